From an optimization exercise on the open Yosys and OpenROAD flow, aimed at small area, a short achievable clock period and few clock cycles per item; shortcuts taken in it are not production practice. Where RTL was checked, it was by simulation tests only, not by an equivalence proof against the original. Order is by start time. A run may have started before the one above it ended, and the first run may already hold edits. Not every run is shown, and edits may drop behaviour that the tests do not exercise. Only the layout flow was run in runs 3 to 8, 10 and 12 to 15; the RTL was not checked for function there.

--- run.sh ---
#!/bin/bash
# synth_recipe.tcl (not shown) runs the flow's synth.tcl, then flattens the netlist and writes it again
# the make line also repeats each setting of config.mk as NAME=value (left out here)
make -C /OpenROAD-flow-scripts/flow DESIGN_CONFIG=/design/flow/config.mk WORK_HOME=/design/flow/orfs CLKGATE_MAP_FILE= SYNTH_SCRIPT=/design/flow/synth_recipe.tcl finish
--- design.v ---
package alu_pkg;
  localparam int reg_w      = 64;
  localparam int imm_w      = 32;
  localparam int flags_w    = 16;
  localparam int fifo_depth = 4;
  localparam int adr_w      = 3;
  localparam int req_w      = 3 * reg_w;
  localparam int rsp_w      = reg_w + flags_w;
  localparam int flag_cf = 0;
  localparam int flag_pf = 2;
  localparam int flag_zf = 6;
  localparam int flag_sf = 7;
  localparam int flag_of = 11;
  localparam logic [adr_w-1:0] adr_s      = 3'd0;
  localparam logic [adr_w-1:0] adr_t      = 3'd1;
  localparam logic [adr_w-1:0] adr_cmd    = 3'd2;
  localparam logic [adr_w-1:0] adr_result = 3'd3;
  localparam logic [adr_w-1:0] adr_flags  = 3'd4;
  typedef logic [reg_w-1:0]   word_t;
  typedef logic [flags_w-1:0] flags_t;
  typedef enum logic [3:0] {
    op_add  = 4'd0,
    op_sub  = 4'd1,
    op_adc  = 4'd2,
    op_sbb  = 4'd3,
    op_and  = 4'd4,
    op_or   = 4'd5,
    op_xor  = 4'd6,
    op_sll  = 4'd7,
    op_mov  = 4'd8,
    op_cmp  = 4'd9,
    op_test = 4'd10
  } opcode_t;
  typedef enum logic [1:0] {w8, w16, w32, w64} width_t;
  typedef struct packed {
    logic [reg_w-imm_w-8:0] pad;
    logic [imm_w-1:0]       imm;
    logic                   use_imm;
    width_t                 width;
    opcode_t                opcode;
  } cmd_t;
  typedef struct packed {
    cmd_t  cmd;
    word_t s;
    word_t t;
  } alu_req_t;
  typedef struct packed {
    word_t  d;
    flags_t flags;
  } alu_rsp_t;
  typedef struct packed {
    logic             cyc;
    logic             stb;
    logic             we;
    logic [adr_w-1:0] adr;
    word_t            wdata;
  } wb_req_t;
  typedef struct packed {
    logic  ack;
    word_t rdata;
  } wb_rsp_t;
  function automatic word_t mask_to_width(word_t x, width_t w);
    case (w)
      2'd0:     mask_to_width = {56'b0, x[7:0]};
      2'd1:     mask_to_width = {48'b0, x[15:0]};
      2'd2:     mask_to_width = {32'b0, x[31:0]};
      default: mask_to_width = x;
    endcase
  endfunction
  function automatic logic msb_of(word_t x, width_t w);
    case (w)
      2'd0:     msb_of = x[7];
      2'd1:     msb_of = x[15];
      2'd2:     msb_of = x[31];
      default: msb_of = x[63];
    endcase
  endfunction
  function automatic logic even_parity(word_t x);
    even_parity = ~^x[7:0];
  endfunction
  function automatic flags_t make_flags(word_t r, width_t w, logic cf, logic of);
    flags_t f;
    f          = '0;
    f[flag_cf] = cf;
    f[flag_pf] = even_parity(r);
    f[flag_zf] = (r == '0);
    f[flag_sf] = msb_of(r, w);
    f[flag_of] = of;
    make_flags = f;
  endfunction
endpackage
`timescale 1ns/10ps
module sync_fifo #(
  parameter int  width     = 8,
  parameter int  depth     = alu_pkg::fifo_depth
) (
  input  logic     clk,
  input  logic     rst,
  input  logic     push,
  input  logic [width-1:0] wdata,
  input  logic     pop,
  output logic [width-1:0] rdata,
  output logic     full,
  output logic     empty
);
  localparam int ptr_w = (depth > 1) ? $clog2(depth) : 1;
  logic [width-1:0] mem [depth];
  logic [ptr_w-1:0] wr_ptr;
  logic [ptr_w-1:0] rd_ptr;
  logic [ptr_w:0]   count;
  assign full  = (count == (ptr_w+1)'(depth));
  assign empty = (count == '0);
  assign rdata = mem[rd_ptr];
  function automatic logic [ptr_w-1:0] next_ptr(logic [ptr_w-1:0] p);
    next_ptr = (p == ptr_w'(depth - 1)) ? '0 : p + 1'b1;
  endfunction
  always_ff @(posedge clk) begin
    if (push) begin
      mem[wr_ptr] <= wdata;
    end
  end
  always_ff @(posedge clk) begin
    if (rst) begin
      wr_ptr <= '0;
      rd_ptr <= '0;
      count  <= '0;
    end else begin
      if (push) begin
        wr_ptr <= next_ptr(wr_ptr);
      end
      if (pop) begin
        rd_ptr <= next_ptr(rd_ptr);
      end
      case ({push, pop})
        2'b10:   count <= count + 1'b1;
        2'b01:   count <= count - 1'b1;
        default: count <= count;
      endcase
    end
  end
endmodule
`timescale 1ns/10ps
module alu_arith (
  input  alu_pkg::opcode_t op,
  input  alu_pkg::width_t  width,
  input  alu_pkg::word_t   s,
  input  alu_pkg::word_t   t,
  input  logic             cf_in,
  output alu_pkg::word_t   d,
  output alu_pkg::flags_t  flags
);
  logic                    subtract;
  logic                    use_cf;
  logic                    cin;
  logic                    carry_out;
  logic                    carry_msb;
  alu_pkg::word_t          t_eff;
  alu_pkg::word_t          d_m;
  logic [alu_pkg::reg_w:0] sum;
  logic [alu_pkg::reg_w:0] carries;
  assign subtract = (op == alu_pkg::op_sub) || (op == alu_pkg::op_sbb) ||
                    (op == alu_pkg::op_cmp);
  assign use_cf   = (op == alu_pkg::op_adc) || (op == alu_pkg::op_sbb);
  assign t_eff = subtract ? ~t : t;
  assign cin   = subtract ? !(use_cf && cf_in) : (use_cf && cf_in);
  assign sum     = {1'b0, s} + {1'b0, t_eff} + (alu_pkg::reg_w + 1)'(cin);
  assign carries = sum ^ {1'b0, s} ^ {1'b0, t_eff};
  always_comb begin
    case (width)
      alu_pkg::w8:  {carry_out, carry_msb} = {carries[8], carries[7]};
      alu_pkg::w16: {carry_out, carry_msb} = {carries[16], carries[15]};
      alu_pkg::w32: {carry_out, carry_msb} = {carries[32], carries[31]};
      default:      {carry_out, carry_msb} = {carries[64], carries[63]};
    endcase
  end
  assign d_m = alu_pkg::mask_to_width(sum[alu_pkg::reg_w-1:0], width);
  assign d   = (op == alu_pkg::op_cmp) ? '0 : d_m;
  assign flags = alu_pkg::make_flags(d_m, width, carry_out ^ subtract,
                                     carry_out ^ carry_msb);
endmodule
`timescale 1ns/10ps
module alu_logic (
  input  alu_pkg::opcode_t op,
  input  alu_pkg::width_t  width,
  input  alu_pkg::word_t   s,
  input  alu_pkg::word_t   t,
  input  alu_pkg::flags_t  flags_in,
  output alu_pkg::word_t   d,
  output alu_pkg::flags_t  flags
);
  alu_pkg::word_t raw;
  alu_pkg::word_t r;
  logic           is_mov;
  always_comb begin
    is_mov = 1'b0;
    case (op)
      alu_pkg::op_and,
      alu_pkg::op_test: raw = s & t;
      alu_pkg::op_or:   raw = s | t;
      alu_pkg::op_xor:  raw = s ^ t;
      alu_pkg::op_sll:  raw = s << t[5:0];
      default: begin
        raw    = t;
        is_mov = 1'b1;
      end
    endcase
  end
  assign r = alu_pkg::mask_to_width(raw, width);
  assign d = (op == alu_pkg::op_test) ? '0 : r;
  assign flags = is_mov ? flags_in : alu_pkg::make_flags(r, width, 1'b0, 1'b0);
endmodule
`timescale 1ns/10ps
module alu_exec (
  input  logic              clk,
  input  logic              rst,
  input  alu_pkg::alu_req_t req_data,
  input  logic              req_empty,
  output logic              req_pop,
  output alu_pkg::alu_rsp_t rsp_data,
  input  logic              rsp_full,
  output logic              rsp_push
);
  alu_pkg::alu_req_t s1_req;
  alu_pkg::alu_req_t s1_next;
  logic              s1_valid;
  logic              s2_valid;
  logic              s1_advance;
  logic              use_arith;
  alu_pkg::word_t    arith_d;
  alu_pkg::word_t    logic_d;
  alu_pkg::flags_t   flags_q;
  alu_pkg::flags_t   flags_next;
  alu_pkg::flags_t   arith_flags;
  alu_pkg::flags_t   logic_flags;
  assign rsp_push   = s2_valid && !rsp_full;
  assign s1_advance = s1_valid && (!s2_valid || !rsp_full);
  assign req_pop    = !req_empty && (!s1_valid || s1_advance);
  always_comb begin
    s1_next = req_data;
    if (req_data.cmd.use_imm) begin
      s1_next.t = {{(alu_pkg::reg_w - alu_pkg::imm_w){req_data.cmd.imm[alu_pkg::imm_w-1]}},
                   req_data.cmd.imm};
    end
  end
  always_comb begin
    case (s1_req.cmd.opcode)
      alu_pkg::op_add, alu_pkg::op_sub, alu_pkg::op_adc,
      alu_pkg::op_sbb, alu_pkg::op_cmp: use_arith = 1'b1;
      default:                          use_arith = 1'b0;
    endcase
  end
  assign flags_next = use_arith ? arith_flags : logic_flags;
  alu_arith arith0 (
    .op    (s1_req.cmd.opcode),
    .width (s1_req.cmd.width),
    .s     (s1_req.s),
    .t     (s1_req.t),
    .cf_in (flags_q[alu_pkg::flag_cf]),
    .d     (arith_d),
    .flags (arith_flags)
  );
  alu_logic logic0 (
    .op       (s1_req.cmd.opcode),
    .width    (s1_req.cmd.width),
    .s        (s1_req.s),
    .t        (s1_req.t),
    .flags_in (flags_q),
    .d        (logic_d),
    .flags    (logic_flags)
  );
  always_ff @(posedge clk) begin
    if (rst) begin
      s1_valid <= 1'b0;
      s2_valid <= 1'b0;
      flags_q  <= '0;
    end else begin
      if (req_pop) begin
        s1_valid <= 1'b1;
      end else if (s1_advance) begin
        s1_valid <= 1'b0;
      end
      if (s1_advance) begin
        s2_valid <= 1'b1;
        flags_q  <= flags_next;
      end else if (rsp_push) begin
        s2_valid <= 1'b0;
      end
    end
  end
  always_ff @(posedge clk) begin
    if (req_pop) begin
      s1_req <= s1_next;
    end
    if (s1_advance) begin
      rsp_data.d     <= use_arith ? arith_d : logic_d;
      rsp_data.flags <= flags_next;
    end
  end
endmodule
`timescale 1ns/10ps
module wb_port (
  input  logic               clk,
  input  logic               rst,
  input  alu_pkg::wb_req_t   bus,
  output alu_pkg::wb_rsp_t   bus_rsp,
  output logic               req_push,
  output alu_pkg::alu_req_t  req_data,
  input  logic               req_full,
  output logic               rsp_pop,
  input  alu_pkg::alu_rsp_t  rsp_data,
  input  logic               rsp_empty
);
  alu_pkg::word_t  s_q;
  alu_pkg::word_t  t_q;
  alu_pkg::word_t  rdata_q;
  alu_pkg::word_t  rdata_next;
  alu_pkg::flags_t last_flags;
  logic            ack_q;
  logic            cmd_wr;
  logic            result_rd;
  logic            ready;
  logic            accept;
  assign cmd_wr    = bus.we && (bus.adr == alu_pkg::adr_cmd);
  assign result_rd = !bus.we && (bus.adr == alu_pkg::adr_result);
  assign ready  = cmd_wr ? !req_full : (result_rd ? !rsp_empty : 1'b1);
  assign accept = bus.cyc && bus.stb && !ack_q && ready;
  always_comb begin
    rdata_next = '0;
    if (!bus.we) begin
      case (bus.adr)
        alu_pkg::adr_s:      rdata_next = s_q;
        alu_pkg::adr_t:      rdata_next = t_q;
        alu_pkg::adr_result: rdata_next = rsp_data.d;
        alu_pkg::adr_flags:  rdata_next = {48'b0, last_flags};
        default:             rdata_next = '0;
      endcase
    end
  end
  always_ff @(posedge clk) begin
    if (rst) begin
      ack_q      <= 1'b0;
      req_push   <= 1'b0;
      rsp_pop    <= 1'b0;
      last_flags <= '0;
    end else begin
      ack_q    <= accept;
      req_push <= accept && cmd_wr;
      rsp_pop  <= accept && result_rd;
      if (accept && result_rd) begin
        last_flags <= rsp_data.flags;
      end
    end
  end
  always_ff @(posedge clk) begin
    if (accept && bus.we && bus.adr == alu_pkg::adr_s) begin
      s_q <= bus.wdata;
    end
    if (accept && bus.we && bus.adr == alu_pkg::adr_t) begin
      t_q <= bus.wdata;
    end
    if (accept && cmd_wr) begin
      req_data <= {bus.wdata, s_q, t_q};
    end
    if (accept) begin
      rdata_q <= rdata_next;
    end
  end
  assign bus_rsp.ack   = ack_q;
  assign bus_rsp.rdata = rdata_q;
endmodule
`timescale 1ns/10ps
module alu_unit (
  input  logic                      clk,
  input  logic                      rst,
  input  logic                      bus_cyc,
  input  logic                      bus_stb,
  input  logic                      bus_we,
  input  logic [alu_pkg::adr_w-1:0] bus_adr,
  input  logic [alu_pkg::reg_w-1:0] bus_wdata,
  output logic                      bus_ack,
  output logic [alu_pkg::reg_w-1:0] bus_rdata
);
  alu_pkg::wb_req_t  bus;
  alu_pkg::wb_rsp_t  bus_rsp;
  logic              req_push;
  logic              req_pop;
  logic              req_full;
  logic              req_empty;
  logic              rsp_push;
  logic              rsp_pop;
  logic              rsp_full;
  logic              rsp_empty;
  alu_pkg::alu_req_t req_wdata;
  alu_pkg::alu_req_t req_rdata;
  alu_pkg::alu_rsp_t rsp_wdata;
  alu_pkg::alu_rsp_t rsp_rdata;
  assign bus       = {bus_cyc, bus_stb, bus_we, bus_adr, bus_wdata};
  assign bus_ack   = bus_rsp.ack;
  assign bus_rdata = bus_rsp.rdata;
  wb_port port0 (
    .clk       (clk),
    .rst       (rst),
    .bus       (bus),
    .bus_rsp   (bus_rsp),
    .req_push  (req_push),
    .req_data  (req_wdata),
    .req_full  (req_full),
    .rsp_pop   (rsp_pop),
    .rsp_data  (rsp_rdata),
    .rsp_empty (rsp_empty)
  );
  sync_fifo #(
    .width     (alu_pkg::req_w),
    .depth     (alu_pkg::fifo_depth)
  ) req_fifo0 (
    .clk   (clk),
    .rst   (rst),
    .push  (req_push),
    .wdata (req_wdata),
    .pop   (req_pop),
    .rdata (req_rdata),
    .full  (req_full),
    .empty (req_empty)
  );
  alu_exec exec0 (
    .clk       (clk),
    .rst       (rst),
    .req_data  (req_rdata),
    .req_empty (req_empty),
    .req_pop   (req_pop),
    .rsp_data  (rsp_wdata),
    .rsp_full  (rsp_full),
    .rsp_push  (rsp_push)
  );
  sync_fifo #(
    .width     (alu_pkg::rsp_w),
    .depth     (alu_pkg::fifo_depth)
  ) rsp_fifo0 (
    .clk   (clk),
    .rst   (rst),
    .push  (rsp_push),
    .wdata (rsp_wdata),
    .pop   (rsp_pop),
    .rdata (rsp_rdata),
    .full  (rsp_full),
    .empty (rsp_empty)
  );
endmodule
--- constraint.sdc ---
create_clock -name core_clock -period 5.5 [get_ports {clk}]
set_input_delay 1.1000 -clock core_clock [delete_from_list [all_inputs] [get_ports {clk}]]
set_output_delay 1.1000 -clock core_clock [all_outputs]
set_load 0.01 [all_outputs]
--- config.mk ---
export PLATFORM = sky130hd
export DESIGN_NAME = alu_unit
export DESIGN_NICKNAME = alu_unit
export VERILOG_FILES = /design/flow/design.v
export SDC_FILE = /design/flow/constraint.sdc
export NUM_CORES = 4
export LEC_CHECK = 0
export CAP_MARGIN = 20
export CORE_MARGIN = 2
export CORE_UTILIZATION = 40
export SLEW_MARGIN = 20
==> flow_metrics.tcl, run 1 <==
set metrics [dict create \
    start_util 0.402 \
    drv_slew 0 \
    mappedNetlistNets 5167 \
    globalRouteOverflowTotal 0 \
    die_height_um 436 \
    yosys_warnings 6 \
    finalWeightedCongestion 1.04 \
    grt_util_all_layers 0.258 \
    core-area_um2 185000 \
    asyncSetResetFlopFracSynth 0 \
    cts_tree "done" \
    postRouteWirelength_um 249000 \
    cts_resized 0 \
    critical_path_arrival_ns 5.94 \
    grt_antenna_before_repair 17 \
    regToRegSetupSlack_ns 0.32 \
    finalWorstPathRequiredPeriod_ns 5.18 \
    wire_length_of_the_first_global_routing_pass_um 351000 \
    clkLatencyLatePin_ns 0.87 \
    yosysUniqueCellTypes 89 \
    top_layer_used "met5" \
    ys_seq_elements 1616 \
    cts-root-to-sink-buffers 3 \
    layout.filler_cells 16200 \
    nNetsFinal 5464 \
    synth_largest_area_cell "sky130_fd_sc_hd__edfxtp_1" \
    drive_gt1_frac 0.194 \
    post_synth_instance_area_um2 74600 \
    hold_path_class "flop to flop" \
    worst_hold_startpoint "port0.t_q[45]" \
    dr_wl_met3_um 20500 \
    route.vias.total 46900 \
    adder_and_majority_cell_fraction_of_the_synthesized_area 0.0366 \
    r2r_cells 22 \
    worstSetupStartpointType "flop" \
    min_delay_path_depth 0 \
    ys_top_cells_by_area "sky130_fd_sc_hd__edfxtp_1 63%, sky130_fd_sc_hd__mux4_2 11%, sky130_fd_sc_hd__ha_1 3.6%, sky130_fd_sc_hd__mux2i_1 2.2%, sky130_fd_sc_hd__a21oi_1 1.6%" \
    report.final.setup_viol 0 \
    fin_crit_sh 0.942 \
    syn_to_final_growth_pct 15.2 \
    synth_comb_area_leader "multiplexers" \
    slew_headroom 0.133 \
    drt_pass1_iterations 7 \
    synth_xor_xnor_area_share 0.0167 \
    utilization 0.464 \
    rr_endpoint "exec0.flags_q[6]" \
    hold_buffers 0 \
    number_of_h_tree_levels 4 \
    timing.fmax_mhz 193 \
    placed_cell_area_um2 80600 \
    placement.setup.worst_slack_ns 0.512 \
    setup_total_negative_slack_ns 0 \
    post-dp-hpwl_um 176000 \
    endpoint_kind "flop" \
    final_area_um2 86000 \
    run_status "no timing/DRC/antenna violations" \
    first_global_vias 46200 \
    synthesized_instance_count 4879 \
    number_of_endpoints_with_negative_hold_slack_in_the_final_report 0 \
    port_buffers 136 \
    post_cts.repair.setup_buffers 0 \
    synth_enable_flop_cells 1561 \
    timing.critical_path.required_ns 6.25 \
    clock_sinks 1616 \
    placementRows 158 \
    die_area_um2 190000 \
    synth.avg_cell_area_um2 15.3 \
    drc_errors 0 \
    yosys_most_used_dff "sky130_fd_sc_hd__edfxtp_1" \
    ys_seq_area_frac 0.643 \
    drt-initial-drc-count 5691 \
    met2_length_um 113000 \
    grt_setup_unrepaired "no" \
    critical_path.max_fanout 5 \
    synth.area.mux_share 0.141 \
    critical_path_class "flop to flop" \
    grt_start_max_net_pins 109 \
    cts-root-buf "sky130_fd_sc_hd__clkbuf_16" \
    io-pin-count 137 \
    post-route-worst-setup-slack_ns 0.318 \
    cts_buffers 162 \
    die-width_um 436 \
    synth_top_area_share 0.628 \
    worst_tran_pin_value_ns 1.30 \
    max_cap_viol_count 0 \
    post_drt_wl_per_cell_um 32.0 \
    viasPerCell 6.02 \
    drt.antenna.violating_nets 0 \
    min_to "port0.req_data[45]" \
    skew_ns 0.0816 \
    synth-compound-area-share 0.0782 \
    synthSimpleGateAreaFrac 0.0574 \
    wirelength_met1_um 104000 \
    clk_slew_on_worst_s_h_paths_ns 0.08 \
    r2r-start "exec0.s1_req[129]" \
]
[per-stage QoR]
stage	instances	hold WS, ns
after CTS	7784	0.394
after detailed placement	7491	0.432
after global routing	7786	0.407
after global placement	7491	0.428
after floorplan	4879	0.421
final	7789	0.413
[flip-flops by register name, indices dropped and copies added, names as in the netlist, 3 cells and up, named ones only]
| signal | flops |
|---|---|
| port0.s_q | 64 |
| rsp_fifo0.mem | 320 |
| exec0.flags_q | 16 |
| req_fifo0.mem | 668 |
| exec0.s1_req | 134 |
| rsp_fifo0.count | 3 |
| port0.t_q | 64 |
| exec0.rsp_data | 80 |
| port0.req_data | 167 |
| req_fifo0.count | 3 |
| port0.last_flags | 16 |
| port0.rdata_q | 64 |
[cell usage after synthesis (35+ instances only)]
library cell,instances
sky130_fd_sc_hd__ha_1,212
sky130_fd_sc_hd__nand4_1,50
sky130_fd_sc_hd__nand3_1,43
sky130_fd_sc_hd__o211ai_1,52
sky130_fd_sc_hd__mux2i_1,164
sky130_fd_sc_hd__nor3_1,48
sky130_fd_sc_hd__inv_1,195
sky130_fd_sc_hd__buf_2,42
sky130_fd_sc_hd__nand2_1,296
sky130_fd_sc_hd__buf_1,53
sky130_fd_sc_hd__o21ai_0,196
sky130_fd_sc_hd__a221oi_1,36
sky130_fd_sc_hd__and2_1,35
sky130_fd_sc_hd__xnor2_1,107
sky130_fd_sc_hd__a21oi_1,240
sky130_fd_sc_hd__dfxtp_1,55
sky130_fd_sc_hd__o22ai_1,42
sky130_fd_sc_hd__mux4_2,350
sky130_fd_sc_hd__edfxtp_1,1561
sky130_fd_sc_hd__mux2_2,80
sky130_fd_sc_hd__nor2_1,279
sky130_fd_sc_hd__clkbuf_1,202
[per-layer routing]
metal,track usage,vias to the layer above
li1,-,19800
met4,0.109,2
met5,0,-
met1,0.357,24300
met2,0.396,2302
met3,0.0553,500
[placed cells by master (no fill, tap or decap), types with 16 or more instances in the layout]
cell                                 n
sky130_fd_sc_hd__buf_12             26
sky130_fd_sc_hd__and3_1             24
sky130_fd_sc_hd__nand2b_1           24
sky130_fd_sc_hd__o31ai_1            17
sky130_fd_sc_hd__inv_1             193
sky130_fd_sc_hd__o22ai_1            42
sky130_fd_sc_hd__a22oi_1            29
sky130_fd_sc_hd__o21ai_0           196
sky130_fd_sc_hd__and2_1             31
sky130_fd_sc_hd__clkinv_1           32
sky130_fd_sc_hd__buf_4             279
sky130_fd_sc_hd__dfxtp_1            51
sky130_fd_sc_hd__ha_1              212
sky130_fd_sc_hd__nand4_1            50
sky130_fd_sc_hd__o211ai_1           52
sky130_fd_sc_hd__o21a_1             24
sky130_fd_sc_hd__nor3_1             46
sky130_fd_sc_hd__or3_1              25
sky130_fd_sc_hd__clkbuf_16         163
sky130_fd_sc_hd__a21oi_1           239
sky130_fd_sc_hd__a211oi_1           32
sky130_fd_sc_hd__clkdlybuf4s50_1   134
sky130_fd_sc_hd__mux2i_1           164
sky130_fd_sc_hd__a21o_1             16
sky130_fd_sc_hd__clkinv_2           27
sky130_fd_sc_hd__clkbuf_1           32
sky130_fd_sc_hd__nand3_1            43
sky130_fd_sc_hd__nand2_1           296
sky130_fd_sc_hd__o221ai_1           17
sky130_fd_sc_hd__a221oi_1           36
sky130_fd_sc_hd__nor2_1            275
sky130_fd_sc_hd__mux2_2             80
sky130_fd_sc_hd__xor2_1             25
sky130_fd_sc_hd__a31oi_1            23
sky130_fd_sc_hd__xnor2_1           107
sky130_fd_sc_hd__mux4_2            349
sky130_fd_sc_hd__edfxtp_1         1561
[area by class of cell]
cell class / instances / area [µm²] / area share
repair buffers: 440 / 3960 / 0.0461
clock buffers: 200 / 4270 / 0.0497
flip-flops and latches: 1616 / 48000 / 0.558
inverters: 200 / 753 / 0.00876
clock inverters: 93 / 1080 / 0.0125
well taps: 2480 / 3100 / 0.0361
multi-input cells: 2756 / 24800 / 0.288
diodes: 4 / 10.0 / 0.000116
[cell families (layout without fill, tap and decap cells)]
group	after synthesis	after routing
other	0	4
adder cells (fa/ha/maj)	216	216
AND/OR/NAND/NOR	914	914
buffers and inverters	507	933
XOR/XNOR	136	136
multiplexers	599	599
AO/OA/AOI/OAI	891	891
flip-flops	1616	1616
[critical path, cell delays in order, from the launching register on]
cell                        delay [ns]
sky130_fd_sc_hd__edfxtp_1         0.46
sky130_fd_sc_hd__nor2b_2          0.19
sky130_fd_sc_hd__a32oi_1          0.19
sky130_fd_sc_hd__nor2_1           0.10
sky130_fd_sc_hd__fa_1             0.46
sky130_fd_sc_hd__inv_1            0.10
sky130_fd_sc_hd__fa_1             0.21
sky130_fd_sc_hd__nand2b_1         0.14
sky130_fd_sc_hd__a21o_1           0.18
sky130_fd_sc_hd__buf_4            0.15
sky130_fd_sc_hd__nand2_1          0.09
sky130_fd_sc_hd__xnor2_1          0.49
sky130_fd_sc_hd__ha_1             0.25
sky130_fd_sc_hd__nand4_1          0.15
sky130_fd_sc_hd__nor2_1           0.20
sky130_fd_sc_hd__o31ai_1          0.11
sky130_fd_sc_hd__a211oi_1         0.25
sky130_fd_sc_hd__o2111ai_1        0.14
sky130_fd_sc_hd__nor4_1           0.30
sky130_fd_sc_hd__nand4_1          0.16
sky130_fd_sc_hd__nor4bb_1         0.29
sky130_fd_sc_hd__nand4_1          0.18
sky130_fd_sc_hd__a311oi_1         0.28
[how the worst max path moves through the flow]
stage / depth (start not counted) / endpoint / start / slack, ns
2_1_floorplan: 20 / exec0.flags_q[6] / exec0.s1_req[129] / 0.003
3_3_place_gp: 19 / exec0.flags_q[6] / exec0.s1_req[128] / 0.29
3_5_place_dp: 23 / exec0.flags_q[6] / exec0.s1_req[128] / 0.51
4_1_cts: 18 / exec0.rsp_data[11] / exec0.s1_req[129] / 0.44
5_1_grt: 19 / exec0.flags_q[6] / exec0.s1_req[129] / 0.08
6_report: 22 / exec0.flags_q[6] / exec0.s1_req[129] / 0.32
Testbench counts, summed over its fixed seeds: cycles 23,077, ops 3,200.
Power of run 1 is not shown: the default activity estimate is doubtful for this run.
==> run 2, diff against run 1 <==
==> design.v (replaced) <==
package alu_pkg;
  localparam int reg_w   = 64;
  localparam int imm_w   = 32;
  localparam int flags_w = 16;
  localparam int adr_w   = 3;
endpackage
`timescale 1ns/10ps
module alu_unit (
  input  logic        clk,
  input  logic        rst,
  input  logic        bus_cyc,
  input  logic        bus_stb,
  input  logic        bus_we,
  input  logic [2:0]  bus_adr,
  input  logic [63:0] bus_wdata,
  output logic        bus_ack,
  output logic [63:0] bus_rdata
);
  logic [63:0] s_q;
  logic [63:0] t_q;
  logic        c_valid;
  logic [3:0]  c_op;
  logic [1:0]  c_w;
  logic        c_use_imm;
  logic [31:0] c_imm;
  logic [63:0] q_d  [4];
  logic [4:0]  q_f  [4];
  logic [1:0]  wr_ptr;
  logic [1:0]  rd_ptr;
  logic [2:0]  count;
  logic [4:0]  chain;
  logic [4:0]  last_f;
  logic        pres;
  logic        rd_res;
  logic        wr_acc;
  logic        rd_acc;
  assign pres    = bus_cyc && bus_stb;
  assign rd_res  = !bus_we && (bus_adr == 3'd3);
  assign bus_ack = pres && !(rd_res && (count == 3'd0));
  assign wr_acc  = pres && bus_we;
  assign rd_acc  = pres && rd_res && (count != 3'd0);
  always_comb begin
    case (bus_adr)
      3'd0:    bus_rdata = s_q;
      3'd1:    bus_rdata = t_q;
      3'd3:    bus_rdata = q_d[rd_ptr];
      3'd4:    bus_rdata = {52'd0, last_f[4], 3'd0, last_f[3], last_f[2], 3'd0, last_f[1], 1'b0, last_f[0]};
      default: bus_rdata = '0;
    endcase
  end
  logic [63:0] t_e;
  logic [63:0] tx;
  logic        sub;
  logic        arith;
  logic        keep;
  logic        cin;
  logic [64:0] sum;
  logic [63:0] carries;
  logic        c_hi;
  logic        c_lo;
  logic [63:0] raw;
  logic [63:0] r;
  logic [63:0] mask;
  logic [63:0] zc;
  logic        zf_add;
  logic        zf_log;
  logic [4:0]  f_new;
  assign t_e   = c_use_imm ? {{32{c_imm[31]}}, c_imm} : t_q;
  assign sub   = (c_op == 4'd1) || (c_op == 4'd3) || (c_op == 4'd9);
  assign arith = (c_op <= 4'd3) || (c_op == 4'd9);
  assign keep  = (c_op == 4'd8) || (c_op >= 4'd11);
  assign cin   = sub ^ ((c_op[3:1] == 3'd1) && chain[0]);
  assign tx    = sub ? ~t_e : t_e;
  assign sum   = {1'b0, s_q} + {1'b0, tx} + {64'd0, cin};
  assign carries = sum[63:0] ^ s_q ^ tx;
  always_comb begin
    case (c_w)
      2'd0:    begin mask = 64'h0000_0000_0000_00ff; c_hi = carries[8];  c_lo = carries[7];  end
      2'd1:    begin mask = 64'h0000_0000_0000_ffff; c_hi = carries[16]; c_lo = carries[15]; end
      2'd2:    begin mask = 64'h0000_0000_ffff_ffff; c_hi = carries[32]; c_lo = carries[31]; end
      default: begin mask = '1;                      c_hi = sum[64];     c_lo = carries[63]; end
    endcase
  end
  assign zc = (s_q ^ tx) ^ {s_q[62:0] | tx[62:0], cin};
  assign zf_add = ((zc & mask) == '0);
  always_comb begin
    case (c_op)
      4'd0, 4'd1, 4'd2, 4'd3, 4'd9: raw = sum[63:0];
      4'd4, 4'd10:                  raw = s_q & t_e;
      4'd5:                         raw = s_q | t_e;
      4'd6:                         raw = s_q ^ t_e;
      4'd7:                         raw = s_q << t_e[5:0];
      default:                      raw = t_e;
    endcase
  end
  assign r      = raw & mask;
  assign zf_log = (r == '0);
  always_comb begin
    logic sf;
    case (c_w)
      2'd0:    sf = raw[7];
      2'd1:    sf = raw[15];
      2'd2:    sf = raw[31];
      default: sf = raw[63];
    endcase
    if (keep) begin
      f_new = chain;
    end else begin
      f_new[0] = arith && (c_hi ^ sub);
      f_new[1] = ~^raw[7:0];
      f_new[2] = arith ? zf_add : zf_log;
      f_new[3] = sf;
      f_new[4] = arith && (c_hi ^ c_lo);
    end
  end
  always_ff @(posedge clk) begin
    if (rst) begin
      c_valid <= 1'b0;
      wr_ptr  <= '0;
      rd_ptr  <= '0;
      count   <= '0;
      chain   <= '0;
      last_f  <= '0;
    end else begin
      c_valid <= wr_acc && (bus_adr == 3'd2);
      if (c_valid) begin
        wr_ptr <= wr_ptr + 2'd1;
        chain  <= f_new;
      end
      if (rd_acc) begin
        rd_ptr <= rd_ptr + 2'd1;
        last_f <= q_f[rd_ptr];
      end
      count <= count + {2'd0, c_valid} - {2'd0, rd_acc};
    end
  end
  always_ff @(posedge clk) begin
    if (wr_acc && bus_adr == 3'd0) s_q <= bus_wdata;
    if (wr_acc && bus_adr == 3'd1) t_q <= bus_wdata;
    if (wr_acc && bus_adr == 3'd2) begin
      c_op      <= bus_wdata[3:0];
      c_w       <= bus_wdata[5:4];
      c_use_imm <= bus_wdata[6];
      c_imm     <= bus_wdata[38:7];
    end
    if (c_valid) begin
      q_d[wr_ptr] <= ((c_op == 4'd9) || (c_op == 4'd10)) ? 64'd0 : r;
      q_f[wr_ptr] <= f_new;
    end
  end
endmodule
==> run 2 against run 1 <==
Still clean. Via count down 30%. Critical path depth up 2. Utilization up 5.7 points. Clock skew down 0.050 ns. Sequential cell count down 1153. Non-clock buffer count up 468. Worst setup slack worse by 0.17 ns. Synthesized cell count down 30%. Final cell count down 32%. Largest cell class is now multi-input combinational cells. Highest routed layer is now met4.
==> flow_metrics.tcl, run 2 <==
set metrics [dict create \
    run_status "no timing/DRC/antenna violations" \
    worstSetupStartpoint "c_op[1]" \
    start_util 0.403 \
    synth_enable_flop_cells 443 \
    synth.avg_cell_area_um2 10.2 \
    largest_reg_flops 256 \
    post_synth_instance_area_um2 34900 \
    die_area_um2 89700 \
    drt_pass1_iterations 6 \
    finalWeightedCongestion 1.07 \
    hold_buffers 0 \
    synth.top_cells.by_count "443 x sky130_fd_sc_hd__edfxtp_1, 318 x sky130_fd_sc_hd__nor2_1, 311 x sky130_fd_sc_hd__a21oi_1, 266 x sky130_fd_sc_hd__ha_1, 226 x sky130_fd_sc_hd__nand2_1" \
    drt.antenna.violating_nets 0 \
    layout_top_registers "q_d x256, s_q x64, t_q x64" \
    report.final.setup_viol 0 \
    syn_to_final_growth_pct 29.0 \
    synth.most_common_cell "sky130_fd_sc_hd__edfxtp_1" \
    globalRouteOverflowTotal 0 \
    number_of_endpoints_with_negative_hold_slack_in_the_final_report 0 \
    endpoint_kind "flop" \
    post_drt_wl_per_cell_um 31.2 \
    drc_errors 0 \
    drv_slew 0 \
    r2r-start "c_op[1]" \
    max_cap_viol_count 0 \
    placementRows 108 \
    grt_util_all_layers 0.363 \
    port_buffers 136 \
    core-area_um2 86600 \
    viasPerCell 6.20 \
    grt_antenna_before_repair 5 \
    timing.fmax_mhz 187 \
    yosys_warnings 1 \
    route.vias.total 33100 \
    post-dp-hpwl_um 129000 \
    setup_total_negative_slack_ns 0 \
    yosysUniqueCellTypes 93 \
    yosys_most_used_dff "sky130_fd_sc_hd__edfxtp_1" \
    cts-root-to-sink-buffers 3 \
    layout.filler_cells 7908 \
    number_of_h_tree_levels 2 \
    timing.critical_path.mode_cell "sky130_fd_sc_hd__buf_4" \
    die-width_um 299 \
    worst_setup_path_endpoint "q_f[2][2]" \
    mappedNetlistNets 3777 \
    synth_largest_area_cell "sky130_fd_sc_hd__edfxtp_1" \
    skew_ns 0.0318 \
    die_height_um 299 \
    cts_tree "done" \
    most-common-layout-cells "755 x sky130_fd_sc_hd__buf_4, 443 x sky130_fd_sc_hd__edfxtp_1, 308 x sky130_fd_sc_hd__nor2_1" \
    cts-root-buf "sky130_fd_sc_hd__clkbuf_16" \
    worst_hold_startpoint "chain[1]" \
    ys_top_cells_by_area "sky130_fd_sc_hd__edfxtp_1 38%, sky130_fd_sc_hd__ha_1 9.5%, sky130_fd_sc_hd__mux4_2 7.9%, sky130_fd_sc_hd__mux2i_1 4.5%, sky130_fd_sc_hd__a21oi_1 4.5%" \
    finalWorstPathRequiredPeriod_ns 5.35 \
    multi_input_comb_area_um2 20300 \
    synthesized_instance_count 3436 \
    critical_path_class "flop to flop" \
    critical_path.max_fanout 12 \
    io-pin-count 137 \
    postRouteWirelength_um 166000 \
    rr_endpoint "q_f[2][2]" \
    grt_start_max_net_pins 68 \
    wire_length_of_the_first_global_routing_pass_um 233000 \
    hold_path_class "flop to flop" \
    timing.critical_path.required_ns 5.91 \
    fin_crit_sh 0.973 \
    drt-initial-drc-count 4024 \
    crit_chain "nand2b_4 -> a21oi_4 -> nand2_4 -> buf_12 -> buf_12 -> xnor2_1 -> buf_4 -> inv_1 -> ha_1 -> a21oi_1 -> o21ai_0 -> buf_4 -> or4_1 -> a21boi_1 -> buf_4 -> o21ai_0 -> a41oi_1 -> buf_4 -> a221oi_2 -> a2111oi_0 -> nand4_1 -> nor4_2 -> nand2_2 -> a21oi_4" \
    worst_tran_pin_value_ns 0.995 \
    placement.setup.worst_slack_ns -0.432 \
    ys_seq_elements 463 \
    regMostFlops "q_d" \
    first_global_vias 32300 \
    final_common_cell "sky130_fd_sc_hd__buf_4" \
    worstSetupStartpointType "flop" \
    nNetsFinal 4488 \
    critical_path_arrival_ns 5.76 \
    clkLatencyLatePin_ns 0.59 \
    drive_gt1_frac 0.278 \
    synth_top_area_share 0.381 \
    asyncSetResetFlopFracSynth 0 \
    slew_headroom 0.335 \
    post-route-worst-setup-slack_ns 0.150 \
    storage_cell_area_um2 13700 \
    cts_buffers 43 \
    clk_slew_on_worst_s_h_paths_ns 0.06 \
    regToRegSetupSlack_ns 0.15 \
    crit_path_top_delay_cell "sky130_fd_sc_hd__or4_1" \
    whs_ns 0.503 \
    r2r_cells 24 \
    critical_path.max_stage_delay_ns 0.45 \
    clock_sinks 463 \
    ys_seq_area_frac 0.392 \
]
[run 2: cell count changes in the layout (fill, tap and decap cells not counted), moves of 30 or more]
cell                        change
sky130_fd_sc_hd__buf_4        +476
sky130_fd_sc_hd__edfxtp_1    -1118
sky130_fd_sc_hd__o21ai_0       -65
sky130_fd_sc_hd__nor2_1        +33
sky130_fd_sc_hd__ha_1          +38
sky130_fd_sc_hd__a21oi_1       +39
sky130_fd_sc_hd__clkbuf_16    -119
sky130_fd_sc_hd__inv_1         +30
sky130_fd_sc_hd__mux2_2        -65
sky130_fd_sc_hd__dfxtp_1       -33
sky130_fd_sc_hd__mux4_2       -227
sky130_fd_sc_hd__nand2_1       -73
[run 2: worst min-delay path by stage]
stage | end | slack, ns | cells after the start
final | chain[1] | 0.50 | 2
after global routing | chain[1] | 0.53 | 2
after CTS | chain[1] | 0.49 | 2
after detailed placement | chain[1] | 0.48 | 2
after global placement | chain[1] | 0.47 | 2
after floorplan | last_f[0] | 0.46 | 2
[run 2: cell families (layout without fill, tap and decap cells)]
logic type | count (synthesis) | in the layout | synth area share
compound gates | 885 | 885 | 0.162
simple gates | 862 | 862 | 0.115
buf+inv | 470 | 1212 | 0.0518
flops | 463 | 463 | 0.392
mux | 306 | 306 | 0.137
fa+ha+maj | 269 | 269 | 0.0970
xor+xnor | 181 | 181 | 0.0454
other cells | 0 | 1 | 0
[run 2: cell type report]
class	count	area share
Sequential cell	463	0.304
Clock buffer	54	0.0255
Tap cell	1155	0.0321
Inverter	228	0.0191
Antenna cell	1	0.0000555
Multi-Input combinational cell	2503	0.452
Timing Repair Buffer	908	0.163
Clock inverter	22	0.00428
[run 2: worst max-delay path, delay by kind of cell, from the launching register on]
family                   cells  cell delay [ns]
AO/OA/AOI/OAI                9             1.93
AND/OR/NAND/NOR              6             1.37
buffers and inverters        7             1.05
flip-flops                   1             0.40
XOR/XNOR                     1             0.23
adder cells (fa/ha/maj)      1             0.19
[run 2: timing repair]
action | CTS | global route
resized for setup | 52 | 150
pin swaps | 6 | 38
setup buffers | 5 | 6
setup endpoints to repair | 10 | 15
gates cloned | 0 | 1
[run 2: metal layers]
layer | track usage | vias to the layer above | part of all wire
li1 | - | 14300 | -
met1 | 0.448 | 16200 | 0.38
met2 | 0.567 | 1979 | 0.45
met3 | 0.0660 | 552 | 0.084
met4 | 0.276 | 0 | 0.093
met5 | 0 | - | 0
[run 2: metrics by stage]
step / util / instance area, µm² / cells
final: 0.520 / 45100 / 5334
after global routing: 0.520 / 45100 / 5333
after CTS: 0.512 / 44400 / 5326
after detailed placement: 0.494 / 42800 / 5245
after global placement: 0.494 / 42800 / 5245
after floorplan: - / 34900 / 3436
Testbench counts for the RTL of run 2, summed over its fixed seeds: cycles 11,245, ops 3,200.
Power of run 2 is not shown: the default activity estimate is doubtful for this run.
==> run 3, diff against run 2 <==
--- a/design.v
+++ b/design.v
@@ -71,8 +71,27 @@
   assign keep  = (c_op == 4'd8) || (c_op >= 4'd11);
   assign cin   = sub ^ ((c_op[3:1] == 3'd1) && chain[0]);
   assign tx    = sub ? ~t_e : t_e;
-  assign sum   = {1'b0, s_q} + {1'b0, tx} + {64'd0, cin};
-  assign carries = sum[63:0] ^ s_q ^ tx;
+  logic [63:0] pp;
+  logic [63:0] gg;
+  logic [63:0] gk [7];
+  logic [63:0] pk [7];
+  assign pp = s_q ^ tx;
+  assign gg = s_q & tx;
+  assign gk[0] = {gg[63:1], gg[0] | (pp[0] & cin)};
+  assign pk[0] = pp;
+  for (genvar l = 0; l < 6; l++) begin : g_ks
+    for (genvar i = 0; i < 64; i++) begin : g_bit
+      if (i >= (1 << l)) begin : g_op
+        assign gk[l+1][i] = gk[l][i] | (pk[l][i] & gk[l][i - (1 << l)]);
+        assign pk[l+1][i] = pk[l][i] & pk[l][i - (1 << l)];
+      end else begin : g_pass
+        assign gk[l+1][i] = gk[l][i];
+        assign pk[l+1][i] = pk[l][i];
+      end
+    end
+  end
+  assign carries = {gk[6][62:0], cin};
+  assign sum     = {gk[6][63], pp ^ carries};
   always_comb begin
     case (c_w)
       2'd0:    begin mask = 64'h0000_0000_0000_00ff; c_hi = carries[8];  c_lo = carries[7];  end
@@ -81,14 +100,14 @@
       default: begin mask = '1;                      c_hi = sum[64];     c_lo = carries[63]; end
     endcase
   end
-  assign zc = (s_q ^ tx) ^ {s_q[62:0] | tx[62:0], cin};
+  assign zc = pp ^ {pp[62:0] | gg[62:0], cin};
   assign zf_add = ((zc & mask) == '0);
   always_comb begin
     case (c_op)
       4'd0, 4'd1, 4'd2, 4'd3, 4'd9: raw = sum[63:0];
-      4'd4, 4'd10:                  raw = s_q & t_e;
-      4'd5:                         raw = s_q | t_e;
-      4'd6:                         raw = s_q ^ t_e;
+      4'd4, 4'd10:                  raw = gg;
+      4'd5:                         raw = pp | gg;
+      4'd6:                         raw = pp;
       4'd7:                         raw = s_q << t_e[5:0];
       default:                      raw = t_e;
     endcase
--- a/config.mk
+++ b/config.mk
@@ -5,7 +5,9 @@
 export SDC_FILE = /design/flow/constraint.sdc
 export NUM_CORES = 4
 export LEC_CHECK = 0
+export ABC_CLOCK_PERIOD_IN_PS = 4000
 export CAP_MARGIN = 20
 export CORE_MARGIN = 2
 export CORE_UTILIZATION = 40
+export SETUP_SLACK_MARGIN = 1.5
 export SLEW_MARGIN = 20
==> run 3 against run 2 <==
The layout now fails its checks (setup timing). Synthesized cell count is 6.4% lower. Sequential cell count stayed put. Fmax is 5.6% lower. Worst hold slack worse by 0.013 ns. Count of clock-buffer cells in the layout is 9 higher. Non-clock buffer count is 7 higher. Area after synthesis is 7.4% lower. Register-to-register slack worse by 0.32 ns. Critical path type unchanged. Highest routed layer is now met5.
==> flow_metrics.tcl, run 3 <==
set metrics [dict create \
    run_status "complete, but fails checks" \
    layout.failed_checks "setup timing" \
    drt.antenna.violating_nets 0 \
    post_synth_instance_area_um2 32300 \
    finalWorstPathRequiredPeriod_ns 5.67 \
    asyncSetResetFlopFracSynth 0 \
    whs_ns 0.489 \
    regMostFlops "q_d" \
    ys_top_cells_by_area "sky130_fd_sc_hd__edfxtp_1 41%, sky130_fd_sc_hd__mux4_2 6.7%, sky130_fd_sc_hd__mux2i_1 5.7%, sky130_fd_sc_hd__ha_1 5.3%, sky130_fd_sc_hd__a21oi_1 5.0%" \
    ys_seq_elements 463 \
    post-route-worst-setup-slack_ns -0.167 \
    yosys_warnings 3 \
    drt-initial-drc-count 3184 \
    grt_start_max_net_pins 68 \
    worstPathBufferInverterCount 6 \
    io-pin-count 137 \
    min_delay_path_depth 2 \
    synthSimpleGateAreaFrac 0.115 \
    cp_num_cells 25 \
    die-width_um 288 \
    port_buffers 136 \
    final_common_cell "sky130_fd_sc_hd__buf_4" \
    r2r_cells 25 \
    layout.filler_cells 7117 \
    first_global_vias 30200 \
    die_area_um2 83100 \
    slew_headroom 0.288 \
    synth-compound-area-share 0.176 \
    cts_buffers 48 \
    worstSetupStartpointType "flop" \
    clk_slew_on_worst_s_h_paths_ns 0.06 \
    most-common-layout-cells "721 x sky130_fd_sc_hd__buf_4, 443 x sky130_fd_sc_hd__edfxtp_1, 307 x sky130_fd_sc_hd__nor2_1" \
    wire_length_of_the_first_global_routing_pass_um 213000 \
    critical_path_arrival_ns 6.17 \
    timing.critical_path.required_ns 6.00 \
    route.vias.total 30800 \
    yosys_most_used_dff "sky130_fd_sc_hd__edfxtp_1" \
    finalWeightedCongestion 1.07 \
    viasPerCell 6.12 \
    synth_largest_area_cell "sky130_fd_sc_hd__edfxtp_1" \
    grt_setup_unrepaired "yes" \
    start_util 0.403 \
    post_drt_wl_per_cell_um 29.7 \
    syn_to_final_growth_pct 36.0 \
    synth_enable_flop_cells 443 \
    crit_path_top_delay_cell "sky130_fd_sc_hd__or4b_4" \
    yosysUniqueCellTypes 84 \
    drv_slew 0 \
    skew_ns 0.0166 \
    mappedNetlistNets 3428 \
    grt_antenna_before_repair 3 \
    synth_xor_xnor_area_share 0.0499 \
    clock_sinks 463 \
    cts-root-to-sink-buffers 3 \
    worst_path_dominant_cell_family "compound AO/OA/AOI/OAI gates" \
    synth.most_common_cell "sky130_fd_sc_hd__edfxtp_1" \
    drc_errors 0 \
    synthesized_instance_count 3215 \
    largest_reg_flops 256 \
    max_cap_viol_count 0 \
    postRouteWirelength_um 149000 \
    synth_top_area_share 0.412 \
    synth.area.mux_share 0.131 \
    grt_util_all_layers 0.352 \
    cts-root-buf "sky130_fd_sc_hd__clkbuf_16" \
    synth_comb_area_leader "compound AO/OA/AOI/OAI gates" \
    critical_path.max_stage_delay_ns 0.50 \
    adder_and_majority_cell_fraction_of_the_synthesized_area 0.0553 \
    critical_path_class "flop to flop" \
    synth.top_cells.by_count "443 x sky130_fd_sc_hd__edfxtp_1, 330 x sky130_fd_sc_hd__nor2_1, 322 x sky130_fd_sc_hd__a21oi_1, 253 x sky130_fd_sc_hd__nand2_1, 184 x sky130_fd_sc_hd__mux2i_1" \
    layout_top_registers "q_d x256, s_q x64, t_q x64" \
    endpoint_kind "flop" \
    hold_path_class "flop to flop" \
    ys_seq_area_frac 0.424 \
    fin_crit_sh 1.03 \
    clkLatencyLatePin_ns 0.61 \
    die_height_um 288 \
    nNetsFinal 4149 \
    worst_tran_pin_value_ns 1.07 \
    timing.fmax_mhz 176 \
    number_of_h_tree_levels 2 \
    number_of_endpoints_with_negative_hold_slack_in_the_final_report 0 \
    cts_tree "done" \
    report.final.setup_viol 5 \
    core-area_um2 80300 \
    drive_gt1_frac 0.324 \
    critical_path.max_fanout 4 \
    drt_pass1_iterations 6 \
    synth.avg_cell_area_um2 10.1 \
    globalRouteOverflowTotal 0 \
    placementRows 104 \
    post-dp-hpwl_um 116000 \
]
run 3: changes by cell type after synthesis, sizes merged, moves of 12 or more:
cell and delta:
a22oi +14, nand4 -14, nand3 -18, ha -128, nand2 +27, a221oi +16, mux2i +28, o22ai -14
mux4 -33, inv -67, nor2 +12
run 3: tightest hold or removal path, delay by kind of cell, from the launching register on:
family           cells  cell delay [ns]
AO/OA/AOI/OAI        1             0.05
flip-flops           1             0.31
AND/OR/NAND/NOR      1             0.08
run 3: logic make-up after synthesis:
logic type	count (synthesis)
AOI/OAI and AO/OA	897
and+or+nand+nor	829
DFF	463
buffers and inverters	404
muxes	297
xor gates and xnor gates	184
adders and majority gates	141
run 3: metrics by stage:
step / worst slack (ns) / cell area [µm²] / utilization / setup TNS, ns / instances
after floorplan: 0.0741 / 32600 / - / 0 / 3215
after global placement: -0.520 / 39800 / 0.496 / -2.55 / 4888
after detailed placement: -0.564 / 39800 / 0.496 / -2.78 / 4888
after CTS: 0.0447 / 42600 / 0.531 / 0 / 5009
after global routing: -0.389 / 44000 / 0.548 / -1.80 / 5032
final: -0.167 / 44000 / 0.548 / -0.736 / 5033
run 3: final timing paths:
check             startpoint        to  slack [ns]
hold / removal      chain[1]  chain[1]        0.49
setup / recovery     c_op[1]  chain[2]       -0.17
hold reg to reg     chain[1]  chain[1]        0.49
setup reg to reg     c_op[1]  chain[2]       -0.17
run 3: area by class of cell:
| type | instances | area [µm²] | area share |
|---|---|---|---|
| multi-input cells | 2348 | 19300 | 0.438 |
| well taps | 1060 | 1330 | 0.0302 |
| clock buffers | 63 | 1280 | 0.0291 |
| diodes | 1 | 2.50 | 0.0000569 |
| inverters | 160 | 604 | 0.0137 |
| clock inverters | 23 | 204 | 0.00464 |
| flip-flops and latches | 463 | 13700 | 0.312 |
| repair buffers | 915 | 7590 | 0.173 |
run 3: routing by layer:
metal / global-route usage / vias to the layer above / routed length, µm / part of all wire
met3: 0.0704 / 364 / 13200 / 0.088
met2: 0.554 / 1586 / 67200 / 0.45
met4: 0.147 / 6 / 7190 / 0.048
met1: 0.475 / 15300 / 61700 / 0.41
met5: 0 / - / 29 / 0.00019
li1: - / 13500 / - / -
run 3: timing repair:
action	CTS	global route
hold buffers	0	0
pin swaps	65	80
endpoints found under the setup margin	306	314
setup buffers	35	23
gates resized for setup	210	241
Power of run 3 is not shown: the default activity estimate is doubtful for this run.
==> run 4, diff against run 3 <==
--- a/config.mk
+++ b/config.mk
@@ -5,9 +5,9 @@
 export SDC_FILE = /design/flow/constraint.sdc
 export NUM_CORES = 4
 export LEC_CHECK = 0
-export ABC_CLOCK_PERIOD_IN_PS = 4000
+export ABC_CLOCK_PERIOD_IN_PS = 3000
 export CAP_MARGIN = 20
 export CORE_MARGIN = 2
 export CORE_UTILIZATION = 40
-export SETUP_SLACK_MARGIN = 1.5
+export SETUP_SLACK_MARGIN = 2.5
 export SLEW_MARGIN = 20
==> run 4 against run 3 <==
The layout still fails its checks (setup timing). Via count rose by 0.25%. Utilization fell by 0.65 points. Sequential share of layout area rose by 0.38 points. Area after synthesis did not move.
==> flow_metrics.tcl, run 4 <==
set metrics [dict create \
    grt_antenna_before_repair 2 \
    grt_start_max_net_pins 65 \
    utilization 0.541 \
    first_global_vias 29800 \
    yosysUniqueCellTypes 84 \
    placementRows 104 \
    drt-initial-drc-count 3546 \
    postRouteWirelength_um 149000 \
    layout_top_registers "q_d x256, s_q x64, t_q x64" \
    endpoint_kind "flop" \
    cts_tree "done" \
    drive_gt1_frac 0.307 \
    hold_buffers 0 \
    post-route-worst-setup-slack_ns -0.219 \
    drc_errors 0 \
    fin_crit_sh 1.04 \
    clock_sinks 463 \
    cts-root-buf "sky130_fd_sc_hd__clkbuf_16" \
    drv_slew 0 \
    worst_tran_pin_value_ns 1.12 \
    syn_to_final_growth_pct 34.4 \
    viasPerCell 6.17 \
    route.vias.total 30900 \
    grt_util_all_layers 0.352 \
    post-dp-hpwl_um 115000 \
    hold_path_class "flop to flop" \
    clkLatencyLatePin_ns 0.61 \
    clk_slew_on_worst_s_h_paths_ns 0.07 \
    nNetsFinal 4112 \
    cts_buffers 46 \
    die_height_um 288 \
    whs_ns 0.486 \
    timing.fmax_mhz 175 \
    run_status "complete, but fails checks" \
    synthesized_instance_count 3215 \
    final_common_cell "sky130_fd_sc_hd__buf_4" \
    cts-root-to-sink-buffers 3 \
    ys_top_cells_by_area "sky130_fd_sc_hd__edfxtp_1 41%, sky130_fd_sc_hd__mux4_2 6.7%, sky130_fd_sc_hd__mux2i_1 5.7%, sky130_fd_sc_hd__ha_1 5.3%, sky130_fd_sc_hd__a21oi_1 5.0%" \
    globalRouteOverflowTotal 0 \
    slew_headroom 0.256 \
    synth.avg_cell_area_um2 10.1 \
    port_buffers 136 \
    layout.failed_checks "setup timing" \
    die_area_um2 83100 \
    ys_seq_area_frac 0.424 \
    critical_path_class "flop to flop" \
    core-area_um2 80300 \
    number_of_h_tree_levels 2 \
    synth.top_cells.by_count "443 x sky130_fd_sc_hd__edfxtp_1, 330 x sky130_fd_sc_hd__nor2_1, 322 x sky130_fd_sc_hd__a21oi_1, 253 x sky130_fd_sc_hd__nand2_1, 184 x sky130_fd_sc_hd__mux2i_1" \
    asyncSetResetFlopFracSynth 0 \
    report.final.setup_viol 5 \
    max_cap_viol_count 0 \
    placement.setup.worst_slack_ns -0.795 \
    synth_enable_flop_cells 443 \
    mappedNetlistNets 3428 \
    regMostFlops "q_d" \
    wire_length_of_the_first_global_routing_pass_um 211000 \
    grt_setup_unrepaired "yes" \
    worstSetupStartpointType "flop" \
    finalWorstPathRequiredPeriod_ns 5.72 \
    timing.critical_path.required_ns 5.95 \
    skew_ns 0.0233 \
    layout.filler_cells 7227 \
    most-common-layout-cells "674 x sky130_fd_sc_hd__buf_4, 443 x sky130_fd_sc_hd__edfxtp_1, 308 x sky130_fd_sc_hd__nor2_1" \
    ys_seq_elements 463 \
    synth.most_common_cell "sky130_fd_sc_hd__edfxtp_1" \
    yosys_warnings 3 \
    synth_top_area_share 0.412 \
    critical_path_arrival_ns 6.17 \
    post_drt_wl_per_cell_um 29.8 \
    finalWeightedCongestion 1.10 \
    drt_pass1_iterations 7 \
    synth_largest_area_cell "sky130_fd_sc_hd__edfxtp_1" \
    number_of_endpoints_with_negative_hold_slack_in_the_final_report 0 \
    largest_reg_flops 256 \
    post_synth_instance_area_um2 32300 \
    io-pin-count 137 \
    drt.antenna.violating_nets 0 \
    die-width_um 288 \
    yosys_most_used_dff "sky130_fd_sc_hd__edfxtp_1" \
    start_util 0.403 \
    critical_path.max_fanout 6 \
]
[run 4: cell counts after synthesis]
Identical to the previous run, type by type.
[run 4: metrics by stage]
step                std cells  TNS, ns  cell area, µm²
floorplan                3215        0           32700
global placement         4870    -3.56           39800
detailed placement       4870    -3.81           39800
CTS                      4980   -0.554           42700
global route             4994    -1.77           43400
finish                   4999    -1.05           43400
[run 4: repair_timing]
item                                    4_1_cts  5_1_grt
setup buffers                                26       13
endpoints found under the setup margin      348      399
pin swaps                                    59       54
gates cloned                                  1        0
resized for setup                           239      132
[run 4: worst paths after layout]
| path | start | to | slack (ns) | depth (start not counted) |
|---|---|---|---|---|
| setup / recovery | c_op[1] | q_f[3][2] | -0.22 | 25 |
| hold reg to reg | chain[1] | chain[1] | 0.49 | 2 |
| hold / removal | chain[1] | chain[1] | 0.49 | 2 |
| setup reg to reg | c_op[1] | q_f[3][2] | -0.22 | 25 |
[run 4: logic make-up after synthesis]
group	Yosys count	synth area share
flops	463	0.424
buf+inv	404	0.0486
xor+xnor	184	0.0499
simple gates	829	0.115
fa+ha+maj	141	0.0553
compound gates	897	0.176
mux	297	0.131
[run 4: per-layer routing]
metal | GRT usage | wire length (µm)
met1 | 0.479 | 61700
met2 | 0.554 | 66800
met3 | 0.0645 | 13200
met4 | 0.140 | 7190
met5 | 0 | 11
[run 4: worst max-delay path, stage by stage, from the launching register on]
cell and delay (ns):
sky130_fd_sc_hd__edfxtp_1 0.38, sky130_fd_sc_hd__nand2b_4 0.17, sky130_fd_sc_hd__a21oi_4 0.13, sky130_fd_sc_hd__and2_4 0.25, sky130_fd_sc_hd__buf_6 0.14, sky130_fd_sc_hd__xnor2_4 0.12
sky130_fd_sc_hd__fa_2 0.24, sky130_fd_sc_hd__inv_2 0.04, sky130_fd_sc_hd__fa_2 0.33, sky130_fd_sc_hd__nand2b_4 0.17, sky130_fd_sc_hd__a21o_4 0.22, sky130_fd_sc_hd__a2111oi_4 0.41
sky130_fd_sc_hd__o31a_1 0.21, sky130_fd_sc_hd__buf_6 0.13, sky130_fd_sc_hd__nor2_4 0.05, sky130_fd_sc_hd__buf_6 0.11, sky130_fd_sc_hd__o31ai_4 0.26, sky130_fd_sc_hd__a41oi_2 0.17
sky130_fd_sc_hd__xnor2_1 0.17, sky130_fd_sc_hd__a21oi_2 0.16, sky130_fd_sc_hd__or4b_4 0.49, sky130_fd_sc_hd__nor4_4 0.43, sky130_fd_sc_hd__buf_4 0.18, sky130_fd_sc_hd__nand4_1 0.16
sky130_fd_sc_hd__buf_4 0.22, sky130_fd_sc_hd__a31oi_4 0.19
[run 4: area by class of cell]
type                            count  area, µm²  share of cell area
Multi-Input combinational cell   2348      18900               0.435
Sequential cell                   463      13700               0.316
Timing Repair Buffer              880       7450               0.172
Tap cell                         1060       1330              0.0305
Clock buffer                       55       1190              0.0275
Inverter                          160        604              0.0139
Clock inverter                     28        260             0.00599
Antenna cell                        5       12.5            0.000288
Power of run 4 is not shown: the default activity estimate is doubtful for this run.
==> run 5, diff against run 4 <==
==> design.v (replaced) <==
package alu_pkg;
  localparam int reg_w   = 64;
  localparam int imm_w   = 32;
  localparam int flags_w = 16;
  localparam int adr_w   = 3;
endpackage
`timescale 1ns/10ps
module alu_unit (
  input  logic        clk,
  input  logic        rst,
  input  logic        bus_cyc,
  input  logic        bus_stb,
  input  logic        bus_we,
  input  logic [2:0]  bus_adr,
  input  logic [63:0] bus_wdata,
  output logic        bus_ack,
  output logic [63:0] bus_rdata
);
  logic [63:0] s_q;
  logic [63:0] t_q;
  logic        c_valid;
  logic [63:0] c_tx;
  logic        c_sub;
  logic        c_cfuse;
  logic        c_arith;
  logic        c_keep;
  logic        c_zero;
  logic        c_and;
  logic        c_or;
  logic        c_xor;
  logic        c_sll;
  logic        c_mov;
  logic [3:0]  c_w;
  logic [63:0] q_d  [4];
  logic [4:0]  q_f  [4];
  logic [1:0]  wr_ptr;
  logic [1:0]  rd_ptr;
  logic [2:0]  count;
  logic [4:0]  chain;
  logic [4:0]  last_f;
  logic        pres;
  logic        rd_res;
  logic        wr_acc;
  logic        rd_acc;
  logic        cmd_wr;
  assign pres    = bus_cyc && bus_stb;
  assign rd_res  = !bus_we && (bus_adr == 3'd3);
  assign bus_ack = pres && !(rd_res && (count == 3'd0));
  assign wr_acc  = pres && bus_we;
  assign rd_acc  = pres && rd_res && (count != 3'd0);
  assign cmd_wr  = wr_acc && (bus_adr == 3'd2);
  always_comb begin
    case (bus_adr)
      3'd0:    bus_rdata = s_q;
      3'd1:    bus_rdata = t_q;
      3'd3:    bus_rdata = q_d[rd_ptr];
      3'd4:    bus_rdata = {52'd0, last_f[4], 3'd0, last_f[3], last_f[2], 3'd0, last_f[1], 1'b0, last_f[0]};
      default: bus_rdata = '0;
    endcase
  end
  logic [3:0]  op;
  logic        d_sub;
  logic [63:0] d_t;
  assign op    = bus_wdata[3:0];
  assign d_sub = (op == 4'd1) || (op == 4'd3) || (op == 4'd9);
  assign d_t   = bus_wdata[6] ? {{32{bus_wdata[38]}}, bus_wdata[38:7]} : t_q;
  logic        cin;
  logic [63:0] pp;
  logic [63:0] gg;
  logic [63:0] gk [7];
  logic [63:0] pk [7];
  logic [63:0] carries;
  logic        cout;
  logic [63:0] sum;
  logic        c_hi;
  logic        c_lo;
  logic [63:0] mask;
  logic [63:0] zc;
  logic        zf_add;
  logic [63:0] lraw;
  logic [63:0] lr;
  logic [63:0] sr;
  logic [63:0] r;
  logic        zf_log;
  logic        sf;
  logic [4:0]  f_new;
  assign cin = c_sub ^ (c_cfuse && chain[0]);
  assign pp  = s_q ^ c_tx;
  assign gg  = s_q & c_tx;
  assign gk[0] = {gg[63:1], gg[0] | (pp[0] & cin)};
  assign pk[0] = pp;
  for (genvar l = 0; l < 6; l++) begin : g_ks
    for (genvar i = 0; i < 64; i++) begin : g_bit
      if (i >= (1 << l)) begin : g_op
        assign gk[l+1][i] = gk[l][i] | (pk[l][i] & gk[l][i - (1 << l)]);
        assign pk[l+1][i] = pk[l][i] & pk[l][i - (1 << l)];
      end else begin : g_pass
        assign gk[l+1][i] = gk[l][i];
        assign pk[l+1][i] = pk[l][i];
      end
    end
  end
  assign carries = {gk[6][62:0], cin};
  assign cout    = gk[6][63];
  assign sum     = pp ^ carries;
  assign mask = {{32{c_w[3]}}, {16{c_w[3] | c_w[2]}}, {8{!c_w[0]}}, 8'hff};
  always_comb begin
    case (1'b1)
      c_w[0]:  begin c_hi = carries[8];  c_lo = carries[7];  end
      c_w[1]:  begin c_hi = carries[16]; c_lo = carries[15]; end
      c_w[2]:  begin c_hi = carries[32]; c_lo = carries[31]; end
      default: begin c_hi = cout;        c_lo = carries[63]; end
    endcase
  end
  assign zc     = pp ^ {pp[62:0] | gg[62:0], cin};
  assign zf_add = ((zc & mask) == '0);
  assign lraw = ({64{c_and}} & gg) |
                ({64{c_or}}  & (pp | gg)) |
                ({64{c_xor}} & pp) |
                ({64{c_sll}} & (s_q << c_tx[5:0])) |
                ({64{c_mov}} & c_tx);
  assign lr     = lraw & mask;
  assign sr     = sum & mask;
  assign r      = c_arith ? sr : lr;
  assign zf_log = (lr == '0);
  always_comb begin
    case (1'b1)
      c_w[0]:  sf = r[7];
      c_w[1]:  sf = r[15];
      c_w[2]:  sf = r[31];
      default: sf = r[63];
    endcase
    if (c_keep) begin
      f_new = chain;
    end else begin
      f_new[0] = c_arith && (c_hi ^ c_sub);
      f_new[1] = ~^r[7:0];
      f_new[2] = c_arith ? zf_add : zf_log;
      f_new[3] = sf;
      f_new[4] = c_arith && (c_hi ^ c_lo);
    end
  end
  always_ff @(posedge clk) begin
    if (rst) begin
      c_valid <= 1'b0;
      wr_ptr  <= '0;
      rd_ptr  <= '0;
      count   <= '0;
      chain   <= '0;
      last_f  <= '0;
    end else begin
      c_valid <= cmd_wr;
      if (c_valid) begin
        wr_ptr <= wr_ptr + 2'd1;
        chain  <= f_new;
      end
      if (rd_acc) begin
        rd_ptr <= rd_ptr + 2'd1;
        last_f <= q_f[rd_ptr];
      end
      count <= count + {2'd0, c_valid} - {2'd0, rd_acc};
    end
  end
  always_ff @(posedge clk) begin
    if (wr_acc && bus_adr == 3'd0) s_q <= bus_wdata;
    if (wr_acc && bus_adr == 3'd1) t_q <= bus_wdata;
    if (cmd_wr) begin
      c_tx    <= d_sub ? ~d_t : d_t;
      c_sub   <= d_sub;
      c_cfuse <= (op == 4'd2) || (op == 4'd3);
      c_arith <= (op <= 4'd3) || (op == 4'd9);
      c_keep  <= (op == 4'd8) || (op >= 4'd11);
      c_zero  <= (op == 4'd9) || (op == 4'd10);
      c_and   <= (op == 4'd4) || (op == 4'd10);
      c_or    <= (op == 4'd5);
      c_xor   <= (op == 4'd6);
      c_sll   <= (op == 4'd7);
      c_mov   <= (op == 4'd8) || (op >= 4'd11);
      c_w     <= 4'b0001 << bus_wdata[5:4];
    end
    if (c_valid) begin
      q_d[wr_ptr] <= c_zero ? 64'd0 : r;
      q_f[wr_ptr] <= f_new;
    end
  end
endmodule
--- a/config.mk
+++ b/config.mk
@@ -5,9 +5,9 @@
 export SDC_FILE = /design/flow/constraint.sdc
 export NUM_CORES = 4
 export LEC_CHECK = 0
-export ABC_CLOCK_PERIOD_IN_PS = 3000
 export CAP_MARGIN = 20
 export CORE_MARGIN = 2
 export CORE_UTILIZATION = 40
-export SETUP_SLACK_MARGIN = 2.5
+export GPL_TIMING_DRIVEN = 0
+export SETUP_SLACK_MARGIN = 2.0
 export SLEW_MARGIN = 20
==> run 5 against run 4 <==
Now clean on timing, DRC and antenna. Final cell count shrank 8.7%. Critical path depth fell by 8. Worst hold slack worse by 0.0036 ns. Non-clock buffer count down 294. Synthesized cell count down 5.9%. Die area grew 2.3%. Worst setup slack improved by 1.2 ns. Routed wire length increased by 1.5%. Count of clock-buffer cells in the layout grew 16. Global-route usage fell by 0.61 points. Fmax is 28% higher. First-iteration DRC count up 2.8%. Critical endpoint is now q_d[2][36].
==> flow_metrics.tcl, run 5 <==
set metrics [dict create \
    synth.avg_cell_area_um2 10.9 \
    drc_errors 0 \
    number_of_h_tree_levels 2 \
    number_of_endpoints_with_negative_hold_slack_in_the_final_report 0 \
    r2r-start "c_cfuse" \
    fin_crit_sh 0.814 \
    setup_total_negative_slack_ns 0 \
    yosysUniqueCellTypes 89 \
    nNetsFinal 3656 \
    port_buffers 135 \
    skew_ns 0.0297 \
    synthesized_instance_count 3026 \
    worstSetupStartpointType "flop" \
    ys_seq_area_frac 0.449 \
    critical_path_class "flop to flop" \
    clock_sinks 501 \
    globalRouteOverflowTotal 0 \
    grt_antenna_before_repair 2 \
    grt_setup_unrepaired "yes" \
    post-route-worst-setup-slack_ns 1.03 \
    layout.filler_cells 7305 \
    whs_ns 0.483 \
    rr_endpoint "q_d[2][36]" \
    post_drt_wl_per_cell_um 33.1 \
    start_util 0.404 \
    placementRows 105 \
    drt-initial-drc-count 3646 \
    wire_length_of_the_first_global_routing_pass_um 209000 \
    critical_path.max_stage_delay_ns 0.62 \
    critical_path_arrival_ns 4.82 \
    core-area_um2 82000 \
    ys_top_cells_by_area "sky130_fd_sc_hd__edfxtp_1 44%, sky130_fd_sc_hd__mux4_2 8.7%, sky130_fd_sc_hd__ha_1 5.1%, sky130_fd_sc_hd__mux2i_1 4.4%, sky130_fd_sc_hd__xnor2_1 4.4%" \
    grt_util_all_layers 0.345 \
    final_common_cell "sky130_fd_sc_hd__edfxtp_1" \
    post-dp-hpwl_um 116000 \
    worst_path_dominant_cell_family "compound AO/OA/AOI/OAI gates" \
    r2r_cells 17 \
    drv_slew 0 \
    hold_path_class "flop to flop" \
    min_to "chain[4]" \
    min_delay_path_depth 2 \
    endpoint_kind "flop" \
    io-pin-count 137 \
    drt.antenna.violating_nets 0 \
    die_area_um2 85000 \
    synth_enable_flop_cells 481 \
    die-width_um 292 \
    cts_tree "done" \
    clk_slew_on_worst_s_h_paths_ns 0.06 \
    max_cap_viol_count 0 \
    mappedNetlistNets 3236 \
    synth_largest_area_cell "sky130_fd_sc_hd__edfxtp_1" \
    timing.critical_path.required_ns 5.85 \
    worst_hold_startpoint "chain[4]" \
    cts-root-buf "sky130_fd_sc_hd__clkbuf_16" \
    timing.fmax_mhz 224 \
    report.final.setup_viol 0 \
    post_synth_instance_area_um2 33100 \
    synth.most_common_cell "sky130_fd_sc_hd__edfxtp_1" \
    regMostFlops "q_d" \
    asyncSetResetFlopFracSynth 0 \
    drt_pass1_iterations 6 \
    placement.setup.worst_slack_ns -0.902 \
    die_height_um 292 \
    cts-root-to-sink-buffers 3 \
    largest_reg_flops 256 \
    worstPathBufferInverterCount 3 \
    route.vias.total 28900 \
    grt_start_max_net_pins 41 \
    finalWorstPathRequiredPeriod_ns 4.47 \
    run_status "no timing/DRC/antenna violations" \
    crit_chain "nand2_2 -> xor2_4 -> fa_2 -> fa_2 -> nand2b_4 -> a21oi_4 -> o221ai_4 -> a2111oi_4 -> nor3_4 -> o311ai_4 -> buf_6 -> a31oi_4 -> buf_6 -> buf_4 -> xnor2_2 -> o22a_1 -> nor2_4" \
    viasPerCell 6.33 \
    yosys_most_used_dff "sky130_fd_sc_hd__edfxtp_1" \
    slew_headroom 0.217 \
    worst_tran_pin_value_ns 1.17 \
    critical_path.max_fanout 4 \
    finalWeightedCongestion 1.05 \
    hold_buffers 0 \
    placed_cell_area_um2 36500 \
    final_area_um2 43000 \
    most-common-layout-cells "481 x sky130_fd_sc_hd__edfxtp_1, 262 x sky130_fd_sc_hd__nor2_1, 179 x sky130_fd_sc_hd__nand2_1" \
    regToRegSetupSlack_ns 1.03 \
    first_global_vias 27500 \
    drive_gt1_frac 0.280 \
    postRouteWirelength_um 151000 \
    cts_buffers 56 \
    syn_to_final_growth_pct 29.9 \
    synth_top_area_share 0.437 \
    crit_path_top_delay_cell "sky130_fd_sc_hd__edfxtp_1" \
    synth.top_cells.by_count "481 x sky130_fd_sc_hd__edfxtp_1, 312 x sky130_fd_sc_hd__nor2_1, 232 x sky130_fd_sc_hd__a21oi_1, 184 x sky130_fd_sc_hd__nand2_1, 168 x sky130_fd_sc_hd__inv_1" \
    yosys_warnings 3 \
    clkLatencyLatePin_ns 0.65 \
    ys_seq_elements 501 \
]
==> run 5: layout make-up <==
cell class | count | area (µm²) | share of cell area
clock buffers | 71 | 1460 | 0.0339
diodes | 1 | 2.50 | 0.0000582
inverters | 171 | 672 | 0.0156
flip-flops and latches | 501 | 14800 | 0.345
well taps | 1070 | 1340 | 0.0312
plain buffers | 224 | 1690 | 0.0393
repair buffers | 362 | 3590 | 0.0835
clock inverters | 35 | 335 | 0.00780
multi-input cells | 2130 | 19000 | 0.443
==> run 5: repair_timing <==
item,in CTS,in global routing
resized for setup,356,556
cloned,1,0
setup buffers,120,82
endpoints found under the setup margin,381,374
pin swaps,59,123
==> run 5: per-layer routing <==
layer	up-vias	global-route usage	part of all wire
met2	1699	0.522	0.44
met4	2	0.179	0.062
met5	-	0	0.000086
met1	14600	0.451	0.39
met3	422	0.0997	0.11
li1	12200	-	-
==> run 5: worst max-delay path by stage <==
| stage | from | cells after the start | to |
|---|---|---|---|
| after floorplan | bus_adr[2] | 2 | c_and |
| after global placement | c_or | 13 | q_f[0][2] |
| after detailed placement | c_or | 13 | q_f[0][2] |
| after CTS | c_tx[1] | 11 | q_f[2][2] |
| after global routing | c_cfuse | 16 | q_d[3][44] |
| final | c_cfuse | 17 | q_d[2][36] |
==> run 5: cell families (layout without fill, tap and decap cells) <==
group,count (synthesis),after routing,synth area share
simple gates,744,744,0.102
compound gates,731,731,0.144
flops,501,501,0.449
buf+inv,395,863,0.0487
mux,321,321,0.152
xor+xnor,196,196,0.0519
fa+ha+maj,138,138,0.0529
other cells,0,1,0
==> run 5: worst reg2reg max path: stages (launching register included) <==
cell and delay (ns):
sky130_fd_sc_hd__edfxtp_1 0.62, sky130_fd_sc_hd__nand2_2 0.17, sky130_fd_sc_hd__xor2_4 0.24, sky130_fd_sc_hd__fa_2 0.42, sky130_fd_sc_hd__fa_2 0.36, sky130_fd_sc_hd__nand2b_4 0.17
sky130_fd_sc_hd__a21oi_4 0.21, sky130_fd_sc_hd__o221ai_4 0.16, sky130_fd_sc_hd__a2111oi_4 0.48, sky130_fd_sc_hd__nor3_4 0.13, sky130_fd_sc_hd__o311ai_4 0.25, sky130_fd_sc_hd__buf_6 0.17
sky130_fd_sc_hd__a31oi_4 0.12, sky130_fd_sc_hd__buf_6 0.17, sky130_fd_sc_hd__buf_4 0.13, sky130_fd_sc_hd__xnor2_2 0.13, sky130_fd_sc_hd__o22a_1 0.20, sky130_fd_sc_hd__nor2_4 0.05
==> run 5: through the flow <==
step                cells  utilization
floorplan            3026            -
global placement     4231        0.440
detailed placement   4255        0.445
CTS                  4482        0.496
global route         4564        0.524
finish               4565        0.524
Power of run 5 is not shown: the default activity estimate is doubtful for this run.
==> run 6, diff against run 5 <==
--- a/config.mk
+++ b/config.mk
@@ -8,6 +8,5 @@
 export CAP_MARGIN = 20
 export CORE_MARGIN = 2
 export CORE_UTILIZATION = 40
-export GPL_TIMING_DRIVEN = 0
 export SETUP_SLACK_MARGIN = 2.0
 export SLEW_MARGIN = 20
==> run 6 against run 5 <==
Worst hold slack improved by 0.031 ns. First-iteration DRC count grew 4.5%. Final area is 2.1% lower. Still clean on timing, DRC and antenna. Sequential cell count is the same. Clock skew fell by 0.0059 ns. Final cell count shrank 2.3%. Non-clock buffer count decreased by 102. Via count rose by 0.23%. Largest cell class unchanged. Count of clock-buffer cells in the layout decreased by 11. Highest routed layer unchanged. Utilization down 1.1 points.
==> flow_metrics.tcl, run 6 <==
set metrics [dict create \
    timing.critical_path.required_ns 5.96 \
    drt-initial-drc-count 3809 \
    run_status "no timing/DRC/antenna violations" \
    ys_top_cells_by_area "sky130_fd_sc_hd__edfxtp_1 44%, sky130_fd_sc_hd__mux4_2 8.7%, sky130_fd_sc_hd__ha_1 5.1%, sky130_fd_sc_hd__mux2i_1 4.4%, sky130_fd_sc_hd__xnor2_1 4.4%" \
    io-pin-count 137 \
    start_util 0.404 \
    placement.setup.worst_slack_ns 0.535 \
    hold_path_class "flop to flop" \
    drv_slew 0 \
    most-common-layout-cells "481 x sky130_fd_sc_hd__edfxtp_1, 283 x sky130_fd_sc_hd__nor2_1, 244 x sky130_fd_sc_hd__buf_4" \
    postRouteWirelength_um 153000 \
    top_layer_used "met5" \
    synth_top_area_share 0.437 \
    worstPathBufferInverterCount 4 \
    critical_path_class "flop to flop" \
    yosysUniqueCellTypes 89 \
    critical_path_arrival_ns 4.89 \
    crit_path_top_delay_cell "sky130_fd_sc_hd__o41ai_2" \
    placementRows 105 \
    drive_gt1_frac 0.295 \
    max_cap_viol_count 0 \
    clk_slew_on_worst_s_h_paths_ns 0.06 \
    grt_antenna_before_repair 9 \
    die_height_um 292 \
    yosys_warnings 3 \
    asyncSetResetFlopFracSynth 0 \
    post-dp-hpwl_um 110000 \
    ys_seq_area_frac 0.449 \
    grt_start_max_net_pins 75 \
    synth.avg_cell_area_um2 10.9 \
    worst_path_dominant_cell_family "compound AO/OA/AOI/OAI gates" \
    finalWorstPathRequiredPeriod_ns 4.42 \
    synth_enable_flop_cells 481 \
    multi_input_comb_area_um2 18600 \
    drc_errors 0 \
    number_of_h_tree_levels 2 \
    layout.filler_cells 7237 \
    globalRouteOverflowTotal 0 \
    worstSetupStartpointType "flop" \
    drt_pass1_iterations 8 \
    synth.top_cells.by_count "481 x sky130_fd_sc_hd__edfxtp_1, 312 x sky130_fd_sc_hd__nor2_1, 232 x sky130_fd_sc_hd__a21oi_1, 184 x sky130_fd_sc_hd__nand2_1, 168 x sky130_fd_sc_hd__inv_1" \
    finalWeightedCongestion 1.05 \
    route.vias.total 29000 \
    clock_sinks 501 \
    regMostFlops "q_d" \
    die-width_um 292 \
    post_drt_wl_per_cell_um 34.4 \
    critical_path.max_fanout 6 \
    worst_tran_pin_value_ns 1.37 \
    synth.most_common_cell "sky130_fd_sc_hd__edfxtp_1" \
    met2_length_um 67500 \
    post_synth_instance_area_um2 33100 \
    number_of_endpoints_with_negative_hold_slack_in_the_final_report 0 \
    cts_buffers 54 \
    fin_crit_sh 0.804 \
    synth_largest_area_cell "sky130_fd_sc_hd__edfxtp_1" \
    post-route-worst-setup-slack_ns 1.08 \
    viasPerCell 6.50 \
    cts_tree "done" \
    report.final.setup_viol 0 \
    final_common_cell "sky130_fd_sc_hd__edfxtp_1" \
    storage_cell_area_um2 14900 \
    slew_headroom 0.0769 \
    largest_reg_flops 256 \
    synthesized_instance_count 3026 \
    grt_setup_unrepaired "yes" \
    die_area_um2 85000 \
    mappedNetlistNets 3236 \
    wire_length_of_the_first_global_routing_pass_um 214000 \
    crit_chain "buf_6 -> buf_16 -> buf_12 -> mux4_2 -> mux2i_1 -> nor3_1 -> o21ai_0 -> o21ai_0 -> o41ai_2 -> buf_4 -> nand4_1 -> o31a_1 -> a21oi_2" \
    cts-root-buf "sky130_fd_sc_hd__clkbuf_16" \
    setup_total_negative_slack_ns 0 \
    timing.fmax_mhz 226 \
    drt.antenna.violating_nets 0 \
    yosys_most_used_dff "sky130_fd_sc_hd__edfxtp_1" \
    syn_to_final_growth_pct 27.2 \
    timing.critical_path.mode_cell "sky130_fd_sc_hd__o21ai_0" \
    first_global_vias 27500 \
    dr_wl_met3_um 15600 \
    cts-root-to-sink-buffers 3 \
    clkLatencyLatePin_ns 0.65 \
    port_buffers 136 \
    ys_seq_elements 501 \
    core-area_um2 82000 \
    nNetsFinal 3552 \
    endpoint_kind "flop" \
    skew_ns 0.0238 \
    hold_buffers 0 \
    critical_path.max_stage_delay_ns 0.56 \
    wirelength_met1_um 63800 \
    grt_util_all_layers 0.352 \
]
==> run 6: cell count changes in the layout (fill, tap and decap cells not counted), sizes merged, moves of 2 or more <==
cell / before / now
dlymetal6s2s: 40 / 0
inv: 175 / 171
clkdlybuf4s15: 0 / 2
bufbuf: 1 / 3
diode: 1 / 4
buf: 310 / 389
clkbuf: 236 / 81
clkinv: 24 / 27
bufinv: 4 / 8
==> run 6: worst min-delay path, stage by stage (launching register included) <==
cell and delay [ns]:
sky130_fd_sc_hd__dfxtp_1 0.31, sky130_fd_sc_hd__inv_1 0.06, sky130_fd_sc_hd__o32ai_2 0.08
==> run 6: path summary, 6_finish.rpt <==
| kind | from | endpoint | slack [ns] | depth (start not counted) |
|---|---|---|---|---|
| max | c_tx[1] | q_f[1][2] | 1.08 | 13 |
| min | chain[4] | chain[4] | 0.51 | 2 |
| max reg2reg | c_tx[1] | q_f[1][2] | 1.08 | 13 |
| min reg2reg | chain[4] | chain[4] | 0.51 | 2 |
==> run 6: final cells by class <==
class	instances	area share
Antenna cell	4	0.000238
Clock buffer	60	0.0336
Clock inverter	38	0.0102
Inverter	171	0.0163
Multi-Input combinational cell	2130	0.443
Sequential cell	501	0.353
Tap cell	1070	0.0318
Timing Repair Buffer	484	0.112
==> run 6: what timing repair did <==
action | CTS | global route
setup endpoints to repair | 296 | 294
gates resized for setup | 497 | 226
pin swaps | 89 | 89
cloned | 13 | 2
endpoints found under the hold margin | 0 | 0
setup buffers | 141 | 64
==> run 6: per-layer routing <==
metal	track usage	vias to the layer above
met5	0	-
met4	0.116	10
met3	0.0774	357
met2	0.533	1763
met1	0.500	14800
li1	-	12000
==> run 6: kinds of logic after synthesis <==
family	synth area share
simple gates	0.102
flops	0.449
fa+ha+maj	0.0529
xor+xnor	0.0519
compound gates	0.144
mux	0.152
buf+inv	0.0487
==> run 6: through the flow <==
stage               utilization  std cells  hold WS [ns]  cell area, µm²
finish                    0.513       4458         0.514           42100
detailed placement        0.440       4136         0.494           36100
CTS                       0.497       4388         0.509           40800
floorplan                     -       3026         0.454           33400
global route              0.513       4454         0.528           42100
global placement          0.440       4136         0.469           36100
Power of run 6 is not shown: the default activity estimate is doubtful for this run.
==> run 7, diff against run 6 <==
--- a/design.v
+++ b/design.v
@@ -77,7 +77,6 @@
   logic [63:0] mask;
   logic [63:0] zc;
   logic        zf_add;
-  logic [63:0] lraw;
   logic [63:0] lr;
   logic [63:0] sr;
   logic [63:0] r;
@@ -114,15 +113,17 @@
   end
   assign zc     = pp ^ {pp[62:0] | gg[62:0], cin};
   assign zf_add = ((zc & mask) == '0);
-  assign lraw = ({64{c_and}} & gg) |
+  logic [63:0] shl;
+  logic [63:0] braw;
+  assign shl  = (s_q << c_tx[5:0]) & mask;
+  assign braw = ({64{c_and}} & gg) |
                 ({64{c_or}}  & (pp | gg)) |
                 ({64{c_xor}} & pp) |
-                ({64{c_sll}} & (s_q << c_tx[5:0])) |
                 ({64{c_mov}} & c_tx);
-  assign lr     = lraw & mask;
+  assign lr     = (braw & mask) | ({64{c_sll}} & shl);
   assign sr     = sum & mask;
   assign r      = c_arith ? sr : lr;
-  assign zf_log = (lr == '0);
+  assign zf_log = c_sll ? (shl == '0) : ((braw & mask) == '0);
   always_comb begin
     case (1'b1)
       c_w[0]:  sf = r[7];
@@ -164,7 +165,7 @@
   always_ff @(posedge clk) begin
     if (wr_acc && bus_adr == 3'd0) s_q <= bus_wdata;
     if (wr_acc && bus_adr == 3'd1) t_q <= bus_wdata;
-    if (cmd_wr) begin
+    begin
       c_tx    <= d_sub ? ~d_t : d_t;
       c_sub   <= d_sub;
       c_cfuse <= (op == 4'd2) || (op == 4'd3);
==> run 7 against run 6 <==
Via count decreased by 2.8%. Global-route usage decreased by 4.1 points. Utilization about the same. Die area decreased by 1.5%. Synthesized cell count up 2.8%. Non-clock buffer count decreased by 18. Final cell count grew 0.79%. Worst setup slack better by 0.47 ns.
==> flow_metrics.tcl, run 7 <==
set metrics [dict create \
    r2r_cells 14 \
    grt_antenna_before_repair 0 \
    nNetsFinal 3598 \
    grt_util_all_layers 0.311 \
    cts_tree "done" \
    yosys_warnings 3 \
    report.final.setup_viol 0 \
    io-pin-count 137 \
    critical_path.max_fanout 8 \
    die_height_um 289 \
    clk_slew_on_worst_s_h_paths_ns 0.06 \
    post_synth_instance_area_um2 32600 \
    slew_headroom 0.144 \
    worst_hold_startpoint "chain[0]" \
    ys_seq_area_frac 0.432 \
    ys_top_cells_by_area "sky130_fd_sc_hd__edfxtp_1 37%, sky130_fd_sc_hd__mux4_2 9.3%, sky130_fd_sc_hd__dfxtp_1 6.0%, sky130_fd_sc_hd__ha_1 5.2%, sky130_fd_sc_hd__a21oi_1 4.5%" \
    first_global_vias 26700 \
    cts-root-buf "sky130_fd_sc_hd__clkbuf_16" \
    timing.critical_path.mode_cell "sky130_fd_sc_hd__buf_4" \
    synthesized_instance_count 3112 \
    mappedNetlistNets 3322 \
    synth.top_cells.by_count "404 x sky130_fd_sc_hd__edfxtp_1, 333 x sky130_fd_sc_hd__nor2_1, 295 x sky130_fd_sc_hd__a21oi_1, 212 x sky130_fd_sc_hd__nand2_1, 181 x sky130_fd_sc_hd__clkbuf_1" \
    critical_path_arrival_ns 4.44 \
    setup_total_negative_slack_ns 0 \
    finalWorstPathRequiredPeriod_ns 3.96 \
    synth_largest_area_cell "sky130_fd_sc_hd__edfxtp_1" \
    crit_path_top_delay_cell "sky130_fd_sc_hd__dfxtp_4" \
    number_of_h_tree_levels 2 \
    die_area_um2 83800 \
    synth.avg_cell_area_um2 10.5 \
    synth_top_area_share 0.372 \
    drt_pass1_iterations 5 \
    worstSetupStartpointType "flop" \
    hold_path_class "flop to flop" \
    wire_length_of_the_first_global_routing_pass_um 190000 \
    worst_path_dominant_cell_family "multiplexers" \
    port_buffers 136 \
    synth_enable_flop_cells 404 \
    final_common_cell "sky130_fd_sc_hd__edfxtp_1" \
    drt-initial-drc-count 3146 \
    r2r-start "c_tx[1]" \
    grt_setup_unrepaired "yes" \
    hold_buffers 0 \
    endpoint_kind "flop" \
    min_to "chain[0]" \
    post_drt_wl_per_cell_um 29.7 \
    skew_ns 0.0207 \
    grt_start_max_net_pins 65 \
    largest_reg_flops 256 \
    most-common-layout-cells "404 x sky130_fd_sc_hd__edfxtp_1, 314 x sky130_fd_sc_hd__nor2_1, 217 x sky130_fd_sc_hd__buf_4" \
    worstPathBufferInverterCount 5 \
    cts_buffers 53 \
    drive_gt1_frac 0.282 \
    run_status "no timing/DRC/antenna violations" \
    n_antenna_cell 0 \
    die-width_um 289 \
    yosys_most_used_dff "sky130_fd_sc_hd__edfxtp_1" \
    drc_errors 0 \
    fin_crit_sh 0.719 \
    timing.critical_path.required_ns 5.99 \
    regMostFlops "q_d" \
    finalWeightedCongestion 1.09 \
    ys_seq_elements 501 \
    cts-root-to-sink-buffers 3 \
    postRouteWirelength_um 133000 \
    max_cap_viol_count 0 \
    critical_path.max_stage_delay_ns 0.51 \
    yosysUniqueCellTypes 81 \
    regToRegSetupSlack_ns 1.54 \
    min_delay_path_depth 2 \
    timing.fmax_mhz 253 \
    worst_tran_pin_value_ns 1.28 \
    globalRouteOverflowTotal 0 \
    synth.most_common_cell "sky130_fd_sc_hd__edfxtp_1" \
    start_util 0.405 \
    drt.antenna.violating_nets 0 \
    drv_slew 0 \
    placementRows 104 \
    viasPerCell 6.27 \
    clkLatencyLatePin_ns 0.63 \
    crit_chain "buf_12 -> buf_8 -> mux4_2 -> buf_4 -> mux2i_2 -> and2_1 -> inv_1 -> o32ai_1 -> a2111oi_1 -> buf_4 -> nor4_4 -> nand4_1 -> o31ai_4 -> mux2_4" \
    rr_endpoint "q_f[0][2]" \
    number_of_endpoints_with_negative_hold_slack_in_the_final_report 0 \
    core-area_um2 80500 \
    route.vias.total 28200 \
    asyncSetResetFlopFracSynth 0 \
    post-dp-hpwl_um 89800 \
    syn_to_final_growth_pct 26.9 \
    critical_path_class "flop to flop" \
    clock_sinks 501 \
]
[run 7: cell types whose count changed after synthesis, sizes merged, moves of 19 or more]
cell    previous run  this run
dfxtp             20        97
edfxtp           481       404
a21oi            232       295
nand2            184       212
a22oi             43        17
a21o              25        49
clkbuf           157       181
nor2             312       333
nand3             42        23
[run 7: tightest hold or removal path: stages, from the launching register on]
cell and delay, ns:
sky130_fd_sc_hd__dfxtp_2 0.33, sky130_fd_sc_hd__nand2_1 0.05, sky130_fd_sc_hd__a21oi_1 0.05
[run 7: layout make-up]
type | count | area (µm²)
sequential | 501 | 14100
fill | 7212 | 39200
multi-input combinational | 2197 | 18800
inverter | 169 | 669
clock inverter | 31 | 318
tap | 1060 | 1330
timing repair buffer | 466 | 4710
clock buffer | 69 | 1460
[run 7: cell families (layout without fill, tap and decap cells)]
kind of cell / Yosys count / after routing / share of synthesized area
compound gates: 779 / 779 / 0.150
simple gates: 753 / 753 / 0.103
fa+ha+maj: 139 / 139 / 0.0540
buf+inv: 414 / 735 / 0.0497
mux: 326 / 326 / 0.158
flops: 501 / 501 / 0.432
xor+xnor: 200 / 200 / 0.0537
[run 7: metrics by stage]
stage           util  std cells  worst slack, ns  area, µm²  hold slack [ns]
6_report       0.514       4493             1.54      41400            0.477
5_1_grt        0.514       4493             1.51      41400            0.495
4_1_cts        0.496       4415             1.55      39900            0.472
3_5_place_dp   0.436       4134            0.623      35100            0.463
3_3_place_gp   0.436       4134            0.687      35100            0.446
2_1_floorplan      -       3112             1.74      33000            0.437
[run 7: worst max-delay path by stage]
stage | from | endpoint | cells after the start
2_1_floorplan | c_tx[0] | q_d[0][54] | 18
4_1_cts | c_tx[1] | q_f[0][2] | 12
5_1_grt | c_tx[1] | q_f[0][2] | 14
3_5_place_dp | c_tx[2] | q_f[1][4] | 13
6_report | c_tx[1] | q_f[0][2] | 14
3_3_place_gp | c_tx[2] | q_f[0][4] | 13
[run 7: per-layer routing]
layer	routed length [µm]	vias up	track usage
met5	0	-	0
met4	6930	0	0.133
met3	11800	317	0.0494
met2	61300	1605	0.495
met1	53400	14200	0.421
li1	-	12100	-
[run 7: timing repair]
action	4_1_cts	5_1_grt
endpoints found under the setup margin	298	246
resized for setup	481	224
pin swaps	65	93
cloned	13	1
setup buffers	168	77
Power of run 7 is not shown: the default activity estimate is doubtful for this run.
==> run 8, diff against run 7 <==
--- a/config.mk
+++ b/config.mk
@@ -8,5 +8,5 @@
 export CAP_MARGIN = 20
 export CORE_MARGIN = 2
 export CORE_UTILIZATION = 40
-export SETUP_SLACK_MARGIN = 2.0
+export SETUP_SLACK_MARGIN = 1.0
 export SLEW_MARGIN = 20
==> run 8 against run 7 <==
Critical endpoint is now q_d[0][59]. Largest cell class unchanged. Via count is 6.8% lower. Sequential cell count stayed put. Highest routed layer is now met5. Critical path type unchanged. First-iteration DRC count is 6.7% lower. Still clean.
==> flow_metrics.tcl, run 8 <==
set metrics [dict create \
    regMostFlops "q_d" \
    io-pin-count 137 \
    grt_util_all_layers 0.281 \
    drc_errors 0 \
    start_util 0.405 \
    synth.most_common_cell "sky130_fd_sc_hd__edfxtp_1" \
    wire_length_of_the_first_global_routing_pass_um 174000 \
    hold_buffers 0 \
    worst_tran_pin_value_ns 1.21 \
    synth.avg_cell_area_um2 10.5 \
    first_global_vias 25200 \
    post_drt_wl_per_cell_um 28.1 \
    nNetsFinal 3347 \
    number_of_h_tree_levels 2 \
    cts_tree "done" \
    worstSetupStartpointType "flop" \
    drt.antenna.violating_nets 0 \
    mappedNetlistNets 3322 \
    post_cts.repair.setup_buffers 0 \
    crit_chain "inv_1 -> ha_1 -> a21oi_1 -> nand2b_1 -> o211ai_1 -> a31o_2 -> o31ai_1 -> buf_4 -> a21oi_2 -> o21ai_0 -> buf_4 -> a21oi_1 -> o21ai_0 -> xnor2_1 -> o2bb2ai_1" \
    final_common_cell "sky130_fd_sc_hd__edfxtp_1" \
    core-area_um2 80500 \
    grt_setup_unrepaired "no" \
    globalRouteOverflowTotal 0 \
    drt_pass1_iterations 6 \
    critical_path_class "flop to flop" \
    cts_buffers 53 \
    die_height_um 289 \
    postRouteWirelength_um 119000 \
    finalWorstPathRequiredPeriod_ns 4.43 \
    clock_sinks 501 \
    grt_start_max_net_pins 80 \
    clk_slew_on_worst_s_h_paths_ns 0.06 \
    post-dp-hpwl_um 88800 \
    clkLatencyLatePin_ns 0.61 \
    fin_crit_sh 0.805 \
    drv_slew 0 \
    ys_seq_area_frac 0.432 \
    grt_antenna_before_repair 2 \
    cts-root-buf "sky130_fd_sc_hd__clkbuf_16" \
    asyncSetResetFlopFracSynth 0 \
    port_buffers 136 \
    critical_path.max_stage_delay_ns 0.61 \
    setup_total_negative_slack_ns 0 \
    synth_largest_area_cell "sky130_fd_sc_hd__edfxtp_1" \
    timing.critical_path.required_ns 5.79 \
    timing.fmax_mhz 226 \
    die_area_um2 83800 \
    synth_top_area_share 0.372 \
    viasPerCell 6.19 \
    n_antenna_cell 0 \
    yosys_warnings 3 \
    route.vias.total 26200 \
    crit_path_top_delay_cell "sky130_fd_sc_hd__edfxtp_1" \
    run_status "no timing/DRC/antenna violations" \
    report.final.setup_viol 0 \
    drive_gt1_frac 0.117 \
    placementRows 104 \
    syn_to_final_growth_pct 13.2 \
    yosys_most_used_dff "sky130_fd_sc_hd__edfxtp_1" \
    post_synth_instance_area_um2 32600 \
    max_cap_viol_count 0 \
    finalWeightedCongestion 1.03 \
    skew_ns 0.0123 \
    hold_path_class "flop to flop" \
    cts-root-to-sink-buffers 3 \
    endpoint_kind "flop" \
    critical_path.max_fanout 9 \
    drt-initial-drc-count 2935 \
    most-common-layout-cells "404 x sky130_fd_sc_hd__edfxtp_1, 333 x sky130_fd_sc_hd__nor2_1, 294 x sky130_fd_sc_hd__a21oi_1" \
    number_of_endpoints_with_negative_hold_slack_in_the_final_report 0 \
    synth_enable_flop_cells 404 \
    die-width_um 289 \
    synth.top_cells.by_count "404 x sky130_fd_sc_hd__edfxtp_1, 333 x sky130_fd_sc_hd__nor2_1, 295 x sky130_fd_sc_hd__a21oi_1, 212 x sky130_fd_sc_hd__nand2_1, 181 x sky130_fd_sc_hd__clkbuf_1" \
    synthesized_instance_count 3112 \
    ys_seq_elements 501 \
    critical_path_arrival_ns 4.72 \
    yosysUniqueCellTypes 81 \
    ys_top_cells_by_area "sky130_fd_sc_hd__edfxtp_1 37%, sky130_fd_sc_hd__mux4_2 9.3%, sky130_fd_sc_hd__dfxtp_1 6.0%, sky130_fd_sc_hd__ha_1 5.2%, sky130_fd_sc_hd__a21oi_1 4.5%" \
    slew_headroom 0.189 \
    largest_reg_flops 256 \
]
-- run 8: final timing paths --
kind / from / endpoint / slack, ns / cells after the start
worst min-delay path: chain[4] / chain[4] / 0.47 / 2
worst max-delay path: s_q[6] / q_d[0][59] / 1.07 / 15
worst max register to register: s_q[6] / q_d[0][59] / 1.07 / 15
worst min register to register: chain[4] / chain[4] / 0.47 / 2
-- run 8: timing repair --
action / CTS / global route
resized for setup: 1 / 9
endpoints found under the setup margin: 8 / 56
pin swaps: 0 / 0
cloned: 0 / 1
-- run 8: cells by family (layout without fill, tap and decap cells) --
kind of cell | after synthesis | after routing | synth area share
multiplexers | 326 | 326 | 0.158
adder cells (fa/ha/maj) | 139 | 139 | 0.0540
buffers and inverters | 414 | 483 | 0.0497
XOR/XNOR | 200 | 200 | 0.0537
AND/OR/NAND/NOR | 753 | 753 | 0.103
flip-flops | 501 | 501 | 0.432
AO/OA/AOI/OAI | 779 | 779 | 0.150
-- run 8: critical path: cells and delay by family (launching register included) --
family,cells,cell delay [ns]
buffers and inverters,3,0.44
XOR/XNOR,1,0.16
flip-flops,1,0.61
AND/OR/NAND/NOR,1,0.15
adder cells (fa/ha/maj),1,0.42
AO/OA/AOI/OAI,9,2.33
-- run 8: final cells by class --
cell class,instances,area (µm²)
Fill cell,7540,43600
Inverter,169,634
Multi-Input combinational cell,2197,17000
Clock inverter,32,435
Timing Repair Buffer,215,2020
Clock buffer,67,1430
Sequential cell,501,14100
Tap cell,1060,1330
-- run 8: per-stage QoR --
step / util / area, µm² / hold WS [ns] / cells / setup WS (ns)
final: 0.458 / 36900 / 0.466 / 4241 / 1.07
after global routing: 0.458 / 36900 / 0.484 / 4241 / 1.01
after CTS: 0.458 / 36900 / 0.462 / 4240 / 1.00
after detailed placement: 0.434 / 35000 / 0.453 / 4141 / 0.859
after global placement: 0.434 / 35000 / 0.448 / 4141 / 0.968
after floorplan: - / 32600 / 0.437 / 3112 / 1.03
-- run 8: layer usage --
layer  global-route usage  part of all wire
met5                    0           0.00028
met4               0.0976             0.038
met3               0.0359             0.074
met2                0.449              0.46
met1                0.393              0.42
Power of run 8 is not shown: the default activity estimate is doubtful for this run.
==> run 9, diff against run 8 <==
==> design.v (replaced) <==
package alu_pkg;
  localparam int reg_w   = 64;
  localparam int imm_w   = 32;
  localparam int flags_w = 16;
  localparam int adr_w   = 3;
endpackage
`timescale 1ns/10ps
module alu_unit (
  input  logic        clk,
  input  logic        rst,
  input  logic        bus_cyc,
  input  logic        bus_stb,
  input  logic        bus_we,
  input  logic [2:0]  bus_adr,
  input  logic [63:0] bus_wdata,
  output logic        bus_ack,
  output logic [63:0] bus_rdata
);
  logic [63:0] s_q;
  logic [63:0] t_q;
  logic        c_valid;
  logic [63:0] c_tx;
  logic [5:0]  c_sh;
  logic        c_sub;
  logic        c_cfuse;
  logic        c_arith;
  logic        c_keep;
  logic        c_zero;
  logic        c_and;
  logic        c_or;
  logic        c_xor;
  logic        c_sll;
  logic        c_mov;
  logic [3:0]  c_w;
  logic [1:0]  c_wn;
  logic [63:0] q_d    [4];
  logic        q_cf   [4];
  logic        q_of   [4];
  logic        q_keep [4];
  logic        q_zero [4];
  logic [1:0]  q_w    [4];
  logic [1:0]  wr_ptr;
  logic [1:0]  rd_ptr;
  logic [3:0]  count;     
  logic        chain_cf;
  logic [4:0]  last_f;    
  logic        pres;
  logic        rd_res;
  logic        wr_acc;
  logic        rd_acc;
  logic        cmd_wr;
  logic [63:0] head;
  logic        slow_q;
  logic        sl_s;
  logic        sl_t;
  logic        slow_rd;
  logic [63:0] headz;
  logic [63:0] fl;
  assign pres    = bus_cyc && bus_stb;
  assign rd_res  = !bus_we && (bus_adr == 3'd3);
  assign slow_rd = !bus_we && !bus_adr[2] && !(bus_adr[1] && bus_adr[0]);
  assign bus_ack = pres && (bus_we || bus_adr[2] ||
                            ((bus_adr[1] && bus_adr[0]) ? count[0] : slow_q));
  assign wr_acc  = pres && bus_we;
  assign rd_acc  = pres && rd_res && count[0];
  assign cmd_wr  = wr_acc && (bus_adr == 3'd2);
  assign head  = q_d[rd_ptr];
  assign headz = q_zero[rd_ptr] ? 64'd0 : head;
  assign fl    = {52'd0, last_f[4], 3'd0, last_f[3], last_f[2], 3'd0, last_f[1], 1'b0, last_f[0]} &
                 {64{bus_adr[1:0] == 2'd0}};
  assign bus_rdata = slow_q ? (({64{sl_s}} & s_q) | ({64{sl_t}} & t_q)) :
                              (bus_adr[2] ? fl : headz);
  logic       h_sf;
  logic [4:0] h_f;
  always_comb begin
    case (q_w[rd_ptr])
      2'd0:    h_sf = head[7];
      2'd1:    h_sf = head[15];
      2'd2:    h_sf = head[31];
      default: h_sf = head[63];
    endcase
    if (q_keep[rd_ptr]) begin
      h_f = last_f;
    end else begin
      h_f = {q_of[rd_ptr], h_sf, head == 64'd0, ~^head[7:0], q_cf[rd_ptr]};
    end
  end
  logic [3:0]  op;
  logic        d_sub;
  logic [63:0] d_t;
  assign op    = bus_wdata[3:0];
  assign d_sub = (op == 4'd1) || (op == 4'd3) || (op == 4'd9);
  assign d_t   = bus_wdata[6] ? {{32{bus_wdata[38]}}, bus_wdata[38:7]} : t_q;
  logic        cin;
  logic [63:0] pp;
  logic [63:0] gg;
  logic [63:0] gk [7];
  logic [63:0] pk [7];
  logic [63:0] carries;
  logic        cout;
  logic [63:0] sum;
  logic        c_hi;
  logic        c_lo;
  logic [63:0] mask;
  logic [63:0] shl;
  logic [63:0] braw;
  logic [63:0] r;
  logic        cf_new;
  logic        of_new;
  assign cin = c_sub ^ (c_cfuse && chain_cf);
  assign pp  = s_q ^ c_tx;
  assign gg  = s_q & c_tx;
  assign gk[0] = gg;
  assign pk[0] = pp;
  for (genvar l = 0; l < 6; l++) begin : g_ks
    for (genvar i = 0; i < 64; i++) begin : g_bit
      if (i >= (1 << l)) begin : g_op
        assign gk[l+1][i] = gk[l][i] | (pk[l][i] & gk[l][i - (1 << l)]);
        assign pk[l+1][i] = pk[l][i] & pk[l][i - (1 << l)];
      end else begin : g_pass
        assign gk[l+1][i] = gk[l][i];
        assign pk[l+1][i] = pk[l][i];
      end
    end
  end
  assign carries = {gk[6][62:0] | (pk[6][62:0] & {63{cin}}), cin};
  assign cout    = gk[6][63] | (pk[6][63] & cin);
  assign sum     = pp ^ carries;
  assign mask = {{32{c_w[3]}}, {16{c_w[3] | c_w[2]}}, {8{!c_w[0]}}, 8'hff};
  always_comb begin
    case (1'b1)
      c_w[0]:  begin c_hi = carries[8];  c_lo = carries[7];  end
      c_w[1]:  begin c_hi = carries[16]; c_lo = carries[15]; end
      c_w[2]:  begin c_hi = carries[32]; c_lo = carries[31]; end
      default: begin c_hi = cout;        c_lo = carries[63]; end
    endcase
  end
  assign shl  = s_q << c_sh;
  assign braw = ({64{c_and}} & gg) |
                ({64{c_or}}  & (pp | gg)) |
                ({64{c_xor}} & pp) |
                ({64{c_sll}} & shl) |
                ({64{c_mov}} & c_tx);
  assign r      = (c_arith ? sum : braw) & mask;
  assign cf_new = c_arith && (c_hi ^ c_sub);
  assign of_new = c_arith && (c_hi ^ c_lo);
  always_ff @(posedge clk) begin
    if (rst) begin
      c_valid  <= 1'b0;
      slow_q   <= 1'b0;
      wr_ptr   <= '0;
      rd_ptr   <= '0;
      count    <= '0;
      chain_cf <= 1'b0;
      last_f   <= '0;
    end else begin
      c_valid <= cmd_wr;
      slow_q  <= pres && slow_rd && !slow_q;
      if (c_valid) begin
        wr_ptr <= wr_ptr + 2'd1;
        if (!c_keep) chain_cf <= cf_new;
      end
      if (rd_acc) begin
        rd_ptr <= rd_ptr + 2'd1;
        last_f <= h_f;
      end
      case ({c_valid, rd_acc})
        2'b10:   count <= {count[2:0], 1'b1};
        2'b01:   count <= {1'b0, count[3:1]};
        default: count <= count;
      endcase
    end
  end
  always_ff @(posedge clk) begin
    sl_s <= (bus_adr[1:0] == 2'd0);
    sl_t <= (bus_adr[1:0] == 2'd1);
    if (wr_acc && bus_adr == 3'd0) s_q <= bus_wdata;
    if (wr_acc && bus_adr == 3'd1) t_q <= bus_wdata;
    c_tx    <= d_sub ? ~d_t : d_t;
    c_sh    <= d_t[5:0];
    c_sub   <= d_sub;
    c_cfuse <= (op == 4'd2) || (op == 4'd3);
    c_arith <= (op <= 4'd3) || (op == 4'd9);
    c_keep  <= (op == 4'd8) || (op >= 4'd11);
    c_zero  <= (op == 4'd9) || (op == 4'd10);
    c_and   <= (op == 4'd4) || (op == 4'd10);
    c_or    <= (op == 4'd5);
    c_xor   <= (op == 4'd6);
    c_sll   <= (op == 4'd7);
    c_mov   <= (op == 4'd8) || (op >= 4'd11);
    c_w     <= 4'b0001 << bus_wdata[5:4];
    c_wn    <= bus_wdata[5:4];
    if (c_valid) begin
      q_d[wr_ptr]    <= r;
      q_cf[wr_ptr]   <= cf_new;
      q_of[wr_ptr]   <= of_new;
      q_keep[wr_ptr] <= c_keep;
      q_zero[wr_ptr] <= c_zero;
      q_w[wr_ptr]    <= c_wn;
    end
  end
endmodule
--- a/config.mk
+++ b/config.mk
@@ -8,5 +8,5 @@
 export CAP_MARGIN = 20
 export CORE_MARGIN = 2
 export CORE_UTILIZATION = 40
-export SETUP_SLACK_MARGIN = 1.0
+export SETUP_SLACK_MARGIN = 1.5
 export SLEW_MARGIN = 20
==> run 9 against run 8 <==
Worst setup slack improved by 0.48 ns. Global-route usage decreased by 0.24 points. Critical endpoint is now q_d[1][29]. Critical path type unchanged. Via count decreased by 6.9%. Highest routed layer unchanged.
==> flow_metrics.tcl, run 9 <==
set metrics [dict create \
    run_status "no timing/DRC/antenna violations" \
    placementRows 101 \
    grt_start_max_net_pins 65 \
    max_cap_viol_count 0 \
    synth_xor_xnor_area_share 0.0330 \
    yosys_warnings 3 \
    synth.avg_cell_area_um2 11.1 \
    report.final.setup_viol 0 \
    synth.area.mux_share 0.134 \
    critical_path.max_fanout 8 \
    ys_top_cells_by_area "sky130_fd_sc_hd__edfxtp_1 40%, sky130_fd_sc_hd__mux4_2 9.7%, sky130_fd_sc_hd__dfxtp_1 6.8%, sky130_fd_sc_hd__ha_1 5.6%, sky130_fd_sc_hd__a21oi_1 3.9%" \
    yosysUniqueCellTypes 91 \
    drt_pass1_iterations 7 \
    fin_crit_sh 0.718 \
    clk_slew_on_worst_s_h_paths_ns 0.06 \
    route.vias.total 24400 \
    adder_and_majority_cell_fraction_of_the_synthesized_area 0.0562 \
    core-area_um2 76100 \
    final_common_cell "sky130_fd_sc_hd__edfxtp_1" \
    clkLatencyLatePin_ns 0.65 \
    postRouteWirelength_um 113000 \
    drt.antenna.violating_nets 0 \
    timing.critical_path.required_ns 5.81 \
    die-width_um 282 \
    ys_seq_elements 513 \
    cts-root-to-sink-buffers 3 \
    post_drt_wl_per_cell_um 28.7 \
    viasPerCell 6.23 \
    synth_largest_area_cell "sky130_fd_sc_hd__edfxtp_1" \
    die_height_um 282 \
    wire_length_of_the_first_global_routing_pass_um 162000 \
    first_global_vias 23800 \
    endpoint_kind "flop" \
    grt_setup_unrepaired "yes" \
    die_area_um2 79300 \
    synth.most_common_cell "sky130_fd_sc_hd__edfxtp_1" \
    synth-compound-area-share 0.172 \
    synthesized_instance_count 2786 \
    synth_comb_area_leader "compound AO/OA/AOI/OAI gates" \
    most-common-layout-cells "408 x sky130_fd_sc_hd__edfxtp_1, 261 x sky130_fd_sc_hd__nand2_1, 236 x sky130_fd_sc_hd__a21oi_1" \
    synthSimpleGateAreaFrac 0.0906 \
    io-pin-count 137 \
    timing.fmax_mhz 253 \
    number_of_h_tree_levels 2 \
    finalWorstPathRequiredPeriod_ns 3.95 \
    grt_util_all_layers 0.278 \
    n_antenna_cell 0 \
    clock_sinks 513 \
    cts_tree "done" \
    drt-initial-drc-count 2679 \
    setup_total_negative_slack_ns 0 \
    critical_path_arrival_ns 4.26 \
    nNetsFinal 3055 \
    globalRouteOverflowTotal 0 \
    skew_ns 0.0455 \
    drc_errors 0 \
    slew_headroom 0.327 \
    largest_reg_flops 256 \
    ys_seq_area_frac 0.466 \
    critical_path_class "flop to flop" \
    drive_gt1_frac 0.132 \
    cts_buffers 55 \
    post_synth_instance_area_um2 30800 \
    cts-root-buf "sky130_fd_sc_hd__clkbuf_16" \
    layout.filler_cells 6975 \
    asyncSetResetFlopFracSynth 0 \
    start_util 0.405 \
    number_of_endpoints_with_negative_hold_slack_in_the_final_report 0 \
    worst_tran_pin_value_ns 1.00 \
    port_buffers 136 \
    post-dp-hpwl_um 80900 \
    drv_slew 0 \
    syn_to_final_growth_pct 15.9 \
    worstSetupStartpointType "flop" \
    mappedNetlistNets 2996 \
    finalWeightedCongestion 1.01 \
    hold_path_class "flop to flop" \
    yosys_most_used_dff "sky130_fd_sc_hd__edfxtp_1" \
    grt_antenna_before_repair 5 \
    regMostFlops "q_d" \
    synth.top_cells.by_count "408 x sky130_fd_sc_hd__edfxtp_1, 261 x sky130_fd_sc_hd__nand2_1, 238 x sky130_fd_sc_hd__a21oi_1, 169 x sky130_fd_sc_hd__inv_1, 155 x sky130_fd_sc_hd__clkbuf_1" \
    synth_top_area_share 0.397 \
    synth_enable_flop_cells 408 \
]
-- run 9: changes by cell type after synthesis, moves of 22 or more --
cell,previous run,this run
sky130_fd_sc_hd__a22o_1,7,125
sky130_fd_sc_hd__clkbuf_1,181,155
sky130_fd_sc_hd__mux2i_1,147,91
sky130_fd_sc_hd__nor2_1,333,148
sky130_fd_sc_hd__a21o_1,49,27
sky130_fd_sc_hd__a21oi_1,295,238
sky130_fd_sc_hd__xnor2_1,166,88
sky130_fd_sc_hd__nand2_1,212,261
-- run 9: area by class of cell --
type	count	area, µm²	area share
inverter	173	652	0.0182
sequential	513	14400	0.403
multi-input combinational	1886	15100	0.423
clock inverter	31	419	0.0117
clock buffer	73	1490	0.0418
tap	1030	1290	0.0361
timing repair buffer	216	2370	0.0663
-- run 9: cell families after synthesis --
group                    count (synthesis)
AO/OA/AOI/OAI                          779
XOR/XNOR                               116
adder cells (fa/ha/maj)                138
buffers and inverters                  387
flip-flops                             513
multiplexers                           244
AND/OR/NAND/NOR                        609
-- run 9: routing by layer --
layer  share of wire  GRT usage  vias to the layer above
met2            0.48      0.462                     1120
met4           0.038     0.0962                       10
met1            0.41      0.368                    12400
met5         0.00060          0                        -
li1                -          -                    10700
met3           0.075     0.0473                      210
-- run 9: what timing repair did --
item	CTS	global route
setup buffers	13	8
pin swaps	1	2
hold buffers	0	0
endpoints found under the setup margin	92	131
cloned	1	2
resized for setup	19	65
-- run 9: path summary, 6_finish.rpt --
check             cells after the start  slack (ns)   start    endpoint
hold / removal                        0        0.49  c_zero   q_zero[2]
setup reg to reg                     10        1.55  s_q[8]  q_d[1][29]
hold reg to reg                       0        0.49  c_zero   q_zero[2]
setup / recovery                     10        1.55  s_q[8]  q_d[1][29]
-- run 9: through the flow --
step	instances	util	setup slack, ns	area (µm²)	hold slack [ns]
detailed placement	3794	0.436	1.22	33200	0.474
floorplan	2786	-	1.16	30800	0.438
global route	3922	0.470	1.44	35700	0.517
finish	3922	0.470	1.55	35700	0.486
global placement	3794	0.436	1.23	33200	0.450
CTS	3912	0.465	1.47	35400	0.487
-- run 9: worst max-delay path: stages (launching register included) --
cell                       delay (ns)
sky130_fd_sc_hd__edfxtp_1        0.53
sky130_fd_sc_hd__inv_1           0.09
sky130_fd_sc_hd__ha_1            0.46
sky130_fd_sc_hd__a21oi_1         0.24
sky130_fd_sc_hd__o21ai_0         0.15
sky130_fd_sc_hd__a31oi_1         0.31
sky130_fd_sc_hd__o22ai_4         0.17
sky130_fd_sc_hd__a21oi_2         0.46
sky130_fd_sc_hd__nand2_1         0.25
sky130_fd_sc_hd__xnor2_1         0.20
sky130_fd_sc_hd__a211oi_1        0.72
Testbench counts for the RTL of run 9, summed over its fixed seeds: cycles 11,245, ops 3,200.
Power of run 9 is not shown: the default activity estimate is doubtful for this run.
==> run 10, diff against run 9 <==
--- a/design.v
+++ b/design.v
@@ -55,6 +55,8 @@
   logic        sl_t;
   logic        slow_rd;
   logic [63:0] headz;
+  logic        hz_q;      
+  logic [1:0]  rd_next;
   logic [63:0] fl;
   assign pres    = bus_cyc && bus_stb;
   assign rd_res  = !bus_we && (bus_adr == 3'd3);
@@ -64,8 +66,9 @@
   assign wr_acc  = pres && bus_we;
   assign rd_acc  = pres && rd_res && count[0];
   assign cmd_wr  = wr_acc && (bus_adr == 3'd2);
-  assign head  = q_d[rd_ptr];
-  assign headz = q_zero[rd_ptr] ? 64'd0 : head;
+  assign head    = q_d[rd_ptr];
+  assign rd_next = rd_acc ? rd_ptr + 2'd1 : rd_ptr;
+  assign headz = hz_q ? 64'd0 : head;
   assign fl    = {52'd0, last_f[4], 3'd0, last_f[3], last_f[2], 3'd0, last_f[1], 1'b0, last_f[0]} &
                  {64{bus_adr[1:0] == 2'd0}};
   assign bus_rdata = slow_q ? (({64{sl_s}} & s_q) | ({64{sl_t}} & t_q)) :
@@ -114,9 +117,9 @@
   assign pk[0] = pp;
   for (genvar l = 0; l < 6; l++) begin : g_ks
     for (genvar i = 0; i < 64; i++) begin : g_bit
-      if (i >= (1 << l)) begin : g_op
-        assign gk[l+1][i] = gk[l][i] | (pk[l][i] & gk[l][i - (1 << l)]);
-        assign pk[l+1][i] = pk[l][i] & pk[l][i - (1 << l)];
+      if ((i >> l) % 2 == 1) begin : g_op
+        assign gk[l+1][i] = gk[l][i] | (pk[l][i] & gk[l][((i >> l) << l) - 1]);
+        assign pk[l+1][i] = pk[l][i] & pk[l][((i >> l) << l) - 1];
       end else begin : g_pass
         assign gk[l+1][i] = gk[l][i];
         assign pk[l+1][i] = pk[l][i];
@@ -148,6 +151,7 @@
     if (rst) begin
       c_valid  <= 1'b0;
       slow_q   <= 1'b0;
+      hz_q     <= 1'b0;
       wr_ptr   <= '0;
       rd_ptr   <= '0;
       count    <= '0;
@@ -160,8 +164,9 @@
         wr_ptr <= wr_ptr + 2'd1;
         if (!c_keep) chain_cf <= cf_new;
       end
+      hz_q <= (c_valid && wr_ptr == rd_next) ? c_zero : q_zero[rd_next];
       if (rd_acc) begin
-        rd_ptr <= rd_ptr + 2'd1;
+        rd_ptr <= rd_next;
         last_f <= h_f;
       end
       case ({c_valid, rd_acc})
--- a/config.mk
+++ b/config.mk
@@ -8,5 +8,5 @@
 export CAP_MARGIN = 20
 export CORE_MARGIN = 2
 export CORE_UTILIZATION = 40
-export SETUP_SLACK_MARGIN = 1.5
+export SETUP_SLACK_MARGIN = 2.0
 export SLEW_MARGIN = 20
==> run 10 against run 9 <==
Sequential cell count grew 1. Utilization rose by 2.6 points. Register-to-register slack improved by 0.30 ns. Non-clock buffer count increased by 133. Area after synthesis down 3.9%. Clock skew increased by 0.0036 ns. Via count shrank 1.2%. Final area rose by 1.6%. Critical path depth up 3. Count of clock-buffer cells in the layout is 9 lower. Worst setup slack better by 0.30 ns. Final cell count shrank 2.7%.
==> flow_metrics.tcl, run 10 <==
set metrics [dict create \
    skew_ns 0.0491 \
    clock_sinks 514 \
    setup_total_negative_slack_ns 0 \
    die-width_um 276 \
    die_area_um2 76300 \
    post_synth_instance_area_um2 29600 \
    layout.filler_cells 6416 \
    finalWorstPathRequiredPeriod_ns 3.65 \
    ys_seq_elements 514 \
    drt_pass1_iterations 6 \
    run_status "no timing/DRC/antenna violations" \
    post_drt_wl_per_cell_um 29.8 \
    regMostFlops "q_d" \
    drt.antenna.violating_nets 0 \
    synth_enable_flop_cells 408 \
    hold_path_class "flop to flop" \
    start_util 0.405 \
    clk_slew_on_worst_s_h_paths_ns 0.06 \
    final_common_cell "sky130_fd_sc_hd__edfxtp_1" \
    synth.avg_cell_area_um2 11.5 \
    cts-root-buf "sky130_fd_sc_hd__clkbuf_16" \
    placed_cell_area_um2 32100 \
    worst_tran_pin_value_ns 1.13 \
    first_global_vias 22700 \
    asyncSetResetFlopFracSynth 0 \
    critical_path_arrival_ns 4.03 \
    yosys_most_used_dff "sky130_fd_sc_hd__edfxtp_1" \
    viasPerCell 6.32 \
    storage_cell_area_um2 14400 \
    slew_headroom 0.248 \
    final_area_um2 36300 \
    largest_reg_flops 256 \
    synth.most_common_cell "sky130_fd_sc_hd__edfxtp_1" \
    clkLatencyLatePin_ns 0.64 \
    timing.critical_path.required_ns 5.88 \
    placementRows 99 \
    finalWeightedCongestion 0.970 \
    cts_tree "done" \
    synth_largest_area_cell "sky130_fd_sc_hd__edfxtp_1" \
    die_height_um 276 \
    endpoint_kind "flop" \
    worstSetupStartpointType "flop" \
    synth.top_cells.by_count "408 x sky130_fd_sc_hd__edfxtp_1, 246 x sky130_fd_sc_hd__nand2_1, 173 x sky130_fd_sc_hd__a21oi_1, 165 x sky130_fd_sc_hd__inv_1, 144 x sky130_fd_sc_hd__o21ai_0" \
    report.final.setup_viol 0 \
    ys_top_cells_by_area "sky130_fd_sc_hd__edfxtp_1 41%, sky130_fd_sc_hd__mux4_2 9.5%, sky130_fd_sc_hd__dfxtp_1 7.2%, sky130_fd_sc_hd__ha_1 5.8%, sky130_fd_sc_hd__a22o_1 3.8%" \
    route.vias.total 24100 \
    io-pin-count 137 \
    drive_gt1_frac 0.232 \
    fin_crit_sh 0.664 \
    port_buffers 136 \
    nNetsFinal 3020 \
    syn_to_final_growth_pct 22.6 \
    drv_slew 0 \
    synth_top_area_share 0.414 \
    max_cap_viol_count 0 \
    multi_input_comb_area_um2 14800 \
    grt_antenna_before_repair 6 \
    postRouteWirelength_um 114000 \
    cts_buffers 54 \
    ys_seq_area_frac 0.485 \
    synthesized_instance_count 2583 \
    core-area_um2 73200 \
    grt_setup_unrepaired "yes" \
    number_of_endpoints_with_negative_hold_slack_in_the_final_report 0 \
    critical_path.max_fanout 8 \
    number_of_h_tree_levels 2 \
    grt_start_max_net_pins 71 \
    critical_path_class "flop to flop" \
    wire_length_of_the_first_global_routing_pass_um 162000 \
    most-common-layout-cells "408 x sky130_fd_sc_hd__edfxtp_1, 244 x sky130_fd_sc_hd__nand2_1, 158 x sky130_fd_sc_hd__inv_1, 158 x sky130_fd_sc_hd__buf_4, 151 x sky130_fd_sc_hd__a21oi_1" \
    timing.fmax_mhz 274 \
    yosys_warnings 3 \
    grt_util_all_layers 0.290 \
    drt-initial-drc-count 3517 \
    yosysUniqueCellTypes 82 \
    post-dp-hpwl_um 79400 \
    drc_errors 0 \
    cts-root-to-sink-buffers 3 \
    globalRouteOverflowTotal 0 \
    mappedNetlistNets 2793 \
]
run 10: worst paths after layout:
check,endpoint,slack (ns),startpoint,cells after the start
max,q_d[3][53],1.85,c_tx[16],13
max reg2reg,q_d[3][53],1.85,c_tx[16],13
min,q_w[2][0],0.49,c_wn[0],0
min reg2reg,q_w[2][0],0.49,c_wn[0],0
run 10: cell families (layout without fill, tap and decap cells):
group | after synthesis | count (layout) | share of synthesized area
AO/OA/AOI/OAI | 718 | 718 | 0.170
AND/OR/NAND/NOR | 552 | 552 | 0.0865
flip-flops | 514 | 514 | 0.485
buffers and inverters | 346 | 617 | 0.0443
multiplexers | 221 | 221 | 0.128
adder cells (fa/ha/maj) | 138 | 138 | 0.0585
XOR/XNOR | 94 | 94 | 0.0278
other | 0 | 2 | 0
run 10: critical path: stages (launching register included):
cell and delay [ns]:
sky130_fd_sc_hd__dfxtp_1 0.43, sky130_fd_sc_hd__inv_1 0.07, sky130_fd_sc_hd__ha_1 0.37, sky130_fd_sc_hd__nand4_1 0.27
sky130_fd_sc_hd__nor2_4 0.25, sky130_fd_sc_hd__a2111oi_4 0.11, sky130_fd_sc_hd__a211o_4 0.40, sky130_fd_sc_hd__buf_6 0.14
sky130_fd_sc_hd__a2111oi_4 0.37, sky130_fd_sc_hd__buf_6 0.20, sky130_fd_sc_hd__buf_6 0.11, sky130_fd_sc_hd__o211ai_4 0.08
sky130_fd_sc_hd__and4b_1 0.23, sky130_fd_sc_hd__nor4b_4 0.35
run 10: area by class of cell:
cell class / count / area share
Tap cell: 959 / 0.0330
Sequential cell: 514 / 0.397
Antenna cell: 2 / 0.000138
Inverter: 168 / 0.0174
Multi-Input combinational cell: 1723 / 0.409
Clock inverter: 36 / 0.0130
Clock buffer: 64 / 0.0382
Timing Repair Buffer: 349 / 0.0926
run 10: through the flow:
stage | util | instances | hold WS (ns) | setup slack (ns)
finish | 0.496 | 3815 | 0.487 | 1.85
global route | 0.496 | 3813 | 0.499 | 1.79
CTS | 0.483 | 3759 | 0.489 | 1.77
detailed placement | 0.439 | 3561 | 0.474 | 1.10
global placement | 0.439 | 3561 | 0.450 | 1.21
floorplan | - | 2583 | 0.438 | 1.16
run 10: timing repair:
action	4_1_cts	5_1_grt
gates resized for setup	253	155
endpoints found under the setup margin	227	208
setup buffers	93	53
pin swaps	33	51
hold buffers	0	0
cloned	5	1
run 10: metal layers:
layer / GRT usage / wire [µm] / vias up
met5: 0 / 10 / -
met4: 0.0741 / 2630 / 2
met3: 0.0617 / 12500 / 141
met2: 0.421 / 48800 / 1393
met1: 0.437 / 49600 / 12200
li1: - / - / 10300
Power of run 10 is not shown: the default activity estimate is doubtful for this run.
==> run 11, diff against run 10 <==
--- a/design.v
+++ b/design.v
@@ -55,8 +55,6 @@
   logic        sl_t;
   logic        slow_rd;
   logic [63:0] headz;
-  logic        hz_q;      
-  logic [1:0]  rd_next;
   logic [63:0] fl;
   assign pres    = bus_cyc && bus_stb;
   assign rd_res  = !bus_we && (bus_adr == 3'd3);
@@ -66,9 +64,8 @@
   assign wr_acc  = pres && bus_we;
   assign rd_acc  = pres && rd_res && count[0];
   assign cmd_wr  = wr_acc && (bus_adr == 3'd2);
-  assign head    = q_d[rd_ptr];
-  assign rd_next = rd_acc ? rd_ptr + 2'd1 : rd_ptr;
-  assign headz = hz_q ? 64'd0 : head;
+  assign head  = q_d[rd_ptr];
+  assign headz = q_zero[rd_ptr] ? 64'd0 : head;
   assign fl    = {52'd0, last_f[4], 3'd0, last_f[3], last_f[2], 3'd0, last_f[1], 1'b0, last_f[0]} &
                  {64{bus_adr[1:0] == 2'd0}};
   assign bus_rdata = slow_q ? (({64{sl_s}} & s_q) | ({64{sl_t}} & t_q)) :
@@ -117,9 +114,9 @@
   assign pk[0] = pp;
   for (genvar l = 0; l < 6; l++) begin : g_ks
     for (genvar i = 0; i < 64; i++) begin : g_bit
-      if ((i >> l) % 2 == 1) begin : g_op
-        assign gk[l+1][i] = gk[l][i] | (pk[l][i] & gk[l][((i >> l) << l) - 1]);
-        assign pk[l+1][i] = pk[l][i] & pk[l][((i >> l) << l) - 1];
+      if (i >= (1 << l)) begin : g_op
+        assign gk[l+1][i] = gk[l][i] | (pk[l][i] & gk[l][i - (1 << l)]);
+        assign pk[l+1][i] = pk[l][i] & pk[l][i - (1 << l)];
       end else begin : g_pass
         assign gk[l+1][i] = gk[l][i];
         assign pk[l+1][i] = pk[l][i];
@@ -151,7 +148,6 @@
     if (rst) begin
       c_valid  <= 1'b0;
       slow_q   <= 1'b0;
-      hz_q     <= 1'b0;
       wr_ptr   <= '0;
       rd_ptr   <= '0;
       count    <= '0;
@@ -164,9 +160,8 @@
         wr_ptr <= wr_ptr + 2'd1;
         if (!c_keep) chain_cf <= cf_new;
       end
-      hz_q <= (c_valid && wr_ptr == rd_next) ? c_zero : q_zero[rd_next];
       if (rd_acc) begin
-        rd_ptr <= rd_next;
+        rd_ptr <= rd_ptr + 2'd1;
         last_f <= h_f;
       end
       case ({c_valid, rd_acc})
==> run 11 against run 10 <==
Still clean on timing, DRC and antenna. Final cell count increased by 7.8%. Sequential cell count fell by 1. Worst setup slack worse by 0.079 ns. Critical endpoint is now bus_rdata[5].
==> flow_metrics.tcl, run 11 <==
set metrics [dict create \
    cts-root-to-sink-buffers 3 \
    drv_slew 0 \
    run_status "no timing/DRC/antenna violations" \
    utilization 0.496 \
    cts_tree "done" \
    first_global_vias 24600 \
    hold_path_class "flop to flop" \
    post-route-worst-setup-slack_ns 1.77 \
    die-width_um 282 \
    ys_top_cells_by_area "sky130_fd_sc_hd__edfxtp_1 40%, sky130_fd_sc_hd__mux4_2 9.7%, sky130_fd_sc_hd__dfxtp_1 6.8%, sky130_fd_sc_hd__ha_1 5.6%, sky130_fd_sc_hd__a21oi_1 3.9%" \
    synth.most_common_cell "sky130_fd_sc_hd__edfxtp_1" \
    ys_seq_area_frac 0.466 \
    critical_path.max_stage_delay_ns 0.37 \
    route.vias.total 25500 \
    post_drt_wl_per_cell_um 28.5 \
    synth.top_cells.by_count "408 x sky130_fd_sc_hd__edfxtp_1, 261 x sky130_fd_sc_hd__nand2_1, 238 x sky130_fd_sc_hd__a21oi_1, 169 x sky130_fd_sc_hd__inv_1, 155 x sky130_fd_sc_hd__clkbuf_1" \
    r2r-start "c_sh[1]" \
    clk_slew_on_worst_s_h_paths_ns 0.06 \
    drt.antenna.violating_nets 0 \
    synth.avg_cell_area_um2 11.1 \
    regMostFlops "q_d" \
    timing.fmax_mhz 268 \
    critical_path_class "flop to primary output" \
    grt_util_all_layers 0.292 \
    worstPathBufferInverterCount 6 \
    grt_start_max_net_pins 65 \
    cts-root-buf "sky130_fd_sc_hd__clkbuf_16" \
    slew_headroom 0.237 \
    placementRows 101 \
    globalRouteOverflowTotal 0 \
    crit_path_top_delay_cell "sky130_fd_sc_hd__dfxtp_4" \
    synth_enable_flop_cells 408 \
    drc_errors 0 \
    finalWorstPathRequiredPeriod_ns 3.73 \
    yosys_most_used_dff "sky130_fd_sc_hd__edfxtp_1" \
    finalWeightedCongestion 0.999 \
    crit_chain "mux2_4 -> a2111oi_4 -> buf_6 -> buf_6 -> buf_12 -> buf_16 -> buf_12 -> a22o_1 -> buf_2" \
    most-common-layout-cells "408 x sky130_fd_sc_hd__edfxtp_1, 260 x sky130_fd_sc_hd__nand2_1, 214 x sky130_fd_sc_hd__a21oi_1" \
    mappedNetlistNets 2996 \
    start_util 0.405 \
    layout.filler_cells 6847 \
    clock_sinks 513 \
    endpoint_kind "primary output" \
    asyncSetResetFlopFracSynth 0 \
    drt-initial-drc-count 2880 \
    multi_input_comb_area_um2 15700 \
    core-area_um2 76100 \
    postRouteWirelength_um 117000 \
    worstSetupStartpointType "flop" \
    port_buffers 136 \
    critical_path.max_fanout 8 \
    viasPerCell 6.19 \
    max_cap_viol_count 0 \
    drt_pass1_iterations 6 \
    yosys_warnings 3 \
    number_of_h_tree_levels 2 \
    ys_seq_elements 513 \
    nNetsFinal 3246 \
    fin_crit_sh 0.678 \
    drive_gt1_frac 0.239 \
    setup_total_negative_slack_ns 0 \
    post-dp-hpwl_um 80200 \
    storage_cell_area_um2 14400 \
    io-pin-count 137 \
    grt_setup_unrepaired "yes" \
    final_common_cell "sky130_fd_sc_hd__edfxtp_1" \
    synth_largest_area_cell "sky130_fd_sc_hd__edfxtp_1" \
    grt_antenna_before_repair 3 \
    worst_path_dominant_cell_family "buffers and inverters" \
    number_of_endpoints_with_negative_hold_slack_in_the_final_report 0 \
    die_area_um2 79300 \
    post_synth_instance_area_um2 30800 \
    skew_ns 0.0302 \
    placement.setup.worst_slack_ns 1.16 \
    die_height_um 282 \
    yosysUniqueCellTypes 91 \
    report.final.setup_viol 0 \
    largest_reg_flops 256 \
    synthesized_instance_count 2786 \
    critical_path_arrival_ns 2.63 \
    worst_hold_startpoint "c_wn[0]" \
    cts_buffers 54 \
    syn_to_final_growth_pct 22.4 \
    timing.critical_path.required_ns 4.40 \
    synth_top_area_share 0.397 \
    worst_tran_pin_value_ns 1.14 \
    wire_length_of_the_first_global_routing_pass_um 170000 \
    clkLatencyLatePin_ns 0.64 \
]
[run 11: cell type report]
cell class,instances,share of cell area
clock inverter,23,0.00842
antenna,1,0.0000663
clock buffer,79,0.0404
tap,1030,0.0341
timing repair buffer,408,0.102
sequential,513,0.381
inverter,173,0.0174
multi-input combinational,1886,0.417
[run 11: metal layers]
| metal | global-route usage | wire, µm | up-vias |
|---|---|---|---|
| met5 | 0 | 0 | - |
| met4 | 0.0997 | 4070 | 0 |
| met3 | 0.0490 | 9010 | 215 |
| met2 | 0.480 | 56000 | 1221 |
| met1 | 0.393 | 48200 | 13000 |
| li1 | - | - | 11000 |
[run 11: through the flow]
step,instances,instance area [µm²],hold WS [ns]
CTS,4017,36500,0.460
global placement,3790,33200,0.447
global route,4112,37700,0.488
finish,4113,37700,0.457
floorplan,2786,30900,0.438
detailed placement,3791,33200,0.473
[run 11: kinds of logic (layout without fill, tap and decap cells)]
group                    after synthesis  in the layout  share of synthesized area
AO/OA/AOI/OAI                        779            779                      0.172
AND/OR/NAND/NOR                      609            609                     0.0906
flip-flops                           513            513                      0.466
buffers and inverters                387            683                     0.0487
multiplexers                         244            244                      0.134
adder cells (fa/ha/maj)              138            138                     0.0562
XOR/XNOR                             116            116                     0.0330
other                                  0              1                          0
[run 11: path summary, 6_finish.rpt]
kind / cells after the start / to / slack (ns)
worst max-delay path: 9 / bus_rdata[5] / 1.77
worst min-delay path: 0 / q_w[0][0] / 0.46
worst max register to register: 8 / q_d[2][28] / 2.01
worst min register to register: 0 / q_w[0][0] / 0.46
[run 11: worst reg2reg max path: cells and delay by family (launching register included)]
kind	cells	cell delay, ns
AO/OA/AOI/OAI	3	1.30
multiplexers	3	0.89
flip-flops	1	0.60
AND/OR/NAND/NOR	2	0.34
[run 11: repair_timing]
item | 4_1_cts | 5_1_grt
gates cloned | 10 | 0
resized for setup | 348 | 140
endpoints found under the setup margin | 267 | 231
pin swaps | 44 | 58
hold buffers | 0 | 0
setup buffers | 114 | 95
Testbench counts for the RTL of run 11, summed over its fixed seeds: cycles 11,245, ops 3,200.
Power of run 11 is not shown: the default activity estimate is doubtful for this run.
==> run 12, diff against run 11 <==
--- a/design.v
+++ b/design.v
@@ -53,23 +53,25 @@
   logic        slow_q;
   logic        sl_s;
   logic        sl_t;
+  logic        sl_f;
   logic        slow_rd;
   logic [63:0] headz;
+  logic        hz_q;      
+  logic [1:0]  rd_next;
   logic [63:0] fl;
   assign pres    = bus_cyc && bus_stb;
   assign rd_res  = !bus_we && (bus_adr == 3'd3);
-  assign slow_rd = !bus_we && !bus_adr[2] && !(bus_adr[1] && bus_adr[0]);
-  assign bus_ack = pres && (bus_we || bus_adr[2] ||
-                            ((bus_adr[1] && bus_adr[0]) ? count[0] : slow_q));
+  assign slow_rd = !bus_we && (bus_adr != 3'd3);
+  assign bus_ack = pres && (bus_we || ((bus_adr == 3'd3) ? count[0] : slow_q));
   assign wr_acc  = pres && bus_we;
   assign rd_acc  = pres && rd_res && count[0];
   assign cmd_wr  = wr_acc && (bus_adr == 3'd2);
-  assign head  = q_d[rd_ptr];
-  assign headz = q_zero[rd_ptr] ? 64'd0 : head;
-  assign fl    = {52'd0, last_f[4], 3'd0, last_f[3], last_f[2], 3'd0, last_f[1], 1'b0, last_f[0]} &
-                 {64{bus_adr[1:0] == 2'd0}};
-  assign bus_rdata = slow_q ? (({64{sl_s}} & s_q) | ({64{sl_t}} & t_q)) :
-                              (bus_adr[2] ? fl : headz);
+  assign head    = q_d[rd_ptr];
+  assign rd_next = rd_acc ? rd_ptr + 2'd1 : rd_ptr;
+  assign headz = hz_q ? 64'd0 : head;
+  assign fl    = {52'd0, last_f[4], 3'd0, last_f[3], last_f[2], 3'd0, last_f[1], 1'b0, last_f[0]};
+  assign bus_rdata = slow_q ? (({64{sl_s}} & s_q) | ({64{sl_t}} & t_q) | ({64{sl_f}} & fl)) :
+                              headz;
   logic       h_sf;
   logic [4:0] h_f;
   always_comb begin
@@ -114,9 +116,9 @@
   assign pk[0] = pp;
   for (genvar l = 0; l < 6; l++) begin : g_ks
     for (genvar i = 0; i < 64; i++) begin : g_bit
-      if (i >= (1 << l)) begin : g_op
-        assign gk[l+1][i] = gk[l][i] | (pk[l][i] & gk[l][i - (1 << l)]);
-        assign pk[l+1][i] = pk[l][i] & pk[l][i - (1 << l)];
+      if ((i >> l) % 2 == 1) begin : g_op
+        assign gk[l+1][i] = gk[l][i] | (pk[l][i] & gk[l][((i >> l) << l) - 1]);
+        assign pk[l+1][i] = pk[l][i] & pk[l][((i >> l) << l) - 1];
       end else begin : g_pass
         assign gk[l+1][i] = gk[l][i];
         assign pk[l+1][i] = pk[l][i];
@@ -148,6 +150,7 @@
     if (rst) begin
       c_valid  <= 1'b0;
       slow_q   <= 1'b0;
+      hz_q     <= 1'b0;
       wr_ptr   <= '0;
       rd_ptr   <= '0;
       count    <= '0;
@@ -160,8 +163,9 @@
         wr_ptr <= wr_ptr + 2'd1;
         if (!c_keep) chain_cf <= cf_new;
       end
+      hz_q <= (c_valid && wr_ptr == rd_next) ? c_zero : q_zero[rd_next];
       if (rd_acc) begin
-        rd_ptr <= rd_ptr + 2'd1;
+        rd_ptr <= rd_next;
         last_f <= h_f;
       end
       case ({c_valid, rd_acc})
@@ -172,8 +176,9 @@
     end
   end
   always_ff @(posedge clk) begin
-    sl_s <= (bus_adr[1:0] == 2'd0);
-    sl_t <= (bus_adr[1:0] == 2'd1);
+    sl_s <= (bus_adr == 3'd0);
+    sl_t <= (bus_adr == 3'd1);
+    sl_f <= (bus_adr == 3'd4);
     if (wr_acc && bus_adr == 3'd0) s_q <= bus_wdata;
     if (wr_acc && bus_adr == 3'd1) t_q <= bus_wdata;
     c_tx    <= d_sub ? ~d_t : d_t;
==> run 12 against run 11 <==
Non-clock buffer count is 70 lower. Sequential cell count grew 2. Global-route usage increased by 0.23 points. Sequential share of layout area rose by 1.9 points. Critical endpoint is now q_d[3][36].
==> flow_metrics.tcl, run 12 <==
set metrics [dict create \
    route.vias.total 24100 \
    die-width_um 276 \
    io-pin-count 137 \
    synth.avg_cell_area_um2 11.3 \
    die_height_um 276 \
    cts_buffers 54 \
    cts-root-to-sink-buffers 3 \
    worst_hold_startpoint "c_wn[1]" \
    largest_reg_flops 256 \
    timing.critical_path.required_ns 5.82 \
    skew_ns 0.0465 \
    grt_start_max_net_pins 73 \
    r2r_cells 10 \
    clk_slew_on_worst_s_h_paths_ns 0.07 \
    layout.filler_cells 6514 \
    run_status "no timing/DRC/antenna violations" \
    report.final.setup_viol 0 \
    drt-initial-drc-count 3053 \
    synth_top_area_share 0.414 \
    most-common-layout-cells "408 x sky130_fd_sc_hd__edfxtp_1, 262 x sky130_fd_sc_hd__nand2_1, 173 x sky130_fd_sc_hd__a21oi_1" \
    min_delay_path_depth 0 \
    gr-usage-met3 0.0613 \
    drc_errors 0 \
    finalWorstPathRequiredPeriod_ns 3.55 \
    ys_seq_elements 515 \
    asyncSetResetFlopFracSynth 0 \
    synthesized_instance_count 2610 \
    drive_gt1_frac 0.242 \
    yosysUniqueCellTypes 97 \
    first_global_vias 22700 \
    mappedNetlistNets 2820 \
    synth_largest_area_cell "sky130_fd_sc_hd__edfxtp_1" \
    post-dp-hpwl_um 81300 \
    number_of_endpoints_with_negative_hold_slack_in_the_final_report 0 \
    hold_path_class "flop to flop" \
    max_cap_viol_count 0 \
    fin_crit_sh 0.645 \
    setup_total_negative_slack_ns 0 \
    core-area_um2 73100 \
    number_of_h_tree_levels 2 \
    min_to "q_w[1][1]" \
    timing.fmax_mhz 282 \
    post_drt_wl_per_cell_um 30.4 \
    post_synth_instance_area_um2 29600 \
    grt_setup_unrepaired "yes" \
    worstSetupStartpointType "flop" \
    regMostFlops "q_d" \
    cts-root-buf "sky130_fd_sc_hd__clkbuf_16" \
    grt_util_all_layers 0.295 \
    drt.antenna.violating_nets 0 \
    regToRegSetupSlack_ns 1.95 \
    globalRouteOverflowTotal 0 \
    ys_top_cells_by_area "sky130_fd_sc_hd__edfxtp_1 41%, sky130_fd_sc_hd__mux4_2 9.4%, sky130_fd_sc_hd__dfxtp_1 7.2%, sky130_fd_sc_hd__ha_1 5.8%, sky130_fd_sc_hd__mux2i_1 3.8%" \
    met2_routing_resource_usage_after_global_routing 0.434 \
    clkLatencyLatePin_ns 0.64 \
    die_area_um2 76200 \
    wire_length_of_the_first_global_routing_pass_um 165000 \
    nNetsFinal 3040 \
    postRouteWirelength_um 117000 \
    clock_sinks 515 \
    critical_path.max_fanout 6 \
    yosys_most_used_dff "sky130_fd_sc_hd__edfxtp_1" \
    finalWeightedCongestion 0.948 \
    final_common_cell "sky130_fd_sc_hd__edfxtp_1" \
    grtUsageMet1 0.432 \
    globalRoute.busiestLayer "met2" \
    syn_to_final_growth_pct 21.6 \
    worst_tran_pin_value_ns 1.11 \
    yosys_warnings 3 \
    ys_seq_area_frac 0.486 \
    viasPerCell 6.29 \
    placementRows 99 \
    drt_pass1_iterations 22 \
    drv_slew 0 \
    rr_endpoint "q_d[3][36]" \
    grt_antenna_before_repair 4 \
    r2r-start "s_q[25]" \
    slew_headroom 0.259 \
    critical_path_arrival_ns 3.87 \
    synth.top_cells.by_count "408 x sky130_fd_sc_hd__edfxtp_1, 295 x sky130_fd_sc_hd__nand2_1, 185 x sky130_fd_sc_hd__a21oi_1, 179 x sky130_fd_sc_hd__o21ai_0, 159 x sky130_fd_sc_hd__inv_1" \
    port_buffers 136 \
    endpoint_kind "flop" \
    synth.most_common_cell "sky130_fd_sc_hd__edfxtp_1" \
    critical_path_class "flop to flop" \
    cts_tree "done" \
    synth_enable_flop_cells 408 \
    start_util 0.405 \
]
run 12: cell count changes after synthesis, moves of 35 or more:
cell	previous run	this run
sky130_fd_sc_hd__a22o_1	125	2
sky130_fd_sc_hd__a21oi_1	238	185
sky130_fd_sc_hd__a22oi_1	22	75
sky130_fd_sc_hd__clkbuf_1	155	120
sky130_fd_sc_hd__o21ai_0	127	179
sky130_fd_sc_hd__nor2_1	148	106
run 12: worst max-delay path, cell delays in order (launching register included):
cell and delay [ns]:
sky130_fd_sc_hd__edfxtp_1 0.51, sky130_fd_sc_hd__buf_4 0.23, sky130_fd_sc_hd__ha_1 0.25, sky130_fd_sc_hd__a21oi_1 0.15, sky130_fd_sc_hd__o21ai_0 0.19, sky130_fd_sc_hd__a221oi_4 0.32, sky130_fd_sc_hd__o211ai_4 0.18, sky130_fd_sc_hd__nor2_4 0.32
sky130_fd_sc_hd__o21bai_1 0.20, sky130_fd_sc_hd__xnor2_1 0.19, sky130_fd_sc_hd__a21oi_1 0.68
run 12: cell type report:
class	count	area [µm²]	share of cell area
Multi-Input combinational cell	1760	14800	0.411
Sequential cell	515	14400	0.401
Timing Repair Buffer	338	3060	0.0849
Clock buffer	62	1420	0.0395
Tap cell	959	1200	0.0333
Inverter	161	609	0.0169
Clock inverter	40	490	0.0136
Antenna cell	3	7.51	0.000209
run 12: worst max path at each step:
stage / start / to / cells after the start
after global placement: c_sh[2] / q_d[0][16] / 10
final: s_q[25] / q_d[3][36] / 10
after floorplan: bus_adr[2] / t_q[0] / 2
after detailed placement: c_sh[2] / q_d[0][16] / 10
after CTS: flop / bus_rdata[34] / 6
after global routing: s_q[11] / q_d[1][30] / 11
run 12: stage by stage:
stage / instance area [µm²] / hold slack (ns) / util / instances / setup slack [ns]
finish: 36000 / 0.494 / 0.493 / 3838 / 1.95
detailed placement: 32000 / 0.471 / 0.438 / 3589 / 1.22
floorplan: 29600 / 0.438 / - / 2610 / 2.00
global placement: 32000 / 0.444 / 0.438 / 3589 / 1.27
CTS: 35000 / 0.486 / 0.478 / 3762 / 1.80
global route: 36000 / 0.510 / 0.492 / 3835 / 1.90
run 12: cell families after synthesis:
kind of cell | count (synthesis) | share of synthesized area
xor gates and xnor gates | 114 | 0.0337
AOI/OAI and AO/OA | 690 | 0.152
adders and majority gates | 138 | 0.0586
and+or+nand+nor | 571 | 0.0874
DFF | 515 | 0.486
muxes | 247 | 0.136
buffers and inverters | 335 | 0.0451
run 12: timing repair:
action,CTS,global route
hold buffers,0,0
resized for setup,305,194
cloned,2,1
endpoints found under the setup margin,271,257
pin swaps,9,36
hold endpoints to repair,0,0
setup buffers,69,71
run 12: layer usage:
metal,part of all wire,wire (µm)
met1,0.43,50500
met2,0.43,49700
met3,0.10,11800
met4,0.039,4530
met5,0.00014,16
Power of run 12 is not shown: the default activity estimate is doubtful for this run.
==> run 13, diff against run 12 <==
--- a/design.v
+++ b/design.v
@@ -51,27 +51,53 @@
   logic        cmd_wr;
   logic [63:0] head;
   logic        slow_q;
-  logic        sl_s;
-  logic        sl_t;
-  logic        sl_f;
   logic        slow_rd;
-  logic [63:0] headz;
-  logic        hz_q;      
+  logic        slow_nx;
   logic [1:0]  rd_next;
-  logic [63:0] fl;
+  logic [3:0]  o_slow;
+  logic [3:0]  o_s;
+  logic [3:0]  o_t;
+  logic [3:0]  o_h;
+  logic [1:0]  o_p [4];
+  logic        o_f;
   assign pres    = bus_cyc && bus_stb;
   assign rd_res  = !bus_we && (bus_adr == 3'd3);
   assign slow_rd = !bus_we && (bus_adr != 3'd3);
+  assign slow_nx = pres && slow_rd && !slow_q;
   assign bus_ack = pres && (bus_we || ((bus_adr == 3'd3) ? count[0] : slow_q));
   assign wr_acc  = pres && bus_we;
   assign rd_acc  = pres && rd_res && count[0];
   assign cmd_wr  = wr_acc && (bus_adr == 3'd2);
-  assign head    = q_d[rd_ptr];
   assign rd_next = rd_acc ? rd_ptr + 2'd1 : rd_ptr;
-  assign headz = hz_q ? 64'd0 : head;
-  assign fl    = {52'd0, last_f[4], 3'd0, last_f[3], last_f[2], 3'd0, last_f[1], 1'b0, last_f[0]};
-  assign bus_rdata = slow_q ? (({64{sl_s}} & s_q) | ({64{sl_t}} & t_q) | ({64{sl_f}} & fl)) :
-                              headz;
+  for (genvar k = 0; k < 4; k++) begin : g_out
+    logic       nx;
+    logic [1:0] p_nx;
+    logic       z_nx;
+    logic [15:0] d;
+    assign nx   = pres && slow_rd && !o_slow[k];
+    assign p_nx = rd_acc ? o_p[k] + 2'd1 : o_p[k];
+    assign z_nx = (c_valid && wr_ptr == p_nx) ? c_zero : q_zero[p_nx];
+    always_ff @(posedge clk) begin
+      if (rst) begin
+        o_slow[k] <= 1'b0;
+        o_p[k]    <= '0;
+      end else begin
+        o_slow[k] <= nx;
+        o_p[k]    <= p_nx;
+      end
+      o_s[k] <= nx && (bus_adr == 3'd0);
+      o_t[k] <= nx && (bus_adr == 3'd1);
+      o_h[k] <= !nx && !z_nx;
+    end
+    assign d = q_d[o_p[k]][16*k +: 16];
+    assign head[16*k +: 16] = d;
+    assign bus_rdata[16*k +: 16] = ({16{o_s[k]}} & s_q[16*k +: 16]) |
+                                   ({16{o_t[k]}} & t_q[16*k +: 16]) |
+                                   ({16{o_h[k]}} & d) |
+                                   ((k == 0) ? ({16{o_f}} & {4'd0, last_f[4], 3'd0, last_f[3],
+                                                             last_f[2], 3'd0, last_f[1], 1'b0,
+                                                             last_f[0]}) : 16'd0);
+  end
   logic       h_sf;
   logic [4:0] h_f;
   always_comb begin
@@ -150,7 +176,6 @@
     if (rst) begin
       c_valid  <= 1'b0;
       slow_q   <= 1'b0;
-      hz_q     <= 1'b0;
       wr_ptr   <= '0;
       rd_ptr   <= '0;
       count    <= '0;
@@ -158,12 +183,11 @@
       last_f   <= '0;
     end else begin
       c_valid <= cmd_wr;
-      slow_q  <= pres && slow_rd && !slow_q;
+      slow_q  <= slow_nx;
       if (c_valid) begin
         wr_ptr <= wr_ptr + 2'd1;
         if (!c_keep) chain_cf <= cf_new;
       end
-      hz_q <= (c_valid && wr_ptr == rd_next) ? c_zero : q_zero[rd_next];
       if (rd_acc) begin
         rd_ptr <= rd_next;
         last_f <= h_f;
@@ -176,9 +200,7 @@
     end
   end
   always_ff @(posedge clk) begin
-    sl_s <= (bus_adr == 3'd0);
-    sl_t <= (bus_adr == 3'd1);
-    sl_f <= (bus_adr == 3'd4);
+    o_f <= slow_nx && (bus_adr == 3'd4);
     if (wr_acc && bus_adr == 3'd0) s_q <= bus_wdata;
     if (wr_acc && bus_adr == 3'd1) t_q <= bus_wdata;
     c_tx    <= d_sub ? ~d_t : d_t;
==> run 13 against run 12 <==
Largest cell class is now registers. Count of clock-buffer cells in the layout rose by 3. Routed wire length fell by 7.2%. Sequential share of layout area rose by 0.85 points. Utilization fell by 0.50 points. Highest routed layer unchanged. Global-route usage fell by 2.3 points. Non-clock buffer count rose by 10. Die area rose by 1.5%. Clock skew rose by 0.0056 ns. Via count fell by 1.3%. First-iteration DRC count fell by 3.3%.
==> flow_metrics.tcl, run 13 <==
set metrics [dict create \
    grt_antenna_before_repair 2 \
    layout.filler_cells 6637 \
    port_buffers 136 \
    max_cap_viol_count 0 \
    ys_seq_elements 536 \
    synth_top_area_share 0.408 \
    min_delay_path_depth 1 \
    placementRows 100 \
    grt_start_max_net_pins 66 \
    critical_path_arrival_ns 2.63 \
    synth.most_common_cell "sky130_fd_sc_hd__edfxtp_1" \
    run_status "no timing/DRC/antenna violations" \
    critical_path_class "flop to primary output" \
    synth_enable_flop_cells 408 \
    crit_chain "mux4_2 -> a222oi_1 -> inv_1 -> buf_2" \
    final_common_cell "sky130_fd_sc_hd__edfxtp_1" \
    nNetsFinal 3061 \
    clk_slew_on_worst_s_h_paths_ns 0.07 \
    clkLatencyLatePin_ns 0.65 \
    start_util 0.404 \
    globalRouteOverflowTotal 0 \
    hold_buffers 0 \
    slew_headroom 0.298 \
    regMostFlops "q_d" \
    report.final.setup_viol 0 \
    finalWorstPathRequiredPeriod_ns 3.73 \
    viasPerCell 6.16 \
    synthesized_instance_count 2607 \
    cts_buffers 56 \
    asyncSetResetFlopFracSynth 0 \
    largest_reg_flops 256 \
    r2r_cells 9 \
    clock_sinks 536 \
    postRouteWirelength_um 108000 \
    die_height_um 278 \
    placed_cell_area_um2 32400 \
    fin_crit_sh 0.678 \
    synth.top_cells.by_count "408 x sky130_fd_sc_hd__edfxtp_1, 251 x sky130_fd_sc_hd__nand2_1, 218 x sky130_fd_sc_hd__inv_1, 192 x sky130_fd_sc_hd__a21oi_1, 137 x sky130_fd_sc_hd__ha_1" \
    drt_pass1_iterations 9 \
    first_global_vias 23200 \
    timing.fmax_mhz 268 \
    whs_ns 0.463 \
    skew_ns 0.0521 \
    wire_length_of_the_first_global_routing_pass_um 157000 \
    route.vias.total 23800 \
    ys_top_cells_by_area "sky130_fd_sc_hd__edfxtp_1 41%, sky130_fd_sc_hd__mux4_2 10%, sky130_fd_sc_hd__dfxtp_1 8.5%, sky130_fd_sc_hd__ha_1 5.7%, sky130_fd_sc_hd__a21oi_1 3.2%" \
    number_of_endpoints_with_negative_hold_slack_in_the_final_report 0 \
    crit_path_top_delay_cell "sky130_fd_sc_hd__a222oi_1" \
    endpoint_kind "primary output" \
    storage_cell_area_um2 14900 \
    worst_tran_pin_value_ns 1.04 \
    critical_path.max_stage_delay_ns 0.71 \
    synth.avg_cell_area_um2 11.5 \
    yosys_warnings 4 \
    synth_largest_area_cell "sky130_fd_sc_hd__edfxtp_1" \
    n_antenna_cell 0 \
    finalWeightedCongestion 1.00 \
    multi_input_comb_area_um2 14300 \
    drc_errors 0 \
    cts-root-buf "sky130_fd_sc_hd__clkbuf_16" \
    die_area_um2 77400 \
    drt.antenna.violating_nets 0 \
    core-area_um2 74400 \
    cts-root-to-sink-buffers 3 \
    cts_tree "done" \
    die-width_um 278 \
    yosysUniqueCellTypes 85 \
    io-pin-count 137 \
    setup_total_negative_slack_ns 0 \
    worstSetupStartpointType "flop" \
    mappedNetlistNets 2817 \
    yosys_most_used_dff "sky130_fd_sc_hd__edfxtp_1" \
    most-common-layout-cells "408 x sky130_fd_sc_hd__edfxtp_1, 249 x sky130_fd_sc_hd__nand2_1, 218 x sky130_fd_sc_hd__inv_1" \
    number_of_h_tree_levels 2 \
    drv_slew 0 \
    ys_seq_area_frac 0.493 \
    grt_setup_unrepaired "yes" \
    hold_path_class "flop to flop" \
    drive_gt1_frac 0.221 \
    post_synth_instance_area_um2 30100 \
    critical_path.max_fanout 4 \
    post_drt_wl_per_cell_um 28.0 \
    timing.critical_path.required_ns 4.40 \
    post-dp-hpwl_um 75800 \
    grt_util_all_layers 0.272 \
    final_area_um2 36300 \
    syn_to_final_growth_pct 20.8 \
    drt-initial-drc-count 2951 \
]
-- run 13: cell count changes after synthesis, moves of 13 or more --
cell,previous run,this run
sky130_fd_sc_hd__a222oi_1,25,87
sky130_fd_sc_hd__a22oi_1,75,22
sky130_fd_sc_hd__dfxtp_1,107,128
sky130_fd_sc_hd__inv_1,159,218
sky130_fd_sc_hd__mux2i_1,111,81
sky130_fd_sc_hd__nand2_1,295,251
sky130_fd_sc_hd__nor2_1,106,135
sky130_fd_sc_hd__nor3_1,20,36
sky130_fd_sc_hd__o21ai_0,179,124
sky130_fd_sc_hd__xor2_1,30,43
-- run 13: worst paths after layout --
path | start | end | slack (ns)
worst max register to register | c_sh[0] | q_d[0][28] | 2.02
worst min-delay path | slow_q | slow_q | 0.46
worst min register to register | slow_q | slow_q | 0.46
worst max-delay path | o_p[1][0] | bus_rdata[31] | 1.77
-- run 13: repair_timing --
item	4_1_cts	5_1_grt
endpoints found under the hold margin	0	0
gates cloned	3	1
setup endpoints to repair	291	235
setup buffers	93	66
gates resized for setup	302	92
pin swaps	60	55
-- run 13: area by class of cell --
type,count,share of cell area
sequential,536,0.409
multi-input combinational,1687,0.393
timing repair buffer,348,0.0851
clock buffer,65,0.0398
tap,969,0.0334
inverter,222,0.0230
clock inverter,41,0.0161
-- run 13: critical path: cells and delay by family, from the launching register on --
kind | cells | cell delay (ns)
muxes | 1 | 0.54
DFF | 1 | 0.46
AOI/OAI and AO/OA | 1 | 0.71
buffers and inverters | 2 | 0.26
-- run 13: cells by family after synthesis --
kind of cell | after synthesis | share of synthesized area
adder cells (fa/ha/maj) | 138 | 0.0577
flip-flops | 536 | 0.493
multiplexers | 233 | 0.134
buffers and inverters | 385 | 0.0493
XOR/XNOR | 134 | 0.0390
AND/OR/NAND/NOR | 549 | 0.0814
AO/OA/AOI/OAI | 632 | 0.145
-- run 13: per-stage QoR --
stage	std cells	utilization	worst slack, ns
2_1_floorplan	2607	-	2.10
3_3_place_gp	3598	0.436	1.28
3_5_place_dp	3598	0.436	1.23
4_1_cts	3800	0.476	1.80
5_1_grt	3868	0.488	1.75
6_report	3868	0.488	1.77
-- run 13: routing by layer --
metal | track usage | vias to the layer above | share of wire
met4 | 0.100 | 4 | 0.038
met5 | 0 | - | 0.00025
met2 | 0.461 | 1158 | 0.49
met3 | 0.0376 | 225 | 0.073
li1 | - | 10300 | -
met1 | 0.354 | 12100 | 0.40
Power of run 13 is not shown: the default activity estimate is doubtful for this run.
==> run 14, diff against run 13 <==
--- a/design.v
+++ b/design.v
@@ -19,7 +19,8 @@
   logic [63:0] s_q;
   logic [63:0] t_q;
   logic        c_valid;
-  logic [63:0] c_tx;
+  logic [63:0] c_pp;
+  logic [63:0] c_gg;
   logic [5:0]  c_sh;
   logic        c_sub;
   logic        c_cfuse;
@@ -116,9 +117,11 @@
   logic [3:0]  op;
   logic        d_sub;
   logic [63:0] d_t;
+  logic [63:0] d_tx;
   assign op    = bus_wdata[3:0];
   assign d_sub = (op == 4'd1) || (op == 4'd3) || (op == 4'd9);
   assign d_t   = bus_wdata[6] ? {{32{bus_wdata[38]}}, bus_wdata[38:7]} : t_q;
+  assign d_tx  = d_sub ? ~d_t : d_t;
   logic        cin;
   logic [63:0] pp;
   logic [63:0] gg;
@@ -136,8 +139,8 @@
   logic        cf_new;
   logic        of_new;
   assign cin = c_sub ^ (c_cfuse && chain_cf);
-  assign pp  = s_q ^ c_tx;
-  assign gg  = s_q & c_tx;
+  assign pp  = c_pp;
+  assign gg  = c_gg;
   assign gk[0] = gg;
   assign pk[0] = pp;
   for (genvar l = 0; l < 6; l++) begin : g_ks
@@ -168,7 +171,7 @@
                 ({64{c_or}}  & (pp | gg)) |
                 ({64{c_xor}} & pp) |
                 ({64{c_sll}} & shl) |
-                ({64{c_mov}} & c_tx);
+                ({64{c_mov}} & (pp ^ s_q));
   assign r      = (c_arith ? sum : braw) & mask;
   assign cf_new = c_arith && (c_hi ^ c_sub);
   assign of_new = c_arith && (c_hi ^ c_lo);
@@ -203,7 +206,8 @@
     o_f <= slow_nx && (bus_adr == 3'd4);
     if (wr_acc && bus_adr == 3'd0) s_q <= bus_wdata;
     if (wr_acc && bus_adr == 3'd1) t_q <= bus_wdata;
-    c_tx    <= d_sub ? ~d_t : d_t;
+    c_pp    <= s_q ^ d_tx;
+    c_gg    <= s_q & d_tx;
     c_sh    <= d_t[5:0];
     c_sub   <= d_sub;
     c_cfuse <= (op == 4'd2) || (op == 4'd3);
==> run 14 against run 13 <==
Sequential cell count increased by 64. Utilization decreased by 1.2 points. Register-to-register slack improved by 0.08 ns. Critical endpoint is now bus_rdata[55]. Global-route usage decreased by 0.90 points. Fmax increased by 3.0%. Critical path depth increased by 2. Still clean on timing, DRC and antenna. Clock skew decreased by 0.017 ns. Synthesized cell count decreased by 3.8%. Largest cell class unchanged. Via count decreased by 4.3%.
==> flow_metrics.tcl, run 14 <==
set metrics [dict create \
    die_area_um2 78500 \
    ys_seq_area_frac 0.528 \
    die_height_um 280 \
    asyncSetResetFlopFracSynth 0 \
    clock_sinks 600 \
    regMostFlops "q_d" \
    synthesized_instance_count 2508 \
    timing.critical_path.mode_cell "sky130_fd_sc_hd__buf_12" \
    grt_util_all_layers 0.263 \
    drt.antenna.violating_nets 0 \
    min_delay_path_depth 0 \
    largest_reg_flops 256 \
    multi_input_comb_area_um2 13400 \
    grt_antenna_before_repair 3 \
    placed_cell_area_um2 32700 \
    grt_start_max_net_pins 69 \
    post-dp-hpwl_um 74200 \
    worst_path_dominant_cell_family "multiplexers" \
    port_buffers 136 \
    storage_cell_area_um2 16100 \
    globalRouteOverflowTotal 0 \
    cts_tree "done" \
    placement.setup.worst_slack_ns 1.56 \
    critical_path.max_fanout 4 \
    cts-root-to-sink-buffers 3 \
    worst_tran_pin_value_ns 1.25 \
    drv_slew 0 \
    setup_total_negative_slack_ns 0 \
    yosys_warnings 4 \
    hold_path_class "flop to flop" \
    cts-root-buf "sky130_fd_sc_hd__clkbuf_16" \
    timing.critical_path.required_ns 4.40 \
    drt_pass1_iterations 7 \
    clk_slew_on_worst_s_h_paths_ns 0.06 \
    max_cap_viol_count 0 \
    cp_num_cells 6 \
    layout.filler_cells 6723 \
    hold_buffers 0 \
    number_of_h_tree_levels 3 \
    die-width_um 280 \
    r2r_cells 9 \
    ys_seq_elements 600 \
    worstSetupStartpointType "flop" \
    mappedNetlistNets 2654 \
    viasPerCell 6.15 \
    crit_path_top_delay_cell "sky130_fd_sc_hd__mux4_2" \
    core-area_um2 75700 \
    endpoint_kind "primary output" \
    yosys_most_used_dff "sky130_fd_sc_hd__edfxtp_1" \
    post_synth_instance_area_um2 30500 \
    drive_gt1_frac 0.193 \
    postRouteWirelength_um 105000 \
    synth_top_area_share 0.402 \
    drt-initial-drc-count 2722 \
    syn_to_final_growth_pct 18.0 \
    first_global_vias 22200 \
    nNetsFinal 2823 \
    start_util 0.403 \
    clkLatencyLatePin_ns 0.63 \
    timing.fmax_mhz 276 \
    synth.most_common_cell "sky130_fd_sc_hd__edfxtp_1" \
    final_area_um2 36000 \
    yosysUniqueCellTypes 83 \
    critical_path_class "flop to primary output" \
    route.vias.total 22800 \
    utilization 0.476 \
    wire_length_of_the_first_global_routing_pass_um 151000 \
    n_antenna_cell 0 \
    grt_setup_unrepaired "yes" \
    placementRows 101 \
    run_status "no timing/DRC/antenna violations" \
    number_of_endpoints_with_negative_hold_slack_in_the_final_report 0 \
    final_common_cell "sky130_fd_sc_hd__edfxtp_1" \
    synth_enable_flop_cells 408 \
    worstPathBufferInverterCount 4 \
    most-common-layout-cells "408 x sky130_fd_sc_hd__edfxtp_1, 241 x sky130_fd_sc_hd__nand2_1, 181 x sky130_fd_sc_hd__dfxtp_1" \
    slew_headroom 0.158 \
    finalWeightedCongestion 0.959 \
    fin_crit_sh 0.658 \
    skew_ns 0.0352 \
    crit_chain "buf_12 -> buf_12 -> mux4_2 -> a222oi_1 -> inv_1 -> buf_2" \
    synth.avg_cell_area_um2 12.2 \
    finalWorstPathRequiredPeriod_ns 3.62 \
    synth.top_cells.by_count "408 x sky130_fd_sc_hd__edfxtp_1, 242 x sky130_fd_sc_hd__nand2_1, 192 x sky130_fd_sc_hd__dfxtp_1, 145 x sky130_fd_sc_hd__a21oi_1, 133 x sky130_fd_sc_hd__nor2_1" \
    io-pin-count 137 \
    synth_largest_area_cell "sky130_fd_sc_hd__edfxtp_1" \
    drc_errors 0 \
    critical_path.max_stage_delay_ns 0.51 \
    post_drt_wl_per_cell_um 28.2 \
    ys_top_cells_by_area "sky130_fd_sc_hd__edfxtp_1 40%, sky130_fd_sc_hd__dfxtp_1 13%, sky130_fd_sc_hd__mux4_2 9.5%, sky130_fd_sc_hd__xor2_1 3.2%, sky130_fd_sc_hd__ha_1 3.0%" \
    cts_buffers 69 \
    post-route-worst-setup-slack_ns 1.88 \
    report.final.setup_viol 0 \
    critical_path_arrival_ns 2.52 \
]
## run 14: changes by cell type after synthesis, moves of 15 or more
| cell | before | now |
|---|---|---|
| sky130_fd_sc_hd__o21ai_1 | 2 | 40 |
| sky130_fd_sc_hd__o21ai_0 | 124 | 63 |
| sky130_fd_sc_hd__ha_1 | 137 | 74 |
| sky130_fd_sc_hd__a221o_1 | 3 | 47 |
| sky130_fd_sc_hd__a211oi_1 | 27 | 53 |
| sky130_fd_sc_hd__xor2_1 | 43 | 111 |
| sky130_fd_sc_hd__a222oi_1 | 87 | 64 |
| sky130_fd_sc_hd__a221oi_1 | 16 | 41 |
| sky130_fd_sc_hd__o211ai_1 | 23 | 8 |
| sky130_fd_sc_hd__a21oi_1 | 192 | 145 |
| sky130_fd_sc_hd__inv_1 | 218 | 90 |
| sky130_fd_sc_hd__dfxtp_1 | 128 | 192 |
| sky130_fd_sc_hd__a22oi_1 | 22 | 0 |
## run 14: cell type report
class | count | area share
flip-flops and latches | 600 | 0.448
multi-input cells | 1623 | 0.371
well taps | 978 | 0.0340
clock inverters | 31 | 0.0105
clock buffers | 93 | 0.0533
inverters | 92 | 0.00970
repair buffers | 291 | 0.0735
## run 14: path summary, 6_finish.rpt
path / to / slack (ns) / startpoint
min reg2reg: q_w[1][0] / 0.47 / c_wn[0]
max reg2reg: last_f[2] / 2.10 / o_p[1][0]
min: q_w[1][0] / 0.47 / c_wn[0]
max: bus_rdata[55] / 1.88 / o_p[3][0]
## run 14: metrics by stage
| stage | std cells | hold slack, ns |
|---|---|---|
| 3_3_place_gp | 3480 | 0.440 |
| 3_5_place_dp | 3482 | 0.459 |
| 4_1_cts | 3680 | 0.473 |
| 2_1_floorplan | 2508 | 0.421 |
| 6_report | 3708 | 0.470 |
| 5_1_grt | 3708 | 0.496 |
## run 14: per-layer routing
metal,vias to the layer above,share of wire,track usage
met5,-,0,0
met4,0,0.043,0.107
met3,184,0.066,0.0351
met2,1074,0.48,0.434
met1,11600,0.41,0.348
li1,9962,-,-
## run 14: cell families after synthesis
logic type / synth area share
AO/OA/AOI/OAI: 0.136
XOR/XNOR: 0.0566
adder cells (fa/ha/maj): 0.0304
buffers and inverters: 0.0381
flip-flops: 0.528
multiplexers: 0.132
AND/OR/NAND/NOR: 0.0783
## run 14: timing repair
action | CTS | global route
gates resized for setup | 258 | 40
gates cloned | 4 | 0
endpoints found under the setup margin | 142 | 106
pin swaps | 54 | 36
setup buffers | 70 | 28
Power of run 14 is not shown: the default activity estimate is doubtful for this run.
==> run 15, diff against run 14 <==
--- a/design.v
+++ b/design.v
@@ -50,17 +50,16 @@
   logic        wr_acc;
   logic        rd_acc;
   logic        cmd_wr;
-  logic [63:0] head;
   logic        slow_q;
   logic        slow_rd;
   logic        slow_nx;
-  logic [1:0]  rd_next;
   logic [3:0]  o_slow;
   logic [3:0]  o_s;
   logic [3:0]  o_t;
-  logic [3:0]  o_h;
+  logic [3:0]  o_e [4];
   logic [1:0]  o_p [4];
   logic        o_f;
+  logic [3:0]  zero_nx;    
   assign pres    = bus_cyc && bus_stb;
   assign rd_res  = !bus_we && (bus_adr == 3'd3);
   assign slow_rd = !bus_we && (bus_adr != 3'd3);
@@ -69,15 +68,15 @@
   assign wr_acc  = pres && bus_we;
   assign rd_acc  = pres && rd_res && count[0];
   assign cmd_wr  = wr_acc && (bus_adr == 3'd2);
-  assign rd_next = rd_acc ? rd_ptr + 2'd1 : rd_ptr;
+  for (genvar j = 0; j < 4; j++) begin : g_znx
+    assign zero_nx[j] = (c_valid && wr_ptr == j) ? c_zero : q_zero[j];
+  end
   for (genvar k = 0; k < 4; k++) begin : g_out
-    logic       nx;
-    logic [1:0] p_nx;
-    logic       z_nx;
+    logic        nx;
+    logic [1:0]  p_nx;
     logic [15:0] d;
     assign nx   = pres && slow_rd && !o_slow[k];
     assign p_nx = rd_acc ? o_p[k] + 2'd1 : o_p[k];
-    assign z_nx = (c_valid && wr_ptr == p_nx) ? c_zero : q_zero[p_nx];
     always_ff @(posedge clk) begin
       if (rst) begin
         o_slow[k] <= 1'b0;
@@ -88,32 +87,41 @@
       end
       o_s[k] <= nx && (bus_adr == 3'd0);
       o_t[k] <= nx && (bus_adr == 3'd1);
-      o_h[k] <= !nx && !z_nx;
-    end
-    assign d = q_d[o_p[k]][16*k +: 16];
-    assign head[16*k +: 16] = d;
-    assign bus_rdata[16*k +: 16] = ({16{o_s[k]}} & s_q[16*k +: 16]) |
-                                   ({16{o_t[k]}} & t_q[16*k +: 16]) |
-                                   ({16{o_h[k]}} & d) |
-                                   ((k == 0) ? ({16{o_f}} & {4'd0, last_f[4], 3'd0, last_f[3],
-                                                             last_f[2], 3'd0, last_f[1], 1'b0,
-                                                             last_f[0]}) : 16'd0);
-  end
-  logic       h_sf;
+      for (int j = 0; j < 4; j++) begin
+        o_e[k][j] <= !nx && (p_nx == j) && !zero_nx[j];
+      end
+    end
+    always_comb begin
+      d = ({16{o_s[k]}} & s_q[16*k +: 16]) | ({16{o_t[k]}} & t_q[16*k +: 16]);
+      for (int j = 0; j < 4; j++) begin
+        d = d | ({16{o_e[k][j]}} & q_d[j][16*k +: 16]);
+      end
+    end
+    if (k == 0) begin : g_fl
+      assign bus_rdata[15:0] = d | ({16{o_f}} & {4'd0, last_f[4], 3'd0, last_f[3], last_f[2],
+                                                 3'd0, last_f[1], 1'b0, last_f[0]});
+    end else begin : g_nfl
+      assign bus_rdata[16*k +: 16] = d;
+    end
+  end
+  logic [3:0] e_zf;
+  logic [3:0] e_pf;
+  logic [3:0] e_sf;
   logic [4:0] h_f;
-  always_comb begin
-    case (q_w[rd_ptr])
-      2'd0:    h_sf = head[7];
-      2'd1:    h_sf = head[15];
-      2'd2:    h_sf = head[31];
-      default: h_sf = head[63];
-    endcase
-    if (q_keep[rd_ptr]) begin
-      h_f = last_f;
-    end else begin
-      h_f = {q_of[rd_ptr], h_sf, head == 64'd0, ~^head[7:0], q_cf[rd_ptr]};
-    end
-  end
+  for (genvar j = 0; j < 4; j++) begin : g_ef
+    assign e_zf[j] = (q_d[j] == 64'd0);
+    assign e_pf[j] = ~^q_d[j][7:0];
+    always_comb begin
+      case (q_w[j])
+        2'd0:    e_sf[j] = q_d[j][7];
+        2'd1:    e_sf[j] = q_d[j][15];
+        2'd2:    e_sf[j] = q_d[j][31];
+        default: e_sf[j] = q_d[j][63];
+      endcase
+    end
+  end
+  assign h_f = q_keep[rd_ptr] ? last_f :
+               {q_of[rd_ptr], e_sf[rd_ptr], e_zf[rd_ptr], e_pf[rd_ptr], q_cf[rd_ptr]};
   logic [3:0]  op;
   logic        d_sub;
   logic [63:0] d_t;
@@ -192,7 +200,7 @@
         if (!c_keep) chain_cf <= cf_new;
       end
       if (rd_acc) begin
-        rd_ptr <= rd_next;
+        rd_ptr <= rd_ptr + 2'd1;
         last_f <= h_f;
       end
       case ({c_valid, rd_acc})
==> run 15 against run 14 <==
Routed wire length is 17% higher. Register-to-register slack worse by 0.31 ns. Largest cell class unchanged. Fmax is 2.4% lower. Via count is 7.6% higher. Final area hardly changed. Synthesized cell count is 4.8% higher. Highest routed layer is now met5. Still clean on timing, DRC and antenna. Worst hold slack better by 0.011 ns. Final cell count is 2.2% higher. Count of clock-buffer cells in the layout is 7 lower. Worst setup slack worse by 0.090 ns.
==> flow_metrics.tcl, run 15 <==
set metrics [dict create \
    critical_path_arrival_ns 3.99 \
    layout.filler_cells 6995 \
    worst_path_dominant_cell_family "compound AO/OA/AOI/OAI gates" \
    ys_top_cells_by_area "sky130_fd_sc_hd__edfxtp_1 40%, sky130_fd_sc_hd__dfxtp_1 13%, sky130_fd_sc_hd__a22oi_1 4.5%, sky130_fd_sc_hd__mux4_2 4.1%, sky130_fd_sc_hd__mux2i_1 3.9%" \
    critical_path_class "flop to flop" \
    finalWorstPathRequiredPeriod_ns 3.71 \
    post_drt_wl_per_cell_um 32.3 \
    synth_top_area_share 0.395 \
    placementRows 102 \
    core-area_um2 77100 \
    route.vias.total 24500 \
    clk_slew_on_worst_s_h_paths_ns 0.06 \
    drt-initial-drc-count 3322 \
    first_global_vias 23300 \
    clkLatencyLatePin_ns 0.65 \
    cts-root-buf "sky130_fd_sc_hd__clkbuf_16" \
    final_common_cell "sky130_fd_sc_hd__edfxtp_1" \
    timing.fmax_mhz 270 \
    synth.area.mux_share 0.104 \
    drv_slew 0 \
    mappedNetlistNets 2786 \
    most-common-layout-cells "408 x sky130_fd_sc_hd__edfxtp_1, 184 x sky130_fd_sc_hd__a22oi_1, 176 x sky130_fd_sc_hd__dfxtp_1" \
    grt_antenna_before_repair 2 \
    synth-compound-area-share 0.156 \
    adder_and_majority_cell_fraction_of_the_synthesized_area 0.0347 \
    fin_crit_sh 0.675 \
    grt_start_max_net_pins 72 \
    cts_buffers 69 \
    synth_largest_area_cell "sky130_fd_sc_hd__edfxtp_1" \
    asyncSetResetFlopFracSynth 0 \
    r2r_cells 8 \
    report.final.setup_viol 0 \
    post-dp-hpwl_um 90800 \
    finalWeightedCongestion 0.992 \
    crit_chain "a21o_1 -> a21o_1 -> a221o_1 -> nand3b_1 -> a211o_1 -> a31o_2 -> xnor2_1 -> a211oi_1" \
    endpoint_kind "flop" \
    min_to "o_s[3]" \
    whs_ns 0.481 \
    synthesized_instance_count 2628 \
    hold_path_class "flop to flop" \
    synth_comb_area_leader "compound AO/OA/AOI/OAI gates" \
    die_height_um 282 \
    worst_hold_startpoint "o_slow[3]" \
    ys_seq_elements 612 \
    regToRegSetupSlack_ns 1.79 \
    yosysUniqueCellTypes 84 \
    worst_tran_pin_value_ns 1.27 \
    synth_enable_flop_cells 408 \
    cts_tree "done" \
    critical_path.max_fanout 8 \
    post_synth_instance_area_um2 31000 \
    min_delay_path_depth 1 \
    cts-root-to-sink-buffers 3 \
    worstSetupStartpoint "c_pp[29]" \
    synthSimpleGateAreaFrac 0.0865 \
    nNetsFinal 2853 \
    run_status "no timing/DRC/antenna violations" \
    ys_seq_area_frac 0.527 \
    slew_headroom 0.145 \
    port_buffers 136 \
    crit_path_top_delay_cell "sky130_fd_sc_hd__a211oi_1" \
    max_cap_viol_count 0 \
    viasPerCell 6.47 \
    synth_xor_xnor_area_share 0.0577 \
    clock_sinks 612 \
    worstSetupStartpointType "flop" \
    drive_gt1_frac 0.144 \
    io-pin-count 137 \
    r2r-start "c_pp[29]" \
    synth.most_common_cell "sky130_fd_sc_hd__edfxtp_1" \
    rr_endpoint "q_d[2][38]" \
    synth.avg_cell_area_um2 11.8 \
    worstPathBufferInverterCount 0 \
    critical_path.max_stage_delay_ns 0.89 \
    setup_total_negative_slack_ns 0 \
    globalRouteOverflowTotal 0 \
    grt_util_all_layers 0.303 \
    timing.critical_path.mode_cell "sky130_fd_sc_hd__a21o_1" \
    drc_errors 0 \
    yosys_most_used_dff "sky130_fd_sc_hd__edfxtp_1" \
    regMostFlops "q_d" \
    die-width_um 282 \
    die_area_um2 79700 \
    number_of_h_tree_levels 3 \
    largest_reg_flops 256 \
    synth.top_cells.by_count "408 x sky130_fd_sc_hd__edfxtp_1, 204 x sky130_fd_sc_hd__dfxtp_1, 187 x sky130_fd_sc_hd__a22oi_1, 159 x sky130_fd_sc_hd__clkbuf_1, 153 x sky130_fd_sc_hd__a21oi_1" \
    drt.antenna.violating_nets 0 \
    postRouteWirelength_um 123000 \
    number_of_endpoints_with_negative_hold_slack_in_the_final_report 0 \
    drt_pass1_iterations 6 \
    start_util 0.402 \
    syn_to_final_growth_pct 16.3 \
    yosys_warnings 5 \
    skew_ns 0.0296 \
    timing.critical_path.required_ns 5.78 \
    grt_setup_unrepaired "yes" \
    wire_length_of_the_first_global_routing_pass_um 172000 \
]
==> run 15: logic make-up after synthesis <==
logic type	Yosys count
compound gates	674
simple gates	542
fa+ha+maj	86
mux	244
buf+inv	266
flops	612
xor+xnor	204
==> run 15: routing by layer <==
layer,GRT usage,up-vias,part of all wire
li1,-,10300,-
met1,0.417,12400,0.40
met2,0.459,1528,0.44
met3,0.0560,277,0.10
met4,0.152,2,0.055
met5,0,-,0.000090
==> run 15: worst max path at each step <==
stage | end | cells after the start | slack (ns)
finish | q_d[2][38] | 8 | 1.79
global route | q_d[2][54] | 9 | 1.88
CTS | q_d[2][54] | 9 | 1.92
detailed placement | q_d[0][49] | 8 | 1.50
global placement | q_d[1][49] | 7 | 1.60
floorplan | count[3] | 12 | 2.31
==> run 15: final cells by class <==
class                      count  area [µm²]  area share
multi-input combinational   1750       13800       0.383
sequential                   612       16400       0.455
antenna                        1        2.50   0.0000695
inverter                      61         231     0.00643
tap                         1040        1300      0.0361
clock buffer                  86        1880      0.0523
clock inverter                40         483      0.0134
timing repair buffer         201        1940      0.0537
==> run 15: timing repair <==
action | 4_1_cts | 5_1_grt
resized for setup | 46 | 21
setup buffers | 7 | 6
pin swaps | 1 | 1
endpoints found under the setup margin | 151 | 104
hold buffers | 0 | 0
==> run 15: through the flow <==
stage	util	instance area [µm²]	setup slack, ns	instances
2_1_floorplan	-	31000	2.31	2628
3_3_place_gp	0.432	33300	1.60	3651
3_5_place_dp	0.432	33300	1.50	3651
4_1_cts	0.465	35900	1.92	3784
5_1_grt	0.467	36000	1.88	3790
6_report	0.467	36000	1.79	3791
Power of run 15 is not shown: the default activity estimate is doubtful for this run.
==> run 16, diff against run 15 <==
--- a/design.v
+++ b/design.v
@@ -50,33 +50,34 @@
   logic        wr_acc;
   logic        rd_acc;
   logic        cmd_wr;
+  logic [63:0] head;
   logic        slow_q;
   logic        slow_rd;
   logic        slow_nx;
+  logic [1:0]  rd_next;
   logic [3:0]  o_slow;
   logic [3:0]  o_s;
   logic [3:0]  o_t;
-  logic [3:0]  o_e [4];
+  logic [3:0]  o_h;
   logic [1:0]  o_p [4];
-  logic        o_f;
-  logic [3:0]  zero_nx;    
   assign pres    = bus_cyc && bus_stb;
   assign rd_res  = !bus_we && (bus_adr == 3'd3);
-  assign slow_rd = !bus_we && (bus_adr != 3'd3);
+  assign slow_rd = !bus_we && !bus_adr[2] && !(bus_adr[1] && bus_adr[0]);
   assign slow_nx = pres && slow_rd && !slow_q;
-  assign bus_ack = pres && (bus_we || ((bus_adr == 3'd3) ? count[0] : slow_q));
+  assign bus_ack = pres && (bus_we || bus_adr[2] ||
+                            ((bus_adr[1] && bus_adr[0]) ? count[0] : slow_q));
   assign wr_acc  = pres && bus_we;
   assign rd_acc  = pres && rd_res && count[0];
   assign cmd_wr  = wr_acc && (bus_adr == 3'd2);
-  for (genvar j = 0; j < 4; j++) begin : g_znx
-    assign zero_nx[j] = (c_valid && wr_ptr == j) ? c_zero : q_zero[j];
-  end
+  assign rd_next = rd_acc ? rd_ptr + 2'd1 : rd_ptr;
   for (genvar k = 0; k < 4; k++) begin : g_out
-    logic        nx;
-    logic [1:0]  p_nx;
+    logic       nx;
+    logic [1:0] p_nx;
+    logic       z_nx;
     logic [15:0] d;
     assign nx   = pres && slow_rd && !o_slow[k];
     assign p_nx = rd_acc ? o_p[k] + 2'd1 : o_p[k];
+    assign z_nx = (c_valid && wr_ptr == p_nx) ? c_zero : q_zero[p_nx];
     always_ff @(posedge clk) begin
       if (rst) begin
         o_slow[k] <= 1'b0;
@@ -87,41 +88,32 @@
       end
       o_s[k] <= nx && (bus_adr == 3'd0);
       o_t[k] <= nx && (bus_adr == 3'd1);
-      for (int j = 0; j < 4; j++) begin
-        o_e[k][j] <= !nx && (p_nx == j) && !zero_nx[j];
-      end
-    end
-    always_comb begin
-      d = ({16{o_s[k]}} & s_q[16*k +: 16]) | ({16{o_t[k]}} & t_q[16*k +: 16]);
-      for (int j = 0; j < 4; j++) begin
-        d = d | ({16{o_e[k][j]}} & q_d[j][16*k +: 16]);
-      end
-    end
-    if (k == 0) begin : g_fl
-      assign bus_rdata[15:0] = d | ({16{o_f}} & {4'd0, last_f[4], 3'd0, last_f[3], last_f[2],
-                                                 3'd0, last_f[1], 1'b0, last_f[0]});
-    end else begin : g_nfl
-      assign bus_rdata[16*k +: 16] = d;
-    end
-  end
-  logic [3:0] e_zf;
-  logic [3:0] e_pf;
-  logic [3:0] e_sf;
+      o_h[k] <= !nx && !z_nx;
+    end
+    assign d = q_d[o_p[k]][16*k +: 16];
+    assign head[16*k +: 16] = d;
+    assign bus_rdata[16*k +: 16] = ({16{o_s[k]}} & s_q[16*k +: 16]) |
+                                   ({16{o_t[k]}} & t_q[16*k +: 16]) |
+                                   ({16{o_h[k] && !bus_adr[2]}} & d) |
+                                   ((k == 0) ? ({16{bus_adr == 3'd4}} &
+                                                {4'd0, last_f[4], 3'd0, last_f[3], last_f[2],
+                                                 3'd0, last_f[1], 1'b0, last_f[0]}) : 16'd0);
+  end
+  logic       h_sf;
   logic [4:0] h_f;
-  for (genvar j = 0; j < 4; j++) begin : g_ef
-    assign e_zf[j] = (q_d[j] == 64'd0);
-    assign e_pf[j] = ~^q_d[j][7:0];
-    always_comb begin
-      case (q_w[j])
-        2'd0:    e_sf[j] = q_d[j][7];
-        2'd1:    e_sf[j] = q_d[j][15];
-        2'd2:    e_sf[j] = q_d[j][31];
-        default: e_sf[j] = q_d[j][63];
-      endcase
-    end
-  end
-  assign h_f = q_keep[rd_ptr] ? last_f :
-               {q_of[rd_ptr], e_sf[rd_ptr], e_zf[rd_ptr], e_pf[rd_ptr], q_cf[rd_ptr]};
+  always_comb begin
+    case (q_w[rd_ptr])
+      2'd0:    h_sf = head[7];
+      2'd1:    h_sf = head[15];
+      2'd2:    h_sf = head[31];
+      default: h_sf = head[63];
+    endcase
+    if (q_keep[rd_ptr]) begin
+      h_f = last_f;
+    end else begin
+      h_f = {q_of[rd_ptr], h_sf, head == 64'd0, ~^head[7:0], q_cf[rd_ptr]};
+    end
+  end
   logic [3:0]  op;
   logic        d_sub;
   logic [63:0] d_t;
@@ -200,7 +192,7 @@
         if (!c_keep) chain_cf <= cf_new;
       end
       if (rd_acc) begin
-        rd_ptr <= rd_ptr + 2'd1;
+        rd_ptr <= rd_next;
         last_f <= h_f;
       end
       case ({c_valid, rd_acc})
@@ -211,7 +203,6 @@
     end
   end
   always_ff @(posedge clk) begin
-    o_f <= slow_nx && (bus_adr == 3'd4);
     if (wr_acc && bus_adr == 3'd0) s_q <= bus_wdata;
     if (wr_acc && bus_adr == 3'd1) t_q <= bus_wdata;
     c_pp    <= s_q ^ d_tx;
==> run 16 against run 15 <==
Still clean. Clock skew grew 0.00083 ns. Synthesized cell count shrank 4.0%. Via count shrank 4.7%. Sequential cell count shrank 13. Sequential share of layout area shrank 1.6 points. Final area grew 2.0%. Area after synthesis grew 0.23%. Register-to-register slack gained 0.21 ns. Worst hold slack lost 0.050 ns. Routed wire length shrank 13%. Critical path depth shrank 1.
==> flow_metrics.tcl, run 16 <==
set metrics [dict create \
    worst_tran_pin_value_ns 1.11 \
    synth_comb_area_leader "multiplexers" \
    post_drt_wl_per_cell_um 28.4 \
    synthSimpleGateAreaFrac 0.0807 \
    cts-root-buf "sky130_fd_sc_hd__clkbuf_16" \
    crit_path_top_delay_cell "sky130_fd_sc_hd__mux4_2" \
    core-area_um2 77200 \
    synth.avg_cell_area_um2 12.3 \
    run_status "no timing/DRC/antenna violations" \
    whs_ns 0.431 \
    postRouteWirelength_um 107000 \
    final_common_cell "sky130_fd_sc_hd__edfxtp_1" \
    n_antenna_cell 0 \
    grt_start_max_net_pins 65 \
    critical_path_arrival_ns 2.45 \
    grt_setup_unrepaired "yes" \
    start_util 0.402 \
    r2r_cells 7 \
    worstSetupStartpointType "flop" \
    yosysUniqueCellTypes 87 \
    max_cap_viol_count 0 \
    grt_util_all_layers 0.266 \
    cts-root-to-sink-buffers 3 \
    timing.fmax_mhz 282 \
    clkLatencyLatePin_ns 0.62 \
    crit_chain "buf_12 -> buf_6 -> buf_16 -> mux4_2 -> a222oi_1 -> inv_1 -> buf_2" \
    drt-initial-drc-count 2914 \
    hold_path_class "flop to flop" \
    nNetsFinal 2824 \
    wire_length_of_the_first_global_routing_pass_um 155000 \
    hold_buffers 0 \
    drive_gt1_frac 0.210 \
    route.vias.total 23400 \
    mappedNetlistNets 2669 \
    r2r-start "c_sh[4]" \
    syn_to_final_growth_pct 18.3 \
    critical_path_class "flop to primary output" \
    grtUsageMet1 0.362 \
    synth_largest_area_cell "sky130_fd_sc_hd__edfxtp_1" \
    drc_errors 0 \
    die_area_um2 79900 \
    drt.antenna.violating_nets 0 \
    post-dp-hpwl_um 75800 \
    skew_ns 0.0304 \
    synth_enable_flop_cells 408 \
    first_global_vias 22800 \
    viasPerCell 6.19 \
    number_of_h_tree_levels 3 \
    yosys_warnings 4 \
    synth_xor_xnor_area_share 0.0491 \
    report.final.setup_viol 0 \
    die_height_um 283 \
    cts_buffers 66 \
    fin_crit_sh 0.645 \
    asyncSetResetFlopFracSynth 0 \
    finalWeightedCongestion 0.947 \
    endpoint_kind "primary output" \
    rr_endpoint "q_d[3][52]" \
    setup_total_negative_slack_ns 0 \
    synth.top_cells.by_count "408 x sky130_fd_sc_hd__edfxtp_1, 191 x sky130_fd_sc_hd__dfxtp_1, 187 x sky130_fd_sc_hd__nand2_1, 150 x sky130_fd_sc_hd__a21oi_1, 138 x sky130_fd_sc_hd__mux4_2" \
    slew_headroom 0.252 \
    regToRegSetupSlack_ns 2.00 \
    synth_top_area_share 0.395 \
    yosys_most_used_dff "sky130_fd_sc_hd__edfxtp_1" \
    cts_tree "done" \
    number_of_endpoints_with_negative_hold_slack_in_the_final_report 0 \
    met2_routing_resource_usage_after_global_routing 0.431 \
    gr-usage-met3 0.0418 \
    critical_path.max_fanout 5 \
    regMostFlops "q_d" \
    synth.most_common_cell "sky130_fd_sc_hd__edfxtp_1" \
    die-width_um 283 \
    synthesized_instance_count 2523 \
    ys_top_cells_by_area "sky130_fd_sc_hd__edfxtp_1 39%, sky130_fd_sc_hd__dfxtp_1 12%, sky130_fd_sc_hd__mux4_2 10%, sky130_fd_sc_hd__mux2i_1 3.1%, sky130_fd_sc_hd__ha_1 3.0%" \
    grt_antenna_before_repair 3 \
    synth.area.mux_share 0.149 \
    finalWorstPathRequiredPeriod_ns 3.55 \
    globalRouteOverflowTotal 0 \
    globalRoute.busiestLayer "met2" \
    port_buffers 136 \
    min_delay_path_depth 1 \
    io-pin-count 137 \
    synth-compound-area-share 0.136 \
    adder_and_majority_cell_fraction_of_the_synthesized_area 0.0298 \
    critical_path.max_stage_delay_ns 0.55 \
    post_synth_instance_area_um2 31100 \
    ys_seq_elements 599 \
    clk_slew_on_worst_s_h_paths_ns 0.06 \
    min_to "slow_q" \
    worst_hold_startpoint "slow_q" \
    timing.critical_path.required_ns 4.40 \
    clock_sinks 599 \
    drv_slew 0 \
    ys_seq_area_frac 0.518 \
    placementRows 102 \
    drt_pass1_iterations 10 \
    most-common-layout-cells "408 x sky130_fd_sc_hd__edfxtp_1, 187 x sky130_fd_sc_hd__nand2_1, 180 x sky130_fd_sc_hd__dfxtp_1" \
    largest_reg_flops 256 \
]
run 16: cell families after synthesis:
family / count (synthesis)
compound gates: 570
xor+xnor: 174
fa+ha+maj: 74
buf+inv: 290
flops: 599
mux: 283
simple gates: 533
run 16: worst max path at each step:
| stage | start | endpoint | slack, ns | cells past startpoint |
|---|---|---|---|---|
| final | o_p[3][0] | bus_rdata[58] | 1.95 | 7 |
| after global routing | o_p[3][0] | bus_rdata[61] | 1.84 | 7 |
| after CTS | bus_adr[2] | bus_rdata[6] | 1.90 | 7 |
| after detailed placement | bus_adr[2] | bus_rdata[20] | 0.74 | 5 |
| after global placement | bus_adr[2] | bus_rdata[24] | 0.81 | 5 |
| after floorplan | o_p[0][0] | bus_rdata[4] | 2.23 | 5 |
run 16: per-layer routing:
layer / up-vias / wire [µm]
li1: 10100 / -
met5: - / 8
met4: 2 / 3500
met3: 172 / 8210
met2: 1198 / 50700
met1: 11900 / 44800
run 16: worst max-delay path: cells and delay by family (launching register included):
family                 cells  cell delay [ns]
buffers and inverters      5             0.60
multiplexers               1             0.55
AO/OA/AOI/OAI              1             0.32
flip-flops                 1             0.37
run 16: cell type report:
| class | count | area, µm² |
|---|---|---|
| fillers | 6869 | 40500 |
| clock inverters | 27 | 390 |
| clock buffers | 95 | 1940 |
| inverters | 95 | 360 |
| well taps | 1040 | 1300 |
| flip-flops and latches | 599 | 16100 |
| repair buffers | 282 | 2600 |
| multi-input cells | 1634 | 14000 |
run 16: stage by stage:
step / instance area [µm²] / setup WS, ns / cells / util
floorplan: 31100 / 2.23 / 2523 / -
global placement: 33400 / 0.815 / 3561 / 0.432
detailed placement: 33400 / 0.742 / 3561 / 0.433
CTS: 36600 / 1.90 / 3758 / 0.474
global route: 36700 / 1.84 / 3772 / 0.476
finish: 36700 / 1.95 / 3772 / 0.476
run 16: timing repair:
item	CTS	global route
endpoints found under the setup margin	225	143
pin swaps	61	29
setup buffers	69	14
resized for setup	253	70
cloned	6	0
Testbench counts for the RTL of run 16, summed over its fixed seeds: cycles 11,245, ops 3,200.
Power of run 16 is not shown: the default activity estimate is doubtful for this run.
==> run 17, diff against run 16 <==
==> flow/run.sh (new file) <==
#!/bin/bash
# The standard layout, except that the port buffers are buf_4 cells rather
# than the buffer_ports default, so that the resizer can size them.
set -euo pipefail
export BUFFER_PORTS_ARGS="-buffer_cell sky130_fd_sc_hd__buf_4"
bash standard.sh > standard.log 2>&1
==> standard.sh (new file) <==
#!/bin/bash
# synth_recipe.tcl (not shown) runs the flow's synth.tcl, then flattens the netlist and writes it again
# the make line also repeats each setting of config.mk as NAME=value (left out here)
make -C /OpenROAD-flow-scripts/flow DESIGN_CONFIG=/design/flow/config.mk WORK_HOME=/design/flow/orfs CLKGATE_MAP_FILE= SYNTH_SCRIPT=/design/flow/synth_recipe.tcl "${@:-finish}"
removed: run.sh
==> run 17 against run 16 <==
Still clean on timing, DRC and antenna. Synthesized cell count did not move. Non-clock buffer count fell by 31. Sequential share of layout area rose by 0.76 points. Critical path depth fell by 3. Clock skew rose by 0.0022 ns. Global-route usage fell by 0.40 points. Via count fell by 0.62%. Die area did not move. Critical endpoint is now bus_rdata[60]. Highest routed layer unchanged.
==> flow_metrics.tcl, run 17 <==
set metrics [dict create \
    run_status "no timing/DRC/antenna violations" \
    timing.critical_path.required_ns 4.40 \
    endpoint_kind "primary output" \
    hold_buffers 0 \
    grt_antenna_before_repair 3 \
    mappedNetlistNets 2669 \
    post_synth_instance_area_um2 31100 \
    drt-initial-drc-count 3099 \
    ys_seq_area_frac 0.518 \
    grt_setup_unrepaired "yes" \
    critical_path.max_stage_delay_ns 0.57 \
    globalRouteOverflowTotal 0 \
    core-area_um2 77200 \
    most-common-layout-cells "408 x sky130_fd_sc_hd__edfxtp_1, 208 x sky130_fd_sc_hd__buf_4, 187 x sky130_fd_sc_hd__nand2_1" \
    clk_slew_on_worst_s_h_paths_ns 0.06 \
    synth.avg_cell_area_um2 12.3 \
    drc_errors 0 \
    viasPerCell 6.21 \
    crit_path_top_delay_cell "sky130_fd_sc_hd__mux4_2" \
    synth_top_area_share 0.395 \
    cts-root-buf "sky130_fd_sc_hd__clkbuf_16" \
    critical_path.max_fanout 6 \
    wire_length_of_the_first_global_routing_pass_um 154000 \
    clock_sinks 599 \
    slew_headroom 0.272 \
    route.vias.total 23200 \
    synth.most_common_cell "sky130_fd_sc_hd__edfxtp_1" \
    yosys_most_used_dff "sky130_fd_sc_hd__edfxtp_1" \
    yosysUniqueCellTypes 87 \
    postRouteWirelength_um 106000 \
    ys_top_cells_by_area "sky130_fd_sc_hd__edfxtp_1 39%, sky130_fd_sc_hd__dfxtp_1 12%, sky130_fd_sc_hd__mux4_2 10%, sky130_fd_sc_hd__mux2i_1 3.1%, sky130_fd_sc_hd__ha_1 3.0%" \
    die_area_um2 79900 \
    fin_crit_sh 0.657 \
    drv_slew 0 \
    clkLatencyLatePin_ns 0.62 \
    drt.antenna.violating_nets 0 \
    worstSetupStartpointType "flop" \
    regToRegSetupSlack_ns 2.02 \
    number_of_endpoints_with_negative_hold_slack_in_the_final_report 0 \
    max_cap_viol_count 0 \
    post_drt_wl_per_cell_um 28.3 \
    placementRows 102 \
    ys_seq_elements 599 \
    synth_largest_area_cell "sky130_fd_sc_hd__edfxtp_1" \
    largest_reg_flops 256 \
    port_buffers 136 \
    final_common_cell "sky130_fd_sc_hd__edfxtp_1" \
    synthesized_instance_count 2523 \
    critical_path_class "flop to primary output" \
    synth_enable_flop_cells 408 \
    cts-root-to-sink-buffers 3 \
    critical_path_arrival_ns 2.51 \
    grt_start_max_net_pins 79 \
    die-width_um 283 \
    first_global_vias 22400 \
    die_height_um 283 \
    finalWorstPathRequiredPeriod_ns 3.61 \
    finalWeightedCongestion 0.994 \
    number_of_h_tree_levels 3 \
    nNetsFinal 2794 \
    setup_total_negative_slack_ns 0 \
    drive_gt1_frac 0.224 \
    regMostFlops "q_d" \
    cts_buffers 67 \
    yosys_warnings 4 \
    synth.top_cells.by_count "408 x sky130_fd_sc_hd__edfxtp_1, 191 x sky130_fd_sc_hd__dfxtp_1, 187 x sky130_fd_sc_hd__nand2_1, 150 x sky130_fd_sc_hd__a21oi_1, 138 x sky130_fd_sc_hd__mux4_2" \
    timing.fmax_mhz 277 \
    hold_path_class "flop to flop" \
    asyncSetResetFlopFracSynth 0 \
    crit_chain "mux4_2 -> a222oi_1 -> inv_1 -> buf_4" \
    grt_util_all_layers 0.262 \
    layout.filler_cells 6876 \
    post-dp-hpwl_um 76200 \
    skew_ns 0.0326 \
    report.final.setup_viol 0 \
    io-pin-count 137 \
    start_util 0.402 \
    n_antenna_cell 0 \
    worst_tran_pin_value_ns 1.09 \
    cts_tree "done" \
    syn_to_final_growth_pct 16.2 \
    drt_pass1_iterations 9 \
]
[run 17: layout make-up]
cell class	count	area, µm²	area share
inverters	95	359	0.00995
repair buffers	251	2170	0.0601
well taps	1040	1300	0.0360
clock inverters	28	299	0.00828
flip-flops and latches	599	16100	0.446
clock buffers	94	1880	0.0521
multi-input cells	1634	14000	0.387
[run 17: worst paths after layout]
check	start	to	cells past startpoint
hold / removal	slow_q	slow_q	1
setup / recovery	o_p[3][0]	bus_rdata[60]	4
hold reg to reg	slow_q	slow_q	1
setup reg to reg	o_p[3][0]	last_f[2]	8
[run 17: repair_timing]
| action | CTS | global route |
|---|---|---|
| pin swaps | 32 | 19 |
| resized for setup | 61 | 27 |
| cloned | 1 | 0 |
| setup endpoints to repair | 165 | 124 |
| setup buffers | 42 | 18 |
[run 17: cell families (layout without fill, tap and decap cells)]
| logic type | count (synthesis) | count (layout) | synth area share |
|---|---|---|---|
| multiplexers | 283 | 283 | 0.149 |
| XOR/XNOR | 174 | 174 | 0.0491 |
| AND/OR/NAND/NOR | 533 | 533 | 0.0807 |
| flip-flops | 599 | 599 | 0.518 |
| AO/OA/AOI/OAI | 570 | 570 | 0.136 |
| buffers and inverters | 290 | 468 | 0.0378 |
| adder cells (fa/ha/maj) | 74 | 74 | 0.0298 |
[run 17: worst max-delay path: cells and delay by family, from the launching register on]
kind | cells | cell delay, ns
compound gates | 1 | 0.55
buf+inv | 2 | 0.26
flops | 1 | 0.51
mux | 1 | 0.57
[run 17: routing by layer]
metal / up-vias / routed length (µm) / GRT usage
met5: - / 23 / 0
met4: 4 / 3480 / 0.0908
met3: 180 / 8320 / 0.0409
met2: 1127 / 49800 / 0.422
met1: 11800 / 44300 / 0.361
li1: 10100 / - / -
[run 17: stage by stage]
step                      cells   util  cell area (µm²)  worst slack, ns  hold slack (ns)
after global routing       3741  0.468            36100             1.84            0.448
final                      3741  0.468            36100             1.89            0.424
after global placement     3556  0.428            33000            0.908            0.418
after CTS                  3723  0.464            35900             1.91            0.422
after floorplan            2523      -            31100             2.23            0.401
after detailed placement   3558  0.428            33100            0.986            0.412
Power of run 17 is not shown: the default activity estimate is doubtful for this run.
==> run 18, diff against run 17 <==
--- a/config.mk
+++ b/config.mk
@@ -8,5 +8,7 @@
 export CAP_MARGIN = 20
 export CORE_MARGIN = 2
 export CORE_UTILIZATION = 40
+export CTS_CLUSTER_DIAMETER = 80
+export CTS_CLUSTER_SIZE = 30
 export SETUP_SLACK_MARGIN = 2.0
 export SLEW_MARGIN = 20
==> run 18 against run 17 <==
Register-to-register slack improved by 0.05 ns. Sequential share of layout area increased by 1.5 points. Largest cell class unchanged. Final cell count shrank 1.9%. Via count is 1.3% lower. Sequential cell count unchanged. Worst setup slack worse by 0.066 ns. Utilization fell by 1.5 points. Fmax decreased by 1.8%. Count of clock-buffer cells in the layout down 56. Still clean on timing, DRC and antenna. Clock skew up 0.014 ns. Global-route usage down 0.52 points.
==> flow_metrics.tcl, run 18 <==
set metrics [dict create \
    regMostFlops "q_d" \
    drc_errors 0 \
    drv_slew 0 \
    yosys_warnings 4 \
    cts_tree "done" \
    post_layout_nonfiller_instances 3670 \
    post_synth_instance_area_um2 31100 \
    synth.most_common_cell "sky130_fd_sc_hd__edfxtp_1" \
    post-dp-hpwl_um 76200 \
    cts-root-buf "sky130_fd_sc_hd__clkbuf_16" \
    clkLatencyLatePin_ns 0.65 \
    slew_headroom 0.278 \
    timing.critical_path.required_ns 4.40 \
    cts_buffers 29 \
    run_status "no timing/DRC/antenna violations" \
    final_common_cell "sky130_fd_sc_hd__edfxtp_1" \
    mappedNetlistNets 2669 \
    clk_slew_on_worst_s_h_paths_ns 0.11 \
    timing.fmax_mhz 272 \
    synthesized_instance_count 2523 \
    storage_cell_area_um2 16100 \
    grt_antenna_before_repair 3 \
    critical_path_arrival_ns 2.58 \
    number_of_h_tree_levels 1 \
    grt_util_all_layers 0.257 \
    most-common-layout-cells "408 x sky130_fd_sc_hd__edfxtp_1, 204 x sky130_fd_sc_hd__buf_4, 187 x sky130_fd_sc_hd__nand2_1" \
    worst_tran_pin_value_ns 1.08 \
    setup_total_negative_slack_ns 0 \
    layout.filler_cells 7004 \
    drive_gt1_frac 0.210 \
    io-pin-count 137 \
    placementRows 102 \
    skew_ns 0.0465 \
    synth_largest_area_cell "sky130_fd_sc_hd__edfxtp_1" \
    yosys_most_used_dff "sky130_fd_sc_hd__edfxtp_1" \
    die_area_um2 79900 \
    asyncSetResetFlopFracSynth 0 \
    ys_seq_area_frac 0.518 \
    globalRouteOverflowTotal 0 \
    synth_top_area_share 0.395 \
    ys_top_cells_by_area "sky130_fd_sc_hd__edfxtp_1 39%, sky130_fd_sc_hd__dfxtp_1 12%, sky130_fd_sc_hd__mux4_2 10%, sky130_fd_sc_hd__mux2i_1 3.1%, sky130_fd_sc_hd__ha_1 3.0%" \
    syn_to_final_growth_pct 12.6 \
    fin_crit_sh 0.669 \
    critical_path.max_fanout 6 \
    route.vias.total 22900 \
    finalWorstPathRequiredPeriod_ns 3.68 \
    max_cap_viol_count 0 \
    viasPerCell 6.24 \
    report.final.setup_viol 0 \
    synth.top_cells.by_count "408 x sky130_fd_sc_hd__edfxtp_1, 191 x sky130_fd_sc_hd__dfxtp_1, 187 x sky130_fd_sc_hd__nand2_1, 150 x sky130_fd_sc_hd__a21oi_1, 138 x sky130_fd_sc_hd__mux4_2" \
    hold_path_class "flop to flop" \
    drt_pass1_iterations 9 \
    endpoint_kind "primary output" \
    start_util 0.402 \
    drt-initial-drc-count 2839 \
    finalWeightedCongestion 0.994 \
    post_drt_wl_per_cell_um 28.6 \
    ys_seq_elements 599 \
    postRouteWirelength_um 105000 \
    number_of_endpoints_with_negative_hold_slack_in_the_final_report 0 \
    cts-root-to-sink-buffers 3 \
    clock_sinks 599 \
    numPlacedInstances 3558 \
    largest_reg_flops 256 \
    critical_path_class "flop to primary output" \
    worstSetupStartpointType "flop" \
    grt_start_max_net_pins 79 \
    yosysUniqueCellTypes 87 \
    multi_input_comb_area_um2 14000 \
    grt_setup_unrepaired "yes" \
    nNetsFinal 2753 \
    synth.avg_cell_area_um2 12.3 \
    core-area_um2 77200 \
    port_buffers 136 \
    synth_enable_flop_cells 408 \
    drt.antenna.violating_nets 0 \
    n_antenna_cell 0 \
    die-width_um 283 \
    wire_length_of_the_first_global_routing_pass_um 152000 \
    die_height_um 283 \
    first_global_vias 21900 \
]
==> run 18: final timing paths <==
| path | from | end | slack [ns] | cells past startpoint |
|---|---|---|---|---|
| worst max register to register | c_pp[41] | q_of[0] | 2.07 | 8 |
| worst min-delay path | slow_q | slow_q | 0.43 | 1 |
| worst min register to register | slow_q | slow_q | 0.43 | 1 |
| worst max-delay path | o_p[3][0] | bus_rdata[60] | 1.82 | 4 |
==> run 18: cells by family (layout without fill, tap and decap cells) <==
family,after synthesis,count (layout),synth area share
flops,599,599,0.518
compound gates,570,570,0.136
simple gates,533,533,0.0807
buf+inv,290,397,0.0378
mux,283,283,0.149
xor+xnor,174,174,0.0491
fa+ha+maj,74,74,0.0298
==> run 18: stage by stage <==
step	setup WS (ns)	hold slack [ns]	util	instance area, µm²
after floorplan	2.23	0.401	-	31100
after global placement	0.908	0.418	0.428	33000
after detailed placement	0.986	0.412	0.428	33100
after CTS	1.87	0.430	0.449	34600
after global routing	1.81	0.457	0.453	35000
final	1.82	0.431	0.453	35000
==> run 18: final cells by class <==
type / count / share of cell area
Clock buffer: 38 / 0.0229
Clock inverter: 16 / 0.00641
Inverter: 95 / 0.0103
Tap cell: 1040 / 0.0372
Sequential cell: 599 / 0.461
Timing Repair Buffer: 248 / 0.0620
Multi-Input combinational cell: 1634 / 0.400
==> run 18: critical path, stage by stage (launching register included) <==
cell                       delay (ns)
sky130_fd_sc_hd__dfxtp_4         0.50
sky130_fd_sc_hd__mux4_2          0.57
sky130_fd_sc_hd__a222oi_1        0.58
sky130_fd_sc_hd__inv_1           0.10
sky130_fd_sc_hd__buf_4           0.17
==> run 18: layer usage <==
layer	up-vias	wire length (µm)	track usage
met4	4	3310	0.0742
met1	11700	45100	0.361
met2	1120	49600	0.420
li1	9931	-	-
met3	166	7070	0.0293
met5	-	32	0
==> run 18: timing repair <==
action | 4_1_cts | 5_1_grt
setup buffers | 41 | 15
pin swaps | 27 | 29
gates cloned | 1 | 1
resized for setup | 48 | 45
hold buffers | 0 | 0
setup endpoints to repair | 161 | 132
Power of run 18 is not shown: the default activity estimate is doubtful for this run.
==> run 19, diff against run 18 <==
--- a/config.mk
+++ b/config.mk
@@ -8,7 +8,7 @@
 export CAP_MARGIN = 20
 export CORE_MARGIN = 2
 export CORE_UTILIZATION = 40
-export CTS_CLUSTER_DIAMETER = 80
-export CTS_CLUSTER_SIZE = 30
+export CTS_CLUSTER_DIAMETER = 100
+export CTS_CLUSTER_SIZE = 24
 export SETUP_SLACK_MARGIN = 2.0
 export SLEW_MARGIN = 20
==> run 19 against run 18 <==
Die area is the same. First-iteration DRC count is 2.7% higher. Non-clock buffer count shrank 5. Sequential cell count stayed put. Register-to-register slack got worse by 0.03 ns. Sequential share of layout area increased by 0.22 points. Worst hold slack got worse by 0.0031 ns. Fmax rose by 0.49%. Global-route usage rose by 0.11 points. Via count decreased by 0.47%. Critical path depth unchanged. Critical path type unchanged. Largest cell class unchanged.
==> flow_metrics.tcl, run 19 <==
set metrics [dict create \
    run_status "no timing/DRC/antenna violations" \
    post_drt_wl_per_cell_um 28.6 \
    yosysUniqueCellTypes 87 \
    postRouteWirelength_um 105000 \
    grt_setup_unrepaired "yes" \
    max_cap_viol_count 0 \
    final_common_cell "sky130_fd_sc_hd__edfxtp_1" \
    number_of_h_tree_levels 1 \
    placed_cell_area_um2 33100 \
    drt.antenna.violating_nets 0 \
    die_height_um 283 \
    drt_pass1_iterations 8 \
    fin_crit_sh 0.666 \
    finalWorstPathRequiredPeriod_ns 3.66 \
    r2r_cells 8 \
    multi_input_comb_area_um2 14000 \
    globalRouteOverflowTotal 0 \
    timing.fmax_mhz 273 \
    critical_path_class "flop to primary output" \
    critical_path.max_fanout 6 \
    post_synth_instance_area_um2 31100 \
    clock_sinks 599 \
    viasPerCell 6.22 \
    synth_largest_area_cell "sky130_fd_sc_hd__edfxtp_1" \
    largest_reg_flops 256 \
    endpoint_kind "primary output" \
    drv_slew 0 \
    worst_path_dominant_cell_family "multiplexers" \
    start_util 0.402 \
    synthesized_instance_count 2523 \
    timing.critical_path.required_ns 4.40 \
    grt_antenna_before_repair 3 \
    first_global_vias 21900 \
    yosys_warnings 4 \
    storage_cell_area_um2 16100 \
    drc_errors 0 \
    worstSetupStartpointType "flop" \
    dr_wl_met3_um 7200 \
    skew_ns 0.0407 \
    top_layer_used "met5" \
    core-area_um2 77200 \
    cts_tree "done" \
    synth_top_area_share 0.395 \
    critical_path_arrival_ns 2.56 \
    grt_start_max_net_pins 79 \
    clkLatencyLatePin_ns 0.65 \
    slew_headroom 0.280 \
    asyncSetResetFlopFracSynth 0 \
    wire_length_of_the_first_global_routing_pass_um 152000 \
    n_antenna_cell 0 \
    crit_path_top_delay_cell "sky130_fd_sc_hd__mux4_2" \
    grt_util_all_layers 0.258 \
    synth_enable_flop_cells 408 \
    synth.avg_cell_area_um2 12.3 \
    ys_top_cells_by_area "sky130_fd_sc_hd__edfxtp_1 39%, sky130_fd_sc_hd__dfxtp_1 12%, sky130_fd_sc_hd__mux4_2 10%, sky130_fd_sc_hd__mux2i_1 3.1%, sky130_fd_sc_hd__ha_1 3.0%" \
    met2_length_um 49400 \
    die-width_um 283 \
    regMostFlops "q_d" \
    port_buffers 136 \
    cts-root-to-sink-buffers 3 \
    utilization 0.451 \
    synth.most_common_cell "sky130_fd_sc_hd__edfxtp_1" \
    post-dp-hpwl_um 76200 \
    cts-root-buf "sky130_fd_sc_hd__clkbuf_16" \
    mappedNetlistNets 2669 \
    yosys_most_used_dff "sky130_fd_sc_hd__edfxtp_1" \
    worst_tran_pin_value_ns 1.08 \
    cp_num_cells 4 \
    most-common-layout-cells "408 x sky130_fd_sc_hd__edfxtp_1, 201 x sky130_fd_sc_hd__buf_4, 187 x sky130_fd_sc_hd__nand2_1" \
    route.vias.total 22800 \
    clk_slew_on_worst_s_h_paths_ns 0.10 \
    crit_chain "mux4_2 -> a222oi_1 -> inv_1 -> buf_4" \
    wirelength_met1_um 45200 \
    final_area_um2 34800 \
    ys_seq_area_frac 0.518 \
    ys_seq_elements 599 \
    syn_to_final_growth_pct 12.1 \
    hold_path_class "flop to flop" \
    synth.top_cells.by_count "408 x sky130_fd_sc_hd__edfxtp_1, 191 x sky130_fd_sc_hd__dfxtp_1, 187 x sky130_fd_sc_hd__nand2_1, 150 x sky130_fd_sc_hd__a21oi_1, 138 x sky130_fd_sc_hd__mux4_2" \
    min_delay_path_depth 1 \
    setup_total_negative_slack_ns 0 \
    drive_gt1_frac 0.204 \
    critical_path.max_stage_delay_ns 0.57 \
    io-pin-count 137 \
    number_of_endpoints_with_negative_hold_slack_in_the_final_report 0 \
    cts_buffers 30 \
    nNetsFinal 2749 \
    drt-initial-drc-count 2916 \
    report.final.setup_viol 0 \
    worstPathBufferInverterCount 2 \
    placementRows 102 \
    layout.filler_cells 7009 \
    finalWeightedCongestion 0.994 \
    die_area_um2 79900 \
]
[run 19: cell counts after synthesis]
Identical to the previous run, type by type.
[run 19: worst register-to-register path, delay by kind of cell (launching register included)]
kind | cells | cell delay (ns)
AO/OA/AOI/OAI | 3 | 1.04
flip-flops | 1 | 0.64
AND/OR/NAND/NOR | 2 | 0.17
multiplexers | 3 | 1.31
[run 19: layer usage]
| metal | global-route usage | vias up |
|---|---|---|
| li1 | - | 9930 |
| met1 | 0.364 | 11700 |
| met5 | 0 | - |
| met4 | 0.0726 | 4 |
| met3 | 0.0298 | 157 |
| met2 | 0.421 | 1043 |
[run 19: final timing paths]
kind         slack [ns]      start             to
min reg2reg        0.43     slow_q         slow_q
max                1.84  o_p[3][0]  bus_rdata[60]
min                0.43     slow_q         slow_q
max reg2reg        2.04    c_sh[1]     q_d[3][31]
[run 19: timing repair]
action | in CTS | in global routing
cloned | 1 | 1
setup endpoints to repair | 165 | 135
setup buffers | 36 | 15
pin swaps | 31 | 26
hold buffers | 0 | 0
resized for setup | 49 | 41
[run 19: kinds of logic after synthesis]
group / count (synthesis) / share of synthesized area
AO/OA/AOI/OAI: 570 / 0.136
XOR/XNOR: 174 / 0.0491
buffers and inverters: 290 / 0.0378
adder cells (fa/ha/maj): 74 / 0.0298
flip-flops: 599 / 0.518
multiplexers: 283 / 0.149
AND/OR/NAND/NOR: 533 / 0.0807
[run 19: stage by stage]
stage	hold WS (ns)	std cells	setup slack, ns
after floorplan	0.401	2523	2.23
after global placement	0.418	3556	0.908
after detailed placement	0.412	3558	0.986
after CTS	0.428	3651	1.87
after global routing	0.455	3667	1.80
final	0.428	3667	1.84
[run 19: final cells by class]
| type | instances | share of cell area |
|---|---|---|
| clock buffer | 50 | 0.0237 |
| clock inverter | 6 | 0.00291 |
| inverter | 95 | 0.0103 |
| multi-input combinational | 1634 | 0.402 |
| sequential | 599 | 0.463 |
| tap | 1040 | 0.0374 |
| timing repair buffer | 243 | 0.0607 |
Power of run 19 is not shown: the default activity estimate is doubtful for this run.
==> run 20, diff against run 19 <==
--- a/config.mk
+++ b/config.mk
@@ -10,5 +10,5 @@
 export CORE_UTILIZATION = 40
 export CTS_CLUSTER_DIAMETER = 100
 export CTS_CLUSTER_SIZE = 24
-export SETUP_SLACK_MARGIN = 2.0
+export SETUP_SLACK_MARGIN = 2.3
 export SLEW_MARGIN = 20
==> run 20 against run 19 <==
Critical path type unchanged. Register-to-register slack better by 0.12 ns. Synthesized cell count is the same. Highest routed layer is now met4. Via count rose by 2.1%. First-iteration DRC count up 0.34%. Final area rose by 2.3%. Final cell count up 1.1%. Routed wire length is 1.6% higher. Critical endpoint is now bus_rdata[57]. Worst setup slack lost 0.047 ns. Count of clock-buffer cells in the layout decreased by 1. Fmax decreased by 1.3%.
==> flow_metrics.tcl, run 20 <==
set metrics [dict create \
    die_height_um 283 \
    critical_path_arrival_ns 2.61 \
    io-pin-count 137 \
    clk_slew_on_worst_s_h_paths_ns 0.10 \
    max_cap_viol_count 0 \
    drc_errors 0 \
    critical_path_class "flop to primary output" \
    timing.critical_path.required_ns 4.40 \
    synth.top_cells.by_count "408 x sky130_fd_sc_hd__edfxtp_1, 191 x sky130_fd_sc_hd__dfxtp_1, 187 x sky130_fd_sc_hd__nand2_1, 150 x sky130_fd_sc_hd__a21oi_1, 138 x sky130_fd_sc_hd__mux4_2" \
    placementRows 102 \
    multi_input_comb_area_um2 14300 \
    endpoint_kind "primary output" \
    worstSetupStartpointType "flop" \
    number_of_h_tree_levels 1 \
    fin_crit_sh 0.674 \
    clock_sinks 599 \
    nNetsFinal 2790 \
    number_of_endpoints_with_negative_hold_slack_in_the_final_report 0 \
    post_drt_wl_per_cell_um 28.8 \
    clkLatencyLatePin_ns 0.65 \
    synth_largest_area_cell "sky130_fd_sc_hd__edfxtp_1" \
    yosysUniqueCellTypes 87 \
    start_util 0.402 \
    viasPerCell 6.28 \
    storage_cell_area_um2 16100 \
    drt-initial-drc-count 2926 \
    cts-root-buf "sky130_fd_sc_hd__clkbuf_16" \
    most-common-layout-cells "408 x sky130_fd_sc_hd__edfxtp_1, 209 x sky130_fd_sc_hd__buf_4, 179 x sky130_fd_sc_hd__dfxtp_1" \
    setup_total_negative_slack_ns 0 \
    wire_length_of_the_first_global_routing_pass_um 156000 \
    asyncSetResetFlopFracSynth 0 \
    critical_path.max_fanout 7 \
    synthesized_instance_count 2523 \
    drv_slew 0 \
    finalWeightedCongestion 0.985 \
    regMostFlops "q_d" \
    drive_gt1_frac 0.237 \
    yosys_warnings 4 \
    hold_path_class "flop to flop" \
    grt_util_all_layers 0.264 \
    final_common_cell "sky130_fd_sc_hd__edfxtp_1" \
    globalRouteOverflowTotal 0 \
    cts_tree "done" \
    first_global_vias 22600 \
    cts_buffers 30 \
    run_status "no timing/DRC/antenna violations" \
    ys_seq_area_frac 0.518 \
    drt_pass1_iterations 9 \
    report.final.setup_viol 0 \
    synth.avg_cell_area_um2 12.3 \
    cts-root-to-sink-buffers 3 \
    core-area_um2 77200 \
    finalWorstPathRequiredPeriod_ns 3.71 \
    postRouteWirelength_um 107000 \
    synth_enable_flop_cells 408 \
    route.vias.total 23300 \
    ys_top_cells_by_area "sky130_fd_sc_hd__edfxtp_1 39%, sky130_fd_sc_hd__dfxtp_1 12%, sky130_fd_sc_hd__mux4_2 10%, sky130_fd_sc_hd__mux2i_1 3.1%, sky130_fd_sc_hd__ha_1 3.0%" \
    post_synth_instance_area_um2 31100 \
    grt_start_max_net_pins 77 \
    worst_tran_pin_value_ns 1.13 \
    drt.antenna.violating_nets 0 \
    slew_headroom 0.244 \
    syn_to_final_growth_pct 14.6 \
    layout.filler_cells 6993 \
    post-dp-hpwl_um 76400 \
    skew_ns 0.0248 \
    die-width_um 283 \
    largest_reg_flops 256 \
    yosys_most_used_dff "sky130_fd_sc_hd__edfxtp_1" \
    grt_antenna_before_repair 1 \
    mappedNetlistNets 2669 \
    hold_buffers 0 \
    grt_setup_unrepaired "yes" \
    die_area_um2 79900 \
    timing.fmax_mhz 270 \
    synth_top_area_share 0.395 \
    ys_seq_elements 599 \
    port_buffers 136 \
    synth.most_common_cell "sky130_fd_sc_hd__edfxtp_1" \
]
run 20: changes by cell type in the layout (fill, tap and decap cells not counted), sizes merged:
cell,delta
clkinv,-2
inv,+3
bufinv,-1
buf,+42
diode,+1
clkbuf,-2
run 20: stage by stage:
| step | area, µm² | utilization | hold slack [ns] | instances | setup slack (ns) |
|---|---|---|---|---|---|
| 2_1_floorplan | 31100 | - | 0.401 | 2523 | 2.34 |
| 3_3_place_gp | 33000 | 0.428 | 0.411 | 3554 | 1.18 |
| 3_5_place_dp | 33000 | 0.428 | 0.419 | 3554 | 1.19 |
| 4_1_cts | 35100 | 0.455 | 0.435 | 3683 | 1.79 |
| 5_1_grt | 35600 | 0.461 | 0.445 | 3707 | 1.74 |
| 6_report | 35600 | 0.461 | 0.447 | 3708 | 1.79 |
run 20: logic make-up (layout without fill, tap and decap cells):
kind of cell	after synthesis	in the layout	share of synthesized area
adders and majority gates	74	74	0.0298
DFF	599	599	0.518
muxes	283	283	0.149
AOI/OAI and AO/OA	570	570	0.136
and+or+nand+nor	533	533	0.0807
other	0	1	0
buffers and inverters	290	434	0.0378
xor gates and xnor gates	174	174	0.0491
run 20: cell type report:
type	instances	area share
well taps	1040	0.0366
repair buffers	284	0.0727
inverters	95	0.0101
clock buffers	49	0.0234
multi-input cells	1634	0.402
diodes	1	0.0000703
clock inverters	6	0.00197
flip-flops and latches	599	0.453
run 20: worst max-delay path, stage by stage, from the launching register on:
cell,delay (ns)
sky130_fd_sc_hd__dfxtp_4,0.47
sky130_fd_sc_hd__buf_12,0.16
sky130_fd_sc_hd__mux4_2,0.52
sky130_fd_sc_hd__a222oi_1,0.56
sky130_fd_sc_hd__inv_1,0.09
sky130_fd_sc_hd__buf_4,0.16
run 20: worst paths after layout:
| check | startpoint | slack (ns) | endpoint | depth (start not counted) |
|---|---|---|---|---|
| min | slow_q | 0.45 | slow_q | 1 |
| min reg2reg | slow_q | 0.45 | slow_q | 1 |
| max reg2reg | o_p[0][0] | 2.16 | last_f[2] | 16 |
| max | o_p[3][0] | 1.79 | bus_rdata[57] | 5 |
run 20: timing repair:
| item | CTS | global route |
|---|---|---|
| endpoints found under the setup margin | 265 | 220 |
| gates resized for setup | 131 | 67 |
| setup buffers | 72 | 24 |
| gates cloned | 2 | 0 |
| pin swaps | 62 | 14 |
run 20: metal layers:
| metal | vias to the layer above | GRT usage | share of wire |
|---|---|---|---|
| li1 | 10000 | - | - |
| met1 | 11900 | 0.360 | 0.41 |
| met2 | 1146 | 0.441 | 0.48 |
| met3 | 193 | 0.0280 | 0.073 |
| met4 | 0 | 0.0836 | 0.035 |
| met5 | - | 0 | 0 |
Power of run 20 is not shown: the default activity estimate is doubtful for this run.
==> run 21, diff against run 20 <==
--- a/config.mk
+++ b/config.mk
@@ -10,5 +10,5 @@
 export CORE_UTILIZATION = 40
 export CTS_CLUSTER_DIAMETER = 100
 export CTS_CLUSTER_SIZE = 24
-export SETUP_SLACK_MARGIN = 2.3
+export SETUP_SLACK_MARGIN = 1.7
 export SLEW_MARGIN = 20
==> run 21 against run 20 <==
Global-route usage shrank 0.82 points. Largest cell class unchanged. Clock skew grew 0.0015 ns. Synthesized cell count is the same. Area after synthesis is the same. Critical endpoint is now last_f[2]. Highest routed layer unchanged. Still clean on timing, DRC and antenna.
==> flow_metrics.tcl, run 21 <==
set metrics [dict create \
    hold_path_class "flop to flop" \
    cts-root-buf "sky130_fd_sc_hd__clkbuf_16" \
    setup_total_negative_slack_ns 0 \
    worst_hold_startpoint "slow_q" \
    min_to "slow_q" \
    rr_endpoint "q_d[1][60]" \
    die_height_um 283 \
    cts_buffers 29 \
    number_of_endpoints_with_negative_hold_slack_in_the_final_report 0 \
    synth.most_common_cell "sky130_fd_sc_hd__edfxtp_1" \
    most-common-layout-cells "408 x sky130_fd_sc_hd__edfxtp_1, 195 x sky130_fd_sc_hd__buf_4, 187 x sky130_fd_sc_hd__nand2_1" \
    run_status "no timing/DRC/antenna violations" \
    first_global_vias 21700 \
    final_common_cell "sky130_fd_sc_hd__edfxtp_1" \
    nNetsFinal 2706 \
    drt_pass1_iterations 9 \
    cts-root-to-sink-buffers 3 \
    finalWeightedCongestion 0.982 \
    critical_path_arrival_ns 4.36 \
    asyncSetResetFlopFracSynth 0 \
    finalWorstPathRequiredPeriod_ns 3.79 \
    grt_setup_unrepaired "yes" \
    syn_to_final_growth_pct 9.85 \
    clkLatencyLatePin_ns 0.63 \
    grt_antenna_before_repair 0 \
    post_drt_wl_per_cell_um 28.8 \
    yosysUniqueCellTypes 87 \
    port_buffers 136 \
    timing.fmax_mhz 264 \
    report.final.setup_viol 0 \
    yosys_most_used_dff "sky130_fd_sc_hd__edfxtp_1" \
    yosys_warnings 4 \
    post-dp-hpwl_um 76600 \
    critical_path_class "primary input to flop" \
    largest_reg_flops 256 \
    synthesized_instance_count 2523 \
    synth_top_area_share 0.395 \
    ys_seq_area_frac 0.518 \
    timing.critical_path.required_ns 6.07 \
    clk_slew_on_worst_s_h_paths_ns 0.10 \
    regMostFlops "q_d" \
    r2r-start "c_pp[43]" \
    min_delay_path_depth 1 \
    synth_enable_flop_cells 408 \
    die-width_um 283 \
    ys_top_cells_by_area "sky130_fd_sc_hd__edfxtp_1 39%, sky130_fd_sc_hd__dfxtp_1 12%, sky130_fd_sc_hd__mux4_2 10%, sky130_fd_sc_hd__mux2i_1 3.1%, sky130_fd_sc_hd__ha_1 3.0%" \
    drv_slew 0 \
    synth.top_cells.by_count "408 x sky130_fd_sc_hd__edfxtp_1, 191 x sky130_fd_sc_hd__dfxtp_1, 187 x sky130_fd_sc_hd__nand2_1, 150 x sky130_fd_sc_hd__a21oi_1, 138 x sky130_fd_sc_hd__mux4_2" \
    drt-initial-drc-count 3337 \
    mappedNetlistNets 2669 \
    synth.avg_cell_area_um2 12.3 \
    regToRegSetupSlack_ns 1.81 \
    cts_tree "done" \
    route.vias.total 22900 \
    io-pin-count 137 \
    grt_util_all_layers 0.255 \
    ys_seq_elements 599 \
    skew_ns 0.0263 \
    grt_start_max_net_pins 71 \
    placementRows 102 \
    worstSetupStartpointType "primary input" \
    synth_largest_area_cell "sky130_fd_sc_hd__edfxtp_1" \
    drc_errors 0 \
    post_synth_instance_area_um2 31100 \
    drt.antenna.violating_nets 0 \
    critical_path.max_fanout 21 \
    fin_crit_sh 0.689 \
    number_of_h_tree_levels 1 \
    worst_tran_pin_value_ns 1.12 \
    endpoint_kind "flop" \
    drive_gt1_frac 0.186 \
    core-area_um2 77200 \
    slew_headroom 0.245 \
    globalRouteOverflowTotal 0 \
    postRouteWirelength_um 104000 \
    die_area_um2 79900 \
    start_util 0.402 \
    max_cap_viol_count 0 \
    r2r_cells 8 \
    wire_length_of_the_first_global_routing_pass_um 151000 \
    viasPerCell 6.31 \
    clock_sinks 599 \
]
-- run 21: cells by family (layout without fill, tap and decap cells) --
| logic type | Yosys count | after routing | share of synthesized area |
|---|---|---|---|
| AOI/OAI and AO/OA | 570 | 570 | 0.136 |
| xor gates and xnor gates | 174 | 174 | 0.0491 |
| adders and majority gates | 74 | 74 | 0.0298 |
| buffers and inverters | 290 | 350 | 0.0378 |
| DFF | 599 | 599 | 0.518 |
| muxes | 283 | 283 | 0.149 |
| other | 0 | 1 | 0 |
| and+or+nand+nor | 533 | 533 | 0.0807 |
-- run 21: area by class of cell --
type / count / area (µm²)
diodes: 1 / 2.50
clock buffers: 49 / 822
clock inverters: 5 / 37.5
fillers: 7072 / 43100
inverters: 95 / 357
multi-input cells: 1634 / 13900
flip-flops and latches: 599 / 16100
well taps: 1040 / 1300
repair buffers: 201 / 1570
-- run 21: through the flow --
step	utilization	hold slack [ns]	std cells	worst slack [ns]	area, µm²
floorplan	-	0.401	2523	1.90	31100
global placement	0.428	0.415	3556	1.23	33000
detailed placement	0.428	0.420	3556	1.20	33000
CTS	0.440	0.435	3613	1.67	34000
global route	0.442	0.443	3623	1.69	34100
finish	0.442	0.435	3624	1.71	34100
-- run 21: worst max path at each step --
| stage | startpoint | to | slack (ns) | cells after the start |
|---|---|---|---|---|
| 5_1_grt | c_pp[43] | q_d[1][60] | 1.69 | 8 |
| 3_5_place_dp | bus_adr[2] | last_f[2] | 1.20 | 9 |
| 2_1_floorplan | bus_adr[2] | t_q[0] | 1.90 | 4 |
| 3_3_place_gp | bus_adr[2] | last_f[2] | 1.23 | 9 |
| 4_1_cts | o_p[0][0] | bus_rdata[5] | 1.67 | 5 |
| 6_report | bus_adr[2] | last_f[2] | 1.71 | 9 |
-- run 21: repair_timing --
action,in CTS,in global routing
setup buffers,3,10
pin swaps,0,1
hold buffers,0,0
gates resized for setup,21,12
setup endpoints to repair,113,59
-- run 21: layer usage --
| layer | up-vias | share of wire | track usage | routed length [µm] |
|---|---|---|---|---|
| li1 | 9861 | - | - | - |
| met1 | 11800 | 0.43 | 0.359 | 44500 |
| met2 | 1086 | 0.47 | 0.419 | 49300 |
| met3 | 157 | 0.069 | 0.0292 | 7150 |
| met4 | 0 | 0.032 | 0.0700 | 3330 |
| met5 | - | 0 | 0 | 0 |
-- run 21: critical path, stage by stage --
cell and delay [ns]:
sky130_fd_sc_hd__buf_4 0.16, sky130_fd_sc_hd__nor4_2 0.27, sky130_fd_sc_hd__buf_4 0.34, sky130_fd_sc_hd__nor2b_1 0.77, sky130_fd_sc_hd__nor3b_1 0.61, sky130_fd_sc_hd__nand4_1 0.17
sky130_fd_sc_hd__nor4_1 0.73, sky130_fd_sc_hd__a21oi_1 0.08, sky130_fd_sc_hd__nor2_1 0.12
Power of run 21 is not shown: the default activity estimate is doubtful for this run.
==> run 22, diff against run 21 <==
--- a/config.mk
+++ b/config.mk
@@ -7,8 +7,9 @@
 export LEC_CHECK = 0
 export CAP_MARGIN = 20
 export CORE_MARGIN = 2
-export CORE_UTILIZATION = 40
+export CORE_UTILIZATION = 65
 export CTS_CLUSTER_DIAMETER = 100
 export CTS_CLUSTER_SIZE = 24
-export SETUP_SLACK_MARGIN = 1.7
+export PLACE_DENSITY = 0.78
+export SETUP_SLACK_MARGIN = 2.0
 export SLEW_MARGIN = 20
==> run 22 against run 21 <==
Still clean. Non-clock buffer count grew 32. Fmax grew 6.9%. Clock skew shrank 0.0010 ns. Routed wire length shrank 3.2%. First-iteration DRC count grew 13%. Register-to-register slack gained 0.14 ns. Sequential cell count is the same. Die area shrank 38%. Final cell count shrank 11%. Critical path depth shrank 1. Synthesized cell count is the same. Worst setup slack gained 0.24 ns.
==> flow_metrics.tcl, run 22 <==
set metrics [dict create \
    post-dp-hpwl_um 72000 \
    start_util 0.655 \
    endpoint_kind "flop" \
    synth.avg_cell_area_um2 12.3 \
    placement.setup.worst_slack_ns 1.57 \
    final_common_cell "sky130_fd_sc_hd__edfxtp_1" \
    io-pin-count 137 \
    slew_headroom 0.210 \
    core-area_um2 47400 \
    timing.fmax_mhz 282 \
    ys_seq_elements 599 \
    mappedNetlistNets 2669 \
    drt.antenna.violating_nets 0 \
    placementRows 80 \
    post_synth_instance_area_um2 31100 \
    n_antenna_cell 0 \
    number_of_endpoints_with_negative_hold_slack_in_the_final_report 0 \
    grt_util_all_layers 0.403 \
    drt-initial-drc-count 3769 \
    layout.filler_cells 3296 \
    postRouteWirelength_um 101000 \
    max_cap_viol_count 0 \
    worstSetupStartpointType "flop" \
    post_drt_wl_per_cell_um 31.3 \
    largest_reg_flops 256 \
    grt_setup_unrepaired "yes" \
    asyncSetResetFlopFracSynth 0 \
    ys_top_cells_by_area "sky130_fd_sc_hd__edfxtp_1 39%, sky130_fd_sc_hd__dfxtp_1 12%, sky130_fd_sc_hd__mux4_2 10%, sky130_fd_sc_hd__mux2i_1 3.1%, sky130_fd_sc_hd__ha_1 3.0%" \
    first_global_vias 22400 \
    synth_largest_area_cell "sky130_fd_sc_hd__edfxtp_1" \
    globalRouteOverflowTotal 0 \
    setup_total_negative_slack_ns 0 \
    hold_path_class "flop to flop" \
    nNetsFinal 2738 \
    route.vias.total 23700 \
    cts_buffers 29 \
    die-width_um 223 \
    viasPerCell 7.33 \
    syn_to_final_growth_pct 9.81 \
    report.final.setup_viol 0 \
    synth.most_common_cell "sky130_fd_sc_hd__edfxtp_1" \
    grt_start_max_net_pins 67 \
    yosysUniqueCellTypes 87 \
    synth.top_cells.by_count "408 x sky130_fd_sc_hd__edfxtp_1, 191 x sky130_fd_sc_hd__dfxtp_1, 187 x sky130_fd_sc_hd__nand2_1, 150 x sky130_fd_sc_hd__a21oi_1, 138 x sky130_fd_sc_hd__mux4_2" \
    finalWorstPathRequiredPeriod_ns 3.55 \
    post-route-worst-setup-slack_ns 1.95 \
    drv_slew 0 \
    critical_path_class "flop to flop" \
    worst_tran_pin_value_ns 1.17 \
    yosys_most_used_dff "sky130_fd_sc_hd__edfxtp_1" \
    number_of_h_tree_levels 1 \
    synth_top_area_share 0.395 \
    grt_antenna_before_repair 1 \
    run_status "no timing/DRC/antenna violations" \
    drt_pass1_iterations 9 \
    hold_buffers 0 \
    synthesized_instance_count 2523 \
    cts-root-to-sink-buffers 3 \
    wire_length_of_the_first_global_routing_pass_um 148000 \
    skew_ns 0.0253 \
    drc_errors 0 \
    cts_tree "done" \
    fin_crit_sh 0.645 \
    timing.critical_path.required_ns 5.89 \
    most-common-layout-cells "408 x sky130_fd_sc_hd__edfxtp_1, 198 x sky130_fd_sc_hd__buf_4, 187 x sky130_fd_sc_hd__nand2_1" \
    whs_ns 0.447 \
    ys_seq_area_frac 0.518 \
    die_area_um2 49500 \
    yosys_warnings 4 \
    clkLatencyLatePin_ns 0.64 \
    critical_path.max_fanout 10 \
    cts-root-buf "sky130_fd_sc_hd__clkbuf_16" \
    clock_sinks 599 \
    clk_slew_on_worst_s_h_paths_ns 0.10 \
    port_buffers 136 \
    finalWeightedCongestion 1.01 \
    die_height_um 223 \
    synth_enable_flop_cells 408 \
    drive_gt1_frac 0.197 \
    regMostFlops "q_d" \
    critical_path_arrival_ns 3.94 \
]
[run 22: cell counts after synthesis]
Identical to the previous run, type by type.
[run 22: cell families (layout without fill, tap and decap cells)]
logic type | after synthesis | count (layout) | synth area share
muxes | 283 | 283 | 0.149
xor gates and xnor gates | 174 | 174 | 0.0491
and+or+nand+nor | 533 | 533 | 0.0807
DFF | 599 | 599 | 0.518
adders and majority gates | 74 | 74 | 0.0298
buffers and inverters | 290 | 381 | 0.0378
AOI/OAI and AO/OA | 570 | 570 | 0.136
[run 22: worst max-delay path, stage by stage, from the launching register on]
cell,delay [ns]
sky130_fd_sc_hd__dfxtp_1,0.57
sky130_fd_sc_hd__and4_1,0.36
sky130_fd_sc_hd__and4_1,0.28
sky130_fd_sc_hd__and2_1,0.35
sky130_fd_sc_hd__a22o_1,0.46
sky130_fd_sc_hd__nor2_1,0.22
sky130_fd_sc_hd__a21boi_1,0.50
sky130_fd_sc_hd__nor3_1,0.16
sky130_fd_sc_hd__a211oi_2,0.40
[run 22: through the flow]
stage	utilization	cells	area, µm²
after global routing	0.719	3229	34100
after global placement	0.684	3127	32500
after detailed placement	0.685	3129	32500
final	0.719	3229	34100
after CTS	0.712	3208	33800
after floorplan	-	2523	31100
[run 22: metal layers]
layer	global-route usage	share of wire
met5	0	0
met4	0.168	0.051
met3	0.0871	0.12
met2	0.619	0.45
met1	0.562	0.38
[run 22: timing repair]
action / 4_1_cts / 5_1_grt
hold endpoints to repair: 0 / 0
cloned: 3 / 0
setup endpoints to repair: 168 / 154
pin swaps: 14 / 34
gates resized for setup: 38 / 29
setup buffers: 23 / 21
[run 22: cell type report]
class                   instances  area [µm²]  share of cell area
well taps                     615         769              0.0226
multi-input cells            1634       14000               0.409
clock inverters                 5        65.1             0.00191
inverters                      95         359              0.0105
flip-flops and latches        599       16100               0.472
repair buffers                233        2040              0.0597
clock buffers                  48         801              0.0235
[run 22: final timing paths]
| path | start | end | slack [ns] | depth (start not counted) |
|---|---|---|---|---|
| hold reg to reg | slow_q | slow_q | 0.45 | 1 |
| setup reg to reg | c_pp[43] | q_d[0][61] | 1.95 | 8 |
| setup / recovery | c_pp[43] | q_d[0][61] | 1.95 | 8 |
| hold / removal | slow_q | slow_q | 0.45 | 1 |
Power of run 22 is not shown: the default activity estimate is doubtful for this run.
==> run 23, diff against run 22 <==
--- a/config.mk
+++ b/config.mk
@@ -7,9 +7,9 @@
 export LEC_CHECK = 0
 export CAP_MARGIN = 20
 export CORE_MARGIN = 2
-export CORE_UTILIZATION = 65
+export CORE_UTILIZATION = 55
 export CTS_CLUSTER_DIAMETER = 100
 export CTS_CLUSTER_SIZE = 24
-export PLACE_DENSITY = 0.78
+export PLACE_DENSITY = 0.7
 export SETUP_SLACK_MARGIN = 2.0
 export SLEW_MARGIN = 20
==> run 23 against run 22 <==
Critical path depth decreased by 2. Area after synthesis stayed put. Utilization fell by 11 points. Sequential cell count unchanged. Synthesized cell count unchanged.
==> flow_metrics.tcl, run 23 <==
set metrics [dict create \
    wirelength_met1_um 41000 \
    placementRows 87 \
    wire_length_of_the_first_global_routing_pass_um 149000 \
    r2r-start "s_q[1]" \
    clock_sinks 599 \
    post_drt_wl_per_cell_um 29.9 \
    drc_errors 0 \
    nNetsFinal 2735 \
    cts_tree "done" \
    timing.fmax_mhz 282 \
    synth_top_area_share 0.395 \
    die_height_um 242 \
    first_global_vias 22000 \
    clk_slew_on_worst_s_h_paths_ns 0.10 \
    drv_slew 0 \
    cts-root-to-sink-buffers 3 \
    critical_path_class "flop to primary output" \
    start_util 0.554 \
    rr_endpoint "q_d[0][27]" \
    globalRouteOverflowTotal 0 \
    hold_path_class "flop to flop" \
    setup_total_negative_slack_ns 0 \
    port_buffers 136 \
    most-common-layout-cells "408 x sky130_fd_sc_hd__edfxtp_1, 199 x sky130_fd_sc_hd__buf_4, 187 x sky130_fd_sc_hd__nand2_1" \
    post_synth_instance_area_um2 31100 \
    regToRegSetupSlack_ns 2.07 \
    clkLatencyLatePin_ns 0.63 \
    yosysUniqueCellTypes 87 \
    grt_start_max_net_pins 65 \
    dr_wl_met3_um 10300 \
    critical_path.max_stage_delay_ns 0.52 \
    report.final.setup_viol 0 \
    drive_gt1_frac 0.200 \
    core-area_um2 56100 \
    critical_path.max_fanout 11 \
    fin_crit_sh 0.646 \
    final_common_cell "sky130_fd_sc_hd__edfxtp_1" \
    skew_ns 0.0277 \
    ys_seq_elements 599 \
    grt_util_all_layers 0.340 \
    cts-root-buf "sky130_fd_sc_hd__clkbuf_16" \
    worst_tran_pin_value_ns 1.12 \
    crit_chain "buf_12 -> buf_4 -> mux4_2 -> a222oi_1 -> inv_1 -> buf_4" \
    max_cap_viol_count 0 \
    die-width_um 242 \
    crit_path_top_delay_cell "sky130_fd_sc_hd__mux4_2" \
    timing.critical_path.required_ns 4.40 \
    synthesized_instance_count 2523 \
    cts_buffers 31 \
    postRouteWirelength_um 101000 \
    io-pin-count 137 \
    number_of_endpoints_with_negative_hold_slack_in_the_final_report 0 \
    worstSetupStartpointType "flop" \
    top_layer_used "met4" \
    syn_to_final_growth_pct 10.6 \
    min_delay_path_depth 1 \
    layout.filler_cells 4464 \
    asyncSetResetFlopFracSynth 0 \
    r2r_cells 7 \
    synth.avg_cell_area_um2 12.3 \
    route.vias.total 23000 \
    endpoint_kind "primary output" \
    timing.critical_path.mode_cell "sky130_fd_sc_hd__buf_4" \
    yosys_warnings 4 \
    synth.most_common_cell "sky130_fd_sc_hd__edfxtp_1" \
    post-dp-hpwl_um 73600 \
    drt_pass1_iterations 9 \
    ys_top_cells_by_area "sky130_fd_sc_hd__edfxtp_1 39%, sky130_fd_sc_hd__dfxtp_1 12%, sky130_fd_sc_hd__mux4_2 10%, sky130_fd_sc_hd__mux2i_1 3.1%, sky130_fd_sc_hd__ha_1 3.0%" \
    number_of_h_tree_levels 1 \
    synth_enable_flop_cells 408 \
    hold_buffers 0 \
    finalWorstPathRequiredPeriod_ns 3.55 \
    synth.top_cells.by_count "408 x sky130_fd_sc_hd__edfxtp_1, 191 x sky130_fd_sc_hd__dfxtp_1, 187 x sky130_fd_sc_hd__nand2_1, 150 x sky130_fd_sc_hd__a21oi_1, 138 x sky130_fd_sc_hd__mux4_2" \
    min_to "slow_q" \
    drt.antenna.violating_nets 0 \
    grt_setup_unrepaired "yes" \
    slew_headroom 0.251 \
    regMostFlops "q_d" \
    drt-initial-drc-count 3145 \
    viasPerCell 6.82 \
    grt_antenna_before_repair 3 \
    finalWeightedCongestion 0.995 \
    run_status "no timing/DRC/antenna violations" \
    largest_reg_flops 256 \
    yosys_most_used_dff "sky130_fd_sc_hd__edfxtp_1" \
    mappedNetlistNets 2669 \
    critical_path_arrival_ns 2.45 \
    worst_hold_startpoint "slow_q" \
    met2_length_um 45900 \
    die_area_um2 58400 \
    ys_seq_area_frac 0.518 \
    synth_largest_area_cell "sky130_fd_sc_hd__edfxtp_1" \
]
[run 23: cell count changes in the layout (fill, tap and decap cells not counted), moves of 2 or more]
cell                        delta
sky130_fd_sc_hd__clkbuf_16     +2
sky130_fd_sc_hd__dfxtp_1       -2
sky130_fd_sc_hd__a211oi_2      -2
sky130_fd_sc_hd__a211oi_1      +2
sky130_fd_sc_hd__dfxtp_4       +2
sky130_fd_sc_hd__mux2i_2       +2
sky130_fd_sc_hd__buf_6         -6
sky130_fd_sc_hd__or2_2         +2
sky130_fd_sc_hd__or2_4         -2
sky130_fd_sc_hd__buf_16        -2
sky130_fd_sc_hd__nor4_2        +3
sky130_fd_sc_hd__mux2i_1       -2
sky130_fd_sc_hd__nor4_1        -3
[run 23: per-stage QoR]
stage | std cells | hold WS (ns) | utilization | instance area (µm²) | setup WS (ns)
after global placement | 3265 | 0.411 | 0.582 | 32600 | 1.65
final | 3371 | 0.456 | 0.613 | 34300 | 1.95
after global routing | 3370 | 0.494 | 0.612 | 34300 | 1.91
after detailed placement | 3267 | 0.434 | 0.583 | 32700 | 1.67
after floorplan | 2523 | 0.401 | - | 31100 | 2.23
after CTS | 3355 | 0.456 | 0.607 | 34100 | 1.96
[run 23: area by class of cell]
class,count,area [µm²],share of cell area
well taps,756,946,0.0275
clock inverters,7,92.6,0.00270
multi-input cells,1634,14000,0.407
repair buffers,228,1970,0.0575
diodes,1,2.50,0.0000729
flip-flops and latches,599,16100,0.469
clock buffers,51,861,0.0251
inverters,95,359,0.0105
[run 23: kinds of logic (layout without fill, tap and decap cells)]
kind of cell | after synthesis | count (layout) | synth area share
flops | 599 | 599 | 0.518
compound gates | 570 | 570 | 0.136
simple gates | 533 | 533 | 0.0807
buf+inv | 290 | 381 | 0.0378
mux | 283 | 283 | 0.149
xor+xnor | 174 | 174 | 0.0491
fa+ha+maj | 74 | 74 | 0.0298
other cells | 0 | 1 | 0
[run 23: how the worst max path moves through the flow]
stage / from / end / slack [ns] / depth (start not counted)
final: o_p[0][0] / bus_rdata[14] / 1.95 / 6
after global routing: o_p[0][0] / bus_rdata[14] / 1.91 / 6
after CTS: o_p[0][0] / bus_rdata[12] / 1.96 / 6
after detailed placement: bus_adr[2] / bus_rdata[27] / 1.67 / 5
after global placement: c_sh[1] / q_d[2][31] / 1.65 / 7
after floorplan: o_p[0][0] / bus_rdata[4] / 2.23 / 5
[run 23: critical path: cells and delay by family, from the launching register on]
kind	cells	cell delay [ns]
flip-flops	1	0.37
multiplexers	1	0.52
AO/OA/AOI/OAI	1	0.40
buffers and inverters	4	0.53
[run 23: metal layers]
| metal | track usage | vias up |
|---|---|---|
| li1 | - | 9918 |
| met1 | 0.493 | 11500 |
| met2 | 0.525 | 1408 |
| met3 | 0.0544 | 161 |
| met4 | 0.116 | 0 |
| met5 | 0 | - |
[run 23: repair_timing]
item                                    CTS  global route
endpoints found under the setup margin  153           113
pin swaps                                14            23
gates resized for setup                  32            31
gates cloned                              1             0
endpoints found under the hold margin     0             0
setup buffers                            29            15
Power of run 23 is not shown: the default activity estimate is doubtful for this run.
==> run 24, diff against run 23 <==
--- a/config.mk
+++ b/config.mk
@@ -8,8 +8,8 @@
 export CAP_MARGIN = 20
 export CORE_MARGIN = 2
 export CORE_UTILIZATION = 55
-export CTS_CLUSTER_DIAMETER = 100
-export CTS_CLUSTER_SIZE = 24
+export CTS_CLUSTER_DIAMETER = 80
+export CTS_CLUSTER_SIZE = 30
 export PLACE_DENSITY = 0.7
 export SETUP_SLACK_MARGIN = 2.0
 export SLEW_MARGIN = 20
==> run 24 against run 23 <==
Still clean on timing, DRC and antenna. Worst hold slack lost 0.0041 ns. Final cell count grew 0.12%. Register-to-register slack is essentially flat. Global-route usage is essentially flat. Area after synthesis is the same.
==> flow_metrics.tcl, run 24 <==
set metrics [dict create \
    die-width_um 242 \
    grt_start_max_net_pins 65 \
    synth.most_common_cell "sky130_fd_sc_hd__edfxtp_1" \
    drive_gt1_frac 0.205 \
    whs_ns 0.452 \
    die_area_um2 58400 \
    placement.setup.worst_slack_ns 1.67 \
    timing.fmax_mhz 277 \
    clock_sinks 599 \
    largest_reg_flops 256 \
    start_util 0.554 \
    postRouteWirelength_um 101000 \
    synth_top_area_share 0.395 \
    worst_tran_pin_value_ns 1.15 \
    number_of_endpoints_with_negative_hold_slack_in_the_final_report 0 \
    viasPerCell 6.85 \
    drt_pass1_iterations 9 \
    ys_top_cells_by_area "sky130_fd_sc_hd__edfxtp_1 39%, sky130_fd_sc_hd__dfxtp_1 12%, sky130_fd_sc_hd__mux4_2 10%, sky130_fd_sc_hd__mux2i_1 3.1%, sky130_fd_sc_hd__ha_1 3.0%" \
    yosys_most_used_dff "sky130_fd_sc_hd__edfxtp_1" \
    met2_routing_resource_usage_after_global_routing 0.527 \
    die_height_um 242 \
    post-dp-hpwl_um 73600 \
    drv_slew 0 \
    worstSetupStartpointType "flop" \
    route.vias.total 23100 \
    clkLatencyLatePin_ns 0.63 \
    report.final.setup_viol 0 \
    cts_buffers 28 \
    final_common_cell "sky130_fd_sc_hd__edfxtp_1" \
    wire_length_of_the_first_global_routing_pass_um 149000 \
    globalRoute.busiestLayer "met2" \
    io-pin-count 137 \
    post_synth_instance_area_um2 31100 \
    hold_path_class "flop to flop" \
    most-common-layout-cells "408 x sky130_fd_sc_hd__edfxtp_1, 205 x sky130_fd_sc_hd__buf_4, 187 x sky130_fd_sc_hd__nand2_1" \
    synthesized_instance_count 2523 \
    post-route-worst-setup-slack_ns 1.89 \
    synth.top_cells.by_count "408 x sky130_fd_sc_hd__edfxtp_1, 191 x sky130_fd_sc_hd__dfxtp_1, 187 x sky130_fd_sc_hd__nand2_1, 150 x sky130_fd_sc_hd__a21oi_1, 138 x sky130_fd_sc_hd__mux4_2" \
    fin_crit_sh 0.656 \
    run_status "no timing/DRC/antenna violations" \
    ys_seq_area_frac 0.518 \
    number_of_h_tree_levels 1 \
    critical_path.max_fanout 5 \
    first_global_vias 22000 \
    globalRouteOverflowTotal 0 \
    critical_path_arrival_ns 2.51 \
    timing.critical_path.required_ns 4.40 \
    drt-initial-drc-count 3153 \
    hold_buffers 0 \
    asyncSetResetFlopFracSynth 0 \
    cts-root-to-sink-buffers 3 \
    post_drt_wl_per_cell_um 30.0 \
    mappedNetlistNets 2669 \
    endpoint_kind "primary output" \
    utilization 0.616 \
    cts_tree "done" \
    core-area_um2 56100 \
    grt_util_all_layers 0.340 \
    slew_headroom 0.237 \
    max_cap_viol_count 0 \
    layout.filler_cells 4430 \
    multi_input_comb_area_um2 14000 \
    gr-usage-met3 0.0542 \
    cts-root-buf "sky130_fd_sc_hd__clkbuf_16" \
    yosys_warnings 4 \
    finalWeightedCongestion 0.995 \
    drt.antenna.violating_nets 0 \
    regMostFlops "q_d" \
    drc_errors 0 \
    synth_largest_area_cell "sky130_fd_sc_hd__edfxtp_1" \
    finalWorstPathRequiredPeriod_ns 3.61 \
    nNetsFinal 2741 \
    setup_total_negative_slack_ns 0 \
    skew_ns 0.0252 \
    clk_slew_on_worst_s_h_paths_ns 0.11 \
    grt_setup_unrepaired "yes" \
    critical_path_class "flop to primary output" \
    yosysUniqueCellTypes 87 \
    grt_antenna_before_repair 5 \
    ys_seq_elements 599 \
    synth.avg_cell_area_um2 12.3 \
    synth_enable_flop_cells 408 \
    placementRows 87 \
    grtUsageMet1 0.492 \
    syn_to_final_growth_pct 11.1 \
    storage_cell_area_um2 16100 \
    port_buffers 136 \
]
run 24: cell counts after synthesis:
Identical to the previous run, type by type.
run 24: final timing paths:
path	from	endpoint	slack (ns)	cells after the start
worst max-delay path	o_p[3][0]	bus_rdata[58]	1.89	7
worst min-delay path	slow_q	slow_q	0.45	1
worst max register to register	s_q[1]	q_d[1][27]	2.06	7
worst min register to register	slow_q	slow_q	0.45	1
run 24: layout make-up:
class	count	share of cell area
flip-flops and latches	599	0.467
multi-input cells	1634	0.405
repair buffers	237	0.0608
well taps	756	0.0274
clock buffers	40	0.0234
inverters	95	0.0104
clock inverters	12	0.00537
diodes	2	0.000145
run 24: layer usage:
metal / part of all wire / vias to the layer above
li1: - / 9922
met2: 0.46 / 1363
met4: 0.037 / 0
met3: 0.099 / 186
met5: 0 / -
met1: 0.41 / 11600
run 24: metrics by stage:
stage / std cells / instance area [µm²]
2_1_floorplan: 2523 / 31100
3_3_place_gp: 3265 / 32600
3_5_place_dp: 3267 / 32700
4_1_cts: 3349 / 34100
5_1_grt: 3373 / 34500
6_report: 3375 / 34500
run 24: cell families after synthesis:
group | share of synthesized area
fa+ha+maj | 0.0298
buf+inv | 0.0378
flops | 0.518
simple gates | 0.0807
compound gates | 0.136
mux | 0.149
xor+xnor | 0.0491
run 24: timing repair:
action	in CTS	in global routing
resized for setup	33	33
cloned	1	2
setup buffers	29	22
endpoints found under the hold margin	0	0
pin swaps	16	29
setup endpoints to repair	145	121
run 24: critical path, stage by stage (launching register included):
cell	delay (ns)
sky130_fd_sc_hd__dfxtp_4	0.38
sky130_fd_sc_hd__buf_12	0.14
sky130_fd_sc_hd__buf_12	0.13
sky130_fd_sc_hd__buf_4	0.10
sky130_fd_sc_hd__mux4_2	0.54
sky130_fd_sc_hd__a222oi_1	0.33
sky130_fd_sc_hd__inv_1	0.11
sky130_fd_sc_hd__buf_6	0.14
Power of run 24 is not shown: the default activity estimate is doubtful for this run.

[re-timing with driven ports]
How much do the figures lean on ideal ports? The routed layouts below were timed once more, with nothing changed but the port constraints. Step 1, drivers: a clkbuf_16 drives clk and a buf_2 each remaining input, both assumed. Step 2, shift: input delay + t, output delay - t, t = (earliest + latest rising clock arrival at the registers) / 2. This alone moves slack from input paths to output paths. a / b / c = ideal / step 1 / step 2; a / b = the first two.
run | shift t [ns] | slack for setup (ns) | worst hold slack (ns) | clock arrival spread, ns
run 1 | 0.912 | 0.318 / 0.318 / 0.318 | 0.413 / 0.413 / 0.413 | 0.082 / 0.082
run 2 | 0.644 | 0.150 / 0.150 / 0.150 | 0.503 / 0.503 / 0.503 | 0.032 / 0.032
run 3 | 0.671 | -0.167 / -0.167 / -0.167 | 0.489 / 0.489 / 0.489 | 0.017 / 0.017
run 4 | 0.672 | -0.219 / -0.219 / -0.219 | 0.486 / 0.486 / 0.486 | 0.024 / 0.024
run 5 | 0.708 | 1.026 / 1.026 / 1.026 | 0.483 / 0.483 / 0.483 | 0.030 / 0.030
run 6 | 0.707 | 1.077 / 1.077 / 1.077 | 0.514 / 0.514 / 0.514 | 0.023 / 0.024
run 7 | 0.684 | 1.543 / 1.543 / 1.543 | 0.477 / 0.477 / 0.477 | 0.023 / 0.023
run 8 | 0.671 | 1.071 / 1.071 / 1.071 | 0.466 / 0.466 / 0.466 | 0.013 / 0.013
run 9 | 0.698 | 1.549 / 1.509 / 1.308 | 0.486 / 0.486 / 0.486 | 0.045 / 0.046
run 10 | 0.680 | 1.851 / 1.800 / 1.616 | 0.487 / 0.487 / 0.487 | 0.049 / 0.049
run 11 | 0.697 | 1.772 / 1.704 / 1.807 | 0.457 / 0.457 / 0.457 | 0.030 / 0.031
run 12 | 0.677 | 1.951 / 1.894 / 1.951 | 0.494 / 0.494 / 0.494 | 0.047 / 0.047
run 13 | 0.685 | 1.770 / 1.704 / 1.823 | 0.463 / 0.463 / 0.463 | 0.052 / 0.053
run 14 | 0.677 | 1.879 / 1.815 / 1.795 | 0.470 / 0.470 / 0.470 | 0.035 / 0.035
run 15 | 0.703 | 1.789 / 1.789 / 1.701 | 0.481 / 0.481 / 0.481 | 0.030 / 0.030
run 16 | 0.674 | 1.953 / 1.888 / 1.717 | 0.431 / 0.431 / 0.431 | 0.031 / 0.030
run 17 | 0.663 | 1.886 / 1.823 / 1.473 | 0.424 / 0.424 / 0.424 | 0.033 / 0.032
run 18 | 0.691 | 1.820 / 1.756 / 1.481 | 0.431 / 0.431 / 0.431 | 0.048 / 0.048
run 19 | 0.694 | 1.838 / 1.774 / 1.509 | 0.428 / 0.428 / 0.428 | 0.041 / 0.041
run 20 | 0.706 | 1.790 / 1.726 / 1.718 | 0.447 / 0.447 / 0.447 | 0.025 / 0.025
run 21 | 0.680 | 1.710 / 1.693 / 1.065 | 0.435 / 0.435 / 0.435 | 0.026 / 0.026
run 22 | 0.688 | 1.954 / 1.895 / 1.940 | 0.447 / 0.447 / 0.447 | 0.025 / 0.026
run 23 | 0.683 | 1.949 / 1.885 / 1.755 | 0.456 / 0.456 / 0.456 | 0.028 / 0.027
run 24 | 0.678 | 1.893 / 1.831 / 1.816 | 0.452 / 0.452 / 0.452 | 0.025 / 0.025
For run 21, which loses most, drivers alone change the setup slack by -0.017 ns; drivers and shift together by -0.645 ns.
